Background: an optimization exercise with open tools, aiming at small area, a short achievable clock period and few clock cycles. Do not read the settings as production practice.
RTL that was checked went through simulation tests only; none was proved equivalent to the original.
Runs are listed by start time; runs that overlapped did not see each other's results, and the first one shown may already differ from the original design.
Some runs may be left out. An edit can pass the tests and still lose a function that they never use.
The RTL of runs 3 to 5 and 10 was laid out without a check of its function.
Power and IR drop assume default switching activity.

$ cat flow/design.v
`timescale 1ns/1ps
package fm_index_pkg;
    localparam int OCC_DEPTH  = 64;                   
    localparam int OCC_AW     = $clog2(OCC_DEPTH);    
    localparam int POS_W      = 7;                    
    localparam int READ_DEPTH = 16;                   
    localparam int READ_AW    = $clog2(READ_DEPTH);   
    localparam int RLEN_W     = 5;                    
    typedef logic [1:0] base_t;
    localparam base_t BASE_A = 2'd0;
    localparam base_t BASE_C = 2'd1;
    localparam base_t BASE_G = 2'd2;
    localparam base_t BASE_T = 2'd3;
    typedef logic [POS_W-1:0] pos_t;
    typedef struct packed {
        pos_t cnt_t;
        pos_t cnt_g;
        pos_t cnt_c;
        pos_t cnt_a;
    } occ_entry_t;
    typedef enum logic [1:0] {
        TGT_OCC  = 2'd0,    
        TGT_C    = 2'd1,    
        TGT_READ = 2'd2     
    } load_tgt_t;
    typedef struct packed {
        logic                           valid;
        load_tgt_t                      tgt;
        logic [OCC_AW-1:0]              addr;
        logic [4*POS_W-1:0] data;    
    } load_t;
    typedef struct packed {
        base_t base;     
        logic  first;    
        logic  last;     
    } search_cmd_t;
    typedef struct packed {
        pos_t k;
        pos_t l;
    } interval_t;
    typedef struct packed {
        pos_t k;
        pos_t l;
        pos_t count;    
        logic              found;
        logic [RLEN_W-1:0] steps;    
    } result_t;
endpackage
`timescale 1ns/1ps
module fm_search_top (
    input  logic              clk,
    input  logic              arst_n_i,
    input  logic [36:0]       load_i,        
    input  logic              req_i,
    input  logic [4:0]        read_len_i,    
    output logic              ack_o,
    output logic [26:0]       result_o       
);
    localparam int PW = fm_index_pkg::POS_W;
    fm_index_pkg::load_t load;
    assign load = fm_index_pkg::load_t'(load_i);
    logic run_q;     
    logic ack_q;     
    logic start;     
    logic busy;
    assign busy  = run_q | ack_q;
    assign start = req_i & ~busy;
    logic load_ok;
    assign load_ok = load.valid & ~busy;
    logic [4*PW-1:0] occ_q [64];
    logic [PW-1:0]   c_tab [4];
    logic [1:0]      rb_q  [16];
    for (genvar r = 0; r < 64; r++) begin : g_occ
        always_ff @(posedge clk) begin
            if (load_ok && load.tgt == fm_index_pkg::TGT_OCC && load.addr == 6'(r))
                occ_q[r] <= load.data;
        end
    end
    for (genvar c = 0; c < 4; c++) begin : g_c
        always_ff @(posedge clk) begin
            if (load_ok && load.tgt == fm_index_pkg::TGT_C && load.addr[1:0] == 2'(c))
                c_tab[c] <= load.data[PW-1:0];
        end
    end
    for (genvar i = 0; i < 16; i++) begin : g_rb
        always_ff @(posedge clk) begin
            if (load_ok && load.tgt == fm_index_pkg::TGT_READ && load.addr[3:0] == 4'(i))
                rb_q[i] <= load.data[1:0];
        end
    end
    logic [PW-1:0] f_k [4];
    logic [PW-1:0] f_l [4];
    logic          f_e [4];    
    for (genvar c = 0; c < 4; c++) begin : g_first
        logic [PW-1:0] o63;
        logic [PW:0]   sum;
        assign o63    = occ_q[63][c*PW +: PW];
        assign sum    = {1'b0, c_tab[c]} + {1'b0, o63};
        assign f_k[c] = c_tab[c];
        assign f_l[c] = sum[PW-1:0];
        assign f_e[c] = sum[PW] | (o63 == '0);    
    end
    logic [1:0] rb_m1 [16];
    logic [1:0] rb_m2 [16];
    for (genvar x = 0; x < 16; x++) begin : g_rbv
        assign rb_m1[x] = rb_q[(x + 15) % 16];
        assign rb_m2[x] = rb_q[(x + 14) % 16];
    end
    logic [PW-1:0] k_q, l_q;
    logic [1:0]    c_q;        
    logic [3:0]    i_q;        
    logic [4:0]    steps_q;
    logic [PW-1:0] col [64];
    for (genvar x = 0; x < 64; x++) begin : g_col
        assign col[x] = occ_q[(x + 63) % 64][c_q*PW +: PW];
    end
    logic [PW-1:0] ok, ol, cc;
    logic [PW:0]   nk, nl;
    logic          empty;
    assign cc    = c_tab[c_q];
    assign ok    = (k_q == '0) ? '0 : col[k_q[5:0]];
    assign ol    = col[l_q[5:0]];
    assign nk    = {1'b0, cc} + {1'b0, ok};
    assign nl    = {1'b0, cc} + {1'b0, ol};
    assign empty = (nk[PW] == nl[PW]) ? (ok >= ol) : nl[PW];
    logic [3:0] j;           
    logic       s_last;      
    logic       s_empty;
    logic       done;
    logic [1:0] c1;
    assign j       = run_q ? i_q : read_len_i[3:0];
    assign c1      = rb_m1[read_len_i[3:0]];
    assign s_last  = run_q ? (i_q == 4'd1) : (read_len_i[3:0] == 4'd1);
    assign s_empty = run_q ? empty : f_e[c1];
    assign done    = s_last | s_empty;
    always_ff @(posedge clk) begin
        if (run_q || start) begin
            k_q     <= run_q ? nk[PW-1:0] : f_k[c1];
            l_q     <= run_q ? nl[PW-1:0] : f_l[c1];
            steps_q <= run_q ? steps_q + 1'b1 : 5'd1;
            i_q     <= j - 1'b1;
            c_q     <= rb_m2[j];
        end
    end
    always_ff @(posedge clk or negedge arst_n_i) begin
        if (!arst_n_i) begin
            run_q <= 1'b0;
            ack_q <= 1'b0;
        end else begin
            if (run_q || start) begin
                run_q <= ~done;
                ack_q <= done;
            end else if (ack_q && !req_i) begin
                ack_q <= 1'b0;
            end
        end
    end
    logic found;
    assign found = (k_q < l_q);
    fm_index_pkg::result_t result;
    assign result.k     = k_q;
    assign result.l     = l_q;
    assign result.found = found;
    assign result.count = found ? PW'(l_q - k_q) : '0;
    assign result.steps = steps_q;
    assign result_o = result;
    assign ack_o    = ack_q;
endmodule
$ cat flow/run.sh
#!/bin/bash
# synth_recipe.tcl (not shown) runs the flow's synth.tcl, then flattens the netlist and writes it again
# the make line also repeats each setting of config.mk as NAME=value (left out here)
make -C /OpenROAD-flow-scripts/flow DESIGN_CONFIG=/design/flow/config.mk WORK_HOME=/design/flow/orfs CLKGATE_MAP_FILE= SYNTH_SCRIPT=/design/flow/synth_recipe.tcl finish
$ cat flow/config.mk
export PLATFORM = sky130hd
export DESIGN_NAME = fm_search_top
export DESIGN_NICKNAME = fm_search_top
export VERILOG_FILES = /design/flow/design.v
export SDC_FILE = /design/flow/constraint.sdc
export NUM_CORES = 4
export LEC_CHECK = 0
export CAP_MARGIN = 20
export CORE_MARGIN = 2
export CORE_UTILIZATION = 35
export SLEW_MARGIN = 20
$ cat flow/constraint.sdc
create_clock -name core_clock -period 5.5 [get_ports {clk}]
set_input_delay 1.1000 -clock core_clock [delete_from_list [all_inputs] [get_ports {clk}]]
set_output_delay 1.1000 -clock core_clock [all_outputs]
set_load 0.01 [all_outputs]
==> impl_metrics.csv, run 1 <==
group,metric,value,unit
outcome,run_status,"finished clean",
sta,worstMarginPinSlew,1.28,ns
clocking,clk_pin_slew_worst_paths,0.06,ns
detailed_routing,avgViaCountPerCell,6.18,
global_route,grt_pass1_vias,44800,
global_route,grt_start_max_net_pins,69,
placed_design,finalWeightedCongestion,1.16,
floorplan,floorplan.die.height,473,um
sta,maxSlewHeadroom,0.144,
synthesis,ys_seq_area_frac,0.732,
floorplan,die_footprint,224000,um2
synthesis,synth-edff-count,1877,
setup_path,critical_path_depth,18,
setup_path,timing.critical_path.to,"k_q[6]",
clocking,cts.path.max_buffers,3,
synthesis,synth_async_sr_flop_share,0.00106,
synthesis,synth_cells,4005,
finish,layout.cells.most_common_list,"edfxtp_1, mux4_2, buf_4, a22oi_1, nor2_1",
finish,final_core_utilization,0.413,
synthesis,yosysWarningCount,10,
global_route,groute.layer.met1.usage,0.385,
setup_path,endpoint_kind,"flip-flop",
placed_design,place_ws,-0.0231,ns
clocking,ctsRootBufferMaster,"clkbuf_16",
clocking,cts_made_buffers,185,
pwr,ir_drop,397,uV
setup_path,crit_path_max_incr_delay,0.65,ns
setup_path,kind_of_cell_adding_the_most_delay_to_the_critical_path,"compound AO/OA/AOI/OAI gates",
sta,worst_case_clock_skew,0.0327,ns
pwr,swShare,0.369,
detailed_routing,drc,0,
global_route,global_route_overflow,0,
setup_path,rrSetupSlack,0.18,ns
setup_path,worst-path-buf-inv,6,
sta,report.final.slew_viol_count,0,
synthesis,synthDominantCellAreaShare,0.731,
global_route,globalRouteMet3Util,0.0589,
sta,fin_ws,0.179,ns
sta,max_freq,188,MHz
clocking,worst_skew_pair.late_latency,0.86,ns
setup_path,r2r_cells,18,
setup_path,critPathLaunchType,"flip-flop",
clocking,clock_tree_from_tritoncts,"done",
global_route,use_met2,0.427,
pwr,power.combinational.fraction,0.398,
detailed_routing,drt_wirelength,315000,um
placed_design,io_buffer_count,71,
setup_path,crit_path_max_fo,14,
setup_path,crit_arrival,5.94,ns
global_route,grt_use_total,0.279,
detailed_routing,post_drt_wl_per_cell,41.7,um
synthesis,synth_area_leader_cell,"edfxtp_1",
detailed_routing,ant_nets_after_route,0,
synthesis,synth_ff_type,"edfxtp_1",
global_route,antenna_found_initial,32,
sta,rsz_0062_raised_after_global_routing,"false",
pwr,p_leak,28.7,nW
detailed_routing,drt_first_pass_iters,6,
synthesis,syn_area,77100,um2
setup_path,first_element_of_the_critical_path,"c_q[0]",
finish,proportion_of_layout_cells_with_a_drive_suffix_above_1,0.274,
finish,nets,4667,
setup_path,worstReg2RegEnd,"k_q[6]",
pwr,sequential_power_share,0.342,
finish,final_common_cell,"edfxtp_1",
placed_design,place.detailed.hpwl,225000,um
pwr,clockPowerShare,0.260,
floorplan,rows,172,
floorplan,initial_core_util,0.351,
flow_run,timing.max_cap.violations,0,
sta,report.final.hold_viol_count,0,
finish,flow.area_growth_from_synthesis,17.5,%
setup_path,worst_ep_required_time,6.12,ns
worst_hold_path,worstHoldPathType,"input pin to async pin",
pwr,internal_power,29.8,mW
synthesis,postSynthAreaPerCell,19.2,um2
floorplan,floorplan.io_pins,73,
detailed_routing,vias,46800,
setup_path,setup_crit_path_kind,"flip-flop to flip-flop",
sta,finalCritPeriodShare,0.968,
floorplan,floorplan.die.width,473,um
floorplan,floorplan.core_area,219000,um2
setup_path,cell_with_the_largest_stage_delay_on_the_worst_path,"mux4_2",
placed_design,placed_cell_area,84700,um2
clocking,ctsHtreeMaxLevel,4,
sta,setup_viol_count_final,0,
setup_path,reg2reg_from,"c_q[0]",
clocking,clock-sinks,1879,
clocking,cts.hold.buffers_added,0,
synthesis,yosys-top-cells-area,"edfxtp_1, mux4_2, a22oi_1",
detailed_routing,drt_iter0_drc,7632,
setup_path,critical-path-top-cell-by-count,"buf_4",
global_route,wire_length_of_the_first_global_routing_pass,416000,um
sta,period_minus_slack,5.32,ns
synthesis,postSynthNetCount,4117,
synthesis,synth_seq_cells,1879,
setup_path,crit_path_cell_trace,"buf_12, buf_4, buf_12, buf_4, mux4_2, a22oi_1, nand4_1, nor4_1, buf_4, a21o_1, inv_1, ha_1, fa_1, a21oi_1, nand2_1, a31oi_1, o21bai_1, o311ai_0",
pwr,power.net_switching,17.4,mW
global_route,grt.busiest_layer,"met2",
finish,final_area,90600,um2
pwr,cellPowerDensity,521,nW/um2
synthesis,synth_cell_types,67,
## area by class of cell
type,instances,area (um2)
fill,19300,129000
inverter,42,158
multi-input combinational,1911,20000
clock inverter,95,931
timing repair buffer,536,4610
sequential,1879,56400
tap,2871,3590
clock buffer,233,4830
antenna,5,12.5
## flip-flops by register name, indices dropped and copies added (netlist names)
signal / count
ack_q: 1
c_q: 2
c_tab: 28
i_q: 4
k_q: 7
l_q: 7
occ_q: 1792
rb_q: 32
run_q: 1
steps_q: 5
## per-layer routing
metal	up-vias	share of wire
met5	-	0.00055
met4	6	0.050
met3	556	0.089
met2	2806	0.45
met1	25300	0.41
li1	18100	-
## logic make-up (layout without fill, tap and decap cells)
kind of cell | count (synthesis) | count (layout) | synth area share
muxes | 482 | 482 | 0.138
buffers and inverters | 215 | 906 | 0.0122
AOI/OAI and AO/OA | 555 | 555 | 0.0522
xor gates and xnor gates | 33 | 33 | 0.00375
adders and majority gates | 68 | 68 | 0.0117
DFF | 1879 | 1879 | 0.732
and+or+nand+nor | 773 | 773 | 0.0502
other | 0 | 5 | 0
## synth_stat cells (12+ instances only)
cell type	n
inv_1	42
nand4_1	133
buf_1	19
o21ai_0	31
a21oi_1	46
nor2b_1	19
nor4_1	37
a22oi_1	381
mux2i_1	14
xnor2_1	22
mux4_2	463
ha_1	60
buf_2	51
nor3_1	15
nand2b_1	12
nor4bb_1	12
nand3_1	152
clkbuf_1	91
a21o_1	17
nor2_1	263
nand2_1	91
edfxtp_1	1877
## metrics by stage
stage	setup TNS (ns)	hold WS [ns]	total power [mW]	instances
after floorplan	0	0.568	25.2	4005
after global placement	-0.0340	0.609	34.8	7237
after detailed placement	-0.0399	0.628	34.7	7237
after CTS	0	0.373	46.9	7565
after global routing	0	0.394	48.3	7569
final	0	0.427	47.2	7572
## power groups by stage
stage                     logic [mW]  clock network (mW)  registers, mW
after floorplan                 8.80                   0           16.4
after global placement          18.4                   0           16.4
after detailed placement        18.3                   0           16.4
after CTS                       18.3                12.4           16.1
after global routing            19.2                13.0           16.1
final                           18.8                12.3           16.1
## timing repair
| action | in CTS | in global routing |
|---|---|---|
| setup endpoints to repair | 2 | 16 |
| pin swaps | 0 | 2 |
| resized for setup | 1 | 9 |
| setup buffers | 0 | 2 |
## how the worst min path moves through the flow
stage | end | depth (start not counted)
2_1_floorplan | c_q[0] | 2
3_3_place_gp | steps_q[4] | 2
3_5_place_dp | steps_q[0] | 1
4_1_cts | ack_q | 1
5_1_grt | ack_q | 1
6_report | ack_q | 1
Testbench counts, summed over its fixed seeds: cycles 21,130.
==> inputs of run 2 (changes only) <==
--- a/flow/design.v
+++ b/flow/design.v
@@ -61,7 +61,8 @@
     assign load = fm_index_pkg::load_t'(load_i);
     logic run_q;     
     logic ack_q;     
-    logic start;     
+    logic ph_q;      
+    logic start;
     logic busy;
     assign busy  = run_q | ack_q;
     assign start = req_i & ~busy;
@@ -88,80 +89,87 @@
                 rb_q[i] <= load.data[1:0];
         end
     end
-    logic [PW-1:0] f_k [4];
-    logic [PW-1:0] f_l [4];
-    logic          f_e [4];    
-    for (genvar c = 0; c < 4; c++) begin : g_first
-        logic [PW-1:0] o63;
-        logic [PW:0]   sum;
-        assign o63    = occ_q[63][c*PW +: PW];
-        assign sum    = {1'b0, c_tab[c]} + {1'b0, o63};
-        assign f_k[c] = c_tab[c];
-        assign f_l[c] = sum[PW-1:0];
-        assign f_e[c] = sum[PW] | (o63 == '0);    
-    end
     logic [1:0] rb_m1 [16];
-    logic [1:0] rb_m2 [16];
     for (genvar x = 0; x < 16; x++) begin : g_rbv
         assign rb_m1[x] = rb_q[(x + 15) % 16];
-        assign rb_m2[x] = rb_q[(x + 14) % 16];
     end
-    logic [PW-1:0] k_q, l_q;
-    logic [1:0]    c_q;        
-    logic [3:0]    i_q;        
-    logic [4:0]    steps_q;
-    logic [PW-1:0] col [64];
-    for (genvar x = 0; x < 64; x++) begin : g_col
-        assign col[x] = occ_q[(x + 63) % 64][c_q*PW +: PW];
+    logic [1:0]      c_q;        
+    logic [3:0]      i_q;        
+    logic [PW-1:0]   a_q;        
+    logic [4*PW-1:0] row_q;      
+    logic            z_q;        
+    logic [PW-1:0]   ok_q;       
+    logic            ck_q;       
+    logic [PW-1:0]   k_q, l_q, count_q;
+    logic            found_q;
+    logic [4:0]      steps_q;
+    logic [4*PW-1:0] m_row;
+    always_comb begin
+        m_row = '0;
+        for (int x = 0; x < 64; x++) begin
+            if (a_q[5:0] == 6'(x)) m_row = m_row | occ_q[(x + 63) % 64];
+        end
     end
-    logic [PW-1:0] ok, ol, cc;
-    logic [PW:0]   nk, nl;
+    logic [PW-1:0] o;
+    logic [PW-1:0] cc;
+    logic [PW:0]   sum;
     logic          empty;
+    logic          done;
+    assign o     = z_q ? '0 : row_q[c_q*PW +: PW];
     assign cc    = c_tab[c_q];
-    assign ok    = (k_q == '0) ? '0 : col[k_q[5:0]];
-    assign ol    = col[l_q[5:0]];
-    assign nk    = {1'b0, cc} + {1'b0, ok};
-    assign nl    = {1'b0, cc} + {1'b0, ol};
-    assign empty = (nk[PW] == nl[PW]) ? (ok >= ol) : nl[PW];
-    logic [3:0] j;           
-    logic       s_last;      
-    logic       s_empty;
-    logic       done;
-    logic [1:0] c1;
-    assign j       = run_q ? i_q : read_len_i[3:0];
-    assign c1      = rb_m1[read_len_i[3:0]];
-    assign s_last  = run_q ? (i_q == 4'd1) : (read_len_i[3:0] == 4'd1);
-    assign s_empty = run_q ? empty : f_e[c1];
-    assign done    = s_last | s_empty;
+    assign sum   = {1'b0, cc} + {1'b0, o};
+    assign empty = (ck_q == sum[PW]) ? (ok_q >= o) : sum[PW];
+    assign done  = empty | (i_q == '0);
     always_ff @(posedge clk) begin
-        if (run_q || start) begin
-            k_q     <= run_q ? nk[PW-1:0] : f_k[c1];
-            l_q     <= run_q ? nl[PW-1:0] : f_l[c1];
-            steps_q <= run_q ? steps_q + 1'b1 : 5'd1;
-            i_q     <= j - 1'b1;
-            c_q     <= rb_m2[j];
+        if (start) begin
+            c_q     <= rb_m1[read_len_i[3:0]];
+            i_q     <= read_len_i[3:0] - 4'd1;
+            a_q     <= PW'(64);
+            z_q     <= 1'b1;
+            steps_q <= '0;
+        end else if (run_q) begin
+            row_q <= m_row;
+            z_q   <= ~ph_q & (a_q == '0);    
+            a_q   <= sum[PW-1:0];
+            if (ph_q) begin
+                k_q  <= sum[PW-1:0];
+                ok_q <= o;
+                ck_q <= sum[PW];
+            end else begin
+                l_q     <= sum[PW-1:0];
+                found_q <= ~empty;
+                count_q <= empty ? '0 : PW'(o - ok_q);
+                steps_q <= steps_q + 1'b1;
+                c_q     <= rb_m1[i_q];
+                i_q     <= i_q - 1'b1;
+            end
         end
     end
     always_ff @(posedge clk or negedge arst_n_i) begin
         if (!arst_n_i) begin
-            run_q <= 1'b0;
-            ack_q <= 1'b0;
+            run_q   <= 1'b0;
+            ack_q   <= 1'b0;
+            ph_q    <= 1'b0;
         end else begin
-            if (run_q || start) begin
-                run_q <= ~done;
-                ack_q <= done;
+            if (start) begin
+                run_q   <= 1'b1;
+                ph_q    <= 1'b1;
+            end else if (run_q) begin
+                ph_q    <= ~ph_q;
+                    if (!ph_q && done) begin
+                    run_q <= 1'b0;
+                    ack_q <= 1'b1;
+                end
             end else if (ack_q && !req_i) begin
                 ack_q <= 1'b0;
             end
         end
     end
-    logic found;
-    assign found = (k_q < l_q);
     fm_index_pkg::result_t result;
     assign result.k     = k_q;
     assign result.l     = l_q;
-    assign result.found = found;
-    assign result.count = found ? PW'(l_q - k_q) : '0;
+    assign result.found = found_q;
+    assign result.count = count_q;
     assign result.steps = steps_q;
     assign result_o = result;
     assign ack_o    = ack_q;
==> run 2 against run 1 <==
Against the previous run:
- first-iteration DRC count increased by 28%
- via count fell by 1.8%
- sequential cell count up 53
- critical path type unchanged
- sequential power grew 7%
- clock skew up 0.0035 ns
- global-route usage is 1.5 points lower
- synthesized cell count decreased by 0.25%
- synthesized area fell by 6.9%
==> impl_metrics.csv, run 2 <==
group,metric,value,unit
placed_design,io_buffer_count,71,
synthesis,postSynthAreaPerCell,18.0,um2
worst_hold_path,worstHoldPathType,"input pin to async pin",
setup_path,setup_crit_path_kind,"flip-flop to flip-flop",
setup_path,crit_path_max_fo,21,
setup_path,worstReg2RegEnd,"row_q[27]",
clocking,ctsRootBufferMaster,"clkbuf_16",
detailed_routing,vias,45900,
global_route,global_route_overflow,0,
floorplan,floorplan.core_area,204000,um2
clocking,postCtsSetupRepairBufs,0,
finish,proportion_of_layout_cells_with_a_drive_suffix_above_1,0.153,
detailed_routing,ant_nets_after_route,0,
synthesis,synth_compound_area_frac,0.101,
global_route,grt_use_total,0.264,
synthesis,yosys-top-cells-area,"edfxtp_1, a22oi_1, nand2_1",
synthesis,ys_top_cells_by_count,"edfxtp_1, a22oi_1, nand2_1",
sta,report.final.hold_viol_count,0,
sta,max_freq,231,MHz
synthesis,synth_cells,3995,
detailed_routing,met2_wirelength,123000,um
floorplan,floorplan.die.height,457,um
synthesis,post_synth_and_or_nand_nor_area_fraction,0.0605,
synthesis,synth_cell_types,76,
synthesis,synthMostInstantiatedCell,"edfxtp_1",
detailed_routing,drt_wirelength,284000,um
pwr,cellPowerDensity,443,nW/um2
sta,report.final.slew_viol_count,0,
sta,setup_viol_count_final,0,
placed_design,placedCellCount,6771,
pwr,p_leak,26.8,nW
sta,timing.setup.tns,0,ns
placed_design,place_ws,1.04,ns
placed_design,place.detailed.hpwl,159000,um
pwr,ir_drop,355,uV
flow_run,timing.max_cap.violations,0,
floorplan,floorplan.io_pins,73,
finish,layout.cells.most_common_list,"edfxtp_1, a22oi_1, nand2_1, clkbuf_16, buf_4",
detailed_routing,drt_first_pass_iters,6,
setup_path,worst_ep_required_time,5.89,ns
detailed_routing,wirelength_met1,97600,um
floorplan,floorplan.die.width,457,um
global_route,antenna_found_initial,31,
clocking,clock_tree_from_tritoncts,"done",
synthesis,synthAdderAreaFrac,0.00507,
synthesis,yosysWarningCount,5,
setup_path,critPathLaunchType,"flip-flop",
global_route,wire_length_of_the_first_global_routing_pass,372000,um
sta,fin_ws,1.16,ns
placed_design,placed_cell_area,77100,um2
clocking,cts.path.max_buffers,3,
synthesis,synth_ff_type,"edfxtp_1",
floorplan,die_footprint,209000,um2
detailed_routing,drc,0,
synthesis,postSynthNetCount,4067,
sta,worst_case_clock_skew,0.0362,ns
setup_path,first_element_of_the_critical_path,"a_q[0]",
finish,final_core_utilization,0.408,
finish,final_common_cell,"edfxtp_1",
synthesis,synth.mux.area_fraction,0.00614,
setup_path,timing.critical_path.to,"row_q[27]",
sta,maxSlewHeadroom,0.209,
finish,nets,4348,
finish,largest_registers,"occ_q: 1792 flops, rb_q: 32 flops",
clocking,worst_skew_pair.late_latency,0.85,ns
setup_path,endpoint_kind,"flip-flop",
sta,hold_ws,0.422,ns
synthesis,synth_comb_area_leader,"compound AO/OA/AOI/OAI gates",
finish,flow.area_growth_from_synthesis,15.9,%
floorplan,initial_core_util,0.351,
clocking,cts.repair.resized,0,
outcome,run_status,"finished clean",
sta,finalCritPeriodShare,0.789,
placed_design,finalWeightedCongestion,0.902,
detailed_routing,highest-signal-layer,"met5",
clocking,clk_pin_slew_worst_paths,0.07,ns
clocking,cts.hold.buffers_added,0,
detailed_routing,post_drt_wl_per_cell,39.8,um
detailed_routing,route.met3.wl,46900,um
synthesis,synth_seq_cells,1932,
detailed_routing,avgViaCountPerCell,6.44,
setup_path,r2r_cells,7,
sta,worstMarginPinSlew,1.19,ns
detailed_routing,drt_iter0_drc,9777,
synthesis,yosys.area_share.xor_xnor,0.00171,
sta,rsz_0062_raised_after_global_routing,"false",
finish,final_area,83200,um2
synthesis,syn_area,71800,um2
finish,registers.top_by_ff_count,"occ_q",
floorplan,rows,166,
finish,final_cells,7136,
clocking,clock-sinks,1932,
setup_path,rrSetupSlack,1.16,ns
sta,period_minus_slack,4.34,ns
finish,largest_register_ff_count,1792,
synthesis,synth_async_sr_flop_share,0.00155,
global_route,grt_pass1_vias,41500,
global_route,grt_start_max_net_pins,85,
setup_path,reg2reg_from,"a_q[0]",
synthesis,ys_seq_area_frac,0.806,
synthesis,synthDominantCellAreaShare,0.802,
clocking,ctsHtreeMaxLevel,4,
pwr,total_power,36.9,mW
setup_path,crit_arrival,4.73,ns
clocking,cts_made_buffers,190,
synthesis,synth_area_leader_cell,"edfxtp_1",
synthesis,synth-edff-count,1916,
==> run 2: changes by cell type after synthesis, sizes merged, moves of 89 or more <==
cell and delta:
nand2 +202, buf +89, a22oi +501, mux4 -450
nand3 -127, nor2 -89
==> run 2: power by group <==
group          leakage [nW]  internal, mW  switching (mW)
clock network          2.94          7.11            5.66
registers              17.4          16.9           0.379
logic                  6.48          1.99            4.89
==> run 2: cell type report <==
class	count	area, um2
multi-input combinational	1843	13200
inverter	26	97.6
sequential	1932	57900
tap	2688	3360
fill	18000	121000
antenna	16	40.0
timing repair buffer	283	2650
clock inverter	111	956
clock buffer	237	5040
==> run 2: how the worst min path moves through the flow <==
stage / from / end
6_report: arst_n_i / ph_q
5_1_grt: arst_n_i / ph_q
4_1_cts: arst_n_i / ph_q
3_5_place_dp: steps_q[1] / steps_q[1]
3_3_place_gp: steps_q[1] / steps_q[1]
2_1_floorplan: steps_q[1] / steps_q[1]
==> run 2: worst max-delay path, cell delays in order, from the launching register on <==
cell and delay [ns]:
dfxtp_1 0.86, or4b_1 0.70, nor2_8 0.31, buf_4 0.39
a22oi_1 0.25, nand2_1 0.09, nor4_1 0.63, nand4_1 0.60
==> run 2: cells by family (layout without fill, tap and decap cells) <==
family / after synthesis / in the layout
simple gates: 815 / 815
flops: 1932 / 1932
buf+inv: 220 / 657
mux: 27 / 27
fa+ha+maj: 28 / 28
xor+xnor: 14 / 14
other cells: 0 / 16
compound gates: 959 / 959
==> run 2: routing by layer <==
| metal | global-route usage | up-vias |
|---|---|---|
| met5 | 0.00207 | - |
| met4 | 0.130 | 29 |
| met3 | 0.0949 | 839 |
| met2 | 0.390 | 4542 |
| met1 | 0.343 | 23500 |
| li1 | - | 17100 |
Testbench counts for the RTL of run 2, summed over its fixed seeds: cycles 31,177.
==> inputs of run 3 (changes only) <==
--- a/flow/design.v
+++ b/flow/design.v
@@ -120,12 +120,18 @@
     assign sum   = {1'b0, cc} + {1'b0, o};
     assign empty = (ck_q == sum[PW]) ? (ok_q >= o) : sum[PW];
     assign done  = empty | (i_q == '0);
+    logic [1:0] c1;    
+    assign c1 = rb_m1[read_len_i[3:0]];
     always_ff @(posedge clk) begin
         if (start) begin
-            c_q     <= rb_m1[read_len_i[3:0]];
+            c_q     <= c1;
             i_q     <= read_len_i[3:0] - 4'd1;
-            a_q     <= PW'(64);
-            z_q     <= 1'b1;
+            a_q     <= c_tab[c1];
+            k_q     <= c_tab[c1];
+            row_q   <= occ_q[63];
+            z_q     <= 1'b0;
+            ok_q    <= '0;
+            ck_q    <= 1'b0;
             steps_q <= '0;
         end else if (run_q) begin
             row_q <= m_row;
@@ -153,7 +159,7 @@
         end else begin
             if (start) begin
                 run_q   <= 1'b1;
-                ph_q    <= 1'b1;
+                ph_q    <= 1'b0;
             end else if (run_q) begin
                 ph_q    <= ~ph_q;
                     if (!ph_q && done) begin
--- a/flow/config.mk
+++ b/flow/config.mk
@@ -8,4 +8,5 @@
 export CAP_MARGIN = 20
 export CORE_MARGIN = 2
 export CORE_UTILIZATION = 35
+export SETUP_SLACK_MARGIN = 2.5
 export SLEW_MARGIN = 20
==> run 3 against run 2 <==
Against the previous run:
- synthesized cell count rose by 0.20%
- combinational power rose by 39%
- clock skew rose by 0.038 ns
- maximum frequency rose by 33%
- largest power group unchanged
- largest cell class unchanged
- clock-buffer cell count did not move
- clock power fell by 4%
==> impl_metrics.csv, run 3 <==
group,metric,value,unit
outcome,run_status,"finished clean",
synthesis,synth_ff_type,"edfxtp_1",
sta,maxSlewHeadroom,0.246,
detailed_routing,drc,0,
pwr,cellPowerDensity,446,nW/um2
synthesis,synthDominantCellAreaShare,0.806,
sta,period_minus_slack,3.27,ns
clocking,cts_made_buffers,185,
floorplan,rows,165,
global_route,global_route_overflow,0,
clocking,cts.path.max_buffers,3,
finish,nets,4641,
synthesis,synth_cell_types,72,
sta,setup_viol_count_final,0,
floorplan,floorplan.io_pins,73,
setup_path,cell_with_the_largest_stage_delay_on_the_worst_path,"a2111oi_0",
floorplan,floorplan.core_area,202000,um2
finish,largest_registers,"occ_q: 1792 flops, rb_q: 32 flops",
global_route,antenna_found_initial,26,
synthesis,synth_seq_cells,1932,
detailed_routing,ant_nets_after_route,0,
clocking,worst_skew_pair.late_latency,0.85,ns
sta,worst_case_clock_skew,0.0740,ns
sta,report.final.hold_viol_count,0,
synthesis,postSynthAreaPerCell,17.8,um2
setup_path,crit_path_max_fo,12,
sta,max_freq,306,MHz
clocking,clock_tree_from_tritoncts,"done",
global_route,wire_length_of_the_first_global_routing_pass,393000,um
synthesis,postSynthNetCount,4075,
setup_path,worst-path-buf-inv,3,
global_route,grt_use_total,0.281,
setup_path,worst_ep_required_time,5.95,ns
clocking,ctsHtreeMaxLevel,4,
detailed_routing,drt_first_pass_iters,9,
synthesis,yosysWarningCount,5,
clocking,clock-sinks,1932,
placed_design,io_buffer_count,71,
finish,layout.cells.most_common_list,"edfxtp_1, a22oi_1, buf_4, nand2_1, clkbuf_16",
floorplan,floorplan.die.width,456,um
synthesis,synth-edff-count,1915,
setup_path,crit_path_cell_trace,"buf_4, nand2b_4, buf_6, nor2_4, buf_4, a22oi_1, nand4_1, a2111oi_0, a31oi_2",
synthesis,ys_top_cells_by_count,"edfxtp_1, a22oi_1, nand2_1",
synthesis,synthMostInstantiatedCell,"edfxtp_1",
setup_path,endpoint_kind,"flip-flop",
finish,final_common_cell,"edfxtp_1",
pwr,ir_drop,370,uV
finish,final_area,87300,um2
setup_path,crit_path_max_incr_delay,0.74,ns
finish,registers.top_by_ff_count,"occ_q",
sta,timing.setup.tns,0,ns
global_route,grt_pass1_vias,43400,
sta,worstMarginPinSlew,1.13,ns
detailed_routing,vias,48300,
placed_design,finalWeightedCongestion,0.889,
floorplan,floorplan.die.height,456,um
sta,report.final.slew_viol_count,0,
sta,rsz_0062_raised_after_global_routing,"true",
floorplan,die_footprint,208000,um2
placed_design,placed_cell_area,77500,um2
detailed_routing,avgViaCountPerCell,6.52,
clocking,cts.hold.buffers_added,0,
worst_hold_path,worstHoldPathType,"input pin to async pin",
clocking,ctsRootBufferMaster,"clkbuf_16",
synthesis,yosys-top-cells-area,"edfxtp_1, a22oi_1, nand2_1",
finish,largest_register_ff_count,1792,
synthesis,ys_seq_area_frac,0.811,
global_route,grt_start_max_net_pins,85,
finish,flow.area_growth_from_synthesis,22.4,%
synthesis,synth_async_sr_flop_share,0.00155,
setup_path,kind_of_cell_adding_the_most_delay_to_the_critical_path,"compound AO/OA/AOI/OAI gates",
floorplan,initial_core_util,0.353,
detailed_routing,drt_iter0_drc,10900,
setup_path,setup_crit_path_kind,"flip-flop to flip-flop",
sta,finalCritPeriodShare,0.594,
placed_design,place.detailed.hpwl,163000,um
synthesis,synth_cells,4003,
synthesis,syn_area,71400,um2
setup_path,critical-path-top-cell-by-count,"buf_4",
detailed_routing,post_drt_wl_per_cell,41.1,um
synthesis,synth_area_leader_cell,"edfxtp_1",
flow_run,timing.max_cap.violations,0,
finish,proportion_of_layout_cells_with_a_drive_suffix_above_1,0.223,
setup_path,crit_arrival,3.72,ns
finish,filler_cell_count,17500,
setup_path,critPathLaunchType,"flip-flop",
pwr,p_leak,28.0,nW
clocking,clk_pin_slew_worst_paths,0.06,ns
detailed_routing,drt_wirelength,304000,um
[run 3: cell count changes in the layout (fill, tap and decap cells not counted), sizes merged, moves of 21 or more]
cell,change
buf,+271
nand2,-57
a22oi,-55
nor2,+36
nor4,-35
nand3,+34
a21oi,+31
o22a,+24
a22o,+21
[run 3: layout make-up]
| class | count | area (um2) | area share |
|---|---|---|---|
| sequential | 1932 | 57900 | 0.662 |
| multi-input combinational | 1868 | 14100 | 0.161 |
| timing repair buffer | 560 | 6190 | 0.0708 |
| clock buffer | 237 | 4880 | 0.0558 |
| tap | 2672 | 3340 | 0.0383 |
| clock inverter | 104 | 875 | 0.0100 |
| inverter | 22 | 82.6 | 0.000945 |
| antenna | 7 | 17.5 | 0.000201 |
[run 3: repair_timing]
action,CTS,global route
pin swaps,109,42
setup endpoints to repair,1594,1668
gates cloned,4,5
resized for setup,157,91
setup buffers,246,32
[run 3: final timing paths]
check                      slack (ns)  depth (start not counted)        to      from
min                              0.46                          1     ack_q  arst_n_i
min in group core_clock          0.49                          1      ck_q      ck_q
max reg2reg                      2.23                          9  row_q[6]    a_q[5]
max in group asynchronous        4.84                          1     run_q  arst_n_i
min reg2reg                      0.49                          1      ck_q      ck_q
max                              2.23                          9  row_q[6]    a_q[5]
[run 3: per-layer routing]
layer | global-route usage | vias up | wire length (um)
li1 | - | 17700 | -
met5 | 0 | - | 172
met2 | 0.401 | 5176 | 125000
met1 | 0.363 | 24200 | 103000
met4 | 0.144 | 26 | 20900
met3 | 0.118 | 1152 | 55300
[run 3: logic make-up after synthesis]
group	after synthesis	share of synthesized area
flip-flops	1932	0.811
AO/OA/AOI/OAI	1012	0.106
AND/OR/NAND/NOR	773	0.0543
buffers and inverters	206	0.0136
multiplexers	37	0.00789
adder cells (fa/ha/maj)	28	0.00508
XOR/XNOR	15	0.00184
[run 3: power by group]
| group | total [mW] | switching (mW) | internal, mW | leakage (nW) |
|---|---|---|---|---|
| sequential | 17.0 | 0.207 | 16.8 | 17.4 |
| combinational | 9.59 | 6.07 | 3.52 | 7.80 |
| clock | 12.3 | 5.64 | 6.67 | 2.80 |
[run 3: worst reg2reg max path: stages (launching register included)]
cell,delay (ns)
edfxtp_1,0.46
buf_4,0.23
nand2b_4,0.15
buf_6,0.18
nor2_4,0.09
buf_4,0.27
a22oi_1,0.28
nand4_1,0.10
a2111oi_0,0.74
a31oi_2,0.46
[run 3: per-stage QoR]
step           hold WS, ns  std cells  power [mW]   util  worst slack [ns]
2_1_floorplan        0.446       4003        21.0      -              2.18
4_1_cts              0.435       7355        38.0  0.427              2.24
5_1_grt              0.461       7395        39.7  0.432              2.24
6_report             0.461       7402        39.0  0.432              2.23
3_3_place_gp         0.465       6762        24.6  0.383             0.982
3_5_place_dp         0.470       6764        24.7  0.383             0.973
==> inputs of run 4 (changes only) <==
--- a/flow/config.mk
+++ b/flow/config.mk
@@ -8,5 +8,5 @@
 export CAP_MARGIN = 20
 export CORE_MARGIN = 2
 export CORE_UTILIZATION = 35
-export SETUP_SLACK_MARGIN = 2.5
+export SETUP_SLACK_MARGIN = 3.0
 export SLEW_MARGIN = 20
==> run 4 against run 3 <==
Against the previous run:
- final area rose by 8.0%
- first-iteration DRC count increased by 9.2%
- critical endpoint is now row_q[8]
- synthesized cell count did not move
- still clean
- final cell count is 4.2% higher
- routed wire length increased by 11%
==> impl_metrics.csv, run 4 <==
group,metric,value,unit
floorplan,floorplan.die.width,456,um
floorplan,rows,165,
synthesis,yosysWarningCount,5,
detailed_routing,vias,52200,
pwr,p_leak,30.9,nW
clocking,cts.path.max_buffers,3,
finish,largest_registers,"occ_q: 1792 flops, rb_q: 32 flops",
finish,nets,4937,
clocking,ctsHtreeMaxLevel,4,
finish,proportion_of_layout_cells_with_a_drive_suffix_above_1,0.315,
setup_path,crit_path_cell_trace,"buf_6, buf_12, or4b_4, nor2_4, buf_12, a22oi_2, nand4_1, a2111oi_2, nand4_1, o22a_4",
detailed_routing,avgViaCountPerCell,6.77,
sta,report.final.slew_viol_count,0,
synthesis,syn_area,71400,um2
detailed_routing,post_drt_wl_per_cell,43.9,um
finish,layout.cells.most_common_list,"edfxtp_1, a22oi_1, buf_4, buf_12, clkbuf_16",
sta,setup_viol_count_final,0,
clocking,clk_pin_slew_worst_paths,0.06,ns
clocking,clock-sinks,1932,
outcome,run_status,"finished clean",
sta,timing.setup.tns,0,ns
synthesis,synth-edff-count,1915,
setup_path,kind_of_cell_adding_the_most_delay_to_the_critical_path,"compound AO/OA/AOI/OAI gates",
setup_path,worst-path-buf-inv,3,
setup_path,crit_path_max_fo,8,
clocking,cts_made_buffers,190,
placed_design,io_buffer_count,71,
finish,final_common_cell,"edfxtp_1",
sta,finalCritPeriodShare,0.584,
pwr,ir_drop,380,uV
sta,period_minus_slack,3.21,ns
setup_path,crit_path_max_incr_delay,0.44,ns
synthesis,synth_async_sr_flop_share,0.00155,
sta,rsz_0062_raised_after_global_routing,"true",
placed_design,place.detailed.hpwl,165000,um
finish,filler_cell_count,16500,
setup_path,reg2reg_from,"a_q[2]",
clocking,ctsRootBufferMaster,"clkbuf_16",
synthesis,synth_seq_cells,1932,
pwr,cellPowerDensity,437,nW/um2
floorplan,floorplan.die.height,456,um
flow_run,timing.max_cap.violations,0,
floorplan,initial_core_util,0.353,
synthesis,synth_cells,4003,
placed_design,finalWeightedCongestion,0.897,
detailed_routing,drt_first_pass_iters,12,
sta,worstMarginPinSlew,1.12,ns
synthesis,postSynthAreaPerCell,17.8,um2
detailed_routing,ant_nets_after_route,0,
synthesis,postSynthNetCount,4075,
synthesis,synth_area_leader_cell,"edfxtp_1",
setup_path,crit_arrival,3.73,ns
global_route,grt_start_max_net_pins,85,
global_route,global_route_overflow,0,
finish,largest_register_ff_count,1792,
floorplan,die_footprint,208000,um2
sta,maxSlewHeadroom,0.255,
sta,fin_ws,2.29,ns
synthesis,ys_seq_area_frac,0.811,
global_route,antenna_found_initial,32,
worst_hold_path,worstHoldPathType,"input pin to async pin",
global_route,wire_length_of_the_first_global_routing_pass,420000,um
global_route,grt_use_total,0.302,
clocking,worst_skew_pair.late_latency,0.87,ns
synthesis,yosys-top-cells-area,"edfxtp_1, a22oi_1, nand2_1",
detailed_routing,drt_iter0_drc,11900,
synthesis,ys_top_cells_by_count,"edfxtp_1, a22oi_1, nand2_1",
placed_design,place_ws,0.998,ns
clocking,clock_tree_from_tritoncts,"done",
synthesis,synth_cell_types,72,
floorplan,floorplan.io_pins,73,
synthesis,synth_ff_type,"edfxtp_1",
setup_path,critPathLaunchType,"flip-flop",
setup_path,endpoint_kind,"flip-flop",
setup_path,r2r_cells,10,
detailed_routing,drc,0,
setup_path,rrSetupSlack,2.29,ns
clocking,cts.hold.buffers_added,0,
setup_path,worst_ep_required_time,6.02,ns
detailed_routing,drt_wirelength,339000,um
sta,max_freq,311,MHz
setup_path,worstReg2RegEnd,"row_q[8]",
synthesis,synthMostInstantiatedCell,"edfxtp_1",
finish,flow.area_growth_from_synthesis,32.2,%
sta,report.final.hold_viol_count,0,
floorplan,floorplan.core_area,202000,um2
finish,registers.top_by_ff_count,"occ_q",
setup_path,cell_with_the_largest_stage_delay_on_the_worst_path,"edfxtp_1",
global_route,grt_pass1_vias,45800,
synthesis,synthDominantCellAreaShare,0.806,
sta,worst_case_clock_skew,0.0842,ns
setup_path,setup_crit_path_kind,"flip-flop to flip-flop",
run 4: repair_timing:
action	in CTS	in global routing
resized for setup	630	286
setup buffers	390	113
pin swaps	255	220
setup endpoints to repair	1889	1032
gates cloned	41	27
run 4: area by class of cell:
class | count | area, um2 | area share
Antenna cell | 27 | 67.6 | 0.000716
Clock buffer | 242 | 5000 | 0.0530
Clock inverter | 96 | 981 | 0.0104
Inverter | 22 | 92.6 | 0.000982
Multi-Input combinational cell | 1867 | 15500 | 0.165
Sequential cell | 1932 | 57900 | 0.614
Tap cell | 2672 | 3340 | 0.0354
Timing Repair Buffer | 852 | 11400 | 0.121
run 4: where the power goes:
part | internal (mW) | leakage [nW] | switching (mW)
clock | 7.01 | 2.88 | 5.81
combinational | 4.45 | 10.6 | 6.88
sequential | 16.8 | 17.4 | 0.187
run 4: through the flow:
| stage | power, mW | utilization | hold WS (ns) | std cells | area, um2 |
|---|---|---|---|---|---|
| floorplan | 21.2 | - | 0.446 | 4003 | 72200 |
| global placement | 24.8 | 0.384 | 0.464 | 6768 | 77800 |
| detailed placement | 24.8 | 0.385 | 0.471 | 6770 | 77800 |
| CTS | 39.4 | 0.450 | 0.468 | 7539 | 91100 |
| global route | 41.7 | 0.466 | 0.469 | 7688 | 94300 |
| finish | 41.2 | 0.466 | 0.485 | 7710 | 94300 |
run 4: layer usage:
layer  GRT usage  vias to the layer above  routed length (um)
met2       0.419                     6181              135000
met5     0.00712                        -                1130
met4       0.199                       42               31200
met1       0.368                    25900              106000
met3       0.152                     1708               65400
li1            -                    18400                   -
run 4: worst max path at each step:
stage	startpoint	endpoint	slack (ns)	cells past startpoint
2_1_floorplan	read_len_i[0]	a_q[0]	2.18	9
3_3_place_gp	read_len_i[1]	k_q[4]	1.07	9
3_5_place_dp	read_len_i[1]	k_q[5]	1.0	9
4_1_cts	c_q[0]	ack_q	2.43	12
5_1_grt	c_q[0]	ack_q	2.25	12
6_report	a_q[2]	row_q[8]	2.29	10
run 4: kinds of logic after synthesis:
kind of cell    Yosys count  share of synthesized area
xor+xnor                 15                    0.00184
flops                  1932                      0.811
buf+inv                 206                     0.0136
mux                      37                    0.00789
simple gates            773                     0.0543
compound gates         1012                      0.106
fa+ha+maj                28                    0.00508
==> inputs of run 5 (changes only) <==
--- a/flow/design.v
+++ b/flow/design.v
@@ -93,11 +93,19 @@
     for (genvar x = 0; x < 16; x++) begin : g_rbv
         assign rb_m1[x] = rb_q[(x + 15) % 16];
     end
+    function automatic logic [11:0] predecode(input logic [5:0] x, input logic zero);
+        logic [11:0] pd;
+        for (int g = 0; g < 3; g++) begin
+            for (int v = 0; v < 4; v++) begin
+                pd[4*g + v] = (x[2*g +: 2] == 2'(v)) & ~(g == 0 && zero);
+            end
+        end
+        predecode = pd;
+    endfunction
     logic [1:0]      c_q;        
     logic [3:0]      i_q;        
-    logic [PW-1:0]   a_q;        
+    logic [11:0]     pd_q;       
     logic [4*PW-1:0] row_q;      
-    logic            z_q;        
     logic [PW-1:0]   ok_q;       
     logic            ck_q;       
     logic [PW-1:0]   k_q, l_q, count_q;
@@ -107,44 +115,58 @@
     always_comb begin
         m_row = '0;
         for (int x = 0; x < 64; x++) begin
-            if (a_q[5:0] == 6'(x)) m_row = m_row | occ_q[(x + 63) % 64];
-        end
-    end
-    logic [PW-1:0] o;
-    logic [PW-1:0] cc;
+            if (pd_q[x % 4] && pd_q[4 + (x / 4) % 4] && pd_q[8 + x / 16])
+                m_row = m_row | occ_q[(x + 63) % 64];
+        end
+    end
+    logic [PW:0]   s_j  [4];    
+    logic          e_j  [4];    
+    logic [PW-1:0] n_j  [4];    
+    logic [11:0]   p_j  [4];    
+    for (genvar j = 0; j < 4; j++) begin : g_a
+        logic [PW-1:0] cnt;
+        assign cnt    = row_q[j*PW +: PW];
+        assign s_j[j] = {1'b0, c_tab[j]} + {1'b0, cnt};
+        assign e_j[j] = (ck_q == s_j[j][PW]) ? (ok_q >= cnt) : s_j[j][PW];
+        assign n_j[j] = e_j[j] ? '0 : PW'(cnt - ok_q);
+        assign p_j[j] = predecode(s_j[j][5:0], ph_q && s_j[j][PW-1:0] == '0);
+    end
     logic [PW:0]   sum;
     logic          empty;
     logic          done;
-    assign o     = z_q ? '0 : row_q[c_q*PW +: PW];
-    assign cc    = c_tab[c_q];
-    assign sum   = {1'b0, cc} + {1'b0, o};
-    assign empty = (ck_q == sum[PW]) ? (ok_q >= o) : sum[PW];
+    assign sum   = s_j[c_q];
+    assign empty = e_j[c_q];
     assign done  = empty | (i_q == '0);
-    logic [1:0] c1;    
+    logic [1:0]    c1;    
+    logic [PW-1:0] k1;
     assign c1 = rb_m1[read_len_i[3:0]];
+    assign k1 = c_tab[c1];
+    always_ff @(posedge clk) begin
+        if (start) begin
+            row_q <= occ_q[63];
+            pd_q  <= predecode(k1[5:0], k1 == '0);
+        end else begin
+            row_q <= m_row;
+            pd_q  <= p_j[c_q];
+        end
+    end
     always_ff @(posedge clk) begin
         if (start) begin
             c_q     <= c1;
             i_q     <= read_len_i[3:0] - 4'd1;
-            a_q     <= c_tab[c1];
-            k_q     <= c_tab[c1];
-            row_q   <= occ_q[63];
-            z_q     <= 1'b0;
+            k_q     <= k1;
             ok_q    <= '0;
             ck_q    <= 1'b0;
             steps_q <= '0;
         end else if (run_q) begin
-            row_q <= m_row;
-            z_q   <= ~ph_q & (a_q == '0);    
-            a_q   <= sum[PW-1:0];
             if (ph_q) begin
                 k_q  <= sum[PW-1:0];
-                ok_q <= o;
+                ok_q <= row_q[c_q*PW +: PW];
                 ck_q <= sum[PW];
             end else begin
                 l_q     <= sum[PW-1:0];
                 found_q <= ~empty;
-                count_q <= empty ? '0 : PW'(o - ok_q);
+                count_q <= n_j[c_q];
                 steps_q <= steps_q + 1'b1;
                 c_q     <= rb_m1[i_q];
                 i_q     <= i_q - 1'b1;
@@ -153,16 +175,16 @@
     end
     always_ff @(posedge clk or negedge arst_n_i) begin
         if (!arst_n_i) begin
-            run_q   <= 1'b0;
-            ack_q   <= 1'b0;
-            ph_q    <= 1'b0;
+            run_q <= 1'b0;
+            ack_q <= 1'b0;
+            ph_q  <= 1'b0;
         end else begin
             if (start) begin
-                run_q   <= 1'b1;
-                ph_q    <= 1'b0;
+                run_q <= 1'b1;
+                ph_q  <= 1'b0;
             end else if (run_q) begin
-                ph_q    <= ~ph_q;
-                    if (!ph_q && done) begin
+                ph_q <= ~ph_q;
+                if (!ph_q && done) begin
                     run_q <= 1'b0;
                     ack_q <= 1'b1;
                 end
--- a/flow/config.mk
+++ b/flow/config.mk
@@ -7,6 +7,6 @@
 export LEC_CHECK = 0
 export CAP_MARGIN = 20
 export CORE_MARGIN = 2
-export CORE_UTILIZATION = 35
-export SETUP_SLACK_MARGIN = 3.0
+export CORE_UTILIZATION = 50
+export SETUP_SLACK_MARGIN = 2.6
 export SLEW_MARGIN = 20
==> run 5 against run 4 <==
Against the previous run:
- still clean
- largest power group unchanged
- sequential power is 3% higher
- largest cell class unchanged
- worst setup slack improved by 0.21 ns
- final area shrank 9.4%
- non-clock buffer count fell by 501
- clock skew fell by 0.046 ns
- synthesized area grew 2.2%
==> impl_metrics.csv, run 5 <==
group,metric,value,unit
outcome,run_status,"finished clean",
global_route,grt_pass1_vias,44000,
floorplan,rows,140,
global_route,global_route_overflow,0,
clocking,ctsHtreeMaxLevel,4,
detailed_routing,drt_wirelength,300000,um
finish,largest_registers,"occ_q: 1792 flops, rb_q: 32 flops",
synthesis,synthDominantCellAreaShare,0.774,
placed_design,finalWeightedCongestion,0.911,
floorplan,initial_core_util,0.502,
finish,registers.top_by_ff_count,"occ_q",
pwr,ir_drop,260,uV
detailed_routing,ant_nets_after_route,0,
synthesis,ys_seq_area_frac,0.790,
synthesis,post_synth_and_or_nand_nor_area_fraction,0.0480,
synthesis,yosys-top-cells-area,"edfxtp_1, a22oi_1, a221oi_1",
finish,layout.cells.most_common_list,"edfxtp_1, a22oi_1, buf_4, a221oi_1, clkbuf_16",
synthesis,synth_compound_area_frac,0.119,
clocking,cts_made_buffers,190,
sta,worstMarginPinSlew,1.10,ns
synthesis,postSynthNetCount,4323,
setup_path,setup_crit_path_kind,"flip-flop to flip-flop",
detailed_routing,vias,48800,
synthesis,yosysWarningCount,9,
sta,report.final.hold_viol_count,0,
clocking,clock-sinks,1936,
synthesis,syn_area,72900,um2
finish,final_core_utilization,0.588,
synthesis,synth_ff_type,"edfxtp_1",
flow_run,timing.max_cap.violations,0,
detailed_routing,avgViaCountPerCell,7.41,
detailed_routing,drc,0,
floorplan,floorplan.die.height,386,um
sta,report.final.slew_viol_count,0,
sta,rsz_0062_raised_after_global_routing,"true",
placed_design,place.detailed.hpwl,171000,um
floorplan,floorplan.io_pins,73,
detailed_routing,post_drt_wl_per_cell,45.6,um
clocking,cts.path.max_buffers,3,
setup_path,crit_path_max_fo,16,
sta,max_freq,334,MHz
sta,fin_ws,2.50,ns
synthesis,synth-edff-count,1880,
floorplan,die_footprint,149000,um2
setup_path,worstReg2RegEnd,"row_q[2]",
finish,nets,4611,
sta,timing.setup.tns,0,ns
setup_path,crit_arrival,3.70,ns
setup_path,cell_with_the_largest_stage_delay_on_the_worst_path,"dfxtp_2",
synthesis,yosys.area_share.xor_xnor,0.00528,
pwr,total_power,38.5,mW
sta,setup_viol_count_final,0,
synthesis,synth_cell_types,71,
global_route,antenna_found_initial,18,
setup_path,r2r_cells,8,
synthesis,synthMostInstantiatedCell,"edfxtp_1",
placed_design,place_ws,0.942,ns
finish,proportion_of_layout_cells_with_a_drive_suffix_above_1,0.186,
placed_design,io_buffer_count,71,
setup_path,crit_path_cell_trace,"and3_4, buf_4, buf_4, a22o_1, a221oi_1, nand3_2, nor2_1, a21oi_1",
clocking,ctsRootBufferMaster,"clkbuf_16",
synthesis,synthAdderAreaFrac,0.0140,
floorplan,floorplan.die.width,386,um
global_route,grt_use_total,0.399,
synthesis,ys_top_cells_by_count,"edfxtp_1, a22oi_1, a221oi_1",
placed_design,placed_cell_area,77600,um2
finish,largest_register_ff_count,1792,
finish,flow.area_growth_from_synthesis,17.1,%
setup_path,crit_path_max_incr_delay,0.61,ns
sta,finalCritPeriodShare,0.545,
finish,final_cells,6588,
synthesis,synth_area_leader_cell,"edfxtp_1",
sta,worst_case_clock_skew,0.0383,ns
placed_design,placedCellCount,6139,
floorplan,floorplan.core_area,145000,um2
global_route,grt_start_max_net_pins,85,
detailed_routing,drt_iter0_drc,10600,
sta,hold_ws,0.445,ns
setup_path,worst_ep_required_time,6.21,ns
setup_path,first_element_of_the_critical_path,"pd_q[10]",
synthesis,synth_cells,4203,
sta,period_minus_slack,3.00,ns
setup_path,reg2reg_from,"pd_q[10]",
pwr,cellPowerDensity,451,nW/um2
setup_path,critPathLaunchType,"flip-flop",
worst_hold_path,worstHoldPathType,"input pin to async pin",
synthesis,synth.mux.area_fraction,0.00913,
sta,maxSlewHeadroom,0.268,
detailed_routing,drt_first_pass_iters,8,
clocking,clk_pin_slew_worst_paths,0.06,ns
clocking,worst_skew_pair.late_latency,0.85,ns
setup_path,critical-path-top-cell-by-count,"buf_4",
finish,final_common_cell,"edfxtp_1",
global_route,wire_length_of_the_first_global_routing_pass,393000,um
setup_path,rrSetupSlack,2.50,ns
pwr,p_leak,27.3,nW
clocking,clock_tree_from_tritoncts,"done",
finish,final_area,85400,um2
setup_path,endpoint_kind,"flip-flop",
synthesis,synth_seq_cells,1936,
synthesis,synth_comb_area_leader,"compound AO/OA/AOI/OAI gates",
synthesis,synth_async_sr_flop_share,0.00155,
synthesis,postSynthAreaPerCell,17.4,um2
==> run 5: worst max-delay path by stage <==
stage / end / cells after the start / slack [ns]
2_1_floorplan: pd_q[0] / 11 / 2.10
3_3_place_gp: pd_q[0] / 11 / 0.88
3_5_place_dp: pd_q[0] / 11 / 0.94
4_1_cts: row_q[9] / 6 / 2.24
5_1_grt: row_q[27] / 9 / 2.54
6_report: row_q[2] / 8 / 2.50
==> run 5: kinds of logic after synthesis <==
group | Yosys count
AO/OA/AOI/OAI | 1117
multiplexers | 46
AND/OR/NAND/NOR | 694
adder cells (fa/ha/maj) | 77
XOR/XNOR | 44
flip-flops | 1936
buffers and inverters | 289
==> run 5: report_power, final <==
| group | leakage, nW | total, mW | switching (mW) | internal (mW) |
|---|---|---|---|---|
| Combinational | 6.91 | 8.03 | 5.14 | 2.89 |
| Clock | 3.04 | 13.1 | 5.73 | 7.34 |
| Sequential | 17.4 | 17.5 | 0.785 | 16.7 |
| Total | 27.3 | 38.5 | 11.7 | 26.9 |
==> run 5: per-layer routing <==
layer	wire [um]	track usage	vias to the layer above	part of all wire
li1	-	-	18100	-
met1	103000	0.530	24900	0.34
met2	130000	0.582	4794	0.43
met3	49400	0.147	950	0.16
met4	17700	0.196	12	0.059
met5	86	0	-	0.00029
==> run 5: layout make-up <==
class / instances / area, um2
clock inverter: 102 / 1050
fill: 10800 / 59800
clock buffer: 255 / 5190
antenna: 15 / 37.5
multi-input combinational: 1978 / 15500
tap: 1917 / 2400
inverter: 34 / 148
timing repair buffer: 351 / 3460
sequential: 1936 / 57600
==> run 5: what timing repair did <==
item	CTS	global route
setup buffers	66	10
hold buffers	0	0
gates resized for setup	145	75
pin swaps	39	11
endpoints found under the setup margin	1749	517
==> run 5: worst max-delay path, delay by kind of cell (launching register included) <==
kind	cells	cell delay, ns
DFF	1	0.61
AOI/OAI and AO/OA	3	0.60
and+or+nand+nor	3	0.92
buffers and inverters	2	0.70
==> inputs of run 6 (changes only) <==
--- a/flow/design.v
+++ b/flow/design.v
@@ -102,9 +102,23 @@
         end
         predecode = pd;
     endfunction
+    function automatic logic [63:0] rowsel_pd(input logic [11:0] pd);
+        logic [63:0] rs;
+        for (int r = 0; r < 64; r++) begin
+            rs[r] = pd[(r + 1) % 4] & pd[4 + ((r + 1) / 4) % 4] & pd[8 + ((r + 1) % 64) / 16];
+        end
+        rowsel_pd = rs;
+    endfunction
+    function automatic logic [63:0] rowsel(input logic [5:0] x, input logic zero);
+        logic [63:0] rs;
+        for (int r = 0; r < 64; r++) begin
+            rs[r] = (x == 6'((r + 1) % 64)) & ~zero;
+        end
+        rowsel = rs;
+    endfunction
     logic [1:0]      c_q;        
     logic [3:0]      i_q;        
-    logic [11:0]     pd_q;       
+    logic [63:0]     rs_q;       
     logic [4*PW-1:0] row_q;      
     logic [PW-1:0]   ok_q;       
     logic            ck_q;       
@@ -114,22 +128,19 @@
     logic [4*PW-1:0] m_row;
     always_comb begin
         m_row = '0;
-        for (int x = 0; x < 64; x++) begin
-            if (pd_q[x % 4] && pd_q[4 + (x / 4) % 4] && pd_q[8 + x / 16])
-                m_row = m_row | occ_q[(x + 63) % 64];
+        for (int r = 0; r < 64; r++) begin
+            if (rs_q[r]) m_row = m_row | occ_q[r];
         end
     end
     logic [PW:0]   s_j  [4];    
     logic          e_j  [4];    
     logic [PW-1:0] n_j  [4];    
-    logic [11:0]   p_j  [4];    
     for (genvar j = 0; j < 4; j++) begin : g_a
         logic [PW-1:0] cnt;
         assign cnt    = row_q[j*PW +: PW];
         assign s_j[j] = {1'b0, c_tab[j]} + {1'b0, cnt};
         assign e_j[j] = (ck_q == s_j[j][PW]) ? (ok_q >= cnt) : s_j[j][PW];
         assign n_j[j] = e_j[j] ? '0 : PW'(cnt - ok_q);
-        assign p_j[j] = predecode(s_j[j][5:0], ph_q && s_j[j][PW-1:0] == '0);
     end
     logic [PW:0]   sum;
     logic          empty;
@@ -137,18 +148,19 @@
     assign sum   = s_j[c_q];
     assign empty = e_j[c_q];
     assign done  = empty | (i_q == '0);
+    logic [11:0]   pd_c [4];
+    for (genvar j = 0; j < 4; j++) begin : g_pdc
+        assign pd_c[j] = predecode(c_tab[j][5:0], c_tab[j] == '0);
+    end
     logic [1:0]    c1;    
     logic [PW-1:0] k1;
     assign c1 = rb_m1[read_len_i[3:0]];
     assign k1 = c_tab[c1];
     always_ff @(posedge clk) begin
-        if (start) begin
-            row_q <= occ_q[63];
-            pd_q  <= predecode(k1[5:0], k1 == '0);
-        end else begin
-            row_q <= m_row;
-            pd_q  <= p_j[c_q];
-        end
+        row_q <= m_row;
+        if (start)      rs_q <= rowsel_pd(pd_c[c1]);
+        else if (run_q) rs_q <= rowsel(sum[5:0], ph_q && sum[PW-1:0] == '0);
+        else            rs_q <= rowsel(6'd0, 1'b0);
     end
     always_ff @(posedge clk) begin
         if (start) begin
--- a/flow/config.mk
+++ b/flow/config.mk
@@ -7,6 +7,8 @@
 export LEC_CHECK = 0
 export CAP_MARGIN = 20
 export CORE_MARGIN = 2
-export CORE_UTILIZATION = 50
-export SETUP_SLACK_MARGIN = 2.6
+export CORE_UTILIZATION = 35
+export CTS_CLUSTER_DIAMETER = 150
+export CTS_CLUSTER_SIZE = 30
+export SETUP_SLACK_MARGIN = 2.8
 export SLEW_MARGIN = 20
==> run 6 against run 5 <==
Against the previous run:
- sequential cell count is 52 higher
- worst setup slack better by 0.066 ns
- highest routed layer unchanged
- global-route usage is 13 points lower
- register-to-register slack better by 0.12 ns
- largest cell class unchanged
- sequential share of layout area is 0.78 points higher
- utilization is 18 points lower
- critical path type is now input pin to flip-flop
- routed wire length is 1.7% higher
- die area is 45% higher
- critical path depth is 8 higher
- synthesized area is 1.7% higher
- sequential power is 2% higher
==> impl_metrics.csv, run 6 <==
group,metric,value,unit
synthesis,post_synth_and_or_nand_nor_area_fraction,0.0343,
synthesis,yosys-top-cells-area,"edfxtp_1, a221oi_1, a22o_1",
synthesis,synth_area_leader_cell,"edfxtp_1",
finish,registers.top_by_ff_count,"occ_q",
clocking,worst_skew_pair.late_latency,0.76,ns
synthesis,synth_seq_cells,1988,
global_route,grt_pass1_vias,43400,
sta,report.final.hold_viol_count,0,
worst_hold_path,timing.hold.worst_endpoint,"ok_q[5]",
synthesis,postSynthNetCount,4214,
placed_design,placedCellCount,6915,
sta,setup_viol_count_final,0,
synthesis,synth.mux.area_fraction,0.0109,
detailed_routing,post_drt_wl_per_cell,42.2,um
synthesis,synth_cells,4094,
finish,layout.cells.most_common_list,"edfxtp_1, a22o_1, a221oi_1, buf_4, nand4_1",
setup_path,crit_path_max_fo,8,
clocking,ctsRootBufferMaster,"clkbuf_16",
sta,rsz_0062_raised_after_global_routing,"true",
global_route,grt_start_max_net_pins,85,
setup_path,rrSetupSlack,2.62,ns
finish,final_common_cell,"edfxtp_1",
synthesis,synth_comb_area_leader,"compound AO/OA/AOI/OAI gates",
floorplan,floorplan.core_area,210000,um2
synthesis,synth_compound_area_frac,0.131,
global_route,global_route_overflow,0,
setup_path,critPathLaunchType,"input pin",
placed_design,place.detailed.hpwl,163000,um
sta,worst_case_clock_skew,0.0344,ns
clocking,ctsHtreeMaxLevel,3,
synthesis,synth-edff-count,1880,
floorplan,initial_core_util,0.353,
sta,max_freq,341,MHz
worst_hold_path,worstHoldPathType,"flip-flop to flip-flop",
global_route,antenna_found_initial,24,
synthesis,yosysWarningCount,9,
global_route,wire_length_of_the_first_global_routing_pass,394000,um
synthesis,synthDominantCellAreaShare,0.761,
clocking,cts_made_buffers,76,
sta,hold_ws,0.466,ns
floorplan,floorplan.die.width,464,um
sta,period_minus_slack,2.93,ns
floorplan,rows,168,
synthesis,ys_seq_area_frac,0.791,
finish,final_cells,7239,
synthesis,yosys.area_share.xor_xnor,0.00425,
synthesis,synthMostInstantiatedCell,"edfxtp_1",
setup_path,worst_ep_required_time,6.16,ns
worst_hold_path,hold_path_startpoint,"ok_q[5]",
clocking,clk_pin_slew_worst_paths,0.12,ns
synthesis,syn_area,74200,um2
detailed_routing,avgViaCountPerCell,6.73,
placed_design,finalWeightedCongestion,0.883,
synthesis,synth_cell_types,82,
finish,largest_register_ff_count,1792,
detailed_routing,drc,0,
floorplan,floorplan.die.height,464,um
floorplan,die_footprint,216000,um2
detailed_routing,drt_wirelength,305000,um
floorplan,floorplan.io_pins,73,
sta,worstMarginPinSlew,1.10,ns
synthesis,synth_ff_type,"edfxtp_1",
setup_path,reg2reg_from,"c_tab[3][2]",
setup_path,crit_arrival,3.59,ns
clocking,clock_tree_from_tritoncts,"done",
worst_hold_path,hold_depth,2,
pwr,ir_drop,287,uV
synthesis,ys_top_cells_by_count,"edfxtp_1, a221oi_1, a22o_1",
setup_path,setup_crit_path_kind,"input pin to flip-flop",
finish,proportion_of_layout_cells_with_a_drive_suffix_above_1,0.204,
setup_path,worstReg2RegEnd,"run_q",
pwr,p_leak,26.8,nW
setup_path,r2r_cells,9,
sta,finalCritPeriodShare,0.533,
finish,largest_registers,"occ_q: 1792 flops, rs_q: 64 flops, rb_q: 32 flops",
placed_design,io_buffer_count,71,
detailed_routing,vias,48700,
sta,maxSlewHeadroom,0.266,
flow_run,timing.max_cap.violations,0,
clocking,cts.path.max_buffers,3,
synthesis,postSynthAreaPerCell,18.1,um2
clocking,clock-sinks,1988,
outcome,run_status,"finished clean",
detailed_routing,drt_iter0_drc,10100,
finish,nets,4510,
pwr,cellPowerDensity,421,nW/um2
synthesis,synthAdderAreaFrac,0.0137,
detailed_routing,ant_nets_after_route,0,
clocking,cts.hold.buffers_added,0,
finish,flow.area_growth_from_synthesis,16.1,%
sta,report.final.slew_viol_count,0,
sta,timing.setup.tns,0,ns
setup_path,endpoint_kind,"flip-flop",
detailed_routing,drt_first_pass_iters,8,
global_route,grt_use_total,0.269,
synthesis,synth_async_sr_flop_share,0.00151,
run 6: critical path, cell delays in order:
cell	delay, ns
buf_12	0.10
inv_6	0.04
ha_4	0.18
a22oi_1	0.26
nor2_2	0.10
a221oi_4	0.20
buf_6	0.16
a31oi_4	0.10
buf_12	0.15
buf_12	0.15
nor3_4	0.14
a211oi_2	0.08
a311o_2	0.40
buf_6	0.13
buf_12	0.14
o221ai_4	0.16
run 6: area by class of cell:
type / count / area, um2
flip-flops and latches: 1988 / 58800
inverters: 40 / 174
clock buffers: 96 / 2000
repair buffers: 451 / 5040
multi-input cells: 1833 / 16400
well taps: 2805 / 3510
clock inverters: 8 / 133
fillers: 18600 / 124000
diodes: 18 / 45.0
run 6: metrics by stage:
step	power, mW	instance area (um2)	setup WS [ns]	util
after floorplan	22.4	75000	2.29	-
after CTS	35.1	84600	2.61	0.402
after global placement	27.1	80000	0.750	0.380
after global routing	36.9	86100	2.53	0.409
after detailed placement	27.1	80000	0.753	0.380
final	36.2	86100	2.57	0.410
run 6: cells by family after synthesis:
kind of cell,Yosys count
flip-flops,1988
AND/OR/NAND/NOR,490
buffers and inverters,278
multiplexers,57
XOR/XNOR,36
adder cells (fa/ha/maj),77
AO/OA/AOI/OAI,1168
run 6: layer usage:
layer / vias to the layer above / track usage / share of wire
li1: 17900 / - / -
met1: 25200 / 0.360 / 0.35
met2: 4671 / 0.402 / 0.43
met3: 926 / 0.0823 / 0.16
met4: 18 / 0.121 / 0.060
met5: - / 0 / 0.00034
run 6: worst max-delay path by stage:
stage,start,end
4_1_cts,ok_q[1],run_q
5_1_grt,read_len_i[0],rs_q[63]
2_1_floorplan,read_len_i[1],k_q[6]
6_report,read_len_i[0],rs_q[63]
3_3_place_gp,read_len_i[1],rs_q[51]
3_5_place_dp,read_len_i[1],rs_q[61]
run 6: what timing repair did:
action | in CTS | in global routing
cloned | 9 | 13
pin swaps | 93 | 74
endpoints found under the setup margin | 1889 | 791
setup buffers | 128 | 51
resized for setup | 291 | 132
run 6: report_power, final:
part	internal, mW	switching, mW
Combinational	3.89	7.25
Clock	2.65	4.58
Sequential	17.1	0.804
Total	23.6	12.6
Testbench counts for the RTL of run 6, summed over its fixed seeds: cycles 29,897.
==> inputs of run 7 (changes only) <==
--- a/flow/config.mk
+++ b/flow/config.mk
@@ -8,7 +8,5 @@
 export CAP_MARGIN = 20
 export CORE_MARGIN = 2
 export CORE_UTILIZATION = 35
-export CTS_CLUSTER_DIAMETER = 150
-export CTS_CLUSTER_SIZE = 30
 export SETUP_SLACK_MARGIN = 2.8
 export SLEW_MARGIN = 20
==> run 7 against run 6 <==
Against the previous run:
- worst hold slack lost 0.0077 ns
- sequential power is essentially flat
- first-iteration DRC count shrank 1.3%
- critical path depth shrank 5
- clock skew grew 0.035 ns
- highest routed layer unchanged
- maximum frequency grew 3.5%
- clock-buffer cell count grew 146
- largest cell class unchanged
==> impl_metrics.csv, run 7 <==
group,metric,value,unit
finish,nets,4559,
floorplan,rows,168,
finish,largest_register_ff_count,1792,
sta,finalCritPeriodShare,0.515,
detailed_routing,drt_iter0_drc,10000,
detailed_routing,drt_wirelength,302000,um
clocking,ctsHtreeMaxLevel,4,
sta,maxSlewHeadroom,0.227,
worst_hold_path,worstHoldPathType,"flip-flop to flip-flop",
finish,layout.cells.most_common_list,"edfxtp_1, a22o_1, a221oi_1, buf_4, clkbuf_16",
clocking,worst_skew_pair.late_latency,0.87,ns
finish,largest_registers,"occ_q: 1792 flops, rs_q: 64 flops, rb_q: 32 flops",
synthesis,postSynthAreaPerCell,18.1,um2
synthesis,synth_async_sr_flop_share,0.00151,
synthesis,synthMostInstantiatedCell,"edfxtp_1",
synthesis,synth_seq_cells,1988,
sta,rsz_0062_raised_after_global_routing,"true",
clocking,cts.path.max_buffers,3,
sta,report.final.hold_viol_count,0,
sta,setup_viol_count_final,0,
synthesis,synth_area_leader_cell,"edfxtp_1",
floorplan,floorplan.die.height,464,um
detailed_routing,drt_first_pass_iters,5,
sta,worstMarginPinSlew,1.16,ns
sta,period_minus_slack,2.83,ns
sta,max_freq,353,MHz
global_route,antenna_found_initial,18,
setup_path,critPathLaunchType,"flip-flop",
detailed_routing,avgViaCountPerCell,6.63,
pwr,cellPowerDensity,467,nW/um2
finish,proportion_of_layout_cells_with_a_drive_suffix_above_1,0.211,
synthesis,yosys-top-cells-area,"edfxtp_1, a221oi_1, a22o_1",
clocking,ctsRootBufferMaster,"clkbuf_16",
pwr,ir_drop,361,uV
synthesis,synth_cells,4094,
global_route,grt_pass1_vias,44300,
sta,timing.setup.tns,0,ns
floorplan,initial_core_util,0.353,
synthesis,ys_top_cells_by_count,"edfxtp_1, a221oi_1, a22o_1",
finish,registers.top_by_ff_count,"occ_q",
setup_path,setup_crit_path_kind,"flip-flop to flip-flop",
synthesis,yosys.area_share.xor_xnor,0.00425,
sta,report.final.slew_viol_count,0,
synthesis,post_synth_and_or_nand_nor_area_fraction,0.0343,
synthesis,synthDominantCellAreaShare,0.761,
detailed_routing,post_drt_wl_per_cell,40.8,um
detailed_routing,vias,49100,
clocking,cts.hold.buffers_added,0,
global_route,global_route_overflow,0,
synthesis,synth-edff-count,1880,
sta,worst_case_clock_skew,0.0695,ns
setup_path,worst_ep_required_time,6.21,ns
synthesis,synth_ff_type,"edfxtp_1",
synthesis,synth_compound_area_frac,0.131,
clocking,cts_made_buffers,188,
placed_design,place.detailed.hpwl,163000,um
clocking,clk_pin_slew_worst_paths,0.06,ns
finish,final_common_cell,"edfxtp_1",
setup_path,endpoint_kind,"flip-flop",
placed_design,finalWeightedCongestion,0.883,
finish,flow.area_growth_from_synthesis,19.3,%
synthesis,yosysWarningCount,9,
outcome,run_status,"finished clean",
synthesis,ys_seq_area_frac,0.791,
floorplan,floorplan.io_pins,73,
synthesis,synth_cell_types,82,
global_route,wire_length_of_the_first_global_routing_pass,397000,um
global_route,grt_use_total,0.271,
synthesis,postSynthNetCount,4214,
synthesis,synth.mux.area_fraction,0.0109,
finish,final_core_utilization,0.421,
synthesis,synth_comb_area_leader,"compound AO/OA/AOI/OAI gates",
flow_run,timing.max_cap.violations,0,
clocking,clock-sinks,1988,
floorplan,floorplan.core_area,210000,um2
floorplan,floorplan.die.width,464,um
floorplan,die_footprint,216000,um2
setup_path,crit_arrival,3.54,ns
detailed_routing,ant_nets_after_route,0,
pwr,p_leak,28.1,nW
global_route,grt_start_max_net_pins,85,
detailed_routing,drc,0,
clocking,clock_tree_from_tritoncts,"done",
synthesis,syn_area,74200,um2
synthesis,synthAdderAreaFrac,0.0137,
setup_path,crit_path_max_fo,3,
placed_design,io_buffer_count,71,
-- run 7: cell types whose count changed in the layout (fill, tap and decap cells not counted), sizes merged --
| cell | before | now |
|---|---|---|
| clkdlybuf4s50 | 6 | 8 |
| bufinv | 0 | 10 |
| nand3 | 29 | 27 |
| inv | 42 | 47 |
| bufbuf | 1 | 0 |
| clkinv | 5 | 82 |
| diode | 18 | 6 |
| clkinvlp | 1 | 3 |
| dlymetal6s2s | 3 | 1 |
| nand2b | 10 | 9 |
| clkbuf | 106 | 242 |
| buf | 401 | 352 |
-- run 7: per-stage QoR --
stage / cell area, um2 / power (mW) / hold slack (ns) / std cells / worst slack (ns)
finish: 88500 / 41.3 / 0.459 / 7404 / 2.67
global route: 88500 / 42.2 / 0.461 / 7400 / 2.58
CTS: 87700 / 40.3 / 0.436 / 7372 / 2.60
detailed placement: 80000 / 27.1 / 0.447 / 6915 / 0.753
global placement: 80000 / 27.1 / 0.444 / 6915 / 0.750
floorplan: 75000 / 22.4 / 0.436 / 4094 / 2.29
-- run 7: worst paths after layout --
path	start	to	slack, ns	depth (start not counted)
min in group asynchronous	arst_n_i	ack_q	0.48	1
max	c_tab[1][1]	rs_q[63]	2.67	11
min reg2reg	ok_q[5]	ok_q[5]	0.46	2
min	ok_q[5]	ok_q[5]	0.46	2
max reg2reg	c_tab[1][1]	rs_q[63]	2.67	11
max in group asynchronous	arst_n_i	ph_q	4.85	1
-- run 7: logic make-up after synthesis --
family          count (synthesis)
flops                        1988
fa+ha+maj                      77
compound gates               1168
mux                            57
xor+xnor                       36
buf+inv                       278
simple gates                  490
-- run 7: timing repair --
action	CTS	global route
resized for setup	218	113
gates cloned	2	0
setup buffers	111	26
endpoints found under the setup margin	1780	407
hold endpoints to repair	0	0
pin swaps	71	45
-- run 7: critical path: stages (launching register included) --
cell and delay [ns]:
edfxtp_1 0.42, buf_6 0.15, ha_4 0.21, a211oi_2 0.19, o21bai_1 0.11, a21oi_1 0.19, mux2_4 0.34, o32ai_4 0.40
nand2b_1 0.20, buf_12 0.17, a211o_1 0.26, o221ai_1 0.07
-- run 7: final cells by class --
class	instances	area (um2)
timing repair buffer	391	4030
fill	18400	122000
antenna	6	15.0
sequential	1988	58800
multi-input combinational	1830	16100
clock buffer	242	4940
tap	2805	3510
clock inverter	102	992
inverter	40	174
-- run 7: metal layers --
metal / part of all wire / GRT usage
met1: 0.35 / 0.361
met3: 0.16 / 0.0864
met4: 0.056 / 0.127
met2: 0.43 / 0.402
met5: 0.00025 / 0
-- run 7: where the power goes --
| group | total, mW | switching (mW) | internal, mW |
|---|---|---|---|
| sequential | 17.9 | 0.793 | 17.1 |
| clock | 12.7 | 5.85 | 6.87 |
| combinational | 10.7 | 7.03 | 3.69 |
==> inputs of run 8 (changes only) <==
--- a/flow/config.mk
+++ b/flow/config.mk
@@ -8,5 +8,6 @@
 export CAP_MARGIN = 20
 export CORE_MARGIN = 2
 export CORE_UTILIZATION = 35
-export SETUP_SLACK_MARGIN = 2.8
+export CTS_BUF_LIST = sky130_fd_sc_hd__clkbuf_8
+export SETUP_SLACK_MARGIN = 3.0
 export SLEW_MARGIN = 20
==> run 8 against run 7 <==
Against the previous run:
- first-iteration DRC count is 2.2% higher
- utilization is 1.6 points higher
- sequential share of layout area is 2.4 points lower
- worst hold slack worse by 0.15 ns
- maximum frequency is 2.8% higher
- routed wire length is 7.3% higher
- synthesized cell count stayed put
- global-route usage is 0.63 points higher
- critical path depth is 2 lower
- final area is 3.8% higher
- critical endpoint is now run_q
- clock-buffer cell count is 88 higher
==> impl_metrics.csv, run 8 <==
group,metric,value,unit
worst_hold_path,worstHoldPathType,"input pin to async pin",
finish,proportion_of_layout_cells_with_a_drive_suffix_above_1,0.269,
global_route,grt_use_total,0.277,
outcome,run_status,"finished clean",
sta,report.final.hold_viol_count,0,
sta,hold_ws,0.304,ns
setup_path,setup_crit_path_kind,"flip-flop to flip-flop",
detailed_routing,drt_wirelength,324000,um
setup_path,endpoint_kind,"flip-flop",
floorplan,floorplan.die.width,464,um
synthesis,synth_ff_type,"edfxtp_1",
setup_path,critPathLaunchType,"flip-flop",
sta,setup_viol_count_final,0,
clocking,worst_skew_pair.late_latency,1.13,ns
finish,nets,4834,
global_route,grt_pass1_vias,45800,
placed_design,finalWeightedCongestion,0.878,
synthesis,postSynthAreaPerCell,18.1,um2
placed_design,io_buffer_count,71,
detailed_routing,drt_iter0_drc,10200,
detailed_routing,wirelength_met1,109000,um
finish,largest_registers,"occ_q: 1792 flops, rs_q: 64 flops, rb_q: 32 flops",
global_route,grt_start_max_net_pins,85,
placed_design,placed_cell_area,80000,um2
synthesis,ys_top_cells_by_count,"edfxtp_1, a221oi_1, a22o_1",
synthesis,yosysWarningCount,9,
detailed_routing,ant_nets_after_route,0,
synthesis,synth_async_sr_flop_share,0.00151,
detailed_routing,post_drt_wl_per_cell,41.8,um
sta,report.final.slew_viol_count,0,
clocking,ctsRootBufferMaster,"clkbuf_8",
detailed_routing,avgViaCountPerCell,6.63,
clocking,clock-sinks,1988,
clocking,ctsHtreeMaxLevel,5,
synthesis,postSynthNetCount,4214,
global_route,wire_length_of_the_first_global_routing_pass,405000,um
sta,maxSlewHeadroom,0.245,
flow_run,timing.max_cap.violations,0,
synthesis,yosys-top-cells-area,"edfxtp_1, a221oi_1, a22o_1",
finish,largest_register_ff_count,1792,
synthesis,synth_seq_cells,1988,
sta,finalCritPeriodShare,0.501,
synthesis,synth_cell_types,82,
pwr,cellPowerDensity,451,nW/um2
synthesis,syn_area,74200,um2
sta,max_freq,363,MHz
synthesis,synth_area_leader_cell,"edfxtp_1",
synthesis,synthDominantCellAreaShare,0.761,
pwr,swShare,0.346,
clocking,cts_made_buffers,322,
clocking,clk_pin_slew_worst_paths,0.06,ns
sta,timing.setup.tns,0,ns
detailed_routing,met2_wirelength,135000,um
setup_path,worst_ep_required_time,6.38,ns
floorplan,die_footprint,216000,um2
synthesis,synth_cells,4094,
detailed_routing,drt_first_pass_iters,9,
finish,final_cells,7751,
synthesis,synthMostInstantiatedCell,"edfxtp_1",
setup_path,crit_path_max_fo,8,
detailed_routing,drc,0,
pwr,p_leak,29.8,nW
finish,flow.area_growth_from_synthesis,23.9,%
setup_path,r2r_cells,9,
detailed_routing,route.met3.wl,57000,um
sta,rsz_0062_raised_after_global_routing,"true",
finish,final_common_cell,"edfxtp_1",
pwr,ir_drop,354,uV
sta,worst_case_clock_skew,0.157,ns
pwr,power.net_switching,14.3,mW
pwr,internal_power,27.1,mW
pwr,clockPowerShare,0.280,
sta,period_minus_slack,2.76,ns
finish,filler_cell_count,18100,
detailed_routing,vias,51400,
placed_design,place.detailed.hpwl,163000,um
floorplan,initial_core_util,0.353,
finish,final_area,91900,um2
floorplan,floorplan.core_area,210000,um2
pwr,sequential_power_share,0.433,
finish,final_core_utilization,0.437,
floorplan,floorplan.io_pins,73,
finish,registers.top_by_ff_count,"occ_q",
floorplan,rows,168,
sta,worstMarginPinSlew,1.13,ns
clocking,cts.hold.buffers_added,0,
global_route,antenna_found_initial,28,
detailed_routing,highest-signal-layer,"met5",
clocking,clock_tree_from_tritoncts,"done",
floorplan,floorplan.die.height,464,um
setup_path,crit_arrival,3.63,ns
synthesis,ys_seq_area_frac,0.791,
pwr,power.combinational.fraction,0.287,
placed_design,placedCellCount,6913,
finish,layout.cells.most_common_list,"edfxtp_1, a22o_1, a221oi_1, clkbuf_8, buf_4",
synthesis,synth-edff-count,1880,
clocking,cts.path.max_buffers,4,
global_route,global_route_overflow,0,
[run 8: cell count changes in the layout (fill, tap and decap cells not counted), sizes merged, moves of 2 or more]
| cell | previous run | this run |
|---|---|---|
| nand2 | 100 | 102 |
| clkinvlp | 3 | 7 |
| clkinv | 82 | 91 |
| clkbuf | 242 | 369 |
| dlygate4sd2 | 30 | 0 |
| bufinv | 10 | 4 |
| inv | 47 | 151 |
| diode | 6 | 13 |
| buf | 352 | 478 |
[run 8: cells by family after synthesis]
kind of cell / count (synthesis) / share of synthesized area
buffers and inverters: 278 / 0.0150
multiplexers: 57 / 0.0109
AO/OA/AOI/OAI: 1168 / 0.131
flip-flops: 1988 / 0.791
AND/OR/NAND/NOR: 490 / 0.0343
XOR/XNOR: 36 / 0.00425
adder cells (fa/ha/maj): 77 / 0.0137
[run 8: layout make-up]
cell class	count	area, um2	share of cell area
sequential	1988	58800	0.640
multi-input combinational	1834	16800	0.182
timing repair buffer	528	7080	0.0771
clock buffer	330	4540	0.0494
tap	2805	3510	0.0382
clock inverter	213	971	0.0106
inverter	40	183	0.00199
antenna	13	32.5	0.000354
[run 8: final timing paths]
path | start | endpoint | slack (ns)
max | row_q[10] | run_q | 2.74
min | arst_n_i | ack_q | 0.30
max reg2reg | row_q[10] | run_q | 2.74
min reg2reg | ok_q[6] | ok_q[6] | 0.46
max in group asynchronous | arst_n_i | run_q | 5.01
min in group core_clock | load_i[24] | occ_q[38][24] | 0.45
[run 8: per-layer routing]
metal / up-vias / track usage
li1: 18700 / -
met1: 26000 / 0.366
met2: 5361 / 0.401
met3: 1289 / 0.103
met4: 24 / 0.137
met5: - / 0
[run 8: per-stage QoR]
step	worst slack, ns	total power, mW
detailed placement	0.781	27.1
CTS	2.76	39.8
finish	2.74	41.5
global route	2.69	42.3
global placement	0.788	27.1
floorplan	2.29	22.4
[run 8: critical path, cell delays in order (launching register included)]
cell	delay, ns
dfxtp_1	0.39
ha_1	0.40
o21ai_1	0.09
o21bai_1	0.21
a31o_2	0.19
a211o_1	0.20
o31a_1	0.21
o21ai_4	0.11
a2111o_1	0.57
a31o_1	0.25
[run 8: power groups by stage]
stage / sequential [mW] / clock [mW] / combinational [mW]
floorplan: 17.6 / 0 / 4.84
global placement: 18.2 / 0 / 8.86
detailed placement: 18.2 / 0 / 8.91
CTS: 17.9 / 11.6 / 10.3
global route: 17.9 / 12.2 / 12.1
finish: 18.0 / 11.6 / 11.9
[run 8: what timing repair did]
| action | CTS | global route |
|---|---|---|
| setup endpoints to repair | 1965 | 871 |
| endpoints found under the hold margin | 0 | 0 |
| gates cloned | 16 | 45 |
| gates resized for setup | 447 | 290 |
| setup buffers | 152 | 64 |
| pin swaps | 82 | 113 |
==> inputs of run 9 (changes only) <==
--- a/flow/config.mk
+++ b/flow/config.mk
@@ -11,3 +11,4 @@
 export CTS_BUF_LIST = sky130_fd_sc_hd__clkbuf_8
 export SETUP_SLACK_MARGIN = 3.0
 export SLEW_MARGIN = 20
+export TNS_END_PERCENT = 5
==> run 9 against run 8 <==
Against the previous run:
- power fell by 1.4%
- via count fell by 2.3%
- non-clock buffer count decreased by 107
- still clean on timing, DRC and antenna
- clock-buffer cell count increased by 10
- first-iteration DRC count decreased by 6.5%
- global-route usage fell by 0.11 points
- sequential cell count is the same
- highest routed layer unchanged
- final cell count down 1.2%
- worst setup slack got worse by 0.12 ns
- die area unchanged
- clock skew decreased by 0.044 ns
==> impl_metrics.csv, run 9 <==
group,metric,value,unit
outcome,run_status,"finished clean",
clocking,cts_made_buffers,329,
placed_design,finalWeightedCongestion,0.891,
placed_design,place_ws,0.839,ns
floorplan,floorplan.core_area,210000,um2
detailed_routing,drc,0,
global_route,grt_pass1_vias,45800,
clocking,clk_pin_slew_worst_paths,0.06,ns
detailed_routing,drt_wirelength,311000,um
synthesis,yosys-top-cells-area,"edfxtp_1, a221oi_1, a22o_1",
sta,report.final.slew_viol_count,0,
detailed_routing,post_drt_wl_per_cell,40.6,um
setup_path,critPathLaunchType,"flip-flop",
finish,flow.area_growth_from_synthesis,20.2,%
setup_path,worst_ep_required_time,6.41,ns
sta,rsz_0062_raised_after_global_routing,"true",
synthesis,synth_async_sr_flop_share,0.00151,
synthesis,postSynthNetCount,4214,
setup_path,r2r_cells,10,
global_route,wire_length_of_the_first_global_routing_pass,404000,um
setup_path,setup_crit_path_kind,"flip-flop to flip-flop",
finish,largest_registers,"occ_q: 1792 flops, rs_q: 64 flops, rb_q: 32 flops",
sta,report.final.hold_viol_count,0,
worst_hold_path,worstHoldPathType,"input pin to async pin",
floorplan,floorplan.die.height,464,um
finish,largest_register_ff_count,1792,
synthesis,yosysWarningCount,9,
finish,nets,4732,
pwr,ir_drop,351,uV
placed_design,placedCellCount,6919,
synthesis,ys_top_cells_by_count,"edfxtp_1, a221oi_1, a22o_1",
pwr,cellPowerDensity,458,nW/um2
setup_path,crit_path_max_fo,3,
finish,final_common_cell,"edfxtp_1",
synthesis,synthDominantCellAreaShare,0.761,
clocking,cts.path.max_buffers,4,
finish,final_cells,7657,
synthesis,syn_area,74200,um2
placed_design,io_buffer_count,71,
sta,timing.setup.tns,0,ns
detailed_routing,ant_nets_after_route,0,
detailed_routing,drt_iter0_drc,9566,
synthesis,synth-edff-count,1880,
finish,final_core_utilization,0.424,
finish,proportion_of_layout_cells_with_a_drive_suffix_above_1,0.237,
setup_path,rrSetupSlack,2.62,ns
synthesis,synthMostInstantiatedCell,"edfxtp_1",
synthesis,synth_ff_type,"edfxtp_1",
floorplan,floorplan.die.width,464,um
synthesis,postSynthAreaPerCell,18.1,um2
global_route,grt_use_total,0.276,
global_route,global_route_overflow,0,
clocking,ctsRootBufferMaster,"clkbuf_8",
detailed_routing,drt_first_pass_iters,9,
clocking,ctsHtreeMaxLevel,5,
placed_design,place.detailed.hpwl,163000,um
synthesis,synth_cells,4094,
sta,finalCritPeriodShare,0.524,
sta,setup_viol_count_final,0,
floorplan,floorplan.io_pins,73,
global_route,antenna_found_initial,22,
sta,fin_ws,2.62,ns
setup_path,first_element_of_the_critical_path,"c_tab[1][0]",
detailed_routing,vias,50200,
finish,registers.top_by_ff_count,"occ_q",
finish,layout.cells.most_common_list,"edfxtp_1, a22o_1, a221oi_1, clkbuf_8, buf_4",
setup_path,crit_arrival,3.79,ns
synthesis,synth_area_leader_cell,"edfxtp_1",
floorplan,rows,168,
floorplan,initial_core_util,0.353,
pwr,p_leak,28.8,nW
sta,period_minus_slack,2.88,ns
finish,final_area,89200,um2
setup_path,reg2reg_from,"c_tab[1][0]",
flow_run,timing.max_cap.violations,0,
global_route,grt_start_max_net_pins,85,
sta,maxSlewHeadroom,0.237,
synthesis,ys_seq_area_frac,0.791,
sta,worst_case_clock_skew,0.113,ns
sta,max_freq,347,MHz
detailed_routing,avgViaCountPerCell,6.56,
clocking,worst_skew_pair.late_latency,1.10,ns
synthesis,synth_seq_cells,1988,
clocking,cts.hold.buffers_added,0,
synthesis,synth_cell_types,82,
clocking,clock_tree_from_tritoncts,"done",
pwr,total_power,40.9,mW
setup_path,endpoint_kind,"flip-flop",
sta,hold_ws,0.295,ns
sta,worstMarginPinSlew,1.15,ns
floorplan,die_footprint,216000,um2
placed_design,placed_cell_area,79900,um2
setup_path,worstReg2RegEnd,"rs_q[63]",
clocking,clock-sinks,1988,
run 9: cell counts after synthesis:
Identical to the previous run, type by type.
run 9: critical path, stage by stage, from the launching register on:
cell and delay [ns]:
edfxtp_1 0.49, ha_4 0.23, fa_2 0.37, a211oi_1 0.28
o21bai_1 0.12, a21oi_1 0.18, xnor2_1 0.16, mux2i_1 0.10
a221o_1 0.43, a211o_1 0.34, o221ai_1 0.08
run 9: how the worst max path moves through the flow:
stage                     to  slack (ns)  cells past startpoint
floorplan             k_q[6]        2.29                     11
global placement    rs_q[54]        0.93                     10
CTS                    run_q        2.67                     10
detailed placement  rs_q[51]        0.84                     10
finish              rs_q[63]        2.62                     10
global route           run_q        2.55                     10
run 9: logic make-up (layout without fill, tap and decap cells):
kind of cell               count (synthesis)  after routing  synth area share
AOI/OAI and AO/OA                       1168           1168             0.131
buffers and inverters                    278           1020            0.0150
xor gates and xnor gates                  36             36           0.00425
DFF                                     1988           1988             0.791
adders and majority gates                 77             77            0.0137
other                                      0             12                 0
muxes                                     57             57            0.0109
and+or+nand+nor                          490            494            0.0343
run 9: timing repair:
item                                    in CTS  in global routing
hold endpoints to repair                     0                  0
setup buffers                              107                 34
gates cloned                                16                  9
pin swaps                                   87                 40
resized for setup                          309                144
endpoints found under the setup margin    1973               1686
run 9: cell type report:
class / count / area (um2)
Timing Repair Buffer: 421 / 4880
Fill cell: 18400 / 121000
Clock inverter: 219 / 973
Tap cell: 2805 / 3510
Sequential cell: 1988 / 58800
Antenna cell: 12 / 30.0
Inverter: 40 / 171
Clock buffer: 340 / 4680
Multi-Input combinational cell: 1832 / 16100
run 9: metal layers:
metal | vias up | GRT usage | wire [um]
li1 | 18500 | - | -
met1 | 25600 | 0.359 | 106000
met2 | 5025 | 0.403 | 132000
met3 | 1077 | 0.101 | 52800
met4 | 26 | 0.145 | 19200
met5 | - | 0 | 376
run 9: power breakdown:
part	internal [mW]	switching, mW	total [mW]
clock network	5.83	5.91	11.7
registers	17.1	0.930	18.0
logic	3.96	7.15	11.1
total	26.9	14.0	40.9
==> inputs of run 10 (changes only) <==
--- a/flow/design.v
+++ b/flow/design.v
@@ -135,12 +135,28 @@
     logic [PW:0]   s_j  [4];    
     logic          e_j  [4];    
     logic [PW-1:0] n_j  [4];    
+    logic [11:0]   p_j  [4];    
     for (genvar j = 0; j < 4; j++) begin : g_a
         logic [PW-1:0] cnt;
         assign cnt    = row_q[j*PW +: PW];
         assign s_j[j] = {1'b0, c_tab[j]} + {1'b0, cnt};
-        assign e_j[j] = (ck_q == s_j[j][PW]) ? (ok_q >= cnt) : s_j[j][PW];
+        logic gt, le;
+        assign gt     = (cnt > ~c_tab[j]);
+        assign le     = (cnt <= ok_q);
+        assign e_j[j] = ck_q ? (gt & le) : (gt | le);
         assign n_j[j] = e_j[j] ? '0 : PW'(cnt - ok_q);
+        logic [1:0] g0, g1, g2;
+        logic       cy1, cy2;
+        logic [2:0] t0;
+        logic [4:0] t1;
+        assign t0  = {1'b0, c_tab[j][1:0]} + {1'b0, cnt[1:0]};
+        assign t1  = {1'b0, c_tab[j][3:0]} + {1'b0, cnt[3:0]};
+        assign cy1 = t0[2];
+        assign cy2 = t1[4];
+        assign g0  = t0[1:0];
+        assign g1  = cy1 ? c_tab[j][3:2] + cnt[3:2] + 2'd1 : c_tab[j][3:2] + cnt[3:2];
+        assign g2  = cy2 ? c_tab[j][5:4] + cnt[5:4] + 2'd1 : c_tab[j][5:4] + cnt[5:4];
+        assign p_j[j] = predecode({g2, g1, g0}, ph_q && cnt == PW'(-c_tab[j]));
     end
     logic [PW:0]   sum;
     logic          empty;
@@ -159,7 +175,7 @@
     always_ff @(posedge clk) begin
         row_q <= m_row;
         if (start)      rs_q <= rowsel_pd(pd_c[c1]);
-        else if (run_q) rs_q <= rowsel(sum[5:0], ph_q && sum[PW-1:0] == '0);
+        else if (run_q) rs_q <= rowsel_pd(p_j[c_q]);
         else            rs_q <= rowsel(6'd0, 1'b0);
     end
     always_ff @(posedge clk) begin
--- a/flow/config.mk
+++ b/flow/config.mk
@@ -9,6 +9,5 @@
 export CORE_MARGIN = 2
 export CORE_UTILIZATION = 35
 export CTS_BUF_LIST = sky130_fd_sc_hd__clkbuf_8
-export SETUP_SLACK_MARGIN = 3.0
+export SETUP_SLACK_MARGIN = 2.8
 export SLEW_MARGIN = 20
-export TNS_END_PERCENT = 5
==> run 10 against run 9 <==
Against the previous run:
- non-clock buffer count grew 24
- worst setup slack lost 0.00074 ns
- clock skew grew 0.040 ns
- still clean on timing, DRC and antenna
- synthesized cell count grew 4.5%
- die area grew 1.8%
==> impl_metrics.csv, run 10 <==
group,metric,value,unit
setup_path,crit_path_max_incr_delay,0.70,ns
clocking,ctsRootBufferMaster,"clkbuf_8",
placed_design,finalWeightedCongestion,0.904,
sta,setup_viol_count_final,0,
finish,largest_registers,"occ_q: 1792 flops, rs_q: 64 flops, rb_q: 32 flops",
sta,rsz_0062_raised_after_global_routing,"true",
finish,multiInputGateArea,17500,um2
global_route,global_route_overflow,0,
synthesis,synth_cells,4278,
synthesis,yosysWarningCount,10,
synthesis,synth_seq_cells,1988,
sta,report.final.slew_viol_count,0,
pwr,ir_drop,313,uV
setup_path,worst-path-buf-inv,1,
setup_path,worst_ep_required_time,6.34,ns
finish,layout.cells.most_common_list,"edfxtp_1, a22o_1, a221oi_1, clkbuf_8, buf_4",
floorplan,floorplan.die.height,469,um
synthesis,synthDominantCellAreaShare,0.748,
setup_path,cell_with_the_largest_stage_delay_on_the_worst_path,"dfxtp_2",
floorplan,die_footprint,219000,um2
floorplan,floorplan.core_area,215000,um2
global_route,antenna_found_initial,26,
finish,nets,4945,
finish,final_common_cell,"edfxtp_1",
placed_design,io_buffer_count,71,
clocking,clk_pin_slew_worst_paths,0.07,ns
sta,fin_ws,2.62,ns
synthesis,postSynthNetCount,4426,
detailed_routing,avgViaCountPerCell,6.54,
clocking,cts.path.max_buffers,4,
detailed_routing,drt_iter0_drc,9772,
synthesis,synth-edff-count,1880,
sta,max_freq,347,MHz
synthesis,synth_async_sr_flop_share,0.00151,
finish,registers.top_by_ff_count,"occ_q",
setup_path,critPathLaunchType,"flip-flop",
clocking,ctsHtreeMaxLevel,5,
placed_design,place_ws,0.774,ns
sta,hold_ws,0.315,ns
setup_path,crit_path_cell_trace,"buf_4, a22o_1, a221oi_1, nand4_1, or4_4",
global_route,grt_use_total,0.282,
synthesis,syn_area,75500,um2
floorplan,rows,170,
finish,flow.area_growth_from_synthesis,19.5,%
sta,worstMarginPinSlew,1.21,ns
detailed_routing,drc,0,
outcome,run_status,"finished clean",
flow_run,timing.max_cap.violations,0,
placed_design,place.detailed.hpwl,171000,um
setup_path,endpoint_kind,"flip-flop",
finish,largest_register_ff_count,1792,
finish,proportion_of_layout_cells_with_a_drive_suffix_above_1,0.247,
clocking,cts_made_buffers,322,
sta,timing.setup.tns,0,ns
synthesis,ys_seq_area_frac,0.776,
floorplan,floorplan.die.width,469,um
sta,worst_case_clock_skew,0.154,ns
detailed_routing,post_drt_wl_per_cell,40.5,um
clocking,clock-sinks,1988,
placed_design,placedCellCount,7112,
synthesis,ys_top_cells_by_count,"edfxtp_1, a221oi_1, a22o_1",
worst_hold_path,worstHoldPathType,"input pin to async pin",
setup_path,crit_arrival,3.72,ns
finish,ff_latch_area,58800,um2
finish,final_cells,7872,
detailed_routing,ant_nets_after_route,0,
pwr,p_leak,29.4,nW
setup_path,setup_crit_path_kind,"flip-flop to flip-flop",
sta,finalCritPeriodShare,0.524,
synthesis,synth_cell_types,78,
clocking,clock_tree_from_tritoncts,"done",
floorplan,floorplan.io_pins,73,
pwr,cellPowerDensity,467,nW/um2
sta,maxSlewHeadroom,0.194,
clocking,cts.hold.buffers_added,0,
sta,report.final.hold_viol_count,0,
synthesis,yosys-top-cells-area,"edfxtp_1, a221oi_1, a22o_1",
sta,period_minus_slack,2.88,ns
floorplan,initial_core_util,0.352,
detailed_routing,vias,51500,
detailed_routing,drt_wirelength,319000,um
synthesis,synthMostInstantiatedCell,"edfxtp_1",
global_route,grt_pass1_vias,47100,
synthesis,synth_area_leader_cell,"edfxtp_1",
synthesis,synth_ff_type,"edfxtp_1",
detailed_routing,drt_first_pass_iters,6,
global_route,wire_length_of_the_first_global_routing_pass,418000,um
global_route,grt_start_max_net_pins,85,
synthesis,postSynthAreaPerCell,17.7,um2
finish,filler_cell_count,18900,
clocking,worst_skew_pair.late_latency,1.09,ns
setup_path,kind_of_cell_adding_the_most_delay_to_the_critical_path,"simple AND/OR/NAND/NOR gates",
setup_path,crit_path_max_fo,17,
-- run 10: changes by cell type in the layout (fill, tap and decap cells not counted), moves of 13 or more --
| cell | before | now |
|---|---|---|
| ha_1 | 52 | 71 |
| xnor2_1 | 18 | 38 |
| dlygate4sd2_1 | 23 | 1 |
| inv_1 | 152 | 133 |
| dfxtp_4 | 26 | 11 |
| buf_4 | 197 | 250 |
| dfxtp_2 | 53 | 75 |
| nand3_1 | 14 | 27 |
| a21oi_1 | 38 | 52 |
| xor2_1 | 16 | 44 |
| nand2_2 | 22 | 7 |
-- run 10: layout make-up --
class                   instances  share of cell area
diodes                         23            0.000638
clock buffers                 329              0.0502
clock inverters               209              0.0103
inverters                      49             0.00239
multi-input cells            1991               0.194
flip-flops and latches       1988               0.651
well taps                    2838              0.0394
repair buffers                445              0.0519
-- run 10: where the power goes --
part	internal [mW]	leakage [nW]	total, mW	switching (mW)
sequential	17.1	17.8	18.2	1.07
clock	5.65	3.16	11.5	5.86
combinational	4.47	8.39	12.5	7.98
-- run 10: cells by family (layout without fill, tap and decap cells) --
family,count (synthesis),in the layout,synth area share
muxes,39,39,0.00790
adders and majority gates,107,107,0.0192
DFF,1988,1988,0.776
AOI/OAI and AO/OA,1210,1211,0.133
other,0,23,0
buffers and inverters,302,1032,0.0161
xor gates and xnor gates,86,86,0.00997
and+or+nand+nor,546,548,0.0377
-- run 10: repair_timing --
action / in CTS / in global routing
setup buffers: 141 / 40
gates cloned: 12 / 3
gates resized for setup: 372 / 122
setup endpoints to repair: 1837 / 281
pin swaps: 91 / 56
-- run 10: path summary, 6_finish.rpt --
kind,startpoint,endpoint,slack (ns),depth (start not counted)
min in group core_clock,ok_q[6],ok_q[6],0.47,2
max in group asynchronous,arst_n_i,ack_q,5.02,1
worst max register to register,rs_q[32],row_q[27],2.62,5
worst max-delay path,rs_q[32],row_q[27],2.62,5
worst min-delay path,arst_n_i,ph_q,0.31,1
worst min register to register,ok_q[6],ok_q[6],0.47,2
-- run 10: per-stage QoR --
stage               power, mW   util  area [um2]
floorplan                23.2      -       76300
CTS                      41.1  0.415       89100
finish                   42.2  0.420       90200
global placement         28.6  0.378       81200
detailed placement       28.6  0.378       81200
global route             43.1  0.420       90200
-- run 10: per-layer routing --
metal	share of wire	GRT usage	up-vias	wire, um
li1	-	-	19100	-
met1	0.36	0.375	26400	114000
met2	0.43	0.414	4878	136000
met3	0.16	0.0920	1102	49600
met4	0.059	0.137	14	18800
met5	0.00041	0	-	132
==> inputs of run 11 (changes only) <==
--- a/flow/design.v
+++ b/flow/design.v
@@ -135,28 +135,12 @@
     logic [PW:0]   s_j  [4];    
     logic          e_j  [4];    
     logic [PW-1:0] n_j  [4];    
-    logic [11:0]   p_j  [4];    
     for (genvar j = 0; j < 4; j++) begin : g_a
         logic [PW-1:0] cnt;
         assign cnt    = row_q[j*PW +: PW];
         assign s_j[j] = {1'b0, c_tab[j]} + {1'b0, cnt};
-        logic gt, le;
-        assign gt     = (cnt > ~c_tab[j]);
-        assign le     = (cnt <= ok_q);
-        assign e_j[j] = ck_q ? (gt & le) : (gt | le);
+        assign e_j[j] = (ck_q == s_j[j][PW]) ? (ok_q >= cnt) : s_j[j][PW];
         assign n_j[j] = e_j[j] ? '0 : PW'(cnt - ok_q);
-        logic [1:0] g0, g1, g2;
-        logic       cy1, cy2;
-        logic [2:0] t0;
-        logic [4:0] t1;
-        assign t0  = {1'b0, c_tab[j][1:0]} + {1'b0, cnt[1:0]};
-        assign t1  = {1'b0, c_tab[j][3:0]} + {1'b0, cnt[3:0]};
-        assign cy1 = t0[2];
-        assign cy2 = t1[4];
-        assign g0  = t0[1:0];
-        assign g1  = cy1 ? c_tab[j][3:2] + cnt[3:2] + 2'd1 : c_tab[j][3:2] + cnt[3:2];
-        assign g2  = cy2 ? c_tab[j][5:4] + cnt[5:4] + 2'd1 : c_tab[j][5:4] + cnt[5:4];
-        assign p_j[j] = predecode({g2, g1, g0}, ph_q && cnt == PW'(-c_tab[j]));
     end
     logic [PW:0]   sum;
     logic          empty;
@@ -175,7 +159,7 @@
     always_ff @(posedge clk) begin
         row_q <= m_row;
         if (start)      rs_q <= rowsel_pd(pd_c[c1]);
-        else if (run_q) rs_q <= rowsel_pd(p_j[c_q]);
+        else if (run_q) rs_q <= rowsel(sum[5:0], ph_q && sum[PW-1:0] == '0);
         else            rs_q <= rowsel(6'd0, 1'b0);
     end
     always_ff @(posedge clk) begin
==> run 11 against run 10 <==
Against the previous run:
- still clean on timing, DRC and antenna
- clock-buffer cell count rose by 1
- critical path type unchanged
- combinational power shrank 9%
- power fell by 2.9%
- routed wire length shrank 4.3%
- non-clock buffer count down 39
- sequential power is essentially flat
- highest routed layer unchanged
- worst setup slack improved by 0.088 ns
- synthesized area is 1.8% lower
==> impl_metrics.csv, run 11 <==
group,metric,value,unit
setup_path,cell_with_the_largest_stage_delay_on_the_worst_path,"or4_4",
setup_path,setup_crit_path_kind,"flip-flop to flip-flop",
finish,proportion_of_layout_cells_with_a_drive_suffix_above_1,0.246,
finish,largest_register_ff_count,1792,
finish,final_common_cell,"edfxtp_1",
synthesis,synth_cells,4094,
placed_design,io_buffer_count,71,
sta,timing.setup.tns,0,ns
outcome,run_status,"finished clean",
setup_path,kind_of_cell_adding_the_most_delay_to_the_critical_path,"simple AND/OR/NAND/NOR gates",
synthesis,synth_area_leader_cell,"edfxtp_1",
detailed_routing,ant_nets_after_route,0,
detailed_routing,drc,0,
setup_path,crit_path_max_fo,16,
setup_path,critical-path-top-cell-by-count,"buf_4",
finish,layout.cells.most_common_list,"edfxtp_1, a22o_1, a221oi_1, clkbuf_8, buf_4",
setup_path,worst_ep_required_time,6.34,ns
sta,rsz_0062_raised_after_global_routing,"true",
finish,largest_registers,"occ_q: 1792 flops, rs_q: 64 flops, rb_q: 32 flops",
floorplan,floorplan.die.width,464,um
synthesis,synthMostInstantiatedCell,"edfxtp_1",
floorplan,initial_core_util,0.353,
sta,worstMarginPinSlew,1.16,ns
setup_path,worstReg2RegEnd,"row_q[17]",
flow_run,timing.max_cap.violations,0,
pwr,p_leak,28.5,nW
finish,filler_cell_count,18600,
synthesis,ys_seq_area_frac,0.791,
placed_design,place.detailed.hpwl,163000,um
setup_path,reg2reg_from,"rs_q[12]",
floorplan,floorplan.io_pins,73,
finish,final_cells,7630,
synthesis,yosysWarningCount,9,
sta,report.final.slew_viol_count,0,
setup_path,crit_arrival,3.63,ns
global_route,grt_use_total,0.272,
placed_design,placedCellCount,6915,
synthesis,syn_area,74200,um2
finish,flow.area_growth_from_synthesis,19.3,%
floorplan,floorplan.die.height,464,um
setup_path,rrSetupSlack,2.71,ns
pwr,ir_drop,318,uV
detailed_routing,drt_first_pass_iters,6,
sta,report.final.hold_viol_count,0,
detailed_routing,drt_iter0_drc,10000,
detailed_routing,avgViaCountPerCell,6.54,
setup_path,worst-path-buf-inv,2,
setup_path,crit_path_max_incr_delay,0.72,ns
detailed_routing,vias,49900,
global_route,grt_pass1_vias,45600,
sta,worst_case_clock_skew,0.0753,ns
global_route,wire_length_of_the_first_global_routing_pass,400000,um
floorplan,rows,168,
pwr,cellPowerDensity,462,nW/um2
global_route,global_route_overflow,0,
synthesis,synth_async_sr_flop_share,0.00151,
synthesis,synth_ff_type,"edfxtp_1",
detailed_routing,post_drt_wl_per_cell,40.0,um
clocking,clock-sinks,1988,
worst_hold_path,worstHoldPathType,"input pin to async pin",
setup_path,endpoint_kind,"flip-flop",
synthesis,ys_top_cells_by_count,"edfxtp_1, a221oi_1, a22o_1",
setup_path,r2r_cells,6,
clocking,clock_tree_from_tritoncts,"done",
clocking,ctsHtreeMaxLevel,5,
synthesis,yosys-top-cells-area,"edfxtp_1, a221oi_1, a22o_1",
global_route,grt_start_max_net_pins,85,
sta,finalCritPeriodShare,0.508,
clocking,cts_made_buffers,326,
synthesis,postSynthNetCount,4214,
finish,registers.top_by_ff_count,"occ_q",
setup_path,first_element_of_the_critical_path,"rs_q[12]",
placed_design,finalWeightedCongestion,0.883,
setup_path,crit_path_cell_trace,"buf_4, buf_4, a22o_1, a221oi_2, nand4_1, or4_4",
clocking,worst_skew_pair.late_latency,1.08,ns
synthesis,synth_seq_cells,1988,
synthesis,synthDominantCellAreaShare,0.761,
clocking,ctsRootBufferMaster,"clkbuf_8",
clocking,cts.path.max_buffers,4,
floorplan,die_footprint,216000,um2
synthesis,synth_cell_types,82,
floorplan,floorplan.core_area,210000,um2
sta,max_freq,358,MHz
global_route,antenna_found_initial,25,
detailed_routing,drt_wirelength,305000,um
sta,period_minus_slack,2.79,ns
finish,nets,4717,
synthesis,postSynthAreaPerCell,18.1,um2
sta,maxSlewHeadroom,0.226,
setup_path,critPathLaunchType,"flip-flop",
synthesis,synth-edff-count,1880,
sta,setup_viol_count_final,0,
clocking,clk_pin_slew_worst_paths,0.06,ns
## run 11: cell count changes after synthesis, moves of 14 or more
cell,before,now
xnor2_1,41,19
xor2_1,45,17
ha_1,87,67
a21oi_1,65,44
mux2i_1,12,26
nand3_1,31,14
clkbuf_1,151,135
## run 11: how the worst max path moves through the flow
stage / endpoint / slack (ns) / cells after the start
floorplan: k_q[6] / 2.29 / 11
global placement: rs_q[51] / 0.75 / 10
detailed placement: rs_q[61] / 0.75 / 10
CTS: row_q[7] / 2.57 / 5
global route: run_q / 2.60 / 11
finish: row_q[17] / 2.71 / 6
## run 11: metal layers
layer	share of wire	GRT usage
met1	0.35	0.359
met2	0.43	0.400
met3	0.16	0.0905
met4	0.059	0.141
met5	0.00042	0
## run 11: per-stage QoR
step | area (um2) | total power [mW] | setup slack [ns] | hold slack, ns | utilization
after floorplan | 75000 | 22.4 | 2.29 | 0.436 | -
after global placement | 80000 | 27.1 | 0.750 | 0.444 | 0.380
after detailed placement | 80000 | 27.1 | 0.753 | 0.447 | 0.380
after CTS | 87200 | 39.4 | 2.57 | 0.222 | 0.415
after global routing | 88500 | 41.8 | 2.60 | 0.272 | 0.421
final | 88500 | 40.9 | 2.71 | 0.284 | 0.421
## run 11: area by class of cell
class | instances | area, um2 | share of cell area
antenna | 15 | 37.5 | 0.000424
multi-input combinational | 1835 | 16400 | 0.185
inverter | 40 | 179 | 0.00202
timing repair buffer | 406 | 4040 | 0.0457
sequential | 1988 | 58800 | 0.664
clock buffer | 330 | 4540 | 0.0513
clock inverter | 211 | 1000 | 0.0113
tap | 2805 | 3510 | 0.0397
## run 11: cell families (layout without fill, tap and decap cells)
logic type                 Yosys count  count (layout)  share of synthesized area
muxes                               57              57                     0.0109
buffers and inverters              278             987                     0.0150
AOI/OAI and AO/OA                 1168            1170                      0.131
adders and majority gates           77              77                     0.0137
other                                0              15                          0
DFF                               1988            1988                      0.791
xor gates and xnor gates            36              36                    0.00425
and+or+nand+nor                    490             495                     0.0343
## run 11: timing repair
item / CTS / global route
hold buffers: 0 / 0
setup buffers: 114 / 36
gates cloned: 4 / 5
setup endpoints to repair: 1292 / 339
pin swaps: 70 / 83
gates resized for setup: 284 / 176
## run 11: report_power, final
| group | total (mW) | switching, mW | internal (mW) |
|---|---|---|---|
| combinational | 11.4 | 7.40 | 4.01 |
| clock | 11.6 | 5.85 | 5.77 |
| sequential | 17.9 | 0.794 | 17.1 |
Testbench counts for the RTL of run 11, summed over its fixed seeds: cycles 29,897.
==> inputs of run 12 (changes only) <==
--- a/flow/config.mk
+++ b/flow/config.mk
@@ -7,7 +7,7 @@
 export LEC_CHECK = 0
 export CAP_MARGIN = 20
 export CORE_MARGIN = 2
-export CORE_UTILIZATION = 35
+export CORE_UTILIZATION = 50
 export CTS_BUF_LIST = sky130_fd_sc_hd__clkbuf_8
 export SETUP_SLACK_MARGIN = 2.8
 export SLEW_MARGIN = 20
==> run 12 against run 11 <==
Against the previous run:
- utilization grew 17 points
- sequential cell count is the same
- clock-buffer cell count grew 15
- final area shrank 1.4%
- synthesized cell count is the same
- global-route usage grew 12 points
- via count is essentially flat
- still clean on timing, DRC and antenna
- maximum frequency shrank 0.38%
- critical path depth is the same
- critical path type unchanged
- final cell count shrank 11%
==> impl_metrics.csv, run 12 <==
group,metric,value,unit
floorplan,floorplan.die.width,389,um
synthesis,ys_seq_area_frac,0.791,
clocking,ctsRootBufferMaster,"clkbuf_8",
floorplan,die_footprint,151000,um2
synthesis,synthAdderAreaFrac,0.0137,
detailed_routing,drt_wirelength,305000,um
finish,final_core_utilization,0.592,
global_route,grt_start_max_net_pins,85,
synthesis,synth_seq_cells,1988,
synthesis,synth_cell_types,82,
synthesis,yosys-top-cells-area,"edfxtp_1, a221oi_1, a22o_1",
finish,filler_cell_count,11000,
synthesis,ys_top_cells_by_count,"edfxtp_1, a221oi_1, a22o_1",
pwr,p_leak,28.7,nW
clocking,clock-sinks,1988,
synthesis,synth_ff_type,"edfxtp_1",
detailed_routing,drt_iter0_drc,9662,
synthesis,syn_area,74200,um2
pwr,cellPowerDensity,463,nW/um2
finish,nets,4720,
setup_path,crit_path_max_fo,16,
clocking,cts.path.max_buffers,4,
finish,largest_register_ff_count,1792,
finish,registers.top_by_ff_count,"occ_q",
synthesis,synth_async_sr_flop_share,0.00151,
floorplan,floorplan.die.height,389,um
flow_run,timing.max_cap.violations,0,
pwr,total_power,40.4,mW
setup_path,reg2reg_from,"rs_q[11]",
placed_design,io_buffer_count,71,
pwr,ir_drop,237,uV
synthesis,synthMostInstantiatedCell,"edfxtp_1",
global_route,grt_pass1_vias,45500,
global_route,antenna_found_initial,18,
global_route,global_route_overflow,0,
global_route,wire_length_of_the_first_global_routing_pass,399000,um
setup_path,crit_arrival,3.62,ns
setup_path,r2r_cells,6,
setup_path,worstReg2RegEnd,"row_q[25]",
setup_path,critPathLaunchType,"flip-flop",
synthesis,synth_cells,4094,
synthesis,postSynthAreaPerCell,18.1,um2
finish,largest_registers,"occ_q: 1792 flops, rs_q: 64 flops, rb_q: 32 flops",
placed_design,place.detailed.hpwl,162000,um
floorplan,rows,141,
setup_path,worst_ep_required_time,6.32,ns
sta,finalCritPeriodShare,0.510,
sta,rsz_0062_raised_after_global_routing,"true",
detailed_routing,drt_first_pass_iters,9,
sta,setup_viol_count_final,0,
synthesis,synth-edff-count,1880,
finish,final_cells,6763,
synthesis,synth_compound_area_frac,0.131,
detailed_routing,post_drt_wl_per_cell,45.1,um
sta,period_minus_slack,2.80,ns
outcome,run_status,"finished clean",
sta,report.final.slew_viol_count,0,
setup_path,endpoint_kind,"flip-flop",
synthesis,yosys.area_share.xor_xnor,0.00425,
clocking,worst_skew_pair.late_latency,1.03,ns
detailed_routing,ant_nets_after_route,0,
synthesis,synth.mux.area_fraction,0.0109,
finish,layout.cells.most_common_list,"edfxtp_1, a22o_1, a221oi_1, clkbuf_8, buf_4",
detailed_routing,avgViaCountPerCell,7.38,
setup_path,rrSetupSlack,2.70,ns
finish,proportion_of_layout_cells_with_a_drive_suffix_above_1,0.238,
synthesis,post_synth_and_or_nand_nor_area_fraction,0.0343,
synthesis,synth_comb_area_leader,"compound AO/OA/AOI/OAI gates",
sta,maxSlewHeadroom,0.238,
sta,timing.setup.tns,0,ns
floorplan,floorplan.io_pins,73,
floorplan,initial_core_util,0.503,
clocking,clock_tree_from_tritoncts,"done",
worst_hold_path,worstHoldPathType,"input pin to async pin",
synthesis,postSynthNetCount,4214,
clocking,cts_made_buffers,331,
finish,flow.area_growth_from_synthesis,17.7,%
synthesis,yosysWarningCount,9,
detailed_routing,vias,49900,
sta,worst_case_clock_skew,0.0667,ns
placed_design,placedCellCount,6034,
floorplan,floorplan.core_area,147000,um2
global_route,grt_use_total,0.396,
clocking,ctsHtreeMaxLevel,5,
synthesis,synth_area_leader_cell,"edfxtp_1",
synthesis,synthDominantCellAreaShare,0.761,
clocking,clk_pin_slew_worst_paths,0.06,ns
sta,max_freq,357,MHz
setup_path,setup_crit_path_kind,"flip-flop to flip-flop",
sta,worstMarginPinSlew,1.14,ns
sta,report.final.hold_viol_count,0,
detailed_routing,drc,0,
finish,final_common_cell,"edfxtp_1",
placed_design,finalWeightedCongestion,0.873,
run 12: cell counts after synthesis:
Identical to the previous run, type by type.
run 12: worst max path at each step:
stage,from,endpoint,depth (start not counted)
6_report,rs_q[11],row_q[25],6
5_1_grt,c_tab[3][0],rs_q[63],10
4_1_cts,c_q[1],rs_q[6],10
3_5_place_dp,read_len_i[1],rs_q[21],10
3_3_place_gp,read_len_i[1],rs_q[58],10
2_1_floorplan,read_len_i[1],k_q[6],11
run 12: logic make-up (layout without fill, tap and decap cells):
kind of cell | count (synthesis) | count (layout)
other | 0 | 11
AO/OA/AOI/OAI | 1168 | 1169
multiplexers | 57 | 57
AND/OR/NAND/NOR | 490 | 494
XOR/XNOR | 36 | 36
buffers and inverters | 278 | 1001
flip-flops | 1988 | 1988
adder cells (fa/ha/maj) | 77 | 77
run 12: per-layer routing:
| layer | share of wire | vias to the layer above | wire, um | global-route usage |
|---|---|---|---|---|
| li1 | - | 18500 | - | - |
| met1 | 0.34 | 25300 | 103000 | 0.527 |
| met2 | 0.43 | 5019 | 132000 | 0.589 |
| met3 | 0.16 | 1093 | 50000 | 0.125 |
| met4 | 0.065 | 10 | 19800 | 0.200 |
| met5 | 0.00021 | - | 64 | 0 |
run 12: critical path, cell delays in order (launching register included):
cell and delay, ns:
dfxtp_2 0.31, buf_4 0.26, buf_4 0.35, a22o_1 0.28
a221oi_1 0.47, nand4_1 0.22, or4_4 0.64
run 12: timing repair:
| action | 4_1_cts | 5_1_grt |
|---|---|---|
| pin swaps | 69 | 54 |
| hold buffers | 0 | 0 |
| resized for setup | 266 | 147 |
| setup endpoints to repair | 1923 | 510 |
| setup buffers | 116 | 37 |
| cloned | 4 | 5 |
run 12: cell type report:
type                    instances  area, um2  area share
diodes                         11       27.5    0.000315
clock buffers                 345       4750      0.0544
clock inverters               210        942      0.0108
inverters                      40        176     0.00202
multi-input cells            1833      16100       0.185
flip-flops and latches       1988      58800       0.673
well taps                    1930       2410      0.0277
repair buffers                406       4090      0.0468
run 12: stage by stage:
step	setup slack [ns]	instance area (um2)	hold WS [ns]
2_1_floorplan	2.29	75000	0.436
3_3_place_gp	0.777	78900	0.443
3_5_place_dp	0.779	78900	0.448
4_1_cts	2.60	86200	0.245
5_1_grt	2.67	87300	0.285
6_report	2.70	87300	0.303
run 12: report_power, final:
group          total [mW]  switching (mW)  internal, mW
combinational        10.8            7.06          3.79
clock                11.7            5.79          5.94
sequential           17.9           0.771          17.1
total                40.4            13.6          26.8
==> inputs of run 13 (changes only) <==
--- a/flow/config.mk
+++ b/flow/config.mk
@@ -7,7 +7,7 @@
 export LEC_CHECK = 0
 export CAP_MARGIN = 20
 export CORE_MARGIN = 2
-export CORE_UTILIZATION = 50
+export CORE_UTILIZATION = 35
 export CTS_BUF_LIST = sky130_fd_sc_hd__clkbuf_8
-export SETUP_SLACK_MARGIN = 2.8
+export SETUP_SLACK_MARGIN = 2.7
 export SLEW_MARGIN = 20
==> run 13 against run 12 <==
Against the previous run:
- synthesized cell count unchanged
- sequential share of layout area shrank 0.42 points
- clock power is essentially flat
- first-iteration DRC count down 2.2%
- worst hold slack got worse by 0.028 ns
- critical path depth shrank 1
- register-to-register slack got worse by 0.09 ns
- die area up 42%
- critical path type unchanged
==> impl_metrics.csv, run 13 <==
group,metric,value,unit
outcome,run_status,"finished clean",
synthesis,synthMostInstantiatedCell,"edfxtp_1",
clocking,worst_skew_pair.late_latency,1.07,ns
finish,largest_register_ff_count,1792,
clocking,cts_made_buffers,325,
finish,final_common_cell,"edfxtp_1",
setup_path,worst_ep_required_time,6.31,ns
floorplan,floorplan.io_pins,73,
synthesis,synth_seq_cells,1988,
floorplan,floorplan.die.width,464,um
sta,maxSlewHeadroom,0.224,
clocking,cts.hold.buffers_added,0,
detailed_routing,drt_first_pass_iters,17,
pwr,ir_drop,318,uV
floorplan,rows,168,
detailed_routing,drt_iter0_drc,9453,
pwr,cellPowerDensity,458,nW/um2
pwr,total_power,40.2,mW
clocking,ctsRootBufferMaster,"clkbuf_8",
sta,report.final.hold_viol_count,0,
finish,ff_latch_area,58700,um2
finish,registers.top_by_ff_count,"occ_q",
finish,multiInputGateArea,15800,um2
finish,layout.cells.most_common_list,"edfxtp_1, a22o_1, a221oi_1, clkbuf_8, buf_4",
sta,worstMarginPinSlew,1.16,ns
synthesis,synth_ff_type,"edfxtp_1",
sta,period_minus_slack,2.89,ns
clocking,ctsHtreeMaxLevel,5,
setup_path,crit_path_cell_trace,"buf_4, a22o_1, a221oi_1, nand4_1, or4_1",
floorplan,floorplan.core_area,210000,um2
placed_design,place.detailed.hpwl,161000,um
sta,setup_viol_count_final,0,
detailed_routing,drt_wirelength,305000,um
floorplan,die_footprint,216000,um2
finish,flow.area_growth_from_synthesis,18.4,%
detailed_routing,ant_nets_after_route,0,
sta,rsz_0062_raised_after_global_routing,"true",
placed_design,finalWeightedCongestion,0.877,
setup_path,setup_crit_path_kind,"flip-flop to flip-flop",
clocking,clock_tree_from_tritoncts,"done",
detailed_routing,drc,0,
synthesis,yosysWarningCount,9,
setup_path,cell_with_the_largest_stage_delay_on_the_worst_path,"or4_1",
setup_path,endpoint_kind,"flip-flop",
clocking,cts.path.max_buffers,4,
finish,proportion_of_layout_cells_with_a_drive_suffix_above_1,0.217,
sta,max_freq,346,MHz
setup_path,r2r_cells,5,
synthesis,syn_area,74200,um2
synthesis,synth_cell_types,82,
clocking,clk_pin_slew_worst_paths,0.06,ns
sta,report.final.slew_viol_count,0,
synthesis,yosys-top-cells-area,"edfxtp_1, a221oi_1, a22o_1",
floorplan,floorplan.die.height,464,um
clocking,clock-sinks,1988,
global_route,grt_start_max_net_pins,85,
sta,worst_case_clock_skew,0.0990,ns
global_route,wire_length_of_the_first_global_routing_pass,400000,um
detailed_routing,avgViaCountPerCell,6.55,
synthesis,synth_async_sr_flop_share,0.00151,
synthesis,postSynthAreaPerCell,18.1,um2
sta,finalCritPeriodShare,0.525,
synthesis,synthDominantCellAreaShare,0.761,
detailed_routing,post_drt_wl_per_cell,40.2,um
detailed_routing,vias,49700,
synthesis,ys_seq_area_frac,0.791,
setup_path,crit_arrival,3.70,ns
global_route,grt_pass1_vias,45200,
floorplan,initial_core_util,0.353,
synthesis,postSynthNetCount,4214,
synthesis,synth_cells,4094,
synthesis,synth-edff-count,1880,
global_route,antenna_found_initial,27,
flow_run,timing.max_cap.violations,0,
finish,largest_registers,"occ_q: 1792 flops, rs_q: 64 flops, rb_q: 32 flops",
synthesis,synth_area_leader_cell,"edfxtp_1",
sta,timing.setup.tns,0,ns
finish,nets,4667,
global_route,grt_use_total,0.273,
placed_design,io_buffer_count,71,
setup_path,crit_path_max_incr_delay,0.81,ns
finish,filler_cell_count,18600,
setup_path,crit_path_max_fo,16,
pwr,p_leak,28.2,nW
global_route,global_route_overflow,0,
synthesis,ys_top_cells_by_count,"edfxtp_1, a221oi_1, a22o_1",
setup_path,critPathLaunchType,"flip-flop",
worst_hold_path,worstHoldPathType,"input pin to async pin",
## run 13: power by group
part	internal [mW]	total, mW	switching (mW)
clock	5.97	11.8	5.86
sequential	17.1	18.0	0.923
combinational	3.61	10.4	6.77
total	26.7	40.2	13.6
## run 13: path summary, 6_finish.rpt
path | from | to | slack [ns]
min in group core_clock | ok_q[6] | ok_q[6] | 0.46
hold / removal | arst_n_i | ph_q | 0.28
hold reg to reg | ok_q[6] | ok_q[6] | 0.46
setup / recovery | rs_q[4] | row_q[9] | 2.61
max in group asynchronous | arst_n_i | run_q | 5.04
setup reg to reg | rs_q[4] | row_q[9] | 2.61
## run 13: cell families (layout without fill, tap and decap cells)
logic type,Yosys count,count (layout),share of synthesized area
xor+xnor,36,36,0.00425
compound gates,1168,1169,0.131
fa+ha+maj,77,77,0.0137
other cells,0,13,0
buf+inv,278,949,0.0150
mux,57,57,0.0109
flops,1988,1988,0.791
simple gates,490,494,0.0343
## run 13: area by class of cell
class                   instances  share of cell area
clock buffers                 334              0.0524
repair buffers                359              0.0440
clock inverters               216              0.0125
flip-flops and latches       1988               0.669
multi-input cells            1833               0.180
well taps                    2805              0.0400
diodes                         13            0.000371
inverters                      40             0.00198
## run 13: worst max-delay path: cells and delay by family (launching register included)
kind | cells | cell delay, ns
buf+inv | 1 | 0.42
flops | 1 | 0.60
compound gates | 2 | 0.53
simple gates | 2 | 1.09
## run 13: metal layers
layer | track usage | share of wire | up-vias | wire length, um
met1 | 0.359 | 0.35 | 25600 | 108000
met3 | 0.0896 | 0.15 | 1034 | 46900
met4 | 0.139 | 0.060 | 18 | 18400
met5 | 0 | 0.00060 | - | 184
met2 | 0.403 | 0.43 | 4668 | 132000
li1 | - | - | 18400 | -
## run 13: stage by stage
step | instance area [um2] | setup WS, ns | util | std cells | hold slack (ns)
floorplan | 74900 | 2.29 | - | 4094 | 0.436
global placement | 79800 | 0.675 | 0.380 | 6889 | 0.443
detailed placement | 79800 | 0.635 | 0.380 | 6889 | 0.448
CTS | 87200 | 2.65 | 0.415 | 7549 | 0.227
global route | 87800 | 2.59 | 0.418 | 7579 | 0.259
finish | 87800 | 2.61 | 0.418 | 7588 | 0.276
## run 13: what timing repair did
action	CTS	global route
gates resized for setup	205	71
pin swaps	72	44
cloned	7	2
setup buffers	103	24
setup endpoints to repair	1899	455
==> inputs of run 14 (changes only) <==
--- a/flow/config.mk
+++ b/flow/config.mk
@@ -7,7 +7,8 @@
 export LEC_CHECK = 0
 export CAP_MARGIN = 20
 export CORE_MARGIN = 2
-export CORE_UTILIZATION = 35
-export CTS_BUF_LIST = sky130_fd_sc_hd__clkbuf_8
-export SETUP_SLACK_MARGIN = 2.7
+export CORE_UTILIZATION = 50
+export CTS_CLUSTER_DIAMETER = 100
+export CTS_CLUSTER_SIZE = 20
+export SETUP_SLACK_MARGIN = 2.8
 export SLEW_MARGIN = 20
==> run 14 against run 13 <==
Against the previous run:
- sequential share of layout area is 2.0 points higher
- first-iteration DRC count up 3.8%
- worst hold slack improved by 0.19 ns
- final area shrank 2.8%
- non-clock buffer count increased by 59
- utilization increased by 16 points
- clock-buffer cell count fell by 182
- clock skew is 0.067 ns lower
- maximum frequency grew 2.4%
- sequential power is essentially flat
- worst setup slack improved by 0.068 ns
==> impl_metrics.csv, run 14 <==
group,metric,value,unit
setup_path,worst_ep_required_time,6.02,ns
floorplan,rows,141,
floorplan,die_footprint,151000,um2
setup_path,reg2reg_from,"rs_q[61]",
synthesis,postSynthAreaPerCell,18.1,um2
detailed_routing,drt_first_pass_iters,7,
finish,layout.cells.most_common_list,"edfxtp_1, a22o_1, a221oi_1, buf_4, nand4_1",
synthesis,ys_top_cells_by_count,"edfxtp_1, a221oi_1, a22o_1",
setup_path,critPathLaunchType,"input pin",
placed_design,placed_cell_area,78900,um2
pwr,cellPowerDensity,437,nW/um2
synthesis,synthDominantCellAreaShare,0.761,
pwr,power.combinational.fraction,0.291,
placed_design,place.detailed.hpwl,162000,um
clocking,cts.path.max_buffers,3,
clocking,clock-sinks,1988,
global_route,wire_length_of_the_first_global_routing_pass,394000,um
finish,nets,4510,
setup_path,kind_of_cell_adding_the_most_delay_to_the_critical_path,"simple AND/OR/NAND/NOR gates",
sta,period_minus_slack,2.82,ns
synthesis,synth_seq_cells,1988,
synthesis,yosysWarningCount,9,
sta,finalCritPeriodShare,0.513,
synthesis,synthMostInstantiatedCell,"edfxtp_1",
finish,largest_register_ff_count,1792,
setup_path,setup_crit_path_kind,"input pin to flip-flop",
sta,max_freq,354,MHz
detailed_routing,ant_nets_after_route,0,
global_route,grt_pass1_vias,43700,
synthesis,ys_seq_area_frac,0.791,
sta,worstMarginPinSlew,1.12,ns
global_route,global_route_overflow,0,
setup_path,rrSetupSlack,2.75,ns
synthesis,syn_area,74200,um2
synthesis,synth-edff-count,1880,
setup_path,critical-path-top-cell-by-count,"buf_12",
floorplan,floorplan.core_area,147000,um2
sta,rsz_0062_raised_after_global_routing,"true",
sta,timing.setup.tns,0,ns
synthesis,synth_cell_types,82,
flow_run,timing.max_cap.violations,0,
pwr,clockPowerShare,0.230,
finish,proportion_of_layout_cells_with_a_drive_suffix_above_1,0.204,
floorplan,initial_core_util,0.503,
finish,final_core_utilization,0.579,
finish,registers.top_by_ff_count,"occ_q",
detailed_routing,avgViaCountPerCell,7.55,
finish,largest_registers,"occ_q: 1792 flops, rs_q: 64 flops, rb_q: 32 flops",
placed_design,finalWeightedCongestion,0.873,
clocking,worst_skew_pair.late_latency,0.78,ns
clocking,ctsHtreeMaxLevel,3,
sta,worst_case_clock_skew,0.0323,ns
setup_path,crit_path_max_incr_delay,0.59,ns
pwr,ir_drop,371,uV
pwr,power.net_switching,12.7,mW
worst_hold_path,timing.hold.worst_endpoint,"ok_q[3]",
placed_design,io_buffer_count,71,
setup_path,worstReg2RegEnd,"row_q[21]",
synthesis,postSynthNetCount,4214,
clocking,ctsRootBufferMaster,"clkbuf_16",
synthesis,synth_area_leader_cell,"edfxtp_1",
setup_path,crit_path_cell_trace,"buf_12, inv_8, ha_4, or4b_4, nor2_4, a31oi_4, buf_12, buf_6, mux2i_1, mux2i_4, buf_12, buf_4, nand2_1, nand2_1",
worst_hold_path,hold_depth,2,
outcome,run_status,"finished clean",
clocking,clk_pin_slew_worst_paths,0.09,ns
synthesis,synth_ff_type,"edfxtp_1",
setup_path,endpoint_kind,"flip-flop",
placed_design,place_ws,0.779,ns
detailed_routing,drt_wirelength,301000,um
pwr,internal_power,24.6,mW
sta,fin_ws,2.68,ns
finish,final_common_cell,"edfxtp_1",
sta,setup_viol_count_final,0,
synthesis,synth_cells,4094,
pwr,total_power,37.3,mW
clocking,cts_made_buffers,110,
synthesis,yosys-top-cells-area,"edfxtp_1, a221oi_1, a22o_1",
worst_hold_path,worstHoldPathType,"flip-flop to flip-flop",
setup_path,crit_arrival,3.34,ns
detailed_routing,vias,48200,
sta,report.final.slew_viol_count,0,
sta,report.final.hold_viol_count,0,
setup_path,cell_with_the_largest_stage_delay_on_the_worst_path,"or4b_4",
pwr,sequential_power_share,0.478,
detailed_routing,drt_iter0_drc,9811,
finish,flow.area_growth_from_synthesis,15.1,%
sta,maxSlewHeadroom,0.253,
floorplan,floorplan.die.width,389,um
setup_path,r2r_cells,5,
pwr,p_leak,27.0,nW
floorplan,floorplan.io_pins,73,
finish,filler_cell_count,11000,
global_route,grt_start_max_net_pins,85,
detailed_routing,post_drt_wl_per_cell,47.1,um
pwr,swShare,0.340,
setup_path,worst-path-buf-inv,6,
finish,final_area,85300,um2
global_route,antenna_found_initial,17,
setup_path,crit_path_max_fo,7,
floorplan,floorplan.die.height,389,um
synthesis,synth_async_sr_flop_share,0.00151,
detailed_routing,drc,0,
global_route,grt_use_total,0.391,
clocking,clock_tree_from_tritoncts,"done",
worst_hold_path,hold_path_startpoint,"ok_q[3]",
run 14: cell types whose count changed in the layout (fill, tap and decap cells not counted), moves of 17 or more:
cell             delta
buf_4              +36
buf_6              +17
clkbuf_1           +41
clkbuf_16         +112
clkbuf_8          -333
clkdlybuf4s15_1    -20
clkinv_1           -53
clkinv_2           -23
dlygate4sd2_1      +25
inv_1             -120
o22ai_1            -39
o22ai_2            +39
run 14: how the worst max path moves through the flow:
stage / start / endpoint / slack, ns / cells past startpoint
final: read_len_i[0] / k_q[4] / 2.68 / 14
after detailed placement: read_len_i[1] / rs_q[21] / 0.78 / 10
after global placement: read_len_i[1] / rs_q[58] / 0.78 / 10
after global routing: ok_q[1] / count_q[5] / 2.65 / 11
after floorplan: read_len_i[1] / k_q[6] / 2.29 / 11
after CTS: ok_q[1] / run_q / 2.69 / 11
run 14: metrics by stage:
step           cells  hold slack [ns]
2_1_floorplan   4094            0.436
3_3_place_gp    6034            0.443
3_5_place_dp    6034            0.448
4_1_cts         6332            0.460
5_1_grt         6372            0.486
6_report        6376            0.462
run 14: kinds of logic (layout without fill, tap and decap cells):
| family | count (synthesis) | in the layout | synth area share |
|---|---|---|---|
| AO/OA/AOI/OAI | 1168 | 1169 | 0.131 |
| flip-flops | 1988 | 1988 | 0.791 |
| other | 0 | 6 | 0 |
| AND/OR/NAND/NOR | 490 | 493 | 0.0343 |
| buffers and inverters | 278 | 620 | 0.0150 |
| adder cells (fa/ha/maj) | 77 | 77 | 0.0137 |
| XOR/XNOR | 36 | 36 | 0.00425 |
| multiplexers | 57 | 57 | 0.0109 |
run 14: metal layers:
metal / wire, um / up-vias / global-route usage
met5: 93 / - / 0.00510
met4: 19300 / 14 / 0.207
met3: 45600 / 936 / 0.114
met2: 131000 / 4387 / 0.578
met1: 104000 / 24900 / 0.525
li1: - / 17900 / -
run 14: worst reg2reg max path: stages (launching register included):
cell and delay, ns:
dfxtp_2 0.45, buf_4 0.42, a22o_1 0.34, a221oi_1 0.40, nand4_1 0.28, or4_4 0.71
run 14: area by class of cell:
| class | instances | area [um2] | area share |
|---|---|---|---|
| Tap cell | 1930 | 2410 | 0.0283 |
| Inverter | 40 | 176 | 0.00207 |
| Sequential cell | 1988 | 58800 | 0.689 |
| Clock inverter | 10 | 131 | 0.00154 |
| Clock buffer | 152 | 2930 | 0.0344 |
| Timing Repair Buffer | 418 | 4470 | 0.0524 |
| Multi-Input combinational cell | 1832 | 16400 | 0.192 |
| Antenna cell | 6 | 15.0 | 0.000176 |
run 14: what timing repair did:
item                                    4_1_cts  5_1_grt
hold buffers                                  0        0
gates resized for setup                     226      160
endpoints found under the setup margin     1928      668
setup buffers                               129       36
cloned                                        7        1
pin swaps                                    90       69
run 14: power groups by stage:
stage                     Combinational (mW)  Clock (mW)  Sequential, mW
after floorplan                         4.84           0            17.6
after global placement                  8.69           0            18.2
after detailed placement                8.73           0            18.2
after CTS                               9.64        8.58            17.8
after global routing                    11.1        9.06            17.8
final                                   10.8        8.59            17.8
==> inputs of run 15 (changes only) <==
--- a/flow/config.mk
+++ b/flow/config.mk
@@ -7,8 +7,8 @@
 export LEC_CHECK = 0
 export CAP_MARGIN = 20
 export CORE_MARGIN = 2
-export CORE_UTILIZATION = 50
-export CTS_CLUSTER_DIAMETER = 100
+export CORE_UTILIZATION = 35
+export CTS_CLUSTER_DIAMETER = 120
 export CTS_CLUSTER_SIZE = 20
 export SETUP_SLACK_MARGIN = 2.8
 export SLEW_MARGIN = 20
==> run 15 against run 14 <==
Against the previous run:
- still clean on timing, DRC and antenna
- non-clock buffer count is 8 higher
- sequential power hardly changed
- synthesized area unchanged
- clock-buffer cell count down 19
- final cell count grew 14%
- critical endpoint is now row_q[21]
- highest routed layer unchanged
==> impl_metrics.csv, run 15 <==
group,metric,value,unit
synthesis,yosysWarningCount,9,
finish,largest_register_ff_count,1792,
pwr,cellPowerDensity,435,nW/um2
sta,period_minus_slack,2.83,ns
floorplan,floorplan.io_pins,73,
synthesis,synth_cells,4094,
global_route,antenna_found_initial,24,
global_route,grt_use_total,0.270,
detailed_routing,drt_first_pass_iters,6,
synthesis,synthMostInstantiatedCell,"edfxtp_1",
sta,maxSlewHeadroom,0.240,
detailed_routing,drt_iter0_drc,9836,
synthesis,synth_async_sr_flop_share,0.00151,
placed_design,io_buffer_count,71,
detailed_routing,avgViaCountPerCell,6.71,
setup_path,endpoint_kind,"flip-flop",
synthesis,synthDominantCellAreaShare,0.761,
synthesis,ys_top_cells_by_count,"edfxtp_1, a221oi_1, a22o_1",
pwr,p_leak,27.0,nW
sta,report.final.hold_viol_count,0,
synthesis,postSynthNetCount,4214,
finish,proportion_of_layout_cells_with_a_drive_suffix_above_1,0.207,
detailed_routing,post_drt_wl_per_cell,41.9,um
detailed_routing,drc,0,
sta,worst_case_clock_skew,0.0583,ns
sta,finalCritPeriodShare,0.514,
clocking,clk_pin_slew_worst_paths,0.09,ns
synthesis,ys_seq_area_frac,0.791,
detailed_routing,vias,48600,
floorplan,floorplan.die.width,464,um
clocking,cts_made_buffers,109,
floorplan,initial_core_util,0.353,
flow_run,timing.max_cap.violations,0,
pwr,ir_drop,320,uV
clocking,worst_skew_pair.late_latency,0.80,ns
synthesis,synth_ff_type,"edfxtp_1",
clocking,cts.hold.buffers_added,0,
clocking,clock-sinks,1988,
placed_design,placedCellCount,6915,
clocking,ctsRootBufferMaster,"clkbuf_16",
global_route,wire_length_of_the_first_global_routing_pass,396000,um
setup_path,timing.critical_path.to,"row_q[21]",
setup_path,r2r_cells,5,
setup_path,reg2reg_from,"rs_q[20]",
synthesis,postSynthAreaPerCell,18.1,um2
synthesis,synth_cell_types,82,
setup_path,crit_arrival,3.43,ns
finish,layout.cells.most_common_list,"edfxtp_1, a22o_1, a221oi_1, buf_4, nand4_1",
synthesis,yosys-top-cells-area,"edfxtp_1, a221oi_1, a22o_1",
synthesis,synth-edff-count,1880,
global_route,grt_start_max_net_pins,85,
synthesis,synth_seq_cells,1988,
setup_path,critPathLaunchType,"flip-flop",
finish,final_common_cell,"edfxtp_1",
floorplan,floorplan.core_area,210000,um2
global_route,grt_pass1_vias,43500,
detailed_routing,drt_wirelength,303000,um
sta,report.final.slew_viol_count,0,
placed_design,place.detailed.hpwl,163000,um
synthesis,syn_area,74200,um2
finish,registers.top_by_ff_count,"occ_q",
worst_hold_path,worstHoldPathType,"flip-flop to flip-flop",
setup_path,rrSetupSlack,2.67,ns
floorplan,floorplan.die.height,464,um
setup_path,setup_crit_path_kind,"flip-flop to flip-flop",
finish,filler_cell_count,18500,
clocking,ctsHtreeMaxLevel,3,
finish,final_cells,7243,
synthesis,synth_area_leader_cell,"edfxtp_1",
floorplan,rows,168,
detailed_routing,ant_nets_after_route,0,
setup_path,first_element_of_the_critical_path,"rs_q[20]",
finish,nets,4519,
clocking,clock_tree_from_tritoncts,"done",
outcome,run_status,"finished clean",
setup_path,crit_path_max_fo,19,
sta,max_freq,354,MHz
clocking,cts.path.max_buffers,3,
sta,worstMarginPinSlew,1.14,ns
setup_path,worstReg2RegEnd,"row_q[21]",
global_route,global_route_overflow,0,
sta,rsz_0062_raised_after_global_routing,"true",
finish,largest_registers,"occ_q: 1792 flops, rs_q: 64 flops, rb_q: 32 flops",
finish,flow.area_growth_from_synthesis,16.8,%
setup_path,worst_ep_required_time,6.10,ns
placed_design,finalWeightedCongestion,0.883,
sta,timing.setup.tns,0,ns
floorplan,die_footprint,216000,um2
sta,setup_viol_count_final,0,
## run 15: where the power goes
part | leakage (nW) | switching (mW) | internal [mW]
sequential | 17.8 | 0.796 | 17.1
clock | 1.43 | 4.84 | 3.63
combinational | 7.74 | 7.31 | 4.01
## run 15: cell type report
type                    count  area [um2]  share of cell area
clock inverters             9         141             0.00163
flip-flops and latches   1988       58800               0.678
diodes                      8        20.0            0.000231
repair buffers            426        4710              0.0543
clock buffers             133        2820              0.0325
multi-input cells        1834       16500               0.190
inverters                  40         176             0.00204
well taps                2805        3510              0.0405
## run 15: stage by stage
stage / power [mW] / setup slack, ns / instance area, um2 / util / hold WS (ns)
after floorplan: 22.4 / 2.29 / 75000 / - / 0.436
after global placement: 27.1 / 0.750 / 80000 / 0.380 / 0.444
after detailed placement: 27.1 / 0.753 / 80000 / 0.380 / 0.447
after CTS: 36.4 / 2.63 / 85500 / 0.407 / 0.459
after global routing: 38.4 / 2.58 / 86600 / 0.412 / 0.488
final: 37.6 / 2.67 / 86600 / 0.412 / 0.460
## run 15: per-layer routing
metal | vias up | GRT usage | share of wire
met4 | 16 | 0.114 | 0.056
met5 | - | 0 | 0.00039
li1 | 17900 | - | -
met3 | 886 | 0.0819 | 0.16
met2 | 4531 | 0.407 | 0.44
met1 | 25300 | 0.362 | 0.35
## run 15: worst max-delay path, stage by stage, from the launching register on
cell and delay, ns:
dfxtp_2 0.54, buf_4 0.47, a22o_1 0.33, a221oi_1 0.26
nand4_1 0.31, or4_4 0.73
## run 15: cells by family after synthesis
kind of cell | after synthesis | share of synthesized area
muxes | 57 | 0.0109
AOI/OAI and AO/OA | 1168 | 0.131
adders and majority gates | 77 | 0.0137
buffers and inverters | 278 | 0.0150
xor gates and xnor gates | 36 | 0.00425
and+or+nand+nor | 490 | 0.0343
DFF | 1988 | 0.791
## run 15: worst min-delay path by stage
stage / from / end / slack, ns / cells after the start
after floorplan: ok_q[1] / ok_q[1] / 0.44 / 2
after global placement: ok_q[2] / ok_q[2] / 0.44 / 2
after detailed placement: ok_q[5] / ok_q[5] / 0.45 / 2
after CTS: ok_q[5] / ok_q[5] / 0.46 / 2
after global routing: ok_q[5] / ok_q[5] / 0.49 / 2
final: ok_q[5] / ok_q[5] / 0.46 / 2
## run 15: what timing repair did
| action | CTS | global route |
|---|---|---|
| gates resized for setup | 302 | 145 |
| setup buffers | 132 | 33 |
| setup endpoints to repair | 1876 | 355 |
| pin swaps | 90 | 84 |
| gates cloned | 9 | 4 |
==> inputs of run 16 (changes only) <==
--- a/flow/config.mk
+++ b/flow/config.mk
@@ -9,6 +9,6 @@
 export CORE_MARGIN = 2
 export CORE_UTILIZATION = 35
 export CTS_CLUSTER_DIAMETER = 120
-export CTS_CLUSTER_SIZE = 20
+export CTS_CLUSTER_SIZE = 25
 export SETUP_SLACK_MARGIN = 2.8
 export SLEW_MARGIN = 20
==> run 16 against run 15 <==
Against the previous run:
- routed wire length down 0.17%
- sequential power barely moved
- final cell count shrank 0.40%
- utilization is 0.30 points lower
- global-route usage decreased by 0.15 points
- critical endpoint is now rs_q[38]
- largest cell class unchanged
==> impl_metrics.csv, run 16 <==
group,metric,value,unit
clocking,clock_tree_from_tritoncts,"done",
pwr,sequential_power_share,0.483,
pwr,cellPowerDensity,430,nW/um2
floorplan,floorplan.die.width,464,um
placed_design,place.detailed.hpwl,163000,um
setup_path,crit_path_cell_trace,"ha_4, a211oi_2, o21bai_1, buf_4, a21oi_2, mux2_4, o32ai_4, buf_4, buf_6, inv_8, nand2b_4, o22ai_2",
setup_path,endpoint_kind,"flip-flop",
detailed_routing,drt_iter0_drc,9846,
global_route,grt_use_total,0.269,
detailed_routing,drt_first_pass_iters,6,
synthesis,postSynthAreaPerCell,18.1,um2
synthesis,yosys-top-cells-area,"edfxtp_1, a221oi_1, a22o_1",
placed_design,finalWeightedCongestion,0.883,
placed_design,placed_cell_area,80000,um2
pwr,p_leak,26.8,nW
clocking,clk_pin_slew_worst_paths,0.11,ns
synthesis,ys_seq_area_frac,0.791,
finish,largest_register_ff_count,1792,
sta,report.final.slew_viol_count,0,
sta,maxSlewHeadroom,0.242,
clocking,ctsHtreeMaxLevel,3,
detailed_routing,drt_wirelength,303000,um
finish,nets,4496,
detailed_routing,highest-signal-layer,"met5",
sta,setup_viol_count_final,0,
finish,proportion_of_layout_cells_with_a_drive_suffix_above_1,0.201,
pwr,power.combinational.fraction,0.307,
sta,hold_ws,0.464,ns
synthesis,ys_top_cells_by_count,"edfxtp_1, a221oi_1, a22o_1",
setup_path,crit_path_max_fo,8,
detailed_routing,ant_nets_after_route,0,
floorplan,die_footprint,216000,um2
synthesis,synth_ff_type,"edfxtp_1",
setup_path,r2r_cells,12,
sta,worstMarginPinSlew,1.14,ns
pwr,swShare,0.347,
worst_hold_path,worstHoldPathType,"flip-flop to flip-flop",
setup_path,crit_arrival,3.45,ns
sta,period_minus_slack,2.84,ns
synthesis,syn_area,74200,um2
detailed_routing,wirelength_met1,107000,um
sta,rsz_0062_raised_after_global_routing,"true",
pwr,power.net_switching,12.8,mW
pwr,clockPowerShare,0.210,
sta,timing.setup.tns,0,ns
clocking,cts.path.max_buffers,3,
floorplan,floorplan.die.height,464,um
setup_path,crit_path_max_incr_delay,0.49,ns
synthesis,synth_area_leader_cell,"edfxtp_1",
outcome,run_status,"finished clean",
synthesis,synth_cells,4094,
synthesis,yosysWarningCount,9,
flow_run,timing.max_cap.violations,0,
setup_path,critical-path-top-cell-by-count,"buf_4",
synthesis,postSynthNetCount,4214,
finish,final_area,86000,um2
detailed_routing,met2_wirelength,132000,um
synthesis,synthDominantCellAreaShare,0.761,
clocking,worst_skew_pair.late_latency,0.79,ns
synthesis,synth-edff-count,1880,
clocking,clock-sinks,1988,
synthesis,synth_cell_types,82,
sta,finalCritPeriodShare,0.516,
finish,filler_cell_count,18600,
global_route,global_route_overflow,0,
finish,final_common_cell,"edfxtp_1",
global_route,wire_length_of_the_first_global_routing_pass,394000,um
synthesis,synth_async_sr_flop_share,0.00151,
pwr,internal_power,24.2,mW
sta,report.final.hold_viol_count,0,
finish,layout.cells.most_common_list,"edfxtp_1, a22o_1, a221oi_1, buf_4, nand4_1",
sta,worst_case_clock_skew,0.0804,ns
setup_path,timing.critical_path.to,"rs_q[38]",
detailed_routing,route.met3.wl,47200,um
floorplan,rows,168,
finish,flow.area_growth_from_synthesis,16.0,%
placed_design,io_buffer_count,71,
synthesis,synthMostInstantiatedCell,"edfxtp_1",
setup_path,rrSetupSlack,2.66,ns
floorplan,floorplan.io_pins,73,
sta,max_freq,352,MHz
detailed_routing,post_drt_wl_per_cell,42.0,um
clocking,cts_made_buffers,89,
global_route,grt_pass1_vias,43300,
setup_path,critPathLaunchType,"flip-flop",
detailed_routing,avgViaCountPerCell,6.71,
floorplan,floorplan.core_area,210000,um2
global_route,antenna_found_initial,20,
setup_path,worstReg2RegEnd,"rs_q[38]",
pwr,ir_drop,316,uV
detailed_routing,vias,48400,
finish,registers.top_by_ff_count,"occ_q",
synthesis,synth_seq_cells,1988,
floorplan,initial_core_util,0.353,
setup_path,setup_crit_path_kind,"flip-flop to flip-flop",
detailed_routing,drc,0,
setup_path,cell_with_the_largest_stage_delay_on_the_worst_path,"edfxtp_1",
setup_path,worst_ep_required_time,6.11,ns
setup_path,first_element_of_the_critical_path,"c_tab[1][1]",
global_route,grt_start_max_net_pins,85,
setup_path,reg2reg_from,"c_tab[1][1]",
finish,largest_registers,"occ_q: 1792 flops, rs_q: 64 flops, rb_q: 32 flops",
clocking,ctsRootBufferMaster,"clkbuf_16",
==> run 16: cell count changes in the layout (fill, tap and decap cells not counted), sizes merged <==
cell,previous run,this run
a31oi,7,6
nand2,101,102
buf,382,379
dlymetal6s2s,0,1
dlygate4sd2,31,30
inv,44,41
clkbuf,138,115
==> run 16: worst min path at each step <==
stage               slack [ns]  cells after the start      end    start
CTS                       0.46                      2  ok_q[5]  ok_q[5]
floorplan                 0.44                      2  ok_q[1]  ok_q[1]
finish                    0.46                      2  ok_q[2]  ok_q[2]
detailed placement        0.45                      2  ok_q[5]  ok_q[5]
global placement          0.44                      2  ok_q[2]  ok_q[2]
global route              0.49                      2  ok_q[5]  ok_q[5]
==> run 16: layer usage <==
| metal | up-vias | global-route usage |
|---|---|---|
| li1 | 17800 | - |
| met1 | 25200 | 0.362 |
| met2 | 4456 | 0.405 |
| met3 | 842 | 0.0795 |
| met4 | 16 | 0.111 |
| met5 | - | 0 |
==> run 16: power by group through the flow <==
stage | clock network (mW) | logic, mW | registers [mW]
finish | 7.76 | 11.4 | 17.9
global route | 8.23 | 11.6 | 17.8
CTS | 7.74 | 10.1 | 17.8
detailed placement | 0 | 8.96 | 18.1
global placement | 0 | 8.91 | 18.1
floorplan | 0 | 4.84 | 17.6
==> run 16: cells by family after synthesis <==
group,Yosys count,synth area share
AO/OA/AOI/OAI,1168,0.131
multiplexers,57,0.0109
buffers and inverters,278,0.0150
adder cells (fa/ha/maj),77,0.0137
XOR/XNOR,36,0.00425
flip-flops,1988,0.791
AND/OR/NAND/NOR,490,0.0343
==> run 16: layout make-up <==
| type | instances | area, um2 | area share |
|---|---|---|---|
| timing repair buffer | 423 | 4620 | 0.0537 |
| tap | 2805 | 3510 | 0.0408 |
| clock buffer | 110 | 2370 | 0.0276 |
| multi-input combinational | 1834 | 16400 | 0.191 |
| antenna | 8 | 20.0 | 0.000233 |
| clock inverter | 6 | 124 | 0.00144 |
| inverter | 40 | 181 | 0.00211 |
| sequential | 1988 | 58800 | 0.683 |
==> run 16: timing repair <==
action | CTS | global route
hold buffers | 0 | 0
setup buffers | 126 | 36
setup endpoints to repair | 1887 | 660
gates cloned | 4 | 9
pin swaps | 98 | 78
resized for setup | 302 | 123
==> run 16: critical path: cells and delay by family, from the launching register on <==
| kind | cells | cell delay, ns |
|---|---|---|
| AO/OA/AOI/OAI | 5 | 0.93 |
| buffers and inverters | 4 | 0.51 |
| flip-flops | 1 | 0.49 |
| multiplexers | 1 | 0.33 |
| adder cells (fa/ha/maj) | 1 | 0.26 |
| AND/OR/NAND/NOR | 1 | 0.18 |
==> run 16: through the flow <==
| stage | power, mW | setup WS, ns | std cells | utilization |
|---|---|---|---|---|
| after floorplan | 22.4 | 2.29 | 4094 | - |
| after global placement | 27.1 | 0.750 | 6915 | 0.380 |
| after detailed placement | 27.1 | 0.753 | 6915 | 0.380 |
| after CTS | 35.6 | 2.63 | 7161 | 0.404 |
| after global routing | 37.7 | 2.55 | 7209 | 0.409 |
| final | 37.0 | 2.66 | 7214 | 0.409 |
==> inputs of run 17 (changes only) <==
--- a/flow/config.mk
+++ b/flow/config.mk
@@ -9,6 +9,6 @@
 export CORE_MARGIN = 2
 export CORE_UTILIZATION = 35
 export CTS_CLUSTER_DIAMETER = 120
-export CTS_CLUSTER_SIZE = 25
-export SETUP_SLACK_MARGIN = 2.8
+export CTS_CLUSTER_SIZE = 20
+export SETUP_SLACK_MARGIN = 2.9
 export SLEW_MARGIN = 20
==> run 17 against run 16 <==
Against the previous run:
- combinational power barely moved
- critical path depth rose by 1
- non-clock buffer count grew 30
- clock skew fell by 0.029 ns
- synthesized cell count stayed put
- sequential share of layout area decreased by 0.90 points
- first-iteration DRC count increased by 2.6%
- critical endpoint is now rs_q[45]
- largest cell class unchanged
- largest power group unchanged
==> impl_metrics.csv, run 17 <==
group,metric,value,unit
outcome,run_status,"finished clean",
detailed_routing,drt_wirelength,305000,um
floorplan,floorplan.io_pins,73,
global_route,global_route_overflow,0,
pwr,ir_drop,307,uV
detailed_routing,avgViaCountPerCell,6.66,
floorplan,rows,168,
clocking,ctsHtreeMaxLevel,3,
finish,largest_registers,"occ_q: 1792 flops, rs_q: 64 flops, rb_q: 32 flops",
global_route,grt_pass1_vias,43700,
detailed_routing,drt_first_pass_iters,6,
finish,ff_latch_area,58800,um2
setup_path,endpoint_kind,"flip-flop",
setup_path,kind_of_cell_adding_the_most_delay_to_the_critical_path,"simple AND/OR/NAND/NOR gates",
worst_hold_path,worstHoldPathType,"flip-flop to flip-flop",
sta,finalCritPeriodShare,0.503,
setup_path,crit_path_max_fo,6,
finish,filler_cell_count,18500,
setup_path,critPathLaunchType,"input pin",
detailed_routing,ant_nets_after_route,0,
synthesis,synth_ff_type,"edfxtp_1",
finish,multiInputGateArea,16600,um2
clocking,clk_pin_slew_worst_paths,0.09,ns
setup_path,crit_arrival,3.48,ns
synthesis,yosys-top-cells-area,"edfxtp_1, a221oi_1, a22o_1",
setup_path,cell_with_the_largest_stage_delay_on_the_worst_path,"or4b_4",
synthesis,synth_async_sr_flop_share,0.00151,
placed_design,place.detailed.hpwl,165000,um
setup_path,worst_ep_required_time,6.21,ns
sta,worstMarginPinSlew,1.13,ns
placed_design,io_buffer_count,71,
synthesis,synth_cells,4094,
global_route,grt_use_total,0.272,
finish,proportion_of_layout_cells_with_a_drive_suffix_above_1,0.219,
synthesis,synth_area_leader_cell,"edfxtp_1",
synthesis,synth-edff-count,1880,
synthesis,postSynthNetCount,4214,
synthesis,syn_area,74200,um2
synthesis,synth_cell_types,82,
finish,final_common_cell,"edfxtp_1",
detailed_routing,vias,48400,
detailed_routing,drc,0,
sta,worst_case_clock_skew,0.0512,ns
clocking,clock-sinks,1988,
detailed_routing,post_drt_wl_per_cell,41.9,um
finish,final_area,87200,um2
floorplan,floorplan.die.height,464,um
sta,max_freq,361,MHz
global_route,grt_start_max_net_pins,70,
pwr,p_leak,27.3,nW
sta,rsz_0062_raised_after_global_routing,"true",
clocking,cts.path.max_buffers,3,
finish,layout.cells.most_common_list,"edfxtp_1, a22o_1, a221oi_1, buf_4, nand4_1",
global_route,wire_length_of_the_first_global_routing_pass,398000,um
placed_design,finalWeightedCongestion,0.874,
clocking,cts_made_buffers,110,
clocking,worst_skew_pair.late_latency,0.83,ns
setup_path,setup_crit_path_kind,"input pin to flip-flop",
floorplan,floorplan.core_area,210000,um2
synthesis,postSynthAreaPerCell,18.1,um2
clocking,ctsRootBufferMaster,"clkbuf_16",
floorplan,initial_core_util,0.353,
floorplan,floorplan.die.width,464,um
sta,report.final.hold_viol_count,0,
synthesis,yosysWarningCount,9,
synthesis,synth_seq_cells,1988,
sta,setup_viol_count_final,0,
setup_path,first_element_of_the_critical_path,"read_len_i[1]",
sta,period_minus_slack,2.77,ns
placed_design,placed_cell_area,80000,um2
flow_run,timing.max_cap.violations,0,
setup_path,critical-path-top-cell-by-count,"buf_12",
synthesis,synthMostInstantiatedCell,"edfxtp_1",
sta,hold_ws,0.460,ns
setup_path,crit_path_max_incr_delay,0.57,ns
synthesis,ys_seq_area_frac,0.791,
finish,flow.area_growth_from_synthesis,17.6,%
worst_hold_path,hold_path_startpoint,"ok_q[6]",
finish,registers.top_by_ff_count,"occ_q",
pwr,cellPowerDensity,436,nW/um2
global_route,antenna_found_initial,27,
synthesis,synthDominantCellAreaShare,0.761,
sta,report.final.slew_viol_count,0,
pwr,total_power,38.0,mW
setup_path,crit_path_cell_trace,"buf_12, ha_4, or4b_4, nor2_4, a31oi_4, buf_12, buf_6, buf_16, mux2i_4, mux2i_4, buf_12, nand3_4, o22ai_1",
floorplan,die_footprint,216000,um2
sta,maxSlewHeadroom,0.245,
synthesis,ys_top_cells_by_count,"edfxtp_1, a221oi_1, a22o_1",
finish,largest_register_ff_count,1792,
setup_path,worst-path-buf-inv,5,
finish,nets,4545,
detailed_routing,drt_iter0_drc,10100,
sta,timing.setup.tns,0,ns
clocking,clock_tree_from_tritoncts,"done",
setup_path,reg2reg_from,"row_q[15]",
## run 17: cell counts after synthesis
Identical to the previous run, type by type.
## run 17: per-stage QoR
| stage | worst slack, ns | cells | utilization |
|---|---|---|---|
| global placement | 0.771 | 6916 | 0.380 |
| global route | 2.69 | 7265 | 0.415 |
| detailed placement | 0.750 | 6916 | 0.380 |
| CTS | 2.78 | 7238 | 0.410 |
| floorplan | 2.29 | 4094 | - |
| finish | 2.73 | 7273 | 0.415 |
## run 17: final timing paths
kind,to,slack (ns),cells after the start
setup / recovery,rs_q[45],2.73,13
max in group asynchronous,run_q,4.83,1
hold / removal,ok_q[6],0.46,2
min in group asynchronous,ack_q,0.49,1
hold reg to reg,ok_q[6],0.46,2
setup reg to reg,rs_q[63],2.75,11
## run 17: metal layers
metal / wire [um] / global-route usage
met3: 48200 / 0.0852
met1: 108000 / 0.365
met4: 17800 / 0.125
met5: 267 / 0
met2: 131000 / 0.403
## run 17: cell type report
type / count / area share
Clock buffer: 136 / 0.0334
Inverter: 40 / 0.00207
Timing Repair Buffer: 453 / 0.0579
Antenna cell: 10 / 0.000287
Sequential cell: 1988 / 0.674
Clock inverter: 9 / 0.00182
Tap cell: 2805 / 0.0402
Multi-Input combinational cell: 1832 / 0.190
## run 17: report_power, final
group	total [mW]	internal [mW]	switching, mW
clock	8.65	3.78	4.87
combinational	11.3	4.17	7.13
sequential	18.0	17.1	0.974
## run 17: cells by family (layout without fill, tap and decap cells)
logic type | count (synthesis) | after routing | synth area share
AO/OA/AOI/OAI | 1168 | 1169 | 0.131
XOR/XNOR | 36 | 36 | 0.00425
adder cells (fa/ha/maj) | 77 | 77 | 0.0137
buffers and inverters | 278 | 638 | 0.0150
flip-flops | 1988 | 1988 | 0.791
multiplexers | 57 | 57 | 0.0109
other | 0 | 10 | 0
AND/OR/NAND/NOR | 490 | 493 | 0.0343
## run 17: tightest hold or removal path: stages, from the launching register on
cell and delay (ns):
dfxtp_1 0.32, nand2_1 0.05, a21oi_1 0.05
## run 17: what timing repair did
item	4_1_cts	5_1_grt
resized for setup	358	159
endpoints found under the hold margin	0	0
gates cloned	12	4
pin swaps	109	79
setup buffers	165	20
setup endpoints to repair	1957	448
hold buffers	0	0

-- port drivers added, routing unchanged --
In the flow no input, the clock included, has a driving cell. The finished layouts below were timed again as built, in two steps. Step 1: set_driving_cell puts a clkbuf_16 on clk and a buf_2 on each other input, an assumption about the parent block. Step 2 moves the port delays by t, midway between the first and last clock arrival at a register: inputs arrive t later, outputs are due t later. That takes back most of the time a late clock gives input paths. Three values: ideal, step 1, step 2; two values: the first two.
| run | t, ns | setup WS [ns] | hold WS [ns] | worst data-port slew with drivers (ns) | cell pins on the clock port's net |
|---|---|---|---|---|---|
| run 1 | 0.931 | 0.179 / 0.179 / 0.179 | 0.427 / 0.370 / 0.644 | 0.04 | 1 |
| run 2 | 0.921 | 1.162 / 1.162 / 0.768 | 0.422 / 0.359 / 0.516 | 0.10 | 1 |
| run 3 | 0.908 | 2.234 / 2.234 / 1.577 | 0.461 / 0.399 / 0.485 | 0.17 | 1 |
| run 4 | 0.922 | 2.287 / 2.287 / 1.762 | 0.485 / 0.426 / 0.487 | 0.13 | 1 |
| run 5 | 0.921 | 2.502 / 2.502 / 1.687 | 0.445 / 0.399 / 0.457 | 0.19 | 1 |
| run 6 | 0.832 | 2.567 / 2.587 / 1.755 | 0.466 / 0.460 / 0.466 | 0.17 | 1 |
| run 7 | 0.925 | 2.666 / 2.666 / 1.850 | 0.459 / 0.412 / 0.459 | 0.18 | 1 |
| run 8 | 1.135 | 2.742 / 2.742 / 1.768 | 0.304 / 0.246 / 0.457 | 0.16 | 1 |
| run 9 | 1.129 | 2.620 / 2.620 / 1.563 | 0.295 / 0.233 / 0.465 | 0.19 | 1 |
| run 10 | 1.095 | 2.620 / 2.620 / 1.620 | 0.315 / 0.259 / 0.465 | 0.20 | 1 |
| run 11 | 1.116 | 2.708 / 2.653 / 1.688 | 0.284 / 0.222 / 0.458 | 0.16 | 1 |
| run 12 | 1.076 | 2.697 / 2.697 / 1.718 | 0.303 / 0.251 / 0.456 | 0.19 | 1 |
| run 13 | 1.106 | 2.611 / 2.611 / 1.565 | 0.276 / 0.216 / 0.457 | 0.20 | 1 |
| run 14 | 0.845 | 2.679 / 2.694 / 1.849 | 0.462 / 0.444 / 0.462 | 0.22 | 1 |
| run 15 | 0.854 | 2.672 / 2.672 / 1.857 | 0.460 / 0.460 / 0.460 | 0.18 | 1 |
| run 16 | 0.836 | 2.660 / 2.660 / 1.866 | 0.464 / 0.464 / 0.464 | 0.16 | 1 |
| run 17 | 0.877 | 2.733 / 2.746 / 1.887 | 0.460 / 0.441 / 0.460 | 0.16 | 1 |
After both steps every run listed still meets setup and hold. For run 9, which loses most, drivers alone change the setup slack by 0.000 ns; drivers and shift together by -1.057 ns.
